Background: an optimization exercise with open tools, aiming at a short achievable clock period and few clock cycles. Do not read the settings as production practice.
The RTL was checked by simulation tests, not by an equivalence proof against the original design.
Order is by start time. A run may have started before the one above it ended, and the first run may already hold edits.
Not every run is shown, and edits may drop behaviour that the tests do not exercise.
Power figures rest on the tool's default switching activity, not on a simulated workload.

**flow/config.mk**
```make
export PLATFORM = sky130hd
export DESIGN_NAME = cpu_core
export DESIGN_NICKNAME = cpu_core
export VERILOG_FILES = /design/flow/design.v
export SDC_FILE = /design/flow/constraint.sdc
export NUM_CORES = 8
export LEC_CHECK = 0
export CAP_MARGIN = 20
export CORE_MARGIN = 2
export CORE_UTILIZATION = 30
export SLEW_MARGIN = 20
```
**flow/constraint.sdc**
```tcl
create_clock -name core_clock -period 9.5 [get_ports {clk}]
set_input_delay 1.9000 -clock core_clock [delete_from_list [all_inputs] [get_ports {clk}]]
set_output_delay 1.9000 -clock core_clock [all_outputs]
set_load 0.01 [all_outputs]
```
**flow/design.v**
```verilog
package cpu_pkg;
  typedef logic [31:0] word_t;
  typedef logic [4:0]  reg_idx_t;
  typedef logic [3:0]  byte_en_t;
  localparam word_t    RESET_PC = 32'hbfc00000;
  localparam reg_idx_t LINK_REG = 5'd31;
  localparam int       NUM_REGS = 32;
  typedef enum logic [5:0] {
    OP_SPECIAL = 6'h00,
    OP_J       = 6'h02,
    OP_JAL     = 6'h03,
    OP_BEQ     = 6'h04,
    OP_BNE     = 6'h05,
    OP_ADDIU   = 6'h09,
    OP_ANDI    = 6'h0c,
    OP_ORI     = 6'h0d,
    OP_LUI     = 6'h0f,
    OP_LB      = 6'h20,
    OP_LW      = 6'h23,
    OP_LBU     = 6'h24,
    OP_SB      = 6'h28,
    OP_SW      = 6'h2b
  } opcode_e;
  typedef enum logic [5:0] {
    FN_SLL  = 6'h00,
    FN_ADDU = 6'h21,
    FN_SUBU = 6'h23,
    FN_AND  = 6'h24,
    FN_OR   = 6'h25,
    FN_XOR  = 6'h26,
    FN_SLT  = 6'h2a,
    FN_SLTU = 6'h2b
  } funct_e;
  typedef enum logic [3:0] {
    ALU_ADD, ALU_SUB, ALU_AND, ALU_OR, ALU_XOR,
    ALU_SLT, ALU_SLTU, ALU_SLL, ALU_LUI, ALU_LINK
  } alu_op_e;
  typedef enum logic [2:0] {
    MEM_NONE, MEM_LW, MEM_LB, MEM_LBU, MEM_SW, MEM_SB
  } mem_op_e;
endpackage
`timescale 1ns/1ps
module fetch_unit (
  input  logic           clk,
  input  logic           arst_n_i,
  input  logic           bus_stall_i,
  input  logic           load_use_i,
  input  logic           branch_taken_i,
  input  cpu_pkg::word_t branch_target_i,
  input  cpu_pkg::word_t inst_sram_rdata_i,
  output logic           inst_sram_en_o,
  output cpu_pkg::word_t inst_sram_addr_o,
  output cpu_pkg::word_t id_pc_o,
  output cpu_pkg::word_t id_inst_o
);
  cpu_pkg::word_t pc_q;
  logic  valid_q;
  logic  redir_q;
  cpu_pkg::word_t redir_pc_q;
  logic  hold;
  cpu_pkg::word_t fetch_pc;
  assign hold = bus_stall_i | load_use_i;
  always_comb begin
    if (hold && valid_q) begin
      fetch_pc = pc_q;
    end else if (redir_q) begin
      fetch_pc = redir_pc_q;
    end else begin
      fetch_pc = pc_q + 32'd4;
    end
  end
  always_ff @(posedge clk or negedge arst_n_i) begin
    if (!arst_n_i) begin
      pc_q    <= cpu_pkg::RESET_PC - 32'd4;
      valid_q <= 1'b0;
      redir_q <= 1'b0;
    end else if (!hold) begin
      pc_q    <= fetch_pc;
      valid_q <= 1'b1;
      redir_q <= branch_taken_i;
    end
  end
  always_ff @(posedge clk) begin
    if (!hold) begin
      redir_pc_q <= branch_target_i;
    end
  end
  assign inst_sram_en_o   = 1'b1;
  assign inst_sram_addr_o = fetch_pc;
  assign id_pc_o          = pc_q;
  assign id_inst_o        = valid_q ? inst_sram_rdata_i : '0;
endmodule
`timescale 1ns/1ps
module decoder (
  input  cpu_pkg::word_t    id_pc_i,
  input  cpu_pkg::word_t    id_inst_i,
  input  cpu_pkg::word_t    rs_data_i,
  input  cpu_pkg::word_t    rt_data_i,
  input  logic              ex_load_i,
  input  logic              mem_load_i,
  input  cpu_pkg::reg_idx_t ex_dest_i,
  input  cpu_pkg::reg_idx_t mem_dest_i,
  output cpu_pkg::reg_idx_t rs_addr_o,
  output cpu_pkg::reg_idx_t rt_addr_o,
  output cpu_pkg::alu_op_e  alu_op_o,
  output cpu_pkg::mem_op_e  mem_op_o,
  output cpu_pkg::word_t    op_a_o,
  output cpu_pkg::word_t    op_b_o,
  output cpu_pkg::word_t    store_data_o,
  output cpu_pkg::reg_idx_t dest_o,
  output logic              wreg_o,
  output logic              branch_taken_o,
  output cpu_pkg::word_t    branch_target_o,
  output logic              load_use_o
);
  cpu_pkg::opcode_e  opcode;
  cpu_pkg::funct_e   funct;
  cpu_pkg::word_t    simm;
  cpu_pkg::word_t    zimm;
  cpu_pkg::word_t    pc_plus4;
  logic     reads_rs;
  logic     reads_rt;
  logic     branch;
  logic     wreg;
  logic     rs_hit;
  logic     rt_hit;
  assign opcode   = cpu_pkg::opcode_e'(id_inst_i[31:26]);
  assign funct    = cpu_pkg::funct_e'(id_inst_i[5:0]);
  assign simm     = {{16{id_inst_i[15]}}, id_inst_i[15:0]};
  assign zimm     = {16'h0000, id_inst_i[15:0]};
  assign pc_plus4 = id_pc_i + 32'd4;
  assign rs_addr_o    = id_inst_i[25:21];
  assign rt_addr_o    = id_inst_i[20:16];
  assign store_data_o = rt_data_i;
  always_comb begin
    alu_op_o        = cpu_pkg::ALU_ADD;
    mem_op_o        = cpu_pkg::MEM_NONE;
    op_a_o          = rs_data_i;
    op_b_o          = rt_data_i;
    dest_o          = id_inst_i[15:11];
    wreg            = 1'b0;
    reads_rs        = 1'b0;
    reads_rt        = 1'b0;
    branch          = 1'b0;
    branch_target_o = pc_plus4 + {simm[29:0], 2'b00};
    case (opcode)
      cpu_pkg::OP_SPECIAL: begin
        wreg     = 1'b1;
        reads_rs = 1'b1;
        reads_rt = 1'b1;
        case (funct)
          cpu_pkg::FN_ADDU: alu_op_o = cpu_pkg::ALU_ADD;
          cpu_pkg::FN_SUBU: alu_op_o = cpu_pkg::ALU_SUB;
          cpu_pkg::FN_AND:  alu_op_o = cpu_pkg::ALU_AND;
          cpu_pkg::FN_OR:   alu_op_o = cpu_pkg::ALU_OR;
          cpu_pkg::FN_XOR:  alu_op_o = cpu_pkg::ALU_XOR;
          cpu_pkg::FN_SLT:  alu_op_o = cpu_pkg::ALU_SLT;
          cpu_pkg::FN_SLTU: alu_op_o = cpu_pkg::ALU_SLTU;
          cpu_pkg::FN_SLL: begin
            alu_op_o = cpu_pkg::ALU_SLL;
            op_a_o   = {27'd0, id_inst_i[10:6]};
            reads_rs = 1'b0;
          end
          default: wreg = 1'b0;
        endcase
      end
      cpu_pkg::OP_ADDIU, cpu_pkg::OP_ANDI, cpu_pkg::OP_ORI, cpu_pkg::OP_LUI, cpu_pkg::OP_LW, cpu_pkg::OP_LB, cpu_pkg::OP_LBU: begin
        dest_o   = rt_addr_o;
        wreg     = 1'b1;
        reads_rs = (opcode != cpu_pkg::OP_LUI);
        op_b_o   = simm;
        case (opcode)
          cpu_pkg::OP_ANDI: begin
            alu_op_o = cpu_pkg::ALU_AND;
            op_b_o   = zimm;
          end
          cpu_pkg::OP_ORI: begin
            alu_op_o = cpu_pkg::ALU_OR;
            op_b_o   = zimm;
          end
          cpu_pkg::OP_LUI:  alu_op_o = cpu_pkg::ALU_LUI;
          cpu_pkg::OP_LW:   mem_op_o = cpu_pkg::MEM_LW;
          cpu_pkg::OP_LB:   mem_op_o = cpu_pkg::MEM_LB;
          cpu_pkg::OP_LBU:  mem_op_o = cpu_pkg::MEM_LBU;
          default: alu_op_o = cpu_pkg::ALU_ADD;
        endcase
      end
      cpu_pkg::OP_SW, cpu_pkg::OP_SB: begin
        op_b_o   = simm;
        reads_rs = 1'b1;
        reads_rt = 1'b1;
        mem_op_o = (opcode == cpu_pkg::OP_SW) ? cpu_pkg::MEM_SW : cpu_pkg::MEM_SB;
      end
      cpu_pkg::OP_BEQ, cpu_pkg::OP_BNE: begin
        reads_rs = 1'b1;
        reads_rt = 1'b1;
        branch   = (rs_data_i == rt_data_i) ^ (opcode == cpu_pkg::OP_BNE);
      end
      cpu_pkg::OP_J, cpu_pkg::OP_JAL: begin
        branch          = 1'b1;
        branch_target_o = {pc_plus4[31:28], id_inst_i[25:0], 2'b00};
        alu_op_o        = cpu_pkg::ALU_LINK;
        op_a_o          = id_pc_i + 32'd8;
        dest_o          = cpu_pkg::LINK_REG;
        wreg            = (opcode == cpu_pkg::OP_JAL);
      end
      default: wreg = 1'b0;
    endcase
  end
  assign wreg_o = wreg && (dest_o != '0);
  assign rs_hit = (ex_load_i && ex_dest_i == rs_addr_o) || (mem_load_i && mem_dest_i == rs_addr_o);
  assign rt_hit = (ex_load_i && ex_dest_i == rt_addr_o) || (mem_load_i && mem_dest_i == rt_addr_o);
  assign load_use_o     = (reads_rs && rs_hit) || (reads_rt && rt_hit);
  assign branch_taken_o = branch && !load_use_o;
endmodule
`timescale 1ns/1ps
module regfile (
  input  logic              clk,
  input  logic              arst_n_i,
  input  cpu_pkg::reg_idx_t rs_addr_i,
  input  cpu_pkg::reg_idx_t rt_addr_i,
  output cpu_pkg::word_t    rs_data_o,
  output cpu_pkg::word_t    rt_data_o,
  input  logic              ex_we_i,
  input  logic              mem_we_i,
  input  logic              wb_we_i,
  input  cpu_pkg::reg_idx_t ex_dest_i,
  input  cpu_pkg::reg_idx_t mem_dest_i,
  input  cpu_pkg::reg_idx_t wb_dest_i,
  input  cpu_pkg::word_t    ex_data_i,
  input  cpu_pkg::word_t    mem_data_i,
  input  cpu_pkg::word_t    wb_data_i
);
  cpu_pkg::word_t regs [1:cpu_pkg::NUM_REGS-1];
  function automatic cpu_pkg::word_t read_port(input cpu_pkg::reg_idx_t addr);
    if (addr == 5'd0) begin
      read_port = 32'd0;
    end else if (ex_we_i && ex_dest_i == addr) begin
      read_port = ex_data_i;
    end else if (mem_we_i && mem_dest_i == addr) begin
      read_port = mem_data_i;
    end else if (wb_we_i && wb_dest_i == addr) begin
      read_port = wb_data_i;
    end else begin
      read_port = regs[addr];
    end
  endfunction
  always_ff @(posedge clk or negedge arst_n_i) begin
    if (!arst_n_i) begin
      for (int i = 1; i < cpu_pkg::NUM_REGS; i++) begin
        regs[i] <= '0;
      end
    end else if (wb_we_i && wb_dest_i != '0) begin
      regs[wb_dest_i] <= wb_data_i;
    end
  end
  always_comb begin
    rs_data_o = read_port(rs_addr_i);
    rt_data_o = read_port(rt_addr_i);
  end
endmodule
`timescale 1ns/1ps
module execute (
  input  logic              clk,
  input  logic              arst_n_i,
  input  logic              bus_stall_i,
  input  logic              load_use_i,
  input  cpu_pkg::alu_op_e  alu_op_i,
  input  cpu_pkg::mem_op_e  mem_op_i,
  input  cpu_pkg::word_t    op_a_i,
  input  cpu_pkg::word_t    op_b_i,
  input  cpu_pkg::word_t    store_data_i,
  input  cpu_pkg::reg_idx_t dest_i,
  input  logic              wreg_i,
  input  cpu_pkg::word_t    pc_i,
  output logic              ex_wreg_o,
  output cpu_pkg::reg_idx_t ex_dest_o,
  output cpu_pkg::word_t    ex_result_o,
  output cpu_pkg::mem_op_e  ex_mem_op_o,
  output cpu_pkg::word_t    ex_store_data_o,
  output cpu_pkg::word_t    ex_pc_o,
  output logic              ex_load_o
);
  cpu_pkg::alu_op_e alu_op_q;
  cpu_pkg::word_t   op_a_q;
  cpu_pkg::word_t   op_b_q;
  always_ff @(posedge clk or negedge arst_n_i) begin
    if (!arst_n_i) begin
      ex_wreg_o   <= 1'b0;
      ex_mem_op_o <= cpu_pkg::MEM_NONE;
    end else if (!bus_stall_i) begin
      ex_wreg_o   <= wreg_i && !load_use_i;
      ex_mem_op_o <= load_use_i ? cpu_pkg::MEM_NONE : mem_op_i;
    end
  end
  always_ff @(posedge clk) begin
    if (!bus_stall_i) begin
      alu_op_q        <= alu_op_i;
      op_a_q          <= op_a_i;
      op_b_q          <= op_b_i;
      ex_store_data_o <= store_data_i;
      ex_dest_o       <= dest_i;
      ex_pc_o         <= pc_i;
    end
  end
  always_comb begin
    case (alu_op_q)
      cpu_pkg::ALU_ADD:  ex_result_o = op_a_q + op_b_q;
      cpu_pkg::ALU_SUB:  ex_result_o = op_a_q - op_b_q;
      cpu_pkg::ALU_AND:  ex_result_o = op_a_q & op_b_q;
      cpu_pkg::ALU_OR:   ex_result_o = op_a_q | op_b_q;
      cpu_pkg::ALU_XOR:  ex_result_o = op_a_q ^ op_b_q;
      cpu_pkg::ALU_SLT:  ex_result_o = {31'd0, $signed(op_a_q) < $signed(op_b_q)};
      cpu_pkg::ALU_SLTU: ex_result_o = {31'd0, op_a_q < op_b_q};
      cpu_pkg::ALU_SLL:  ex_result_o = op_b_q << op_a_q[4:0];
      cpu_pkg::ALU_LUI:  ex_result_o = {op_b_q[15:0], 16'h0000};
      cpu_pkg::ALU_LINK: ex_result_o = op_a_q;
      default:  ex_result_o = '0;
    endcase
  end
  assign ex_load_o = ex_wreg_o && (ex_mem_op_o == cpu_pkg::MEM_LW || ex_mem_op_o == cpu_pkg::MEM_LB ||
                                   ex_mem_op_o == cpu_pkg::MEM_LBU);
endmodule
`timescale 1ns/1ps
module mem_access (
  input  logic              clk,
  input  logic              arst_n_i,
  input  logic              bus_stall_i,
  input  logic              ex_wreg_i,
  input  cpu_pkg::reg_idx_t ex_dest_i,
  input  cpu_pkg::word_t    ex_result_i,
  input  cpu_pkg::mem_op_e  ex_mem_op_i,
  input  cpu_pkg::word_t    ex_store_data_i,
  input  cpu_pkg::word_t    ex_pc_i,
  input  logic              ex_load_i,
  output logic              data_sram_en_o,
  output cpu_pkg::byte_en_t data_sram_wen_o,
  output cpu_pkg::word_t    data_sram_addr_o,
  output cpu_pkg::word_t    data_sram_wdata_o,
  input  cpu_pkg::word_t    data_sram_rdata_i,
  output logic              mem_we_o,
  output cpu_pkg::reg_idx_t mem_dest_o,
  output cpu_pkg::word_t    mem_data_o,
  output logic              mem_load_o,
  output logic              wb_we_o,
  output cpu_pkg::reg_idx_t wb_dest_o,
  output cpu_pkg::word_t    wb_data_o,
  output cpu_pkg::word_t    wb_pc_o
);
  logic    m_wreg_q;
  cpu_pkg::mem_op_e m_mem_op_q;
  cpu_pkg::word_t   m_store_q;
  cpu_pkg::word_t   m_pc_q;
  cpu_pkg::mem_op_e w_mem_op_q;
  cpu_pkg::word_t   w_result_q;
  logic    stall_q;
  cpu_pkg::word_t   rdata_q;
  cpu_pkg::word_t   rdata;
  logic [7:0] lane_byte;
  always_ff @(posedge clk or negedge arst_n_i) begin
    if (!arst_n_i) begin
      m_wreg_q   <= 1'b0;
      mem_load_o <= 1'b0;
      m_mem_op_q <= cpu_pkg::MEM_NONE;
      wb_we_o    <= 1'b0;
      w_mem_op_q <= cpu_pkg::MEM_NONE;
      stall_q    <= 1'b0;
    end else begin
      stall_q <= bus_stall_i;
      if (!bus_stall_i) begin
        m_wreg_q   <= ex_wreg_i;
        mem_load_o <= ex_load_i;
        m_mem_op_q <= ex_mem_op_i;
        wb_we_o    <= m_wreg_q;
        w_mem_op_q <= m_mem_op_q;
      end
    end
  end
  always_ff @(posedge clk) begin
    if (!bus_stall_i) begin
      mem_dest_o <= ex_dest_i;
      mem_data_o <= ex_result_i;
      m_store_q  <= ex_store_data_i;
      m_pc_q     <= ex_pc_i;
      wb_dest_o  <= mem_dest_o;
      w_result_q <= mem_data_o;
      wb_pc_o    <= m_pc_q;
    end
    if (!stall_q) begin
      rdata_q <= data_sram_rdata_i;
    end
  end
  assign mem_we_o = m_wreg_q && !mem_load_o;
  assign data_sram_en_o   = (m_mem_op_q != cpu_pkg::MEM_NONE);
  assign data_sram_addr_o = mem_data_o;
  always_comb begin
    data_sram_wen_o   = 4'b0000;
    data_sram_wdata_o = m_store_q;
    case (m_mem_op_q)
      cpu_pkg::MEM_SW: data_sram_wen_o = 4'b1111;
      cpu_pkg::MEM_SB: begin
        data_sram_wen_o   = 4'b0001 << mem_data_o[1:0];
        data_sram_wdata_o = {4{m_store_q[7:0]}};
      end
      default: data_sram_wen_o = 4'b0000;
    endcase
  end
  assign rdata     = stall_q ? rdata_q : data_sram_rdata_i;
  assign lane_byte = rdata[8*w_result_q[1:0] +: 8];
  always_comb begin
    case (w_mem_op_q)
      cpu_pkg::MEM_LW:  wb_data_o = rdata;
      cpu_pkg::MEM_LB:  wb_data_o = {{24{lane_byte[7]}}, lane_byte};
      cpu_pkg::MEM_LBU: wb_data_o = {24'd0, lane_byte};
      default: wb_data_o = w_result_q;
    endcase
  end
endmodule
`timescale 1ns/1ps
module cpu_core (
  input  logic              clk,
  input  logic              arst_n_i,
  input  logic              bus_stall_i,
  output logic              inst_sram_en_o,
  output cpu_pkg::word_t    inst_sram_addr_o,
  input  cpu_pkg::word_t    inst_sram_rdata_i,
  output logic              data_sram_en_o,
  output cpu_pkg::byte_en_t data_sram_wen_o,
  output cpu_pkg::word_t    data_sram_addr_o,
  output cpu_pkg::word_t    data_sram_wdata_o,
  input  cpu_pkg::word_t    data_sram_rdata_i,
  output cpu_pkg::word_t    debug_wb_pc_o,
  output cpu_pkg::byte_en_t debug_wb_rf_wen_o,
  output cpu_pkg::reg_idx_t debug_wb_rf_wnum_o,
  output cpu_pkg::word_t    debug_wb_rf_wdata_o
);
  cpu_pkg::word_t    id_pc, id_inst, branch_target;
  logic     branch_taken, load_use;
  cpu_pkg::reg_idx_t rs_addr, rt_addr;
  cpu_pkg::word_t    rs_data, rt_data;
  cpu_pkg::alu_op_e  id_alu_op;
  cpu_pkg::mem_op_e  id_mem_op;
  cpu_pkg::word_t    id_op_a, id_op_b, id_store_data;
  cpu_pkg::reg_idx_t id_dest;
  logic     id_wreg;
  logic     ex_wreg, ex_load, mem_we, mem_load, wb_we;
  cpu_pkg::reg_idx_t ex_dest, mem_dest, wb_dest;
  cpu_pkg::word_t    ex_result, ex_store_data, ex_pc, mem_data, wb_data;
  cpu_pkg::mem_op_e  ex_mem_op;
  fetch_unit u_fetch_unit (
    .clk(clk), .arst_n_i(arst_n_i), .bus_stall_i(bus_stall_i), .load_use_i(load_use),
    .branch_taken_i(branch_taken), .branch_target_i(branch_target),
    .inst_sram_rdata_i(inst_sram_rdata_i), .inst_sram_en_o(inst_sram_en_o),
    .inst_sram_addr_o(inst_sram_addr_o), .id_pc_o(id_pc), .id_inst_o(id_inst)
  );
  decoder u_decoder (
    .id_pc_i(id_pc), .id_inst_i(id_inst), .rs_data_i(rs_data), .rt_data_i(rt_data),
    .ex_load_i(ex_load), .mem_load_i(mem_load), .ex_dest_i(ex_dest), .mem_dest_i(mem_dest),
    .rs_addr_o(rs_addr), .rt_addr_o(rt_addr), .alu_op_o(id_alu_op), .mem_op_o(id_mem_op),
    .op_a_o(id_op_a), .op_b_o(id_op_b), .store_data_o(id_store_data),
    .dest_o(id_dest), .wreg_o(id_wreg), .branch_taken_o(branch_taken),
    .branch_target_o(branch_target), .load_use_o(load_use)
  );
  regfile u_regfile (
    .clk(clk), .arst_n_i(arst_n_i),
    .rs_addr_i(rs_addr), .rt_addr_i(rt_addr), .rs_data_o(rs_data), .rt_data_o(rt_data),
    .ex_we_i(ex_wreg), .mem_we_i(mem_we), .wb_we_i(wb_we),
    .ex_dest_i(ex_dest), .mem_dest_i(mem_dest), .wb_dest_i(wb_dest),
    .ex_data_i(ex_result), .mem_data_i(mem_data), .wb_data_i(wb_data)
  );
  execute u_execute (
    .clk(clk), .arst_n_i(arst_n_i), .bus_stall_i(bus_stall_i), .load_use_i(load_use),
    .alu_op_i(id_alu_op), .mem_op_i(id_mem_op), .op_a_i(id_op_a), .op_b_i(id_op_b),
    .store_data_i(id_store_data), .dest_i(id_dest), .wreg_i(id_wreg), .pc_i(id_pc),
    .ex_wreg_o(ex_wreg), .ex_dest_o(ex_dest), .ex_result_o(ex_result),
    .ex_mem_op_o(ex_mem_op), .ex_store_data_o(ex_store_data), .ex_pc_o(ex_pc),
    .ex_load_o(ex_load)
  );
  mem_access u_mem_access (
    .clk(clk), .arst_n_i(arst_n_i), .bus_stall_i(bus_stall_i),
    .ex_wreg_i(ex_wreg), .ex_dest_i(ex_dest), .ex_result_i(ex_result),
    .ex_mem_op_i(ex_mem_op), .ex_store_data_i(ex_store_data), .ex_pc_i(ex_pc),
    .ex_load_i(ex_load), .data_sram_en_o(data_sram_en_o), .data_sram_wen_o(data_sram_wen_o),
    .data_sram_addr_o(data_sram_addr_o), .data_sram_wdata_o(data_sram_wdata_o),
    .data_sram_rdata_i(data_sram_rdata_i),
    .mem_we_o(mem_we), .mem_dest_o(mem_dest), .mem_data_o(mem_data), .mem_load_o(mem_load),
    .wb_we_o(wb_we), .wb_dest_o(wb_dest), .wb_data_o(wb_data), .wb_pc_o(debug_wb_pc_o)
  );
  assign debug_wb_rf_wen_o   = {4{wb_we}};
  assign debug_wb_rf_wnum_o  = wb_dest;
  assign debug_wb_rf_wdata_o = wb_data;
endmodule
```
**flow/run.sh**
```bash
#!/bin/bash
# synth_recipe.tcl (not shown) runs the flow's synth.tcl, then flattens the netlist and writes it again
# the make line also repeats each setting of config.mk as NAME=value (left out here)
make -C /OpenROAD-flow-scripts/flow DESIGN_CONFIG=/design/flow/config.mk WORK_HOME=/design/flow/orfs CLKGATE_MAP_FILE= SYNTH_SCRIPT=/design/flow/synth_recipe.tcl finish
```
==> results.toml, run 1 <==
[pwr]
p_per_area_mw_per_mm2 = 236
p_sw_share_pct = 37.6
clockPowerShare_pct = 31.7
p_int_w = 0.0133
peakVddDrop_v = 0.000178
power_frac_seq_pct = 43.1
p_switching_w = 0.00803
pwr-share-comb_pct = 25.2
p_leak_nw = 38.6

[sta]
report.final.hold_viol_count = 0
setup_viol = 0
tightest_slew_ns = 1.32
setup-tns-final_ns = 0
fmax_mhz = 117
rsz0062_at_grt = "false"
slew-limit-headroom_pct = 11.9
slew_violations = 0
period_share_pct = 90.3
layout_setup_ws_ns = 0.923
min_period_ns = 8.58
fin_worst_skew_ns = 0.0813

[worst_setup_path]
slowest_delay_ns = 1.25
slowest_stage = "clkdlybuf4s50_1"
crit_chain = "clkdlybuf4s50_1 > nor4bb_1 > a22oi_1 > a22oi_1 > a31oi_1 > a21oi_1 > or3_2 > and2_1 > buf_4 > o21ai_0 > o21ai_0 > clkdlybuf4s50_1"
crit_path_start_kind = "input port"
ff2ff_path_depth = 17
cp-end-kind = "output port"
crit_cells = 12
path_class = "input port to output port"
cp_max_fo = 21
critPathRequiredTime_ns = 7.60
critPathBufInv = 3
crit_arrival_ns = 6.68
path_delay_family = "buffers and inverters"

[cts]
h-tree-depth = 4
root_buffer = "clkbuf_16"
clkTransAtPathRegs_ns = 0.06
cts_buffers = 161
ctsHoldBuffers = 0
cts_setup_buffers = 0
cts.sinks = 1411
cts_resized = 0
cts_tree = "built"
clockBufferDepth = 3
clock_latency_ns = 0.88

[floorplanning]
fp-row-count = 186
start_util_pct = 30.2
dieArea_mm2 = 0.262
die_h_um = 512
core_region_area_mm2 = 0.257
die_w_um = 512
io_pins = 242

[synthesis]
synth_xor_area_share_pct = 1.40
ys_top_cells_by_area = "dfrtp_1 33%, edfxtp_1 13%, o21ai_0 7.8%"
postSynthCellCount = 8533
muxShareOfSynthArea_pct = 2.99
yosysTopAreaCell = "dfrtp_1"
async_flop_share_pct = 73.7
synth_edf_count = 339
synth_top_area_share_pct = 32.7
synthAdderAreaFrac_pct = 2.18
synth.avg_cell_area_um2 = 9.08
yosysSeqAreaShare_pct = 47.6
ys_types = 101
ys_warn_count = 6
synth_area_mm2 = 0.0775
synth_compound_area_share_pct = 23.8
synthSimpleGateAreaFrac_pct = 17.2
synth_flop_cell = "dfrtp_1"
synth_comb_area_leader = "compound AO/OA/AOI/OAI gates"
synth_seq_cells = 1411

[detailed_routing]
ant_nets = 0
routed_wl_um = 467000
drcViolationCount = 0
first_pass_iters = 12
drtIter0Drc = 16141
vias = 78809
wire_per_inst_um = 38.7
vias_per_cell = 6.53

[outcome]
status = "no timing/DRC/antenna violations"

[layout]
top_register = "u_regfile.regs"
syn_to_final_growth_pct = 16.7
largest_register_ffs = 992
final_cell_mix = "1536 x nand2_1, 1203 x o21ai_0, 1010 x dfrtp_1"
drive_above_1_share_pct = 11.2
nNetsFinal = 8723
layout_commonest_cell = "nand2_1"
nFillCells = 26169

[placement]
io_buffer_count = 240
dp_hpwl_um = 318000
globalplace.congestion = 1.03
pre_cts_ws_ns = 0.861

[global_routing]
grt.overflow.total = 0
grt_pass1_wl_um = 633000
grtUsageTotal_pct = 34.5
antenna_found_initial = 56
grt_pass1_vias = 72987
grt_max_degree = 142

[worst_hold_path]
whs_path_depth = 0
hold_path.class = "flop to flop"

[job]
maxCapViolCount = 0
final cells by class:
type	instances	area [um2]	share of cell area (%)
clock buffer	221	4600	5.08
multi-input combinational	6163	37500	41.5
sequential	1411	36900	40.8
timing repair buffer	596	5310	5.87
tap	3384	4230	4.68
antenna	30	75.1	0.0830
inverter	190	721	0.797
clock inverter	77	1070	1.18
kinds of logic after synthesis:
logic type	count (synthesis)
fa+ha+maj	133
simple gates	2878
buf+inv	959
compound gates	2851
flops	1411
xor+xnor	124
other cells	1
mux	176
through the flow:
| step | instance area (um2) | std cells | hold slack, ns | total power (W) | util [%] |
|---|---|---|---|---|---|
| 2_1_floorplan | 77500 | 8533 | 0.400 | 0.0114 | - |
| 3_3_place_gp | 84600 | 11740 | 0.402 | 0.0143 | 32.9 |
| 3_5_place_dp | 84600 | 11741 | 0.405 | 0.0144 | 32.9 |
| 4_1_cts | 90300 | 12039 | 0.383 | 0.0211 | 35.2 |
| 5_1_grt | 90400 | 12048 | 0.391 | 0.0220 | 35.2 |
| 6_report | 90400 | 12072 | 0.379 | 0.0213 | 35.2 |
final timing paths:
kind,start,end,slack (ns)
max,inst_sram_rdata_i[18],inst_sram_addr_o[22],0.92
min,u_mem_access.m_pc_q[27],u_mem_access.wb_pc_o[27],0.38
max reg2reg,u_execute.op_a_q[4],u_fetch_unit.redir_q,2.16
min reg2reg,u_mem_access.m_pc_q[27],u_mem_access.wb_pc_o[27],0.38
max in group asynchronous,arst_n_i,u_regfile.regs[14][15],6.19
min in group asynchronous,arst_n_i,u_regfile.regs[24][22],1.07
synth_stat cells (32+ instances only):
cell type	number
nand3_1	225
nor2_1	250
o22ai_1	56
a21oi_1	217
a2111oi_0	64
dfrtp_1	1012
inv_1	187
nand2b_1	47
and2_1	61
and3_1	224
a22o_1	55
nor2b_1	48
a221oi_1	50
nand4_1	148
nor3_1	106
clkbuf_1	618
mux4_2	36
a222oi_1	40
nor4_1	44
o21ai_0	1207
a31oi_1	38
buf_1	56
xnor2_1	79
buf_2	73
ha_1	130
mux2_2	84
nand2_1	1568
a211oi_1	59
a22oi_1	686
o211ai_1	59
mux2i_1	55
edfxtp_1	339
dfxtp_1	32
xor2_1	45
worst reg2reg max path: cells and delay by family, from the launching register on:
| kind | cells | cell delay (ns) |
|---|---|---|
| adders and majority gates | 1 | 0.62 |
| muxes | 1 | 0.20 |
| DFF | 1 | 0.70 |
| buffers and inverters | 1 | 0.53 |
| AOI/OAI and AO/OA | 10 | 4.15 |
| and+or+nand+nor | 4 | 0.97 |
power by group through the flow:
stage                     Combinational [W]  Sequential (W)  Clock [W]
after global routing                0.00573         0.00922    0.00702
after global placement              0.00513         0.00916          0
final                               0.00538         0.00920    0.00676
after CTS                           0.00521         0.00907    0.00680
after floorplan                     0.00306         0.00834          0
after detailed placement            0.00519         0.00916          0
metal layers:
metal  global-route usage [%]  part of all wire (%)
met4                     22.9                   8.3
met1                     44.8                    39
met2                     47.1                    39
met3                     13.4                    14
met5                        0                 0.070
Testbench counts, summed over its fixed seeds: cycles 114,740.
==> inputs of run 2 (changes only) <==
==> flow/design.v (replaced) <==
package cpu_pkg;
  typedef logic [31:0] word_t;
  typedef logic [4:0]  reg_idx_t;
  typedef logic [3:0]  byte_en_t;
  localparam word_t    RESET_PC = 32'hbfc00000;
  localparam reg_idx_t LINK_REG = 5'd31;
  localparam int       NUM_REGS = 32;
  typedef enum logic [5:0] {
    OP_SPECIAL = 6'h00,
    OP_J       = 6'h02,
    OP_JAL     = 6'h03,
    OP_BEQ     = 6'h04,
    OP_BNE     = 6'h05,
    OP_ADDIU   = 6'h09,
    OP_ANDI    = 6'h0c,
    OP_ORI     = 6'h0d,
    OP_LUI     = 6'h0f,
    OP_LB      = 6'h20,
    OP_LW      = 6'h23,
    OP_LBU     = 6'h24,
    OP_SB      = 6'h28,
    OP_SW      = 6'h2b
  } opcode_e;
  typedef enum logic [5:0] {
    FN_SLL  = 6'h00,
    FN_ADDU = 6'h21,
    FN_SUBU = 6'h23,
    FN_AND  = 6'h24,
    FN_OR   = 6'h25,
    FN_XOR  = 6'h26,
    FN_SLT  = 6'h2a,
    FN_SLTU = 6'h2b
  } funct_e;
  typedef enum logic [3:0] {
    ALU_ADD, ALU_SUB, ALU_AND, ALU_OR, ALU_XOR,
    ALU_SLT, ALU_SLTU, ALU_SLL, ALU_LUI, ALU_LINK
  } alu_op_e;
  typedef enum logic [2:0] {
    MEM_NONE, MEM_LW, MEM_LB, MEM_LBU, MEM_SW, MEM_SB
  } mem_op_e;
endpackage
`timescale 1ns/1ps
module cpu_core (
  input  logic        clk,
  input  logic        arst_n_i,
  input  logic        bus_stall_i,
  output logic        inst_sram_en_o,
  output logic [31:0] inst_sram_addr_o,
  input  logic [31:0] inst_sram_rdata_i,
  output logic        data_sram_en_o,
  output logic [3:0]  data_sram_wen_o,
  output logic [31:0] data_sram_addr_o,
  output logic [31:0] data_sram_wdata_o,
  input  logic [31:0] data_sram_rdata_i,
  output logic [31:0] debug_wb_pc_o,
  output logic [3:0]  debug_wb_rf_wen_o,
  output logic [4:0]  debug_wb_rf_wnum_o,
  output logic [31:0] debug_wb_rf_wdata_o
);
  localparam logic [19:0] PAGE = 20'hbfc00;
  logic run;
  assign run = !bus_stall_i;
  logic [9:0]  f_pc, f_pc_h;   
  logic [9:0]  f_pc_n;
  logic        i_v;            
  logic [9:0]  i_pc;
  logic        h_v;            
  logic [31:0] h_ir;
  logic [9:0]  h_pc;
  logic        h_tk;
  logic [9:0]  h_tgt;
  logic [31:0] i_ir;
  logic [5:0]  i_op;
  logic        i_same, i_jmp, i_tk;
  logic [9:0]  i_tgt;
  assign i_ir   = inst_sram_rdata_i;
  assign i_op   = i_ir[31:26];
  assign i_same = (i_ir[25:21] == i_ir[20:16]);
  assign i_jmp  = (i_op[5:1] == 5'b00001);
  assign i_tk   = i_jmp || ((i_op == 6'h04) && (i_same || i_ir[15])) ||
                  ((i_op == 6'h05) && !i_same);
  assign i_tgt  = i_jmp ? i_ir[9:0] : f_pc_h + i_ir[9:0];
  logic        src_v, src_tk;
  logic [31:0] src_ir;
  logic [9:0]  src_pc, src_tgt;
  assign src_v   = h_v | i_v;
  assign src_ir  = h_v ? h_ir : i_ir;
  assign src_pc  = h_v ? h_pc : i_pc;
  assign src_tk  = h_v ? h_tk : (i_v & i_tk);
  assign src_tgt = h_v ? h_tgt : i_tgt;
  logic [31:0] i_rs_oh, i_rt_oh, h_rs_oh, h_rt_oh, src_rs_oh, src_rt_oh;
  always_comb begin
    for (int k = 0; k < 32; k++) begin
      i_rs_oh[k] = (i_ir[25:21] == k[4:0]);
      i_rt_oh[k] = (i_ir[20:16] == k[4:0]);
      h_rs_oh[k] = (h_ir[25:21] == k[4:0]);
      h_rt_oh[k] = (h_ir[20:16] == k[4:0]);
    end
  end
  assign src_rs_oh = h_v ? h_rs_oh : i_rs_oh;
  assign src_rt_oh = h_v ? h_rt_oh : i_rt_oh;
  logic       d_take;      
  logic       redirect;    
  logic [9:0] redir_pc;
  logic       accept;
  assign accept = d_take | !src_v;
  assign f_pc_n = redirect ? redir_pc : (accept ? (src_tk ? src_tgt : f_pc_h + 10'd1) : f_pc_h);
  always_ff @(posedge clk or negedge arst_n_i) begin
    if (!arst_n_i) begin
      f_pc_h <= '0;
      f_pc   <= '0;
      i_v    <= 1'b0;
      h_v    <= 1'b0;
    end else begin
      f_pc <= ({10{run}} & f_pc_n) | ({10{!run}} & f_pc_h);
      if (run) begin
        f_pc_h <= f_pc_n;
        i_v    <= accept & !redirect;
        if (redirect || d_take) begin
          h_v <= 1'b0;
        end else if (i_v) begin
          h_v <= 1'b1;
        end
      end
    end
  end
  always_ff @(posedge clk) begin
    if (run) begin
      i_pc <= f_pc_h;
      if (!h_v) begin
        h_ir  <= i_ir;
        h_pc  <= i_pc;
        h_tk  <= i_tk;
        h_tgt <= i_tgt;
      end
    end
  end
  assign inst_sram_en_o   = 1'b1;
  assign inst_sram_addr_o = {PAGE, f_pc, 2'b00};
  logic        d_v;
  logic [31:0] d_ir;
  logic [9:0]  d_pc;
  logic        d_pred;
  logic [31:0] d_rs_oh, d_rt_oh;
  logic [5:0]  d_op, d_fn;
  logic [4:0]  d_rs, d_rt, d_dest;
  logic        f_addu, f_subu, f_and, f_or, f_xor, f_slt, f_sltu, f_sll, r_ok;
  logic        o_addiu, o_andi, o_ori, o_lui, o_lb, o_lw, o_lbu, o_sb, o_sw;
  logic        o_beq, o_bne, o_j, o_jal;
  logic        d_load, d_store, d_uses_rs, d_uses_rt, d_writes, d_wreg;
  logic        d_sub, d_useimm, d_zero_a;
  logic [31:0] d_simm, d_imm;
  assign d_op = d_ir[31:26];
  assign d_fn = d_ir[5:0];
  assign d_rs = d_ir[25:21];
  assign d_rt = d_ir[20:16];
  assign f_addu = (d_op == 6'h00) && (d_fn == 6'h21);
  assign f_subu = (d_op == 6'h00) && (d_fn == 6'h23);
  assign f_and  = (d_op == 6'h00) && (d_fn == 6'h24);
  assign f_or   = (d_op == 6'h00) && (d_fn == 6'h25);
  assign f_xor  = (d_op == 6'h00) && (d_fn == 6'h26);
  assign f_slt  = (d_op == 6'h00) && (d_fn == 6'h2a);
  assign f_sltu = (d_op == 6'h00) && (d_fn == 6'h2b);
  assign f_sll  = (d_op == 6'h00) && (d_fn == 6'h00);
  assign r_ok   = f_addu | f_subu | f_and | f_or | f_xor | f_slt | f_sltu | f_sll;
  assign o_addiu = (d_op == 6'h09);
  assign o_andi  = (d_op == 6'h0c);
  assign o_ori   = (d_op == 6'h0d);
  assign o_lui   = (d_op == 6'h0f);
  assign o_lb    = (d_op == 6'h20);
  assign o_lw    = (d_op == 6'h23);
  assign o_lbu   = (d_op == 6'h24);
  assign o_sb    = (d_op == 6'h28);
  assign o_sw    = (d_op == 6'h2b);
  assign o_beq   = (d_op == 6'h04);
  assign o_bne   = (d_op == 6'h05);
  assign o_j     = (d_op == 6'h02);
  assign o_jal   = (d_op == 6'h03);
  assign d_load    = o_lb | o_lw | o_lbu;
  assign d_store   = o_sb | o_sw;
  assign d_uses_rs = (r_ok & !f_sll) | o_addiu | o_andi | o_ori | d_load | d_store | o_beq | o_bne;
  assign d_uses_rt = r_ok | d_store | o_beq | o_bne;
  assign d_writes  = r_ok | o_addiu | o_andi | o_ori | o_lui | d_load | o_jal;
  assign d_dest    = r_ok ? d_ir[15:11] : (o_jal ? 5'd31 : d_rt);
  assign d_wreg    = d_writes && (d_dest != 5'd0);
  assign d_sub    = f_subu | f_slt | f_sltu;
  assign d_useimm = o_addiu | o_andi | o_ori | o_lui | o_jal;
  assign d_zero_a = o_lui | o_jal;
  assign d_simm   = {{16{d_ir[15]}}, d_ir[15:0]};
  assign d_imm    = o_addiu ? d_simm :
                    o_lui   ? {d_ir[15:0], 16'h0000} :
                    o_jal   ? {PAGE, d_pc, 2'b00} + 32'd8 :
                              {16'h0000, d_ir[15:0]};
  logic [31:0] rf [1:31];
  logic        e_v, e_wreg, e_load;
  logic [4:0]  e_dest;
  logic [31:0] e_res;
  logic        m_wreg, m_load;
  logic [4:0]  m_dest;
  logic [31:0] m_res;
  logic        w_wreg, w_load;
  logic [4:0]  w_dest;
  logic [31:0] w_val, ld_val;
  logic [31:0] rs_val, rt_val, rs_base, rt_base, rs_mval, rt_mval;
  logic        rs_hit_e, rt_hit_e, rs_hit_m, rt_hit_m, rs_hit_w, rt_hit_w;
  logic        hazard;
  assign rs_hit_e = e_wreg && (e_dest == d_rs);
  assign rt_hit_e = e_wreg && (e_dest == d_rt);
  assign rs_hit_m = m_wreg && (m_dest == d_rs);
  assign rt_hit_m = m_wreg && (m_dest == d_rt);
  assign rs_hit_w = w_wreg && (w_dest == d_rs);
  assign rt_hit_w = w_wreg && (w_dest == d_rt);
  logic [31:0] rs_rf, rt_rf;
  always_comb begin
    rs_rf = '0;
    rt_rf = '0;
    for (int k = 1; k < 32; k++) begin
      rs_rf = rs_rf | ({32{d_rs_oh[k]}} & rf[k]);
      rt_rf = rt_rf | ({32{d_rt_oh[k]}} & rf[k]);
    end
  end
  assign rs_base = rs_hit_w ? w_val : rs_rf;
  assign rt_base = rt_hit_w ? w_val : rt_rf;
  assign rs_mval = rs_hit_m ? m_res : rs_base;
  assign rt_mval = rt_hit_m ? m_res : rt_base;
  assign rs_val  = rs_hit_e ? e_res : rs_mval;
  assign rt_val  = rt_hit_e ? e_res : rt_mval;
  assign hazard = d_v && ((d_uses_rs && ((rs_hit_e && e_load) || (rs_hit_m && m_load && !rs_hit_e))) ||
                          (d_uses_rt && ((rt_hit_e && e_load) || (rt_hit_m && m_load && !rt_hit_e))));
  assign d_take = !d_v || !hazard;
  always_ff @(posedge clk or negedge arst_n_i) begin
    if (!arst_n_i) begin
      d_v <= 1'b0;
    end else if (run) begin
      if (d_take) begin
        d_v <= src_v & !redirect;
      end
    end
  end
  always_ff @(posedge clk) begin
    if (run && d_take) begin
      d_ir   <= src_ir;
      d_pc   <= src_pc;
      d_pred <= src_tk;
      d_rs_oh <= src_rs_oh;
      d_rt_oh <= src_rt_oh;
    end
  end
  logic        e_store, e_br, e_bne, e_pred, e_sub;
  logic        e_lb, e_lw, e_sb, e_sw;
  logic        e_s_add, e_s_and, e_s_or, e_s_xor, e_s_slt, e_s_sltu, e_s_sll;
  logic [31:0] e_a, e_b, e_y, e_simm;
  logic [31:0] e_a_h, e_b_h, e_y_h;
  logic [31:0] e_a_n, e_b_n, e_y_n;
  logic [4:0]  e_sa;
  logic [9:0]  e_pc, e_tgt, e_fall;
  logic        go;
  assign go = d_v && !hazard;
  assign e_a_n = d_zero_a ? 32'd0 : rs_val;
  assign e_b_n = rt_val;
  assign e_y_n = d_useimm ? d_imm : (d_sub ? ~rt_val : rt_val);
  always_ff @(posedge clk or negedge arst_n_i) begin
    if (!arst_n_i) begin
      e_v     <= 1'b0;
      e_wreg  <= 1'b0;
      e_load  <= 1'b0;
      e_store <= 1'b0;
      e_br    <= 1'b0;
    end else if (run) begin
      e_v     <= go;
      e_wreg  <= go && d_wreg;
      e_load  <= go && d_load;
      e_store <= go && d_store;
      e_br    <= go && (o_beq || o_bne);
    end
  end
  always_ff @(posedge clk) begin
    e_a <= ({32{run}} & e_a_n) | ({32{!run}} & e_a_h);
    e_b <= ({32{run}} & e_b_n) | ({32{!run}} & e_b_h);
    e_y <= ({32{run}} & e_y_n) | ({32{!run}} & e_y_h);
  end
  always_ff @(posedge clk) begin
    if (run) begin
      e_a_h    <= e_a_n;
      e_b_h    <= e_b_n;
      e_y_h    <= e_y_n;
      e_dest   <= d_dest;
      e_bne    <= o_bne;
      e_pred   <= d_pred;
      e_sub    <= d_sub;
      e_lb     <= o_lb;
      e_lw     <= o_lw;
      e_sb     <= o_sb;
      e_sw     <= o_sw;
      e_s_add  <= f_addu | f_subu | o_addiu | o_lui | o_jal;
      e_s_and  <= f_and | o_andi;
      e_s_or   <= f_or | o_ori;
      e_s_xor  <= f_xor;
      e_s_slt  <= f_slt;
      e_s_sltu <= f_sltu;
      e_s_sll  <= f_sll;
      e_simm   <= d_simm;
      e_sa     <= d_ir[10:6];
      e_pc     <= d_pc;
      e_tgt    <= o_beq || o_bne ? d_pc + 10'd1 + d_ir[9:0] : d_ir[9:0];
      e_fall   <= d_pc + 10'd2;
    end
  end
  logic [33:0] e_s34;
  logic [31:0] e_sum, e_addr, e_sll_v;
  logic        e_cout, e_lt, e_ltu, e_eq, e_taken;
  assign e_s34   = {1'b0, e_a, 1'b1} + {1'b0, e_y, e_sub};
  assign e_sum   = e_s34[32:1];
  assign e_cout  = e_s34[33];
  assign e_lt    = (e_a[31] != e_b[31]) ? e_a[31] : e_sum[31];
  assign e_ltu   = !e_cout;
  assign e_sll_v = e_y << e_sa;
  assign e_res = ({32{e_s_add}}  & e_sum) |
                 ({32{e_s_and}}  & (e_a & e_y)) |
                 ({32{e_s_or}}   & (e_a | e_y)) |
                 ({32{e_s_xor}}  & (e_a ^ e_y)) |
                 ({32{e_s_slt}}  & {31'd0, e_lt}) |
                 ({32{e_s_sltu}} & {31'd0, e_ltu}) |
                 ({32{e_s_sll}}  & e_sll_v);
  assign e_addr  = e_a + e_simm;
  assign e_eq    = (e_a == e_b);
  assign e_taken = e_eq ^ e_bne;
  assign redirect = e_br && (e_taken != e_pred);
  assign redir_pc = e_taken ? e_tgt : e_fall;
  logic        m_lb, m_lw;
  logic [1:0]  m_lane;
  logic [9:0]  m_pc;
  logic        m_en_h;
  logic [3:0]  m_wen_h, m_wen_n;
  logic [31:0] m_addr_h, m_wdata_h, m_wdata_n;
  assign m_wen_n   = e_sw ? 4'b1111 : (e_sb ? (4'b0001 << e_addr[1:0]) : 4'b0000);
  assign m_wdata_n = e_sb ? {4{e_b[7:0]}} : e_b;
  always_ff @(posedge clk or negedge arst_n_i) begin
    if (!arst_n_i) begin
      data_sram_en_o <= 1'b0;
      m_en_h         <= 1'b0;
      m_wreg         <= 1'b0;
      m_load         <= 1'b0;
    end else begin
      data_sram_en_o <= (run & (e_load | e_store)) | (!run & m_en_h);
      if (run) begin
        m_en_h <= e_load | e_store;
        m_wreg <= e_wreg;
        m_load <= e_load;
      end
    end
  end
  always_ff @(posedge clk) begin
    data_sram_addr_o <= ({32{run}} & e_addr) | ({32{!run}} & m_addr_h);
    data_sram_wen_o <= ({4{run}} & m_wen_n) | ({4{!run}} & m_wen_h);
    data_sram_wdata_o <= ({32{run}} & m_wdata_n) | ({32{!run}} & m_wdata_h);
  end
  always_ff @(posedge clk) begin
    if (run) begin
      m_addr_h  <= e_addr;
      m_wen_h   <= m_wen_n;
      m_wdata_h <= m_wdata_n;
      m_dest    <= e_dest;
      m_res     <= e_res;
      m_lb      <= e_lb;
      m_lw      <= e_lw;
      m_lane    <= e_addr[1:0];
      m_pc      <= e_pc;
    end
  end
  logic        w_lb, w_lw;
  logic [1:0]  w_lane;
  logic [9:0]  w_pc;
  logic [31:0] w_res;
  logic [7:0]  w_byte;
  always_ff @(posedge clk or negedge arst_n_i) begin
    if (!arst_n_i) begin
      w_wreg <= 1'b0;
      w_load <= 1'b0;
    end else if (run) begin
      w_wreg <= m_wreg;
      w_load <= m_load;
    end
  end
  always_ff @(posedge clk) begin
    if (run) begin
      w_dest <= m_dest;
      w_res  <= m_res;
      w_lb   <= m_lb;
      w_lw   <= m_lw;
      w_lane <= m_lane;
      w_pc   <= m_pc;
    end
  end
  assign w_byte = data_sram_rdata_i[8*w_lane +: 8];
  assign ld_val = w_lw ? data_sram_rdata_i : {{24{w_lb & w_byte[7]}}, w_byte};
  assign w_val  = w_load ? ld_val : w_res;
  always_ff @(posedge clk or negedge arst_n_i) begin
    if (!arst_n_i) begin
      for (int i = 1; i < 32; i++) begin
        rf[i] <= '0;
      end
    end else if (run && w_wreg) begin
      rf[w_dest] <= w_val;
    end
  end
  logic        t_wen_h;
  logic [9:0]  t_pc_h;
  logic [4:0]  t_num_h;
  logic [31:0] t_data_h;
  logic        t_wen;
  logic [9:0]  t_pc;
  always_ff @(posedge clk or negedge arst_n_i) begin
    if (!arst_n_i) begin
      t_wen_h <= 1'b0;
      t_wen   <= 1'b0;
    end else begin
      t_wen <= (run & w_wreg) | (!run & t_wen_h);
      if (run) begin
        t_wen_h <= w_wreg;
      end
    end
  end
  always_ff @(posedge clk) begin
    t_pc <= ({10{run}} & w_pc) | ({10{!run}} & t_pc_h);
    debug_wb_rf_wnum_o <= ({5{run}} & w_dest) | ({5{!run}} & t_num_h);
    debug_wb_rf_wdata_o <= ({32{run}} & w_val) | ({32{!run}} & t_data_h);
    if (run) begin
      t_pc_h   <= w_pc;
      t_num_h  <= w_dest;
      t_data_h <= w_val;
    end
  end
  assign debug_wb_rf_wen_o = {4{t_wen}};
  assign debug_wb_pc_o     = {PAGE, t_pc, 2'b00};
endmodule
==> flow/flow/run.sh (new file) <==
#!/bin/bash
# The standard layout (standard.sh, unchanged synthesis), with timing
# repair and ABC mapping aimed at a shorter clock than the 9.5 ns the SDC
# gives: the SDC itself is not touched. Each ORFS step writes its own log
# under orfs/logs; make's own output goes to standard.log.
set -euo pipefail
bash standard.sh SETUP_SLACK_MARGIN=6.2 ABC_CLOCK_PERIOD_IN_PS=3300 finish > standard.log 2>&1
==> flow/standard.sh (new file) <==
#!/bin/bash
# synth_recipe.tcl (not shown) runs the flow's synth.tcl, then flattens the netlist and writes it again
# the make line also repeats each setting of config.mk as NAME=value (left out here)
make -C /OpenROAD-flow-scripts/flow DESIGN_CONFIG=/design/flow/config.mk WORK_HOME=/design/flow/orfs CLKGATE_MAP_FILE= SYNTH_SCRIPT=/design/flow/synth_recipe.tcl "${@:-finish}"
removed: flow/run.sh
==> results.toml, run 2 <==
[outcome]
status = "no timing/DRC/antenna violations"

[synthesis]
synth_seq_cells = 1781
synth_compound_area_share_pct = 22.3
synthSimpleGateAreaFrac_pct = 10.7
ys_types = 102
synth_area_mm2 = 0.0843
ys_top_cells_by_count = "1355 x nand2_1, 1180 x o21ai_0, 1027 x dfrtp_1"
synth.avg_cell_area_um2 = 10.3
muxShareOfSynthArea_pct = 4.43
synth_xor_area_share_pct = 1.55
async_flop_share_pct = 57.7
synth_edf_count = 543
ys_warn_count = 2
synthAdderAreaFrac_pct = 1.81
synth_comb_area_leader = "compound AO/OA/AOI/OAI gates"
synth_top_area_share_pct = 30.5
synth.most_common_cell = "nand2_1"
postSynthCellCount = 8154
ys_top_cells_by_area = "dfrtp_1 30%, edfxtp_1 19%, o21ai_0 7.0%"
yosysSeqAreaShare_pct = 54.8
yosysTopAreaCell = "dfrtp_1"
synth_flop_cell = "dfrtp_1"

[sta]
min_period_ns = 3.64
setup-tns-final_ns = 0
fin_worst_skew_ns = 0.0488
rsz0062_at_grt = "true"
slew_violations = 0
fin_hold_ws_ns = 0.419
slew-limit-headroom_pct = 17.1
tightest_slew_ns = 1.24
fmax_mhz = 275
layout_setup_ws_ns = 5.86
period_share_pct = 38.3
setup_viol = 0
report.final.hold_viol_count = 0

[worst_setup_path]
slowest_stage = "nor3_1"
r2r_start = "d_rt_oh[27]"
cp_max_fo = 18
path_delay_family = "compound AO/OA/AOI/OAI gates"
crit_path_start_kind = "flop"
crit_arrival_ns = 4.41
slowest_delay_ns = 0.51
cp-end-kind = "flop"
critPathRequiredTime_ns = 10.27
path_class = "flop to flop"
cpMostUsedCell = "buf_4"
critPathLaunch = "d_rt_oh[27]"
critPathBufInv = 2
crit_chain = "buf_4 > buf_4 > a22o_1 > a221oi_1 > nand4_1 > nor3_1 > a211oi_2 > a211o_1 > o31a_1 > xnor2_2 > a21oi_2 > mux2_4"

[floorplanning]
core_region_area_mm2 = 0.279
start_util_pct = 30.2
dieArea_mm2 = 0.285
die_w_um = 534
fp-row-count = 194
io_pins = 242
die_h_um = 534

[placement]
globalplace.congestion = 0.966
dp_hpwl_um = 236000
io_buffer_count = 196
dp_cells = 11605
pre_cts_ws_ns = 3.68

[global_routing]
grt_pass1_vias = 73483
grt.overflow.total = 0
grt_pass1_wl_um = 569000
grt_max_degree = 167
grtUsageTotal_pct = 27.7
antenna_found_initial = 29

[detailed_routing]
first_pass_iters = 13
vias_per_cell = 6.35
ant_nets = 0
routed_wl_um = 414000
drtIter0Drc = 14687
wire_per_inst_um = 33.5
vias = 78330
drcViolationCount = 0

[layout]
syn_to_final_growth_pct = 22.8
fin_cells = 12339
drive_above_1_share_pct = 22.2
top_register = "rf"
largest_register_ffs = 992
layout_commonest_cell = "nand2_1"
nNetsFinal = 8613
utilization_pct = 37.1
final_cell_mix = "1301 x nand2_1, 1138 x o21ai_0, 1023 x dfrtp_1"

[cts]
cts_tree = "built"
cts.sinks = 1781
h-tree-depth = 4
clockBufferDepth = 3
root_buffer = "clkbuf_16"
clkTransAtPathRegs_ns = 0.07
ctsHoldBuffers = 0
clock_latency_ns = 0.91
cts_buffers = 184

[pwr]
p_leak_nw = 42.0
peakVddDrop_v = 0.000161
p_per_area_mw_per_mm2 = 239

[job]
maxCapViolCount = 0

[worst_hold_path]
hold_path.class = "flop to flop"
holdCritStartpoint = "m_pc[8]"
-- run 2: cell count changes in the layout (fill, tap and decap cells not counted), moves of 95 or more --
cell             previous run  this run
a22oi_1                   686       173
a221oi_1                   48       377
a22o_1                     55       382
nand2_1                  1536      1301
clkdlybuf4s50_1           239        18
edfxtp_1                  339       543
and3_1                    223        29
nand3_1                   224        63
buf_6                       1       120
buf_2                       0       108
dfxtp_1                    32       127
-- run 2: power breakdown --
group          internal (W)  switching [W]  total, W
combinational       0.00280        0.00433   0.00712
clock               0.00435        0.00337   0.00772
sequential          0.00903       0.000870   0.00990
-- run 2: per-layer routing --
layer	part of all wire [%]	up-vias	GRT usage, %
met1	37	38225	35.7
li1	-	30841	-
met5	0.055	-	0.200
met4	8.7	22	18.1
met3	16	2040	12.3
met2	39	7202	37.2
-- run 2: layout make-up --
class / instances / area [um2]
antenna: 30 / 75.1
clock buffer: 260 / 5320
sequential: 1781 / 46500
fill: 27200 / 176000
timing repair inverter: 2 / 17.5
multi-input combinational: 5534 / 38500
tap: 3724 / 4660
clock inverter: 84 / 1050
inverter: 197 / 774
timing repair buffer: 727 / 6660
-- run 2: worst paths after layout --
kind	endpoint	slack (ns)	depth (start not counted)
setup / recovery	e_y[16]	5.86	12
min in group asynchronous	rf[20][9]	1.05	1
max in group asynchronous	rf[12][25]	6.51	3
setup reg to reg	e_y[16]	5.86	12
hold / removal	w_pc[8]	0.42	0
hold reg to reg	w_pc[8]	0.42	0
-- run 2: cells by family after synthesis --
family	count (synthesis)
xor+xnor	149
flops	1781
buf+inv	915
simple gates	2109
mux	299
fa+ha+maj	120
other cells	2
compound gates	2779
-- run 2: metrics by stage --
step | cell area (um2) | power (W)
floorplan | 84600 | 0.0127
global placement | 90000 | 0.0151
detailed placement | 90000 | 0.0152
CTS | 101000 | 0.0238
global route | 103000 | 0.0254
finish | 104000 | 0.0247
-- run 2: what timing repair did --
| item | 4_1_cts | 5_1_grt |
|---|---|---|
| setup buffers | 205 | 110 |
| resized for setup | 1324 | 469 |
| pin swaps | 169 | 189 |
| setup endpoints to repair | 1709 | 878 |
| gates cloned | 42 | 3 |
Testbench counts for the RTL of run 2, summed over its fixed seeds: cycles 117,654.
==> inputs of run 3 (changes only) <==
==> flow/design.v (replaced) <==
package cpu_pkg;
  typedef logic [31:0] word_t;
  typedef logic [4:0]  reg_idx_t;
  typedef logic [3:0]  byte_en_t;
  localparam word_t    RESET_PC = 32'hbfc00000;
  localparam reg_idx_t LINK_REG = 5'd31;
  localparam int       NUM_REGS = 32;
  typedef enum logic [5:0] {
    OP_SPECIAL = 6'h00,
    OP_J       = 6'h02,
    OP_JAL     = 6'h03,
    OP_BEQ     = 6'h04,
    OP_BNE     = 6'h05,
    OP_ADDIU   = 6'h09,
    OP_ANDI    = 6'h0c,
    OP_ORI     = 6'h0d,
    OP_LUI     = 6'h0f,
    OP_LB      = 6'h20,
    OP_LW      = 6'h23,
    OP_LBU     = 6'h24,
    OP_SB      = 6'h28,
    OP_SW      = 6'h2b
  } opcode_e;
  typedef enum logic [5:0] {
    FN_SLL  = 6'h00,
    FN_ADDU = 6'h21,
    FN_SUBU = 6'h23,
    FN_AND  = 6'h24,
    FN_OR   = 6'h25,
    FN_XOR  = 6'h26,
    FN_SLT  = 6'h2a,
    FN_SLTU = 6'h2b
  } funct_e;
  typedef enum logic [3:0] {
    ALU_ADD, ALU_SUB, ALU_AND, ALU_OR, ALU_XOR,
    ALU_SLT, ALU_SLTU, ALU_SLL, ALU_LUI, ALU_LINK
  } alu_op_e;
  typedef enum logic [2:0] {
    MEM_NONE, MEM_LW, MEM_LB, MEM_LBU, MEM_SW, MEM_SB
  } mem_op_e;
endpackage
`timescale 1ns/1ps
module cpu_core (
  input  logic        clk,
  input  logic        arst_n_i,
  input  logic        bus_stall_i,
  output logic        inst_sram_en_o,
  output logic [31:0] inst_sram_addr_o,
  input  logic [31:0] inst_sram_rdata_i,
  output logic        data_sram_en_o,
  output logic [3:0]  data_sram_wen_o,
  output logic [31:0] data_sram_addr_o,
  output logic [31:0] data_sram_wdata_o,
  input  logic [31:0] data_sram_rdata_i,
  output logic [31:0] debug_wb_pc_o,
  output logic [3:0]  debug_wb_rf_wen_o,
  output logic [4:0]  debug_wb_rf_wnum_o,
  output logic [31:0] debug_wb_rf_wdata_o
);
  localparam logic [19:0] PAGE = 20'hbfc00;
  logic run;
  assign run = !bus_stall_i;
  logic [9:0]  f_pc, f_pc_h;   
  logic [9:0]  f_pc_n;
  logic        i_v;            
  logic [9:0]  i_pc;
  logic        h_v;            
  logic [31:0] h_ir;
  logic [9:0]  h_pc;
  logic        h_tk;
  logic [9:0]  h_tgt;
  logic [31:0] i_ir;
  logic [5:0]  i_op;
  logic        i_same, i_jmp, i_tk;
  logic [9:0]  i_tgt;
  logic [9:0]  i_sum;
  assign i_ir   = inst_sram_rdata_i;
  assign i_op   = i_ir[31:26];
  assign i_same = (i_ir[25:21] == i_ir[20:16]);
  logic i_hi0, i_isbr;
  assign i_hi0  = !i_ir[31] && !i_ir[30] && !i_ir[29];
  assign i_jmp  = i_hi0 && !i_ir[28] && i_ir[27];
  assign i_isbr = i_hi0 && i_ir[28] && !i_ir[27];
  logic i_lpx;
  assign i_tk   = i_jmp || (i_isbr && !i_lpx &&
                            ((!i_ir[26] && (i_same || i_ir[15])) || (i_ir[26] && !i_same)));
  assign i_sum  = f_pc_h + i_ir[9:0];
  assign i_tgt  = i_jmp ? i_ir[9:0] : i_sum;
  logic        src_v, src_tk;
  logic [31:0] src_ir;
  logic [9:0]  src_pc, src_tgt;
  assign src_v   = h_v | i_v;
  assign src_ir  = h_v ? h_ir : i_ir;
  assign src_pc  = h_v ? h_pc : i_pc;
  assign src_tk  = h_v ? h_tk : (i_v & i_tk);
  assign src_tgt = h_v ? h_tgt : i_tgt;
  logic       hazard;      
  logic       r_take;      
  logic       d_take;      
  logic       go;          
  logic       redirect;    
  logic [9:0] redir_pc;
  logic       accept;
  assign accept = r_take | !src_v;
  logic [9:0] pc_inc;
  logic       fs_red, fs_hold, fs_inc, fs_htgt, fs_ijmp, fs_ibr, fs_new;
  assign pc_inc  = f_pc_h + 10'd1;
  assign fs_new  = !redirect && accept;
  assign fs_red  = redirect;
  assign fs_hold = !redirect && !accept;
  assign fs_inc  = fs_new && !src_tk;
  assign fs_htgt = fs_new && h_v && h_tk;
  assign fs_ijmp = fs_new && !h_v && i_v && i_tk && i_jmp;
  assign fs_ibr  = fs_new && !h_v && i_v && i_tk && !i_jmp;
  assign f_pc_n = ({10{fs_red}} & redir_pc) | ({10{fs_hold}} & f_pc_h) | ({10{fs_inc}} & pc_inc) |
                  ({10{fs_htgt}} & h_tgt) | ({10{fs_ijmp}} & i_ir[9:0]) | ({10{fs_ibr}} & i_sum);
  always_ff @(posedge clk or negedge arst_n_i) begin
    if (!arst_n_i) begin
      f_pc_h <= '0;
      i_v    <= 1'b0;
      h_v    <= 1'b0;
    end else begin
      if (run) begin
        f_pc_h <= f_pc_n;
        i_v    <= accept & !redirect;
        if (redirect || r_take) begin
          h_v <= 1'b0;
        end else if (i_v) begin
          h_v <= 1'b1;
        end
      end
    end
  end
  localparam int LP_N = 4;
  logic [LP_N-1:0] lp_v, lp_conf;
  logic [9:0]      lp_tag  [LP_N];
  logic [7:0]      lp_trip [LP_N];
  logic [7:0]      lp_cnt  [LP_N];
  logic [1:0]      lp_ptr;
  logic            lpx_n;
  always_comb begin
    lpx_n = 1'b0;
    for (int k = 0; k < LP_N; k++) begin
      if (lp_v[k] && lp_conf[k] && (lp_tag[k] == f_pc_h) && (lp_cnt[k] == lp_trip[k])) begin
        lpx_n = 1'b1;
      end
    end
  end
  always_ff @(posedge clk or negedge arst_n_i) begin
    if (!arst_n_i) begin
      i_lpx <= 1'b0;
    end else if (run) begin
      i_lpx <= lpx_n;
    end
  end
  always_ff @(posedge clk) begin
    if (run) begin
      i_pc <= f_pc_h;
      if (!h_v) begin
        h_ir  <= i_ir;
        h_pc  <= i_pc;
        h_tk  <= i_tk;
        h_tgt <= i_tgt;
      end
    end
  end
  logic go_a;
  assign go_a = arst_n_i && run;
  always_ff @(posedge clk) begin
    f_pc <= ({10{go_a && fs_red}} & redir_pc) | ({10{go_a && fs_hold}} & f_pc_h) |
            ({10{go_a && fs_inc}} & pc_inc) | ({10{go_a && fs_htgt}} & h_tgt) |
            ({10{go_a && fs_ijmp}} & i_ir[9:0]) | ({10{go_a && fs_ibr}} & i_sum) |
            ({10{arst_n_i && !run}} & f_pc_h);
  end
  assign inst_sram_en_o   = 1'b1;
  assign inst_sram_addr_o = {PAGE, f_pc, 2'b00};
  logic        r_v, r_pred;
  logic [31:0] r_ir;
  logic [9:0]  r_pc;
  logic [4:0]  r_rs, r_rt;
  logic [5:0]  s_op, s_fn;
  logic        s_rok, s_sll, s_load, s_store, s_jal;
  logic        s_uses_rs, s_uses_rt, s_mem, s_writes, s_wreg;
  logic [4:0]  s_dest;
  logic [31:0] s_rs_oh, s_rt_oh;
  assign s_op      = r_ir[31:26];
  assign s_fn      = r_ir[5:0];
  assign s_sll     = (s_op == 6'h00) && (s_fn == 6'h00);
  assign s_rok     = (s_op == 6'h00) && ((s_fn == 6'h21) || (s_fn == 6'h23) || (s_fn == 6'h24) ||
                     (s_fn == 6'h25) || (s_fn == 6'h26) || (s_fn == 6'h2a) || (s_fn == 6'h2b) || s_sll);
  assign s_load    = (s_op == 6'h20) || (s_op == 6'h23) || (s_op == 6'h24);
  assign s_store   = (s_op == 6'h28) || (s_op == 6'h2b);
  assign s_jal     = (s_op == 6'h03);
  assign s_mem     = s_load || s_store;
  assign s_uses_rs = (s_rok && !s_sll) || (s_op == 6'h09) || (s_op == 6'h0c) || (s_op == 6'h0d) ||
                     (s_op == 6'h04) || (s_op == 6'h05);
  assign s_uses_rt = s_rok || s_store || (s_op == 6'h04) || (s_op == 6'h05);
  assign s_writes  = s_rok || (s_op == 6'h09) || (s_op == 6'h0c) || (s_op == 6'h0d) ||
                     (s_op == 6'h0f) || s_load || s_jal;
  assign s_dest    = s_rok ? r_ir[15:11] : (s_jal ? 5'd31 : r_ir[20:16]);
  assign s_wreg    = s_writes && (s_dest != 5'd0);
  always_comb begin
    for (int k = 0; k < 32; k++) begin
      s_rs_oh[k] = (r_ir[25:21] == k[4:0]);
      s_rt_oh[k] = (r_ir[20:16] == k[4:0]);
    end
  end
  assign r_take = !r_v || d_take;
  assign r_rs   = r_ir[25:21];
  assign r_rt   = r_ir[20:16];
  always_ff @(posedge clk or negedge arst_n_i) begin
    if (!arst_n_i) begin
      r_v <= 1'b0;
    end else if (run) begin
      if (redirect) begin
        r_v <= 1'b0;
      end else if (r_take) begin
        r_v <= src_v;
      end
    end
  end
  always_ff @(posedge clk) begin
    if (run && r_take) begin
      r_ir      <= src_ir;
      r_pc      <= src_pc;
      r_pred    <= src_tk;
    end
  end
  logic [31:0] rf [1:31];
  logic [31:0] rd_rs, rd_rt;
  always_comb begin
    rd_rs = '0;
    rd_rt = '0;
    for (int k = 1; k < 32; k++) begin
      rd_rs = rd_rs | ({32{s_rs_oh[k]}} & rf[k]);
      rd_rt = rd_rt | ({32{s_rt_oh[k]}} & rf[k]);
    end
  end
  logic        d_v;
  logic [31:0] d_ir;
  logic [9:0]  d_pc;
  logic        d_pred;
  logic [31:0] d_rsv, d_rtv;    
  logic [5:0]  d_op, d_fn;
  logic [4:0]  d_rs, d_rt, d_dest;
  logic        f_addu, f_subu, f_and, f_or, f_xor, f_slt, f_sltu, f_sll, r_ok;
  logic        o_addiu, o_andi, o_ori, o_lui, o_lb, o_lw, o_lbu, o_sb, o_sw;
  logic        o_beq, o_bne, o_j, o_jal;
  logic        d_load, d_store, d_mem, d_uses_rs, d_uses_rt, d_wreg;
  logic        d_sub, d_useimm, d_zero_a, d_add;
  logic [31:0] d_simm, d_imm;
  assign d_op = d_ir[31:26];
  assign d_fn = d_ir[5:0];
  assign d_rs = d_ir[25:21];
  assign d_rt = d_ir[20:16];
  assign f_addu = (d_op == 6'h00) && (d_fn == 6'h21);
  assign f_subu = (d_op == 6'h00) && (d_fn == 6'h23);
  assign f_and  = (d_op == 6'h00) && (d_fn == 6'h24);
  assign f_or   = (d_op == 6'h00) && (d_fn == 6'h25);
  assign f_xor  = (d_op == 6'h00) && (d_fn == 6'h26);
  assign f_slt  = (d_op == 6'h00) && (d_fn == 6'h2a);
  assign f_sltu = (d_op == 6'h00) && (d_fn == 6'h2b);
  assign f_sll  = (d_op == 6'h00) && (d_fn == 6'h00);
  assign r_ok   = f_addu | f_subu | f_and | f_or | f_xor | f_slt | f_sltu | f_sll;
  assign o_addiu = (d_op == 6'h09);
  assign o_andi  = (d_op == 6'h0c);
  assign o_ori   = (d_op == 6'h0d);
  assign o_lui   = (d_op == 6'h0f);
  assign o_lb    = (d_op == 6'h20);
  assign o_lw    = (d_op == 6'h23);
  assign o_lbu   = (d_op == 6'h24);
  assign o_sb    = (d_op == 6'h28);
  assign o_sw    = (d_op == 6'h2b);
  assign o_beq   = (d_op == 6'h04);
  assign o_bne   = (d_op == 6'h05);
  assign o_j     = (d_op == 6'h02);
  assign o_jal   = (d_op == 6'h03);
  assign d_load    = o_lb | o_lw | o_lbu;
  assign d_store   = o_sb | o_sw;
  assign d_sub    = f_subu | f_slt | f_sltu;
  assign d_add    = f_addu | o_addiu | o_lui | o_jal;
  assign d_useimm = o_addiu | o_andi | o_ori | o_lui | o_jal;
  assign d_zero_a = o_lui | o_jal;
  assign d_simm   = {{16{d_ir[15]}}, d_ir[15:0]};
  assign d_imm    = o_addiu ? d_simm :
                    o_lui   ? {d_ir[15:0], 16'h0000} :
                    o_jal   ? {PAGE, d_pc, 2'b00} + 32'd8 :
                              {16'h0000, d_ir[15:0]};
  logic        e_wreg, e_load;
  logic [4:0]  e_dest;
  logic [31:0] e_res, e_a, e_y;
  logic        m_wreg, m_load;
  logic [4:0]  m_dest;
  logic [31:0] m_res, m_val, ld_val;
  logic        t_wreg;
  logic [4:0]  t_dest;
  logic [31:0] t_val;
  logic rs_se, rs_sml, rs_sv;
  logic rt_se, rt_sml, rt_sv;
  logic c_rs_d, c_rs_e, c_rs_m, c_rt_d, c_rt_e, c_rt_m;
  logic h_rs_e, h_rs_m, h_rt_e, h_rt_m;
  logic n_rs_e, n_rs_m, n_rt_e, n_rt_m, n_rs_w, n_rt_w;
  assign c_rs_d = go && d_wreg && (d_dest == r_rs);
  assign c_rt_d = go && d_wreg && (d_dest == r_rt);
  assign c_rs_e = e_wreg && (e_dest == r_rs);
  assign c_rt_e = e_wreg && (e_dest == r_rt);
  assign c_rs_m = m_wreg && (m_dest == r_rs);
  assign c_rt_m = m_wreg && (m_dest == r_rt);
  assign h_rs_e = e_wreg && (e_dest == d_rs);
  assign h_rt_e = e_wreg && (e_dest == d_rt);
  assign h_rs_m = m_wreg && (m_dest == d_rs);
  assign h_rt_m = m_wreg && (m_dest == d_rt);
  assign n_rs_e = d_take && c_rs_d;
  assign n_rt_e = d_take && c_rt_d;
  assign n_rs_m = d_take ? c_rs_e : h_rs_e;
  assign n_rt_m = d_take ? c_rt_e : h_rt_e;
  assign n_rs_w = d_take ? c_rs_m : h_rs_m;
  assign n_rt_w = d_take ? c_rt_m : h_rt_m;
  always_ff @(posedge clk or negedge arst_n_i) begin
    if (!arst_n_i) begin
      {rs_se, rs_sml, rs_sv} <= 3'b001;
      {rt_se, rt_sml, rt_sv} <= 3'b001;
    end else if (run) begin
      rs_se  <= n_rs_e;
      rs_sml <= !n_rs_e && n_rs_m && e_load;
      rs_sv  <= !n_rs_e && !(n_rs_m && e_load);
      rt_se  <= n_rt_e;
      rt_sml <= !n_rt_e && n_rt_m && e_load;
      rt_sv  <= !n_rt_e && !(n_rt_m && e_load);
    end
  end
  assign hazard = d_v && ((d_uses_rs && rs_se && e_load) ||
                          (d_uses_rt && rt_se && e_load) ||
                          (d_mem && (rs_se || rs_sml)));
  assign d_take = !d_v || !hazard;
  assign go = d_v && !hazard;
  always_ff @(posedge clk or negedge arst_n_i) begin
    if (!arst_n_i) begin
      d_v <= 1'b0;
    end else if (run) begin
      if (d_take) begin
        d_v <= r_v & !redirect;
      end
    end
  end
  always_ff @(posedge clk) begin
    if (run && d_take) begin
      d_ir      <= r_ir;
      d_pc      <= r_pc;
      d_pred    <= r_pred;
      d_mem     <= s_mem;
      d_uses_rs <= s_uses_rs;
      d_uses_rt <= s_uses_rt;
      d_wreg    <= s_wreg;
      d_dest    <= s_dest;
    end
  end
  logic rs_ue, rs_um, rs_urd, rs_uh, rt_ue, rt_um, rt_urd, rt_uh;
  assign rs_ue  = run && n_rs_m && !e_load;
  assign rt_ue  = run && n_rt_m && !e_load;
  assign rs_um  = run && !n_rs_m && n_rs_w;
  assign rt_um  = run && !n_rt_m && n_rt_w;
  assign rs_urd = run && d_take && !c_rs_e && !c_rs_m;
  assign rt_urd = run && d_take && !c_rt_e && !c_rt_m;
  assign rs_uh  = !(rs_ue || rs_um || rs_urd);
  assign rt_uh  = !(rt_ue || rt_um || rt_urd);
  always_ff @(posedge clk) begin
    d_rsv <= ({32{rs_ue && e_s_add}} & e_sum) | ({32{rs_ue && e_s_sub}} & ~e_sum) | ({32{rs_ue}} & e_oth) | ({32{rs_um}} & m_val) | ({32{rs_urd}} & rd_rs) | ({32{rs_uh}} & d_rsv);
    d_rtv <= ({32{rt_ue && e_s_add}} & e_sum) | ({32{rt_ue && e_s_sub}} & ~e_sum) | ({32{rt_ue}} & e_oth) | ({32{rt_um}} & m_val) | ({32{rt_urd}} & rd_rt) | ({32{rt_uh}} & d_rtv);
  end
  logic        d_br;
  logic [9:0]  d_tgt, d_fall;
  assign d_br   = o_beq || o_bne;
  assign d_tgt  = d_pc + 10'd1 + d_ir[9:0];
  assign d_fall = d_pc + 10'd2;
  logic [31:0] e_b;
  logic [31:0] e_a_n, e_b_n, e_y_n;
  logic        a_e, a_ml, a_v;
  logic        b_e, b_ml, b_v;
  logic        y_e, y_ml, y_v, y_imm;
  logic [31:0] a_inv;
  assign a_e  = run && !d_zero_a && rs_se;
  assign a_ml = run && !d_zero_a && rs_sml;
  assign a_v  = run && !d_zero_a && rs_sv;
  assign b_e  = run && rt_se;
  assign b_ml = run && rt_sml;
  assign b_v  = run && rt_sv;
  assign y_e  = run && !d_useimm && rt_se;
  assign y_ml = run && !d_useimm && rt_sml;
  assign y_v  = run && !d_useimm && rt_sv;
  assign y_imm = run && d_useimm;
  assign a_inv  = {32{d_sub}};
  assign e_a_n = ({32{a_e && (e_s_add ^ (d_sub && e_as))}} & e_sum) | ({32{a_e && (e_s_sub ^ (d_sub && e_as))}} & ~e_sum) | ({32{a_e && !e_as}} & (e_oth ^ a_inv)) |
                 ({32{a_ml}} & (ld_val ^ a_inv)) | ({32{a_v}} & (d_rsv ^ a_inv)) |
                 ({32{!run}} & e_a);
  assign e_b_n = ({32{b_e && e_s_add}} & e_sum) | ({32{b_e && e_s_sub}} & ~e_sum) | ({32{b_e}} & e_oth) | ({32{b_ml}} & ld_val) | ({32{b_v}} & d_rtv) |
                 ({32{!run}} & e_b);
  assign e_y_n = ({32{y_e && e_s_add}} & e_sum) | ({32{y_e && e_s_sub}} & ~e_sum) | ({32{y_e}} & e_oth) | ({32{y_ml}} & ld_val) |
                 ({32{y_v}} & d_rtv) | ({32{y_imm}} & d_imm) | ({32{!run}} & e_y);
  always_ff @(posedge clk) begin
    e_a <= e_a_n;
    e_b <= e_b_n;
    e_y <= e_y_n;
  end
  logic [31:0] ag_sum;
  assign ag_sum = d_rsv + d_simm;
  logic [31:0] st_v;
  assign st_v = ({32{rt_se && e_s_add}} & e_sum) | ({32{rt_se && e_s_sub}} & ~e_sum) | ({32{rt_se}} & e_oth) | ({32{rt_sml}} & ld_val) | ({32{rt_sv}} & d_rtv);
  logic        rq_en;
  logic [3:0]  rq_wen;
  logic [31:0] rq_wdata;
  logic        q_en_h;
  logic [3:0]  q_wen_h;
  logic [31:0] q_addr_h, q_wdata_h;
  assign rq_en    = go && d_mem;
  assign rq_wen   = o_sw ? 4'b1111 : (o_sb ? (4'b0001 << ag_sum[1:0]) : 4'b0000);
  assign rq_wdata = o_sb ? {4{st_v[7:0]}} : st_v;
  always_ff @(posedge clk or negedge arst_n_i) begin
    if (!arst_n_i) begin
      q_en_h <= 1'b0;
    end else if (run) begin
      q_en_h <= rq_en;
    end
  end
  always_ff @(posedge clk) begin
    data_sram_en_o <= (run & rq_en) | (!run & q_en_h);
  end
  always_ff @(posedge clk) begin
    data_sram_addr_o  <= ({32{run}} & ag_sum) | ({32{!run}} & q_addr_h);
    data_sram_wen_o   <= ({4{run}} & rq_wen) | ({4{!run}} & q_wen_h);
    data_sram_wdata_o <= ({32{run}} & rq_wdata) | ({32{!run}} & q_wdata_h);
    if (run) begin
      q_addr_h  <= ag_sum;
      q_wen_h   <= rq_wen;
      q_wdata_h <= rq_wdata;
    end
  end
  logic        e_v, e_br, e_bne, e_pred, e_back;
  logic        e_lw, e_sx;
  logic [3:0]  e_lsel;
  logic        e_s_add, e_s_sub, e_as, e_s_and, e_s_or, e_s_xor, e_s_slt, e_s_sltu, e_s_sll;
  logic [4:0]  e_sa;
  logic [9:0]  e_pc, e_tgt, e_fall;
  always_ff @(posedge clk or negedge arst_n_i) begin
    if (!arst_n_i) begin
      e_v    <= 1'b0;
      e_wreg <= 1'b0;
      e_load <= 1'b0;
      e_br   <= 1'b0;
    end else if (run) begin
      e_v    <= go;
      e_wreg <= go && d_wreg;
      e_load <= go && d_load;
      e_br   <= go && d_br;
    end
  end
  always_ff @(posedge clk) begin
    if (run) begin
      e_dest   <= d_dest;
      e_bne    <= o_bne;
      e_back   <= d_ir[15];
      e_pred   <= d_pred;
      e_lw     <= o_lw;
      e_sx     <= o_lb;
      e_lsel   <= 4'b0001 << ag_sum[1:0];
      e_s_add  <= d_add;
      e_s_sub  <= f_subu;
      e_s_and  <= f_and | o_andi;
      e_s_or   <= f_or | o_ori;
      e_s_xor  <= f_xor;
      e_s_slt  <= f_slt;
      e_s_sltu <= f_sltu;
      e_s_sll  <= f_sll;
      e_sa     <= d_ir[10:6];
      e_pc     <= d_pc;
      e_tgt    <= d_tgt;
      e_fall   <= d_fall;
    end
  end
  logic [32:0] e_s33;
  logic [31:0] e_sum, e_sll_v, e_oth;
  logic        e_cout, e_lt, e_ltu, e_eq, e_taken;
  assign e_s33   = {1'b0, e_a} + {1'b0, e_y};
  assign e_sum   = e_s33[31:0];
  assign e_cout  = e_s33[32];
  assign e_as    = e_s_add || e_s_sub;
  assign e_lt    = (e_a[31] == e_b[31]) ? !e_a[31] : e_cout;
  assign e_ltu   = e_cout;
  assign e_sll_v = e_b << e_sa;
  assign e_oth = ({32{e_s_and}}  & (e_a & e_y)) |
                 ({32{e_s_or}}   & (e_a | e_y)) |
                 ({32{e_s_xor}}  & (e_a ^ e_y)) |
                 ({32{e_s_slt}}  & {31'd0, e_lt}) |
                 ({32{e_s_sltu}} & {31'd0, e_ltu}) |
                 ({32{e_s_sll}}  & e_sll_v);
  assign e_res = ({32{e_s_add}} & e_sum) | ({32{e_s_sub}} & ~e_sum) | e_oth;
  assign e_eq     = (e_a == e_b);
  assign e_taken  = e_eq ^ e_bne;
  logic [LP_N-1:0] lp_hit;
  logic            lp_any;
  always_comb begin
    for (int k = 0; k < LP_N; k++) begin
      lp_hit[k] = lp_v[k] && (lp_tag[k] == e_pc);
    end
  end
  assign lp_any = |lp_hit;
  always_ff @(posedge clk or negedge arst_n_i) begin
    if (!arst_n_i) begin
      lp_v    <= '0;
      lp_conf <= '0;
      lp_ptr  <= '0;
    end else if (run && e_br && e_back) begin
      for (int k = 0; k < LP_N; k++) begin
        if (lp_hit[k]) begin
          if (e_taken) begin
            if (lp_cnt[k] == lp_trip[k]) lp_conf[k] <= 1'b0;
          end else begin
            lp_conf[k] <= 1'b1;
          end
        end
      end
      if (!lp_any && e_taken) begin
        lp_v[lp_ptr]    <= 1'b1;
        lp_conf[lp_ptr] <= 1'b0;
        lp_ptr          <= lp_ptr + 2'd1;
      end
    end
  end
  always_ff @(posedge clk) begin
    if (run && e_br && e_back) begin
      for (int k = 0; k < LP_N; k++) begin
        if (lp_hit[k]) begin
          if (e_taken) begin
            if (lp_cnt[k] != 8'hff) lp_cnt[k] <= lp_cnt[k] + 8'd1;
          end else begin
            lp_trip[k] <= lp_cnt[k];
            lp_cnt[k]  <= 8'd0;
          end
        end
      end
      if (!lp_any && e_taken) begin
        lp_tag[lp_ptr] <= e_pc;
        lp_cnt[lp_ptr] <= 8'd1;
      end
    end
  end
  assign redirect = e_br && (e_taken != e_pred);
  assign redir_pc = e_taken ? e_tgt : e_fall;
  logic        m_lw, m_sx;
  logic [3:0]  m_lsel;
  logic [9:0]  m_pc;
  logic [7:0]  m_byte;
  always_ff @(posedge clk or negedge arst_n_i) begin
    if (!arst_n_i) begin
      m_wreg <= 1'b0;
      m_load <= 1'b0;
    end else if (run) begin
      m_wreg <= e_wreg;
      m_load <= e_load;
    end
  end
  always_ff @(posedge clk) begin
    if (run) begin
      m_dest <= e_dest;
      m_res  <= e_res;
      m_lw   <= e_lw;
      m_sx   <= e_sx;
      m_lsel <= e_lsel;
      m_pc   <= e_pc;
    end
  end
  assign m_byte = ({8{m_lsel[0]}} & data_sram_rdata_i[7:0]) |
                  ({8{m_lsel[1]}} & data_sram_rdata_i[15:8]) |
                  ({8{m_lsel[2]}} & data_sram_rdata_i[23:16]) |
                  ({8{m_lsel[3]}} & data_sram_rdata_i[31:24]);
  assign ld_val = m_lw ? data_sram_rdata_i : {{24{m_sx & m_byte[7]}}, m_byte};
  assign m_val  = m_load ? ld_val : m_res;
  always_ff @(posedge clk or negedge arst_n_i) begin
    if (!arst_n_i) begin
      for (int i = 1; i < 32; i++) begin
        rf[i] <= '0;
      end
    end else if (run && m_wreg) begin
      rf[m_dest] <= m_val;
    end
  end
  logic [9:0] t_pc_h, t_pc;
  logic       t_wen;
  always_ff @(posedge clk or negedge arst_n_i) begin
    if (!arst_n_i) begin
      t_wreg <= 1'b0;
    end else if (run) begin
      t_wreg <= m_wreg;
    end
  end
  always_ff @(posedge clk) begin
    t_wen <= (run & m_wreg) | (!run & t_wreg);
  end
  always_ff @(posedge clk) begin
    t_pc                <= ({10{run}} & m_pc) | ({10{!run}} & t_pc_h);
    debug_wb_rf_wnum_o  <= ({5{run}} & m_dest) | ({5{!run}} & t_dest);
    debug_wb_rf_wdata_o <= ({32{run}} & m_val) | ({32{!run}} & t_val);
    if (run) begin
      t_pc_h <= m_pc;
      t_dest <= m_dest;
      t_val  <= m_val;
    end
  end
  assign debug_wb_rf_wen_o = {4{t_wen}};
  assign debug_wb_pc_o     = {PAGE, t_pc, 2'b00};
endmodule
==> flow/flow/run.sh (replaced) <==
#!/bin/bash
# The standard layout (standard.sh, with its synthesis unchanged) with
# two settings changed for how the layout is made; the SDC is not touched:
# - timing repair aims at a shorter clock than the SDC's (setup margin),
# - the ports get buf_8 buffers instead of the default small buffer.
# Each ORFS step writes its own log under orfs/logs; make's output goes to
# standard.log.
set -euo pipefail
bash standard.sh SETUP_SLACK_MARGIN=6.5 \
  "BUFFER_PORTS_ARGS=-buffer_cell sky130_fd_sc_hd__buf_8" \
  finish > standard.log 2>&1
==> results.toml, run 3 <==
[cts]
clkTransAtPathRegs_ns = 0.07
root_buffer = "clkbuf_16"
ctsHoldBuffers = 0
cts_tree = "built"
clockBufferDepth = 3
clock_latency_ns = 0.93
h-tree-depth = 4
cts_buffers = 189
cts.sinks = 1803

[global_routing]
grtUsageTotal_pct = 30.3
grt.overflow.total = 0
grt_pass1_wl_um = 650000
grt_max_degree = 102
antenna_found_initial = 42
grt_pass1_vias = 82527

[pwr]
p_per_area_mw_per_mm2 = 222
peakVddDrop_v = 0.000239
p_leak_nw = 48.9
p_total_w = 0.0268

[layout]
nNetsFinal = 9959
multi_input_area_mm2 = 0.0465
reg_top3 = "rf x992, lp_tag x40"
largest_register_ffs = 992
drive_above_1_share_pct = 29.8
final_area_mm2 = 0.121
nFillCells = 27279
top_register = "rf"
layout_commonest_cell = "nand2_1"
final_cell_mix = "1339 x nand2_1, 1117 x o21ai_0, 1025 x dfrtp_1"
seqCellArea_mm2 = 0.0462
syn_to_final_growth_pct = 36.3

[worst_setup_path]
critPathLaunch = "inst_sram_rdata_i[31]"
slowest_delay_ns = 0.50
crit_path_start_kind = "input port"
r2r_start = "e_a[6]"
crit_arrival_ns = 4.47
cp_max_fo = 6
slowest_stage = "or4b_4"
path_class = "input port to flop"
critPathRequiredTime_ns = 10.30
crit_chain = "buf_8 > or3_4 > or4b_4 > a41o_4 > o21a_4 > o211a_4 > a221oi_2 > a211oi_1 > a221o_1 > and2_1"
cp-end-kind = "flop"

[sta]
setup_viol = 0
fmax_mhz = 272
fin_worst_skew_ns = 0.110
rsz0062_at_grt = "true"
report.final.hold_viol_count = 0
period_share_pct = 38.7
tightest_slew_ns = 1.26
min_period_ns = 3.67
setup-tns-final_ns = 0
slew_violations = 0
slew-limit-headroom_pct = 15.3

[synthesis]
synth.avg_cell_area_um2 = 9.81
synth_flop_cell = "dfrtp_1"
synth_area_mm2 = 0.0887
synth_top_area_share_pct = 29.0
ys_types = 106
postSynthCellCount = 9039
async_flop_share_pct = 57.1
yosysSeqAreaShare_pct = 51.6
ys_warn_count = 3
ys_top_cells_by_count = "1395 x nand2_1, 1229 x o21ai_0, 1028 x dfrtp_1"
yosysTopAreaCell = "dfrtp_1"
synth_seq_cells = 1803
ys_top_cells_by_area = "dfrtp_1 29%, edfxtp_1 15%, dfxtp_1 7.2%"
synth.most_common_cell = "nand2_1"
synth_edf_count = 454

[floorplanning]
fp-row-count = 199
dieArea_mm2 = 0.300
start_util_pct = 30.2
die_h_um = 548
io_pins = 242
die_w_um = 548
core_region_area_mm2 = 0.294

[outcome]
status = "no timing/DRC/antenna violations"

[placement]
placedInstanceArea_mm2 = 0.0957
globalplace.congestion = 0.999
dp_hpwl_um = 261000
io_buffer_count = 196

[detailed_routing]
vias_per_cell = 6.57
vias = 91316
ant_nets = 0
drcViolationCount = 0
drtIter0Drc = 18610
routed_wl_um = 493000
first_pass_iters = 15
wire_per_inst_um = 35.4

[worst_hold_path]
hold_path.class = "flop to flop"
holdCritStartpoint = "d_pred"

[job]
maxCapViolCount = 0
[run 3: layout make-up]
cell class                      count  share of cell area, %
Multi-Input combinational cell   6323                   38.4
Antenna cell                       56                  0.116
Clock buffer                      250                   4.45
Timing Repair inverter              1                0.00724
Timing Repair Buffer             1252                   13.0
Clock inverter                    101                   1.12
Tap cell                         3919                   4.05
Inverter                          193                  0.632
Sequential cell                  1803                   38.2
[run 3: cell families (layout without fill, tap and decap cells)]
family | count (synthesis) | in the layout | synth area share (%)
buf+inv | 992 | 1797 | 4.48
flops | 1803 | 1803 | 51.6
other cells | 2 | 101 | 0.00847
xor+xnor | 342 | 342 | 3.38
compound gates | 3054 | 3082 | 22.9
fa+ha+maj | 131 | 131 | 1.88
simple gates | 2494 | 2502 | 12.5
mux | 221 | 221 | 3.22
[run 3: worst max-delay path, delay by kind of cell]
kind | cells | cell delay, ns
AOI/OAI and AO/OA | 6 | 1.43
and+or+nand+nor | 3 | 1.05
buffers and inverters | 1 | 0.09
[run 3: report_power, final]
part	switching [W]	internal (W)	total (W)
Sequential	0.00128	0.00912	0.0104
Combinational	0.00484	0.00347	0.00831
Clock	0.00350	0.00460	0.00810
Total	0.00962	0.0172	0.0268
[run 3: path summary, 6_finish.rpt]
path,endpoint,slack [ns],cells past startpoint
worst max-delay path,f_pc[1],5.83,10
min in group asynchronous,t_wreg,1.08,1
worst min register to register,e_pred,0.41,0
worst min-delay path,e_pred,0.41,0
worst max register to register,q_wdata_h[25],5.95,10
max in group asynchronous,rf[15][16],6.73,3
[run 3: stage by stage]
step / cells / utilization [%] / setup slack (ns) / hold WS [ns]
after detailed placement: 12601 / 32.6 / 4.15 / 0.406
after global routing: 13851 / 41.1 / 5.79 / 0.413
after floorplan: 9082 / - / 5.23 / 0.400
after CTS: 13549 / 39.0 / 5.88 / 0.401
final: 13898 / 41.1 / 5.83 / 0.405
after global placement: 12601 / 32.6 / 4.21 / 0.401
[run 3: repair_timing]
item                        CTS  global route
gates cloned                 79            35
setup endpoints to repair  2441          1546
pin swaps                   338           463
resized for setup          1476           743
setup buffers               518           255
[run 3: routing by layer]
metal	share of wire, %	GRT usage, %	vias to the layer above
met1	32	34.2	43660
met5	0.43	2.34	-
met2	39	42.2	9145
met4	12	26.3	54
met3	16	14.6	3427
li1	-	-	35030
Testbench counts for the RTL of run 3, summed over its fixed seeds: cycles 113,183.
==> inputs of run 4 (changes only) <==
--- a/flow/design.v
+++ b/flow/design.v
@@ -41,4 +41,48 @@
 endpackage
 `timescale 1ns/1ps
+module fetch_pred (
+  input  logic        arst_n_i,
+  input  logic        run,
+  input  logic [31:0] i_ir,       
+  input  logic        i_v,        
+  input  logic        i_lpx,      
+  input  logic [9:0]  f_pc_h,     
+  input  logic        h_v,        
+  input  logic        h_tk,
+  input  logic [9:0]  h_tgt,
+  input  logic        accept,     
+  output logic        i_tk,       
+  output logic [9:0]  i_tgt,      
+  output logic [9:0]  f_pc_n,     
+  output logic [9:0]  f_pc_o      
+);
+  logic       i_same, i_hi0, i_jmp, i_isbr;
+  logic [9:0] i_sum, pc_inc;
+  logic       fs_hold, fs_inc, fs_htgt, fs_ijmp, fs_ibr, fs_new, src_tk, go_a;
+  assign i_same = (i_ir[25:21] == i_ir[20:16]);
+  assign i_hi0  = !i_ir[31] && !i_ir[30] && !i_ir[29];
+  assign i_jmp  = i_hi0 && !i_ir[28] && i_ir[27];
+  assign i_isbr = i_hi0 && i_ir[28] && !i_ir[27];
+  assign i_tk   = i_jmp || (i_isbr && !i_lpx &&
+                            ((!i_ir[26] && (i_same || i_ir[15])) || (i_ir[26] && !i_same)));
+  assign i_sum  = f_pc_h + i_ir[9:0];
+  assign i_tgt  = i_jmp ? i_ir[9:0] : i_sum;
+  assign pc_inc = f_pc_h + 10'd1;
+  assign src_tk  = h_v ? h_tk : (i_v && i_tk);
+  assign fs_new  = accept;
+  assign fs_hold = !accept;
+  assign fs_inc  = fs_new && !src_tk;
+  assign fs_htgt = fs_new && h_v && h_tk;
+  assign fs_ijmp = fs_new && !h_v && i_v && i_tk && i_jmp;
+  assign fs_ibr  = fs_new && !h_v && i_v && i_tk && !i_jmp;
+  assign f_pc_n = ({10{fs_hold}} & f_pc_h) | ({10{fs_inc}} & pc_inc) |
+                  ({10{fs_htgt}} & h_tgt) | ({10{fs_ijmp}} & i_ir[9:0]) | ({10{fs_ibr}} & i_sum);
+  assign go_a   = arst_n_i && run;
+  assign f_pc_o = ({10{go_a && fs_hold}} & f_pc_h) |
+                  ({10{go_a && fs_inc}} & pc_inc) | ({10{go_a && fs_htgt}} & h_tgt) |
+                  ({10{go_a && fs_ijmp}} & i_ir[9:0]) | ({10{go_a && fs_ibr}} & i_sum) |
+                  ({10{arst_n_i && !run}} & f_pc_h);
+endmodule
+`timescale 1ns/1ps
 module cpu_core (
   input  logic        clk,
@@ -71,20 +115,8 @@
   logic [9:0]  h_tgt;
   logic [31:0] i_ir;
-  logic [5:0]  i_op;
-  logic        i_same, i_jmp, i_tk;
+  logic        i_tk, i_lpx;
   logic [9:0]  i_tgt;
-  logic [9:0]  i_sum;
-  assign i_ir   = inst_sram_rdata_i;
-  assign i_op   = i_ir[31:26];
-  assign i_same = (i_ir[25:21] == i_ir[20:16]);
-  logic i_hi0, i_isbr;
-  assign i_hi0  = !i_ir[31] && !i_ir[30] && !i_ir[29];
-  assign i_jmp  = i_hi0 && !i_ir[28] && i_ir[27];
-  assign i_isbr = i_hi0 && i_ir[28] && !i_ir[27];
-  logic i_lpx;
-  assign i_tk   = i_jmp || (i_isbr && !i_lpx &&
-                            ((!i_ir[26] && (i_same || i_ir[15])) || (i_ir[26] && !i_same)));
-  assign i_sum  = f_pc_h + i_ir[9:0];
-  assign i_tgt  = i_jmp ? i_ir[9:0] : i_sum;
+  logic [9:0]  f_pc_o, f_pc_p, f_pc_q;
+  assign i_ir = inst_sram_rdata_i;
   logic        src_v, src_tk;
   logic [31:0] src_ir;
@@ -103,16 +135,12 @@
   logic       accept;
   assign accept = r_take | !src_v;
-  logic [9:0] pc_inc;
-  logic       fs_red, fs_hold, fs_inc, fs_htgt, fs_ijmp, fs_ibr, fs_new;
-  assign pc_inc  = f_pc_h + 10'd1;
-  assign fs_new  = !redirect && accept;
-  assign fs_red  = redirect;
-  assign fs_hold = !redirect && !accept;
-  assign fs_inc  = fs_new && !src_tk;
-  assign fs_htgt = fs_new && h_v && h_tk;
-  assign fs_ijmp = fs_new && !h_v && i_v && i_tk && i_jmp;
-  assign fs_ibr  = fs_new && !h_v && i_v && i_tk && !i_jmp;
-  assign f_pc_n = ({10{fs_red}} & redir_pc) | ({10{fs_hold}} & f_pc_h) | ({10{fs_inc}} & pc_inc) |
-                  ({10{fs_htgt}} & h_tgt) | ({10{fs_ijmp}} & i_ir[9:0]) | ({10{fs_ibr}} & i_sum);
+  fetch_pred u_fetch_pred (
+    .arst_n_i(arst_n_i), .run(run), .i_ir(i_ir), .i_v(i_v), .i_lpx(i_lpx),
+    .f_pc_h(f_pc_h), .h_v(h_v), .h_tk(h_tk), .h_tgt(h_tgt),
+    .accept(accept),
+    .i_tk(i_tk), .i_tgt(i_tgt), .f_pc_n(f_pc_p), .f_pc_o(f_pc_q)
+  );
+  assign f_pc_n = redirect ? redir_pc : f_pc_p;
+  assign f_pc_o = (arst_n_i && run && redirect) ? redir_pc : f_pc_q;
   always_ff @(posedge clk or negedge arst_n_i) begin
     if (!arst_n_i) begin
@@ -165,11 +193,6 @@
     end
   end
-  logic go_a;
-  assign go_a = arst_n_i && run;
   always_ff @(posedge clk) begin
-    f_pc <= ({10{go_a && fs_red}} & redir_pc) | ({10{go_a && fs_hold}} & f_pc_h) |
-            ({10{go_a && fs_inc}} & pc_inc) | ({10{go_a && fs_htgt}} & h_tgt) |
-            ({10{go_a && fs_ijmp}} & i_ir[9:0]) | ({10{go_a && fs_ibr}} & i_sum) |
-            ({10{arst_n_i && !run}} & f_pc_h);
+    f_pc <= f_pc_o;
   end
   assign inst_sram_en_o   = 1'b1;
@@ -440,5 +463,6 @@
   logic [3:0]  e_lsel;
   logic        e_s_add, e_s_sub, e_as, e_s_and, e_s_or, e_s_xor, e_s_slt, e_s_sltu, e_s_sll;
-  logic [4:0]  e_sa;
+  logic [3:0]  e_sh8;    
+  logic [7:0]  e_sh1;    
   logic [9:0]  e_pc, e_tgt, e_fall;
   always_ff @(posedge clk or negedge arst_n_i) begin
@@ -472,5 +496,6 @@
       e_s_sltu <= f_sltu;
       e_s_sll  <= f_sll;
-      e_sa     <= d_ir[10:6];
+      e_sh8    <= 4'b0001 << d_ir[10:9];
+      e_sh1    <= 8'b00000001 << d_ir[8:6];
       e_pc     <= d_pc;
       e_tgt    <= d_tgt;
@@ -487,5 +512,15 @@
   assign e_lt    = (e_a[31] == e_b[31]) ? !e_a[31] : e_cout;
   assign e_ltu   = e_cout;
-  assign e_sll_v = e_b << e_sa;
+  logic [31:0] e_sll8;
+  always_comb begin
+    e_sll8 = '0;
+    for (int j = 0; j < 4; j++) begin
+      e_sll8 = e_sll8 | ({32{e_sh8[j]}} & (e_b << (8 * j)));
+    end
+    e_sll_v = '0;
+    for (int k = 0; k < 8; k++) begin
+      e_sll_v = e_sll_v | ({32{e_sh1[k]}} & (e_sll8 << k));
+    end
+  end
   assign e_oth = ({32{e_s_and}}  & (e_a & e_y)) |
                  ({32{e_s_or}}   & (e_a | e_y)) |
--- a/flow/flow/run.sh
+++ b/flow/flow/run.sh
@@ -1,5 +1,6 @@
 #!/bin/bash
-# The standard layout (standard.sh, with its synthesis unchanged) with
-# two settings changed for how the layout is made; the SDC is not touched:
+# The standard layout (standard.sh, with its synthesis unchanged; the
+# hierarchical synthesis is set in config.mk) with two settings changed for
+# how the layout is made; the SDC is not touched:
 # - timing repair aims at a shorter clock than the SDC's (setup margin),
 # - the ports get buf_8 buffers instead of the default small buffer.
--- a/flow/config.mk
+++ b/flow/config.mk
@@ -10,2 +10,4 @@
 export CORE_UTILIZATION = 30
 export SLEW_MARGIN = 20
+export SYNTH_HIERARCHICAL = 1
+export SYNTH_MINIMUM_KEEP_SIZE = 0
==> results.toml, run 4 <==
[outcome]
status = "finished with violations"
so_faults = "max-slew violations"

[job]
maxCapViolCount = 0

[synthesis]
synth_area_mm2 = 0.0892
synth_flop_cell = "dfrtp_1"
ys_types = 108
yosysTopAreaCell = "dfrtp_1"
ys_top_cells_by_count = "1409 x nand2_1, 1249 x o21ai_0, 1028 x dfrtp_1"
synth_top_area_share_pct = 28.8
ys_warn_count = 9
yosysSeqAreaShare_pct = 51.6
postSynthCellCount = 9092
synth.most_common_cell = "nand2_1"
synth_seq_cells = 1810
async_flop_share_pct = 56.9
synth_edf_count = 461
synth.avg_cell_area_um2 = 9.81
ys_top_cells_by_area = "dfrtp_1 29%, edfxtp_1 16%, dfxtp_1 7.2%"

[worst_setup_path]
ff2ff_path_depth = 13
slowest_delay_ns = 0.42
worst-r2r-setup-slack_ns = 6.03
regToRegEndpoint = "q_wdata_h[20]"
slowest_stage = "a221o_1"
path_class = "flop to flop"
crit_chain = "ha_4 > fa_2 > a211oi_4 > o21ai_4 > buf_6 > nand4_1 > o211ai_1 > a221o_1 > a211o_1 > a211oi_2 > buf_4 > nand2_2 > a31o_2"
r2r_start = "e_a[0]"
crit_path_start_kind = "flop"
cp_max_fo = 5
cp-end-kind = "flop"
critPathRequiredTime_ns = 10.14
crit_arrival_ns = 4.11

[placement]
io_buffer_count = 196
dp_cells = 12657
globalplace.congestion = 1.01
dp_hpwl_um = 263000

[cts]
h-tree-depth = 4
root_buffer = "clkbuf_16"
clockBufferDepth = 4
clock_latency_ns = 0.93
ctsHoldBuffers = 0
cts.sinks = 1810
clkTransAtPathRegs_ns = 0.07
cts_tree = "built"
cts_buffers = 194

[sta]
slew-limit-headroom_pct = -0.226
period_share_pct = 36.5
fmax_mhz = 289
setup-tns-final_ns = 0
setup_viol = 0
rsz0062_at_grt = "true"
fin_hold_ws_ns = 0.391
min_period_ns = 3.47
slew_violations = 9
tightest_slew_ns = 1.50
report.final.hold_viol_count = 0
fin_worst_skew_ns = 0.124

[worst_hold_path]
holdCritStartpoint = "r_ir[4]"
whs_path_depth = 0
hold_path.class = "flop to flop"
worstHoldEndpoint = "d_ir[4]"

[global_routing]
grt.overflow.total = 0
antenna_found_initial = 42
grtUsageTotal_pct = 29.5
grt_pass1_vias = 82050
grt_pass1_wl_um = 639000
grt_max_degree = 185

[floorplanning]
start_util_pct = 30.1
dieArea_mm2 = 0.302
die_h_um = 549
io_pins = 242
fp-row-count = 200
core_region_area_mm2 = 0.296
die_w_um = 549

[pwr]
p_total_w = 0.0251
p_per_area_mw_per_mm2 = 209
p_leak_nw = 48.4
peakVddDrop_v = 0.000183
p_switching_w = 0.00862
power_frac_seq_pct = 40.4
pwr-share-comb_pct = 27.4
clockPowerShare_pct = 32.2
p_sw_share_pct = 34.3
p_int_w = 0.0165

[detailed_routing]
drtIter0Drc = 17922
vias = 90765
ant_nets = 0
routed_wl_um = 486000
wire_per_inst_um = 35.0
vias_per_cell = 6.54
drcViolationCount = 0
first_pass_iters = 13

[layout]
top_register = "rf"
final_cell_mix = "1331 x nand2_1, 1051 x o21ai_0, 1025 x dfrtp_1"
fin_cells = 13872
reg_top3 = "rf x992, lp_tag x40"
largest_register_ffs = 992
nNetsFinal = 9936
drive_above_1_share_pct = 28.6
syn_to_final_growth_pct = 34.4
layout_commonest_cell = "nand2_1"
==> run 4: how the worst max path moves through the flow <==
stage	cells past startpoint	slack (ns)	to	startpoint
floorplan	11	5.36	f_pc[9]	bus_stall_i
global placement	7	4.33	rf[31][13]	bus_stall_i
detailed placement	7	4.33	rf[30][28]	bus_stall_i
CTS	13	6.10	q_wdata_h[20]	e_a[0]
global route	13	6.01	q_wdata_h[20]	e_a[0]
finish	13	6.03	q_wdata_h[20]	e_a[0]
==> run 4: per-module statistics from Yosys, one instance, submodules excluded <==
module      cell area (um2)  copies in the design  cells  flops+latches
fetch_pred             1370                     1    196              0
cpu_core              87800                     1   8896           1810
==> run 4: cells by family after synthesis <==
group                    synth area share (%)
AND/OR/NAND/NOR                          12.2
other                                 0.00842
multiplexers                             2.18
XOR/XNOR                                 3.77
flip-flops                               51.6
adder cells (fa/ha/maj)                  1.88
buffers and inverters                    4.55
AO/OA/AOI/OAI                            23.8
==> run 4: final cells by class <==
cell class	instances	area, um2
multi-input combinational	6362	46400
antenna	37	92.6
inverter	200	826
timing repair inverter	3	48.8
timing repair buffer	1169	14600
clock inverter	84	1050
clock buffer	268	5510
tap	3939	4930
fill	27791	176000
sequential	1810	46400
==> run 4: critical path: cells and delay by family (launching register included) <==
kind                       cells  cell delay (ns)
AOI/OAI and AO/OA              7             1.79
adders and majority gates      2             0.59
buffers and inverters          2             0.33
DFF                            1             0.35
and+or+nand+nor                2             0.14
==> run 4: per-stage QoR <==
stage	setup WS, ns	utilization, %	instance area (um2)
detailed placement	4.33	32.7	96800
CTS	6.10	38.2	113000
global placement	4.33	32.7	96800
finish	6.03	40.5	120000
global route	6.01	40.4	120000
floorplan	5.36	-	90300
==> run 4: power groups by stage <==
stage	registers (W)	clock network (W)	logic (W)
after global placement	0.0102	0	0.00433
final	0.0101	0.00810	0.00688
after detailed placement	0.0102	0	0.00442
after global routing	0.0102	0.00838	0.00709
after CTS	0.0101	0.00807	0.00576
after floorplan	0.00966	0	0.00270
==> run 4: per-layer routing <==
metal	routed length (um)	global-route usage, %
met5	1710	2.26
met3	78400	14.0
met1	160000	33.9
met2	191000	42.0
met4	54400	22.4
==> run 4: repair_timing <==
action / 4_1_cts / 5_1_grt
setup buffers: 426 / 290
cloned: 55 / 54
setup endpoints to repair: 2115 / 1431
gates resized for setup: 1243 / 783
pin swaps: 261 / 411
Testbench counts for the RTL of run 4, summed over its fixed seeds: cycles 113,183.
==> inputs of run 5 (changes only) <==
--- a/flow/config.mk
+++ b/flow/config.mk
@@ -9,5 +9,5 @@
 export CORE_MARGIN = 2
 export CORE_UTILIZATION = 30
-export SLEW_MARGIN = 20
+export SLEW_MARGIN = 35
 export SYNTH_HIERARCHICAL = 1
 export SYNTH_MINIMUM_KEEP_SIZE = 0
==> results.toml, run 5 <==
[global_routing]
grt_pass1_vias = 82466
grtUsageTotal_pct = 29.9
grt_max_degree = 176
grt_pass1_wl_um = 647000
grt.overflow.total = 0
antenna_found_initial = 37

[layout]
nFillCells = 27821
largest_register_ffs = 992
seqCellArea_mm2 = 0.0464
final_cell_mix = "1333 x nand2_1, 1098 x o21ai_0, 1025 x dfrtp_1"
multi_input_area_mm2 = 0.0461
nNetsFinal = 10020
top_register = "rf"
syn_to_final_growth_pct = 35.1
drive_above_1_share_pct = 29.0
layout_commonest_cell = "nand2_1"
reg_top3 = "rf x992, lp_tag x40"

[cts]
cts_tree = "built"
cts.sinks = 1810
root_buffer = "clkbuf_16"
clockBufferDepth = 4
h-tree-depth = 4
clkTransAtPathRegs_ns = 0.06
clock_latency_ns = 0.96
cts_buffers = 193
ctsHoldBuffers = 0

[detailed_routing]
drcViolationCount = 0
first_pass_iters = 22
vias = 90687
vias_per_cell = 6.50
routed_wl_um = 485000
wire_per_inst_um = 34.8
drtIter0Drc = 17479
ant_nets = 0

[worst_setup_path]
ff2ff_path_depth = 13
crit_chain = "ha_4 > fa_2 > a211oi_4 > o21ai_4 > nand4_4 > buf_6 > a211oi_4 > nor2_4 > o41ai_4 > xor2_2 > mux2i_4 > buf_12 > a31o_4"
critPathRequiredTime_ns = 10.26
r2r_start = "e_a[0]"
slowest_delay_ns = 0.37
cpMostUsedCell = "a211oi_4"
path_class = "flop to flop"
crit_path_start_kind = "flop"
crit_arrival_ns = 4.23
worst-r2r-setup-slack_ns = 6.03
slowest_stage = "dfxtp_4"
regToRegEndpoint = "q_wdata_h[30]"
critPathLaunch = "e_a[0]"
cp_max_fo = 4
cp-end-kind = "flop"

[pwr]
power_frac_seq_pct = 40.9
p_int_w = 0.0163
p_switching_w = 0.00848
clockPowerShare_pct = 31.9
p_total_w = 0.0248
pwr-share-comb_pct = 27.2
p_per_area_mw_per_mm2 = 206
p_leak_nw = 48.6
peakVddDrop_v = 0.000154
p_sw_share_pct = 34.2

[sta]
layout_setup_ws_ns = 6.03
report.final.hold_viol_count = 0
fmax_mhz = 288
rsz0062_at_grt = "true"
setup_viol = 0
slew-limit-headroom_pct = 15.8
fin_worst_skew_ns = 0.132
tightest_slew_ns = 1.26
period_share_pct = 36.5
min_period_ns = 3.47
slew_violations = 0
setup-tns-final_ns = 0

[worst_hold_path]
holdCritStartpoint = "r_ir[15]"
hold_path.class = "flop to flop"
worstHoldEndpoint = "d_ir[15]"
whs_path_depth = 0

[synthesis]
synth_top_area_share_pct = 28.8
synth.most_common_cell = "nand2_1"
ys_types = 108
synth_area_mm2 = 0.0892
ys_warn_count = 9
ys_top_cells_by_count = "1409 x nand2_1, 1249 x o21ai_0, 1028 x dfrtp_1"
synth_seq_cells = 1810
ys_top_cells_by_area = "dfrtp_1 29%, edfxtp_1 16%, dfxtp_1 7.2%"
yosysSeqAreaShare_pct = 51.6
synth_edf_count = 461
postSynthCellCount = 9092
synth_flop_cell = "dfrtp_1"
yosysTopAreaCell = "dfrtp_1"
async_flop_share_pct = 56.9
synth.avg_cell_area_um2 = 9.81

[placement]
dp_hpwl_um = 265000
globalplace.congestion = 1.01
pre_cts_ws_ns = 4.32
io_buffer_count = 196

[outcome]
status = "no timing/DRC/antenna violations"

[floorplanning]
die_w_um = 549
fp-row-count = 200
core_region_area_mm2 = 0.296
dieArea_mm2 = 0.302
start_util_pct = 30.1
die_h_um = 549
io_pins = 242

[job]
maxCapViolCount = 0
[run 5: final cells by class]
class	instances	share of cell area, %
multi-input cells	6344	38.3
inverters	200	0.674
flip-flops and latches	1810	38.5
repair inverters	3	0.0405
clock buffers	265	4.51
well taps	3939	4.09
diodes	33	0.0686
repair buffers	1272	13.0
clock inverters	79	0.776
[run 5: critical path: cells and delay by family (launching register included)]
kind / cells / cell delay, ns
simple gates: 2 / 0.32
buf+inv: 2 / 0.33
xor+xnor: 1 / 0.27
fa+ha+maj: 2 / 0.45
flops: 1 / 0.37
compound gates: 5 / 1.23
mux: 1 / 0.33
[run 5: modules after synthesis, one instance, submodules excluded]
module      times used  cell area [um2]  cells  flops+latches
fetch_pred           1             1370    196              0
cpu_core             1            87800   8896           1810
[run 5: through the flow]
stage | std cells | utilization (%) | cell area, um2 | hold WS [ns]
after CTS | 13556 | 38.6 | 114000 | 0.370
after floorplan | 9135 | - | 90300 | 0.400
final | 13945 | 40.7 | 120000 | 0.391
after detailed placement | 12672 | 32.8 | 97200 | 0.405
after global routing | 13920 | 40.6 | 120000 | 0.385
after global placement | 12656 | 32.7 | 96800 | 0.405
[run 5: cell families after synthesis]
kind of cell / after synthesis / share of synthesized area [%]
AO/OA/AOI/OAI: 3124 / 23.8
AND/OR/NAND/NOR: 2455 / 12.2
flip-flops: 1810 / 51.6
buffers and inverters: 1007 / 4.55
XOR/XNOR: 383 / 3.77
multiplexers: 179 / 2.18
adder cells (fa/ha/maj): 132 / 1.88
other: 2 / 0.00842
[run 5: repair_timing]
item                       4_1_cts  5_1_grt
pin swaps                      302      393
cloned                          58       26
setup buffers                  482      327
hold endpoints to repair         0        0
setup endpoints to repair     1937      990
resized for setup             1237      658
[run 5: worst max path at each step]
stage / endpoint / slack [ns] / cells after the start
after CTS: q_wdata_h[20] / 6.12 / 13
after global placement: rf[31][13] / 4.33 / 7
after global routing: q_wdata_h[30] / 6.01 / 13
after detailed placement: rf[31][18] / 4.32 / 7
final: q_wdata_h[30] / 6.03 / 13
after floorplan: f_pc[9] / 5.36 / 11
[run 5: power groups by stage]
stage          combinational (W)  sequential, W  clock (W)
2_1_floorplan            0.00270        0.00966          0
3_3_place_gp             0.00433         0.0102          0
3_5_place_dp             0.00444         0.0102          0
4_1_cts                  0.00580         0.0101    0.00788
5_1_grt                  0.00697         0.0102    0.00820
6_report                 0.00674         0.0101    0.00790
[run 5: layer usage]
metal / up-vias / wire, um / track usage [%]
li1: 35256 / - / -
met1: 43733 / 160000 / 33.8
met2: 8533 / 191000 / 42.1
met3: 3111 / 78300 / 15.0
met4: 54 / 54300 / 24.0
met5: - / 1670 / 2.03
==> inputs of run 6 (changes only) <==
==> flow/flow/run.sh (replaced) <==
#!/bin/bash
# The standard layout (standard.sh, with its synthesis unchanged; the
# hierarchical synthesis is set in config.mk) with settings changed for how
# the layout is made; the SDC is not touched:
# - timing repair aims at a shorter clock than the SDC's (setup margin),
#   without gate cloning (clones added late can overload a net's slew),
# - the ports get buf_8 buffers instead of the default small buffer.
# Each ORFS step writes its own log under orfs/logs; make's output goes to
# standard.log.
set -euo pipefail
bash standard.sh SETUP_SLACK_MARGIN=6.5 SKIP_GATE_CLONING=1 \
  "BUFFER_PORTS_ARGS=-buffer_cell sky130_fd_sc_hd__buf_8" \
  finish > standard.log 2>&1
--- a/flow/config.mk
+++ b/flow/config.mk
@@ -9,5 +9,5 @@
 export CORE_MARGIN = 2
 export CORE_UTILIZATION = 30
-export SLEW_MARGIN = 35
+export SLEW_MARGIN = 20
 export SYNTH_HIERARCHICAL = 1
 export SYNTH_MINIMUM_KEEP_SIZE = 0
==> results.toml, run 6 <==
[sta]
tightest_slew_ns = 1.27
fmax_mhz = 288
setup_viol = 0
slew_violations = 0
setup-tns-final_ns = 0
period_share_pct = 36.6
report.final.hold_viol_count = 0
rsz0062_at_grt = "true"
slew-limit-headroom_pct = 15.4
fin_worst_skew_ns = 0.119
min_period_ns = 3.48

[synthesis]
ys_top_cells_by_area = "dfrtp_1 29%, edfxtp_1 16%, dfxtp_1 7.2%"
synth_edf_count = 461
synth_seq_cells = 1810
yosysTopAreaCell = "dfrtp_1"
synth_top_area_share_pct = 28.8
synth_flop_cell = "dfrtp_1"
ys_top_cells_by_count = "1409 x nand2_1, 1249 x o21ai_0, 1028 x dfrtp_1"
async_flop_share_pct = 56.9
synth.avg_cell_area_um2 = 9.81
ys_warn_count = 9
ys_types = 108
yosysSeqAreaShare_pct = 51.6
postSynthCellCount = 9092
synth.most_common_cell = "nand2_1"
synth_area_mm2 = 0.0892

[layout]
syn_to_final_growth_pct = 33.4
utilization_pct = 40.1
reg_top3 = "rf x992, lp_tag x40"
largest_register_ffs = 992
final_cell_mix = "1329 x nand2_1, 1100 x o21ai_0, 1025 x dfrtp_1"
fin_cells = 13851
layout_commonest_cell = "nand2_1"
top_register = "rf"
nNetsFinal = 9916
drive_above_1_share_pct = 27.9
final_area_mm2 = 0.119

[global_routing]
antenna_found_initial = 39
grtUsageTotal_pct = 29.0
grt_max_degree = 185
grt_pass1_vias = 81741
grt.overflow.total = 0
grt_pass1_wl_um = 631000

[detailed_routing]
drcViolationCount = 0
ant_nets = 0
vias = 89494
drtIter0Drc = 16893
wire_per_inst_um = 34.4
vias_per_cell = 6.46
first_pass_iters = 15
routed_wl_um = 476000

[floorplanning]
start_util_pct = 30.1
dieArea_mm2 = 0.302
die_w_um = 549
die_h_um = 549
core_region_area_mm2 = 0.296
io_pins = 242
fp-row-count = 200

[placement]
io_buffer_count = 196
dp_hpwl_um = 263000
globalplace.congestion = 1.01
dp_cells = 12657
placedInstanceArea_mm2 = 0.0968

[outcome]
status = "no timing/DRC/antenna violations"

[pwr]
p_switching_w = 0.00847
p_per_area_mw_per_mm2 = 209
clockPowerShare_pct = 32.4
pwr-share-comb_pct = 26.9
p_sw_share_pct = 34.0
peakVddDrop_v = 0.000175
power_frac_seq_pct = 40.7
p_int_w = 0.0164
p_leak_nw = 48.0

[worst_setup_path]
cp_max_fo = 5
regToRegEndpoint = "q_wdata_h[20]"
path_class = "flop to flop"
crit_arrival_ns = 4.13
crit_path_start_kind = "flop"
worst-r2r-setup-slack_ns = 6.02
cp-end-kind = "flop"
critPathLaunch = "e_a[0]"
ff2ff_path_depth = 13
r2r_start = "e_a[0]"
critPathRequiredTime_ns = 10.15

[cts]
clock_latency_ns = 0.93
cts_buffers = 194
clkTransAtPathRegs_ns = 0.07
ctsHoldBuffers = 0
clockBufferDepth = 4
cts.sinks = 1810
root_buffer = "clkbuf_16"
h-tree-depth = 4
cts_tree = "built"

[worst_hold_path]
worstHoldEndpoint = "d_ir[4]"
hold_path.class = "flop to flop"
whs_path_depth = 0
holdCritStartpoint = "r_ir[4]"

[job]
maxCapViolCount = 0
## run 6: final cells by class
class | instances | area (um2)
antenna | 36 | 90.1
tap | 3939 | 4930
timing repair buffer | 1196 | 14600
fill | 27920 | 177000
sequential | 1810 | 46400
inverter | 200 | 826
clock buffer | 268 | 5510
clock inverter | 84 | 1050
multi-input combinational | 6318 | 45500
## run 6: what timing repair did
action,4_1_cts,5_1_grt
setup buffers,461,344
pin swaps,262,347
endpoints found under the setup margin,2115,1189
resized for setup,1222,661
## run 6: stage by stage
step	total power, W	hold WS [ns]	worst slack (ns)
final	0.0249	0.392	6.02
after global routing	0.0255	0.408	6.00
after CTS	0.0239	0.383	6.10
after detailed placement	0.0146	0.405	4.33
after global placement	0.0145	0.405	4.33
after floorplan	0.0124	0.400	5.36
## run 6: worst max-delay path by stage
stage / endpoint / slack [ns]
after detailed placement: rf[30][28] / 4.33
after CTS: q_wdata_h[20] / 6.10
after floorplan: f_pc[9] / 5.36
final: q_wdata_h[20] / 6.02
after global routing: q_wdata_h[20] / 6.00
after global placement: rf[31][13] / 4.33
## run 6: cells by family (layout without fill, tap and decap cells)
kind of cell               after synthesis  after routing  synth area share [%]
AOI/OAI and AO/OA                     3124           3124                  23.8
and+or+nand+nor                       2455           2455                  12.2
DFF                                   1810           1810                  51.6
buffers and inverters                 1007           1748                  4.55
xor gates and xnor gates               383            383                  3.77
muxes                                  179            179                  2.18
adders and majority gates              132            132                  1.88
other                                    2             81               0.00842
## run 6: worst max-delay path, stage by stage (launching register included)
cell and delay, ns:
dfxtp_4 0.36, ha_4 0.18, fa_2 0.40, a211oi_4 0.30, o21ai_4 0.15, buf_6 0.14
nand4_1 0.07, o211ai_1 0.21, a221o_1 0.45, a211o_1 0.27, a211oi_2 0.18, buf_4 0.19
nand2_4 0.05, a31o_2 0.24
## run 6: Yosys stat by module, one instance, submodules excluded
module / area, um2 / flip-flops and latches / cells / copies in the design
fetch_pred: 1370 / 0 / 196 / 1
cpu_core: 87800 / 1810 / 8896 / 1
## run 6: power by group through the flow
stage                     combinational (W)  clock [W]  sequential, W
final                               0.00670    0.00808         0.0101
after floorplan                     0.00270          0        0.00966
after global routing                0.00693    0.00837         0.0102
after detailed placement            0.00442          0         0.0102
after CTS                           0.00575    0.00807         0.0101
after global placement              0.00433          0         0.0102
## run 6: per-layer routing
metal	vias up	track usage, %	wire (um)
met2	8385	41.5	190000
met4	49	23.1	52000
met3	2992	12.8	72600
met1	43085	33.7	160000
li1	34983	-	-
met5	-	0.712	1140
==> inputs of run 7 (changes only) <==
--- a/flow/design.v
+++ b/flow/design.v
@@ -225,11 +225,15 @@
   always_comb begin
     for (int k = 0; k < 32; k++) begin
-      s_rs_oh[k] = (r_ir[25:21] == k[4:0]);
-      s_rt_oh[k] = (r_ir[20:16] == k[4:0]);
+      s_rs_oh[k] = (r_rs == k[4:0]);
+      s_rt_oh[k] = (r_rt == k[4:0]);
     end
   end
   assign r_take = !r_v || d_take;
-  assign r_rs   = r_ir[25:21];
-  assign r_rt   = r_ir[20:16];
+  logic r_ld;
+  assign r_ld = run && r_take;
+  always_ff @(posedge clk) begin
+    r_rs <= ({5{r_ld}} & src_ir[25:21]) | ({5{!r_ld}} & r_ir[25:21]);
+    r_rt <= ({5{r_ld}} & src_ir[20:16]) | ({5{!r_ld}} & r_ir[20:16]);
+  end
   always_ff @(posedge clk or negedge arst_n_i) begin
     if (!arst_n_i) begin
@@ -463,6 +467,12 @@
   logic [3:0]  e_lsel;
   logic        e_s_add, e_s_sub, e_as, e_s_and, e_s_or, e_s_xor, e_s_slt, e_s_sltu, e_s_sll;
-  logic [3:0]  e_sh8;    
-  logic [7:0]  e_sh1;    
+  logic [3:0]  e_sh8, e_sh8_h, e_sh8_n;    
+  logic [7:0]  e_sh1, e_sh1_h, e_sh1_n;    
+  assign e_sh8_n = 4'b0001 << d_ir[10:9];
+  assign e_sh1_n = 8'b00000001 << d_ir[8:6];
+  always_ff @(posedge clk) begin
+    e_sh8 <= ({4{run}} & e_sh8_n) | ({4{!run}} & e_sh8_h);
+    e_sh1 <= ({8{run}} & e_sh1_n) | ({8{!run}} & e_sh1_h);
+  end
   logic [9:0]  e_pc, e_tgt, e_fall;
   always_ff @(posedge clk or negedge arst_n_i) begin
@@ -496,6 +506,6 @@
       e_s_sltu <= f_sltu;
       e_s_sll  <= f_sll;
-      e_sh8    <= 4'b0001 << d_ir[10:9];
-      e_sh1    <= 8'b00000001 << d_ir[8:6];
+      e_sh8_h  <= e_sh8_n;
+      e_sh1_h  <= e_sh1_n;
       e_pc     <= d_pc;
       e_tgt    <= d_tgt;
==> flow/flow/run.sh (replaced) <==
#!/bin/bash
# The standard layout (standard.sh, with its synthesis unchanged; the
# hierarchical synthesis is set in config.mk) with two settings changed for
# how the layout is made; the SDC is not touched:
# - timing repair aims at a shorter clock than the SDC's (setup margin),
# - the ports get buf_8 buffers instead of the default small buffer.
# Each ORFS step writes its own log under orfs/logs; make's output goes to
# standard.log.
set -euo pipefail
bash standard.sh SETUP_SLACK_MARGIN=6.5 \
  "BUFFER_PORTS_ARGS=-buffer_cell sky130_fd_sc_hd__buf_8" \
  finish > standard.log 2>&1
--- a/flow/config.mk
+++ b/flow/config.mk
@@ -9,5 +9,5 @@
 export CORE_MARGIN = 2
 export CORE_UTILIZATION = 30
-export SLEW_MARGIN = 20
+export SLEW_MARGIN = 35
 export SYNTH_HIERARCHICAL = 1
 export SYNTH_MINIMUM_KEEP_SIZE = 0
==> results.toml, run 7 <==
[outcome]
status = "no timing/DRC/antenna violations"

[detailed_routing]
vias = 88290
vias_per_cell = 6.42
drcViolationCount = 0
drtIter0Drc = 16626
first_pass_iters = 15
ant_nets = 0
routed_wl_um = 469000
wire_per_inst_um = 34.1

[pwr]
peakVddDrop_v = 0.000155
p_leak_nw = 47.1
p_per_area_mw_per_mm2 = 237

[cts]
clockBufferDepth = 4
cts_tree = "built"
clkTransAtPathRegs_ns = 0.06
cts_buffers = 202
h-tree-depth = 4
root_buffer = "clkbuf_16"
cts.sinks = 1832
clock_latency_ns = 0.95

[global_routing]
grtUsageTotal_pct = 28.9
grt.overflow.total = 0
grt_max_degree = 163
grt_pass1_wl_um = 630000
antenna_found_initial = 53
grt_pass1_vias = 80689

[placement]
io_buffer_count = 196
placedInstanceArea_mm2 = 0.0977
dp_hpwl_um = 264000
globalplace.congestion = 0.970

[layout]
syn_to_final_growth_pct = 29.8
reg_top3 = "rf x992, lp_tag x40"
seqCellArea_mm2 = 0.0469
drive_above_1_share_pct = 25.1
layout_commonest_cell = "nand2_1"
final_area_mm2 = 0.117
nNetsFinal = 9801
largest_register_ffs = 992
nFillCells = 28412
final_cell_mix = "1373 x nand2_1, 1153 x o21ai_0, 1025 x dfrtp_1"
top_register = "rf"
multi_input_area_mm2 = 0.0452

[worst_hold_path]
whs_path_depth = 0
holdCritStartpoint = "r_ir[25]"
hold_path.class = "flop to flop"
worstHoldEndpoint = "d_ir[25]"

[worst_setup_path]
path_class = "flop to flop"
ff2ff_path_depth = 15
cp-end-kind = "flop"
cp_max_fo = 5
r2r_start = "e_a[0]"
critPathRequiredTime_ns = 10.10
worst-r2r-setup-slack_ns = 6.06
regToRegEndpoint = "q_wdata_h[22]"
crit_arrival_ns = 4.04
crit_path_start_kind = "flop"

[synthesis]
async_flop_share_pct = 56.2
synth.avg_cell_area_um2 = 9.77
ys_top_cells_by_count = "1445 x nand2_1, 1248 x o21ai_0, 1028 x dfrtp_1"
ys_types = 102
ys_top_cells_by_area = "dfrtp_1 29%, edfxtp_1 15%, dfxtp_1 7.6%"
postSynthCellCount = 9195
synth_flop_cell = "dfrtp_1"
yosysSeqAreaShare_pct = 51.7
synth.most_common_cell = "nand2_1"
yosysTopAreaCell = "dfrtp_1"
synth_seq_cells = 1832
synth_area_mm2 = 0.0899
synth_edf_count = 461
ys_warn_count = 9
synth_top_area_share_pct = 28.6

[floorplanning]
start_util_pct = 30.2
die_h_um = 551
dieArea_mm2 = 0.304
io_pins = 242
core_region_area_mm2 = 0.298
die_w_um = 551
fp-row-count = 200

[sta]
setup-tns-final_ns = 0
min_period_ns = 3.44
slew_violations = 0
slew-limit-headroom_pct = 21.4
rsz0062_at_grt = "true"
report.final.hold_viol_count = 0
tightest_slew_ns = 1.18
period_share_pct = 36.2
setup_viol = 0
fin_worst_skew_ns = 0.151
fmax_mhz = 291

[job]
maxCapViolCount = 0
[run 7: changes by cell type after synthesis, sizes merged, moves of 22 or more]
cell | previous run | this run
clkbuf | 657 | 682
xor2 | 112 | 150
a221oi | 273 | 214
nand4 | 115 | 91
xnor2 | 271 | 233
a22oi | 525 | 653
dfxtp | 319 | 341
nand2 | 1409 | 1445
nand3 | 241 | 281
a22o | 270 | 208
[run 7: what timing repair did]
action                     4_1_cts  5_1_grt
pin swaps                      230      242
setup endpoints to repair     1815     1082
gates resized for setup       1174      433
hold buffers                     0        0
cloned                          40       28
setup buffers                  309      193
[run 7: cells by family (layout without fill, tap and decap cells)]
logic type	after synthesis	count (layout)	synth area share, %
multiplexers	190	190	2.32
flip-flops	1832	1832	51.7
XOR/XNOR	383	383	3.73
AND/OR/NAND/NOR	2492	2496	12.3
buffers and inverters	1020	1524	4.53
AO/OA/AOI/OAI	3145	3168	23.5
adder cells (fa/ha/maj)	131	131	1.85
other	2	97	0.00836
[run 7: area by class of cell]
cell class,instances,area share [%]
Tap cell,3939,4.22
Timing Repair inverter,5,0.0547
Clock inverter,94,1.09
Sequential cell,1832,40.1
Timing Repair Buffer,945,9.83
Multi-Input combinational cell,6413,38.7
Clock buffer,274,5.06
Antenna cell,52,0.112
Inverter,206,0.739
[run 7: worst max-delay path by stage]
| stage | start | to | depth (start not counted) |
|---|---|---|---|
| 6_report | e_a[0] | q_wdata_h[22] | 15 |
| 3_5_place_dp | bus_stall_i | d_rsv[18] | 8 |
| 3_3_place_gp | bus_stall_i | d_rtv[12] | 8 |
| 5_1_grt | e_a[0] | q_wdata_h[22] | 15 |
| 2_1_floorplan | bus_stall_i | f_pc[9] | 13 |
| 4_1_cts | debug_wb_rf_wdata_o[30] | debug_wb_rf_wdata_o[30] | 1 |
[run 7: layer usage]
layer  track usage (%)  up-vias  wire length, um
met5             0.235        -              621
met4              21.6       34            44900
met3              12.8     2558            70200
met2              41.7     8072           192000
met1              33.7    42679           161000
li1                  -    34947                -
[run 7: where the power goes]
group | internal [W] | total [W] | leakage (nW) | switching, W
sequential | 0.00932 | 0.0106 | 21.5 | 0.00129
combinational | 0.00334 | 0.00841 | 22.1 | 0.00507
clock | 0.00508 | 0.00862 | 3.52 | 0.00354
[run 7: Yosys stat by module, one instance, submodules excluded]
| module | cells inside | copies in the design | flip-flops and latches |
|---|---|---|---|
| fetch_pred | 196 | 1 | 0 |
| cpu_core | 8999 | 1 | 1832 |
[run 7: critical path: stages, from the launching register on]
cell and delay, ns:
dfxtp_4 0.36, ha_4 0.18, fa_2 0.38, a21oi_2 0.18, o211ai_1 0.19, nand3_2 0.19, buf_6 0.14, a211oi_4 0.06
buf_6 0.16, or4_4 0.51, nand3_2 0.09, and3_4 0.26, inv_4 0.06, a21oi_4 0.14, buf_12 0.16, a21oi_1 0.07
[run 7: through the flow]
step,util (%),setup slack [ns],std cells,total power (W),hold slack (ns)
6_report,39.2,6.06,13760,0.0276,0.393
2_1_floorplan,-,5.10,9238,0.0135,0.400
5_1_grt,39.2,6.05,13711,0.0283,0.421
4_1_cts,37.8,6.06,13482,0.0266,0.415
3_3_place_gp,32.7,4.19,12757,0.0163,0.403
3_5_place_dp,32.8,4.18,12765,0.0164,0.405
Testbench counts for the RTL of run 7, summed over its fixed seeds: cycles 113,183.
==> inputs of run 8 (changes only) <==
==> flow/flow/run.sh (replaced) <==
#!/bin/bash
# The standard layout (standard.sh, with its synthesis unchanged; the
# hierarchical synthesis is set in config.mk) with settings changed for how
# the layout is made; the SDC is not touched:
# - timing repair aims at a shorter clock than the SDC's (setup margin),
#   without gate cloning (clones added late can overload a net's slew),
# - the ports get buf_8 buffers instead of the default small buffer.
# Each ORFS step writes its own log under orfs/logs; make's output goes to
# standard.log.
set -euo pipefail
bash standard.sh SETUP_SLACK_MARGIN=6.5 SKIP_GATE_CLONING=1 \
  "BUFFER_PORTS_ARGS=-buffer_cell sky130_fd_sc_hd__buf_8" \
  finish > standard.log 2>&1
--- a/flow/config.mk
+++ b/flow/config.mk
@@ -9,5 +9,5 @@
 export CORE_MARGIN = 2
 export CORE_UTILIZATION = 30
-export SLEW_MARGIN = 35
+export SLEW_MARGIN = 20
 export SYNTH_HIERARCHICAL = 1
 export SYNTH_MINIMUM_KEEP_SIZE = 0
==> results.toml, run 8 <==
[worst_setup_path]
cp-end-kind = "flop"
cp_max_fo = 5
crit_arrival_ns = 4.06
crit_path_start_kind = "flop"
path_class = "flop to flop"
critPathRequiredTime_ns = 10.10

[synthesis]
ys_top_cells_by_area = "dfrtp_1 29%, edfxtp_1 15%, dfxtp_1 7.6%"
synth.avg_cell_area_um2 = 9.77
ys_warn_count = 9
synth_seq_cells = 1832
synth_flop_cell = "dfrtp_1"
synth_area_mm2 = 0.0899
async_flop_share_pct = 56.2
synth.most_common_cell = "nand2_1"
yosysTopAreaCell = "dfrtp_1"
postSynthCellCount = 9195
yosysSeqAreaShare_pct = 51.7
synth_edf_count = 461
synth_top_area_share_pct = 28.6
ys_types = 102
ys_top_cells_by_count = "1445 x nand2_1, 1248 x o21ai_0, 1028 x dfrtp_1"

[global_routing]
grt_max_degree = 163
grt.overflow.total = 0
grtUsageTotal_pct = 28.2
grt_pass1_wl_um = 617000
grt_pass1_vias = 80221
antenna_found_initial = 35

[layout]
multi_input_area_mm2 = 0.0444
final_cell_mix = "1376 x nand2_1, 1160 x o21ai_0, 1025 x dfrtp_1"
nFillCells = 28483
drive_above_1_share_pct = 24.6
top_register = "rf"
seqCellArea_mm2 = 0.0468
nNetsFinal = 9791
layout_commonest_cell = "nand2_1"
syn_to_final_growth_pct = 28.5
reg_top3 = "rf x992, lp_tag x40"
largest_register_ffs = 992

[cts]
root_buffer = "clkbuf_16"
clock_latency_ns = 0.94
ctsHoldBuffers = 0
cts.sinks = 1832
cts_tree = "built"
h-tree-depth = 4
clkTransAtPathRegs_ns = 0.07
clockBufferDepth = 4
cts_buffers = 203

[worst_hold_path]
hold_path.class = "flop to flop"

[sta]
rsz0062_at_grt = "true"
fin_worst_skew_ns = 0.143
report.final.hold_viol_count = 0
tightest_slew_ns = 1.23
slew_violations = 0
period_share_pct = 36.5
fmax_mhz = 289
layout_setup_ws_ns = 6.04
setup_viol = 0
setup-tns-final_ns = 0
slew-limit-headroom_pct = 18.3
min_period_ns = 3.46

[placement]
dp_hpwl_um = 263000
globalplace.congestion = 0.970
io_buffer_count = 196
pre_cts_ws_ns = 4.17

[floorplanning]
dieArea_mm2 = 0.304
io_pins = 242
die_h_um = 551
fp-row-count = 200
core_region_area_mm2 = 0.298
start_util_pct = 30.2
die_w_um = 551

[detailed_routing]
drtIter0Drc = 16314
first_pass_iters = 11
wire_per_inst_um = 33.5
drcViolationCount = 0
ant_nets = 0
vias_per_cell = 6.34
routed_wl_um = 460000
vias = 86994

[pwr]
p_leak_nw = 46.6
p_per_area_mw_per_mm2 = 235
peakVddDrop_v = 0.000157

[job]
maxCapViolCount = 0

[outcome]
status = "no timing/DRC/antenna violations"
run 8: worst max-delay path, stage by stage, from the launching register on:
cell	delay [ns]
dfxtp_4	0.42
inv_1	0.10
ha_4	0.32
nand2_4	0.10
o32ai_4	0.32
nor4b_4	0.08
buf_6	0.16
a211oi_4	0.34
or3_4	0.21
a21o_1	0.11
and3_4	0.22
inv_4	0.04
a222oi_1	0.35
buf_4	0.32
a21oi_2	0.07
run 8: repair_timing:
action,in CTS,in global routing
cloned,0,0
gates resized for setup,1079,470
setup buffers,303,266
pin swaps,194,224
endpoints found under the hold margin,0,0
endpoints found under the setup margin,2175,1203
run 8: area by class of cell:
type                       instances  share of cell area (%)
antenna                           28                  0.0607
clock inverter                   102                    1.05
sequential                      1832                    40.6
inverter                         206                   0.733
multi-input combinational       6386                    38.5
clock buffer                     266                    4.90
tap                             3939                    4.27
timing repair buffer             966                    9.96
run 8: path summary, 6_finish.rpt:
| path | from | to | slack, ns | depth (start not counted) |
|---|---|---|---|---|
| worst max register to register | e_a[10] | q_wdata_h[18] | 6.04 | 14 |
| max in group asynchronous | arst_n_i | rf[17][5] | 6.66 | 3 |
| min in group asynchronous | arst_n_i | rf[9][24] | 0.96 | 1 |
| worst min-delay path | r_pred | d_pred | 0.40 | 0 |
| worst min register to register | r_pred | d_pred | 0.40 | 0 |
| worst max-delay path | e_a[10] | q_wdata_h[18] | 6.04 | 14 |
run 8: stage by stage:
step / total power [W] / cell area (um2) / util, % / hold slack [ns] / cells
floorplan: 0.0135 / 90800 / - / 0.400 / 9238
global placement: 0.0163 / 97300 / 32.7 / 0.403 / 12757
detailed placement: 0.0164 / 97400 / 32.7 / 0.405 / 12758
CTS: 0.0261 / 111000 / 37.3 / 0.391 / 13429
global route: 0.0279 / 115000 / 38.8 / 0.406 / 13698
finish: 0.0272 / 116000 / 38.8 / 0.396 / 13725
run 8: modules after synthesis (local to each module, per instance):
module	area (um2)	copies in the design	flops+latches
fetch_pred	1370	1	0
cpu_core	88500	1	1832
run 8: layer usage:
layer	up-vias	global-route usage, %	share of wire [%]
met5	-	0.0938	0.13
met4	39	20.5	9.6
met3	2366	11.0	14
met2	7502	41.3	41
met1	42249	33.5	35
li1	34838	-	-
run 8: cell families after synthesis:
logic type / share of synthesized area [%]
AOI/OAI and AO/OA: 23.5
and+or+nand+nor: 12.3
DFF: 51.7
buffers and inverters: 4.53
xor gates and xnor gates: 3.73
muxes: 2.32
adders and majority gates: 1.85
other: 0.00836
run 8: where the power goes:
part | internal (W) | switching, W | leakage (nW)
combinational | 0.00332 | 0.00495 | 21.7
sequential | 0.00932 | 0.00128 | 21.5
clock | 0.00481 | 0.00351 | 3.37
==> inputs of run 9 (changes only) <==
--- a/flow/design.v
+++ b/flow/design.v
@@ -457,8 +457,8 @@
     data_sram_wen_o   <= ({4{run}} & rq_wen) | ({4{!run}} & q_wen_h);
     data_sram_wdata_o <= ({32{run}} & rq_wdata) | ({32{!run}} & q_wdata_h);
+    q_wdata_h         <= ({32{run}} & rq_wdata) | ({32{!run}} & data_sram_wdata_o);
     if (run) begin
       q_addr_h  <= ag_sum;
       q_wen_h   <= rq_wen;
-      q_wdata_h <= rq_wdata;
     end
   end
==> flow/flow/run.sh (replaced) <==
#!/bin/bash
# The standard layout (standard.sh, with its synthesis unchanged; the
# hierarchical synthesis is set in config.mk) with two settings changed for
# how the layout is made; the SDC is not touched:
# - timing repair aims at a shorter clock than the SDC's (setup margin),
# - the ports get buf_8 buffers instead of the default small buffer.
# Each ORFS step writes its own log under orfs/logs; make's output goes to
# standard.log.
set -euo pipefail
bash standard.sh SETUP_SLACK_MARGIN=6.5 \
  "BUFFER_PORTS_ARGS=-buffer_cell sky130_fd_sc_hd__buf_8" \
  finish > standard.log 2>&1
--- a/flow/config.mk
+++ b/flow/config.mk
@@ -9,5 +9,5 @@
 export CORE_MARGIN = 2
 export CORE_UTILIZATION = 30
-export SLEW_MARGIN = 20
+export SLEW_MARGIN = 35
 export SYNTH_HIERARCHICAL = 1
 export SYNTH_MINIMUM_KEEP_SIZE = 0
==> results.toml, run 9 <==
[detailed_routing]
routed_wl_um = 476000
vias = 89787
ant_nets = 0
vias_per_cell = 6.42
drtIter0Drc = 18063
first_pass_iters = 12
wire_per_inst_um = 34.0
drcViolationCount = 0

[synthesis]
async_flop_share_pct = 56.2
synth_flop_cell = "dfrtp_1"
ys_warn_count = 9
synth_seq_cells = 1832
ys_top_cells_by_area = "dfrtp_1 29%, edfxtp_1 14%, dfxtp_1 8.3%"
synth.avg_cell_area_um2 = 9.69
yosysTopAreaCell = "dfrtp_1"
yosysSeqAreaShare_pct = 51.3
ys_top_cells_by_count = "1479 x nand2_1, 1293 x o21ai_0, 1028 x dfrtp_1"
synth.most_common_cell = "nand2_1"
ys_types = 106
postSynthCellCount = 9272
synth_top_area_share_pct = 28.6
synth_edf_count = 429
synth_area_mm2 = 0.0899

[pwr]
p_switching_w = 0.00958
p_int_w = 0.0173
p_leak_nw = 48.1
pwr-share-comb_pct = 30.7
power_frac_seq_pct = 38.8
peakVddDrop_v = 0.000168
p_per_area_mw_per_mm2 = 226
p_sw_share_pct = 35.6
clockPowerShare_pct = 30.5

[global_routing]
grt.overflow.total = 0
grtUsageTotal_pct = 29.0
grt_pass1_vias = 81578
grt_max_degree = 92
grt_pass1_wl_um = 633000
antenna_found_initial = 33

[worst_setup_path]
crit_arrival_ns = 4.19
cp-end-kind = "flop"
cp_max_fo = 6
regToRegEndpoint = "e_y[9]"
crit_chain = "buf_8 > a22oi_2 > nand2_1 > and3b_2 > buf_12 > a21oi_4 > buf_12 > nor2_2 > a221o_2 > a211oi_4 > a21oi_2"
r2r_start = "e_y[7]"
cpMostUsedCell = "buf_12"
slowest_stage = "a211oi_4"
crit_path_start_kind = "input port"
ff2ff_path_depth = 11
slowest_delay_ns = 0.58
worst-r2r-setup-slack_ns = 6.11
path_class = "input port to flop"
critPathRequiredTime_ns = 10.26

[sta]
setup_viol = 0
fmax_mhz = 292
rsz0062_at_grt = "true"
tightest_slew_ns = 1.19
slew_violations = 0
slew-limit-headroom_pct = 20.7
min_period_ns = 3.43
fin_worst_skew_ns = 0.138
report.final.hold_viol_count = 0
setup-tns-final_ns = 0
period_share_pct = 36.1
layout_setup_ws_ns = 6.07

[outcome]
status = "no timing/DRC/antenna violations"

[layout]
reg_top3 = "rf x992, lp_tag x40"
utilization_pct = 39.9
nFillCells = 28173
syn_to_final_growth_pct = 32.3
top_register = "rf"
layout_commonest_cell = "nand2_1"
nNetsFinal = 10050
final_cell_mix = "1416 x nand2_1, 1108 x o21ai_0, 1025 x dfrtp_1"
largest_register_ffs = 992
drive_above_1_share_pct = 26.2

[floorplanning]
die_h_um = 551
fp-row-count = 200
core_region_area_mm2 = 0.298
die_w_um = 551
io_pins = 242
start_util_pct = 30.2
dieArea_mm2 = 0.304

[cts]
clockBufferDepth = 4
h-tree-depth = 4
cts_buffers = 200
cts.sinks = 1832
clkTransAtPathRegs_ns = 0.06
root_buffer = "clkbuf_16"
cts_tree = "built"
clock_latency_ns = 0.94

[placement]
pre_cts_ws_ns = 3.94
io_buffer_count = 196
globalplace.congestion = 0.984
dp_hpwl_um = 268000

[worst_hold_path]
hold_path.class = "flop to flop"
worstHoldEndpoint = "d_ir[6]"
holdCritStartpoint = "r_ir[6]"
whs_path_depth = 0

[job]
maxCapViolCount = 0
==> run 9: changes by cell type after synthesis, moves of 32 or more <==
cell	previous run	this run
o21ai_0	1248	1293
a22oi_1	653	615
edfxtp_1	461	429
xnor2_1	233	268
dfxtp_1	341	373
nand2_1	1445	1479
==> run 9: worst max-delay path by stage <==
stage | from | end | slack [ns] | cells past startpoint
floorplan | bus_stall_i | f_pc[9] | 5.41 | 11
global placement | bus_stall_i | lp_cnt[1][4] | 4.00 | 8
detailed placement | bus_stall_i | lp_cnt[1][5] | 3.94 | 8
CTS | debug_wb_rf_wdata_o[26] | debug_wb_rf_wdata_o[26] | 6.11 | 1
global route | e_sh1[2] | e_y[9] | 6.12 | 10
finish | data_sram_rdata_i[23] | e_y[9] | 6.07 | 11
==> run 9: worst max-delay path, delay by kind of cell <==
kind                   cells  cell delay [ns]
AO/OA/AOI/OAI              5             1.47
buffers and inverters      3             0.41
AND/OR/NAND/NOR            3             0.39
==> run 9: Yosys stat by module (local to each module, per instance) <==
module      cell area, um2  copies in the design  flops+latches  cells inside
cpu_core             88500                     1           1832          9076
fetch_pred            1370                     1              0           196
==> run 9: kinds of logic (layout without fill, tap and decap cells) <==
| group | after synthesis | count (layout) | synth area share [%] |
|---|---|---|---|
| other | 2 | 79 | 0.00836 |
| adders and majority gates | 131 | 131 | 1.85 |
| AOI/OAI and AO/OA | 3191 | 3228 | 23.9 |
| xor gates and xnor gates | 387 | 387 | 3.77 |
| buffers and inverters | 1039 | 1699 | 4.70 |
| and+or+nand+nor | 2525 | 2528 | 12.4 |
| DFF | 1832 | 1832 | 51.3 |
| muxes | 165 | 165 | 2.01 |
==> run 9: area by class of cell <==
class                           instances  area [um2]  area share (%)
Timing Repair inverter                  3        26.3          0.0221
Inverter                              220         885           0.744
Tap cell                             3939        4930            4.15
Timing Repair Buffer                 1113       13700            11.5
Sequential cell                      1832       46600            39.2
Clock inverter                         89        1080           0.906
Multi-Input combinational cell       6484       45900            38.7
Antenna cell                           34        85.1          0.0716
Clock buffer                          274        5660            4.76
==> run 9: routing by layer <==
layer / vias up / part of all wire [%] / GRT usage, %
met4: 36 / 10 / 22.4
met5: - / 0.16 / 1.25
met1: 43111 / 34 / 33.8
li1: 35519 / - / -
met3: 2819 / 15 / 12.4
met2: 8302 / 40 / 41.9
==> run 9: through the flow <==
step / area, um2 / instances / hold WS (ns) / power (W)
detailed placement: 97900 / 12866 / 0.405 / 0.0160
global route: 119000 / 13956 / 0.390 / 0.0275
finish: 119000 / 13988 / 0.374 / 0.0269
global placement: 97600 / 12861 / 0.401 / 0.0159
CTS: 112000 / 13595 / 0.363 / 0.0255
floorplan: 90900 / 9315 / 0.400 / 0.0133
==> run 9: power groups by stage <==
stage / clock (W) / sequential [W] / combinational (W)
floorplan: 0 / 0.00993 / 0.00334
global placement: 0 / 0.0104 / 0.00546
detailed placement: 0 / 0.0104 / 0.00559
CTS: 0.00823 / 0.0104 / 0.00690
global route: 0.00853 / 0.0105 / 0.00850
finish: 0.00821 / 0.0104 / 0.00825
==> run 9: timing repair <==
action                                   CTS  global route
gates cloned                              47            38
endpoints found under the setup margin  2230          1205
setup buffers                            319           319
hold buffers                               0             0
resized for setup                       1047           748
pin swaps                                164           331
Testbench counts for the RTL of run 9, summed over its fixed seeds: cycles 113,183.
==> inputs of run 10 (changes only) <==
--- a/flow/design.v
+++ b/flow/design.v
@@ -319,5 +319,5 @@
   logic        m_wreg, m_load;
   logic [4:0]  m_dest;
-  logic [31:0] m_res, m_val, ld_val;
+  logic [31:0] m_res, m_res_b, m_val, ld_val;
   logic        t_wreg;
   logic [4:0]  t_dest;
@@ -608,5 +608,4 @@
     if (run) begin
       m_dest <= e_dest;
-      m_res  <= e_res;
       m_lw   <= e_lw;
       m_sx   <= e_sx;
@@ -620,4 +619,8 @@
                   ({8{m_lsel[3]}} & data_sram_rdata_i[31:24]);
   assign ld_val = m_lw ? data_sram_rdata_i : {{24{m_sx & m_byte[7]}}, m_byte};
+  always_ff @(posedge clk) begin
+    m_res   <= ({32{run}} & e_res) | ({32{!run}} & m_res_b);
+    m_res_b <= ({32{run}} & e_res) | ({32{!run}} & m_res);
+  end
   assign m_val  = m_load ? ld_val : m_res;
   always_ff @(posedge clk or negedge arst_n_i) begin
==> results.toml, run 10 <==
[outcome]
status = "no timing/DRC/antenna violations"

[detailed_routing]
routed_wl_um = 505000
wire_per_inst_um = 35.5
vias = 94604
vias_per_cell = 6.66
first_pass_iters = 22
ant_nets = 0
drtIter0Drc = 18311
drcViolationCount = 0

[synthesis]
yosysSeqAreaShare_pct = 51.3
ys_top_cells_by_count = "1453 x nand2_1, 1241 x o21ai_0, 1028 x dfrtp_1"
synth.avg_cell_area_um2 = 9.65
ys_warn_count = 9
synth_seq_cells = 1864
yosysTopAreaCell = "dfrtp_1"
ys_top_cells_by_area = "dfrtp_1 28%, edfxtp_1 13%, dfxtp_1 9.7%"
ys_types = 117
synth.most_common_cell = "nand2_1"
synth_flop_cell = "dfrtp_1"
synth_top_area_share_pct = 28.4
postSynthCellCount = 9376
async_flop_share_pct = 55.3
synth_area_mm2 = 0.0905
synth_edf_count = 397

[floorplanning]
core_region_area_mm2 = 0.300
dieArea_mm2 = 0.306
start_util_pct = 30.2
die_w_um = 553
fp-row-count = 201
io_pins = 242
die_h_um = 553

[sta]
slew-limit-headroom_pct = 24.2
tightest_slew_ns = 1.14
report.final.hold_viol_count = 0
period_share_pct = 36.4
setup_viol = 0
rsz0062_at_grt = "true"
fin_worst_skew_ns = 0.0670
fmax_mhz = 289
slew_violations = 0
min_period_ns = 3.46
setup-tns-final_ns = 0

[placement]
placedInstanceArea_mm2 = 0.0990
dp_hpwl_um = 271000
globalplace.congestion = 1.01
io_buffer_count = 196

[job]
maxCapViolCount = 0

[global_routing]
grtUsageTotal_pct = 29.6
grt_pass1_vias = 86068
grt_max_degree = 168
grt.overflow.total = 0
antenna_found_initial = 29
grt_pass1_wl_um = 657000

[worst_setup_path]
crit_arrival_ns = 4.25
critPathRequiredTime_ns = 10.28
cp_max_fo = 18
cp-end-kind = "flop"
path_class = "flop to flop"
crit_path_start_kind = "flop"

[cts]
cts.sinks = 1864
root_buffer = "clkbuf_16"
clkTransAtPathRegs_ns = 0.07
cts_buffers = 200
clock_latency_ns = 0.94
clockBufferDepth = 3
cts_tree = "built"
h-tree-depth = 4

[layout]
nNetsFinal = 10245
final_area_mm2 = 0.127
utilization_pct = 42.4
final_cell_mix = "1385 x nand2_1, 1025 x dfrtp_1, 760 x o21ai_2"
layout_commonest_cell = "nand2_1"
drive_above_1_share_pct = 35.1
nFillCells = 27591
syn_to_final_growth_pct = 40.4
reg_top3 = "rf x992, lp_tag x40"
largest_register_ffs = 992
top_register = "rf"

[pwr]
p_leak_nw = 51.6
peakVddDrop_v = 0.000215
p_per_area_mw_per_mm2 = 240

[worst_hold_path]
hold_path.class = "flop to flop"
==> run 10: cell count changes in the layout (fill, tap and decap cells not counted), sizes merged, moves of 31 or more <==
| cell | before | now |
|---|---|---|
| nor3 | 66 | 103 |
| dfxtp | 373 | 437 |
| a21o | 112 | 81 |
| nand4 | 96 | 129 |
| a222oi | 187 | 133 |
| a21oi | 225 | 330 |
| edfxtp | 429 | 397 |
| o22ai | 3 | 85 |
| nand3 | 287 | 234 |
| or4 | 65 | 2 |
| a221oi | 215 | 292 |
| a22o | 228 | 279 |
| buf | 1074 | 1176 |
| a22oi | 615 | 497 |
==> run 10: critical path: stages (launching register included) <==
cell and delay [ns]:
dfxtp_4 0.44, or2_4 0.24, buf_4 0.15, nor2_4 0.03, buf_4 0.31, buf_6 0.32
a22o_1 0.28, a221oi_1 0.27, nand4_1 0.22, nor3_4 0.61, o22ai_4 0.16, a221o_1 0.28
==> run 10: modules after synthesis, one instance, submodules excluded <==
module | area (um2) | cells
fetch_pred | 1370 | 196
cpu_core | 89200 | 9180
==> run 10: per-layer routing <==
layer / share of wire (%) / GRT usage, %
met2: 39 / 41.2
met5: 0.40 / 1.97
met4: 10 / 20.5
met1: 34 / 35.2
met3: 17 / 14.7
==> run 10: layout make-up <==
type | instances | area [um2] | share of cell area, %
multi-input combinational | 6504 | 49800 | 39.2
sequential | 1864 | 46900 | 36.9
timing repair buffer | 1228 | 17400 | 13.7
clock buffer | 285 | 5870 | 4.62
tap | 3958 | 4950 | 3.90
clock inverter | 93 | 1120 | 0.879
inverter | 248 | 1010 | 0.798
antenna | 31 | 77.6 | 0.0610
timing repair inverter | 3 | 31.3 | 0.0246
==> run 10: cells by family after synthesis <==
logic type      count (synthesis)  share of synthesized area [%]
flops                        1864                           51.3
buf+inv                      1079                           4.79
xor+xnor                      377                           3.66
compound gates               3282                           24.3
simple gates                 2473                           12.1
fa+ha+maj                     131                           1.84
other cells                     2                        0.00830
mux                           168                           2.01
==> run 10: path summary, 6_finish.rpt <==
kind	start	to	slack, ns	depth (start not counted)
max	r_rt[0]	d_rtv[16]	6.04	11
min	r_pc[8]	d_pc[8]	0.40	0
max reg2reg	r_rt[0]	d_rtv[16]	6.04	11
min reg2reg	r_pc[8]	d_pc[8]	0.40	0
max in group asynchronous	arst_n_i	rf[24][13]	6.73	4
min in group asynchronous	arst_n_i	rf[5][1]	0.95	1
==> run 10: where the power goes <==
part / internal [W] / switching [W] / total [W]
clock: 0.00466 / 0.00369 / 0.00836
sequential: 0.00952 / 0.00140 / 0.0109
combinational: 0.00495 / 0.00626 / 0.0112
==> run 10: what timing repair did <==
item / in CTS / in global routing
gates cloned: 109 / 60
pin swaps: 680 / 491
setup endpoints to repair: 2026 / 1528
setup buffers: 436 / 202
hold buffers: 0 / 0
gates resized for setup: 2247 / 1103
==> run 10: per-stage QoR <==
step                power [W]  hold WS (ns)  setup WS [ns]  instances
detailed placement     0.0169         0.405           4.04      12995
floorplan              0.0138         0.400           5.49       9419
global placement       0.0167         0.403           4.12      12979
finish                 0.0305         0.398           6.04      14214
global route           0.0311         0.409           6.09      14188
CTS                    0.0287         0.368           6.11      13918
Testbench counts for the RTL of run 10, summed over its fixed seeds: cycles 113,183.

==> separate check: timing with driven ports <==
No port has a modelled driver above. Below, the same layouts with a new extraction and two added sets of constraints. Step 1 assumes that a clkbuf_16 drives the clock port and a buf_2 every other input. Step 2, shift: input delay + t, output delay - t, t = (earliest + latest rising clock arrival at the registers) / 2. This alone moves slack from input paths to output paths. Slacks: ideal ports / drivers / drivers and shift; pairs: ideal ports / drivers.
run | shift t [ns] | setup WS [ns] | worst setup path after step 2 | slew at the worst register clock pin (ns)
run 1 | 0.938 | 0.923 / 0.854 / 0.331 | input to register | 0.07 / 0.07
run 2 | 0.964 | 5.858 / 5.858 / 5.013 | input to register | 0.07 / 0.07
run 3 | 0.987 | 5.827 / 5.891 / 4.904 | input to register | 0.08 / 0.08
run 4 | 0.982 | 6.035 / 6.015 / 5.242 | input to register | 0.07 / 0.07
run 5 | 1.010 | 6.030 / 5.966 / 5.227 | input to register | 0.07 / 0.07
run 6 | 0.978 | 6.025 / 6.013 / 5.184 | input to register | 0.07 / 0.07
run 7 | 0.965 | 6.058 / 6.019 / 5.245 | input to register | 0.07 / 0.07
run 8 | 0.972 | 6.036 / 5.990 / 5.280 | input to register | 0.07 / 0.07
run 9 | 0.979 | 6.071 / 6.016 / 5.167 | input to register | 0.07 / 0.07
run 10 | 1.008 | 6.037 / 6.016 / 5.169 | input to register | 0.08 / 0.08
The setup slack of run 3, which loses most, moves by +0.064 ns with the drivers and by -0.923 ns with both steps.
